Background: an optimization exercise with open tools, aiming at small area. Do not read the settings as production practice. Where RTL was checked, it was by simulation tests only, not by an equivalence proof against the original. Runs are listed by start time; runs that overlapped did not see each other's results, and the first one shown may already differ from the original design. Some runs may be left out. An edit can pass the tests and still lose a function that they never use. The RTL of runs 3, 4, 14 and 21 was laid out without a check of its function.

==> flow/design.v <==
`timescale 1ns/1ps
`default_nettype none
package rv_pkg;
   localparam int XLEN       = 32;
   localparam int REG_COUNT  = 32;
   localparam int IMEM_WORDS = 64;
   typedef logic [XLEN-1:0]               word_t;
   typedef logic [$clog2(REG_COUNT)-1:0]  reg_idx_t;
   typedef logic [$clog2(IMEM_WORDS)-1:0] imem_addr_t;
   typedef logic [6:0]                    opcode_t;
   localparam opcode_t OPC_OP     = 7'b0110011;
   localparam opcode_t OPC_OP_IMM = 7'b0010011;
   localparam opcode_t OPC_LUI    = 7'b0110111;
   localparam opcode_t OPC_AUIPC  = 7'b0010111;
   localparam opcode_t OPC_JAL    = 7'b1101111;
   localparam opcode_t OPC_BRANCH = 7'b1100011;
   typedef enum logic [4:0] {
      OP_ADD, OP_SUB, OP_AND, OP_OR, OP_XOR,
      OP_SLL, OP_SRL, OP_SRA, OP_SLT, OP_SLTU,
      OP_ADDI, OP_ANDI, OP_ORI, OP_XORI,
      OP_SLLI, OP_SRLI, OP_SRAI, OP_SLTI, OP_SLTIU,
      OP_LUI, OP_AUIPC, OP_JAL,
      OP_BEQ, OP_BNE, OP_BLT, OP_BGE, OP_BLTU, OP_BGEU,
      OP_ILLEGAL
   } alu_op_e;
   typedef enum logic [1:0] {
      IDLE,
      ACK,
      WAIT_DROP
   } readout_state_e;
endpackage
`default_nettype wire
`timescale 1ns/1ps
`default_nettype none
module instr_fetch (
   input  logic               clk,
   input  logic               arst_n,
   input  logic               run,
   input  logic               load_req,
   input  rv_pkg::imem_addr_t load_addr,
   input  rv_pkg::word_t      load_data,
   output logic               load_ack,
   input  rv_pkg::word_t      next_pc,
   output rv_pkg::word_t      pc,
   output rv_pkg::word_t      instr,
   output logic               halted
);
   rv_pkg::word_t      imem [rv_pkg::IMEM_WORDS];
   rv_pkg::imem_addr_t fetch_addr;
   logic               load_accept;
   logic               stepping;
   logic               self_jump;
   assign load_accept = load_req & ~load_ack & ~run;
   always_ff @(posedge clk) begin
      if (load_accept) begin
         imem[load_addr] <= load_data;
      end
   end
   always_ff @(posedge clk or negedge arst_n) begin
      if (!arst_n) begin
         load_ack <= 1'b0;
      end else if (load_accept) begin
         load_ack <= 1'b1;
      end else if (!load_req) begin
         load_ack <= 1'b0;
      end
   end
   assign fetch_addr = pc[2 +: $clog2(rv_pkg::IMEM_WORDS)];
   assign instr      = imem[fetch_addr];
   assign self_jump = (instr[6:0] == rv_pkg::OPC_JAL) && (instr[31:12] == '0);
   assign stepping = run & ~halted;
   always_ff @(posedge clk or negedge arst_n) begin
      if (!arst_n) begin
         pc     <= '0;
         halted <= 1'b0;
      end else if (stepping) begin
         pc <= next_pc;
         if (self_jump) begin
            halted <= 1'b1;
         end
      end
   end
endmodule
`default_nettype wire
`timescale 1ns/1ps
`default_nettype none
module rv_decoder (
   input  rv_pkg::word_t    instr,
   output rv_pkg::alu_op_e  dec_op,
   output rv_pkg::reg_idx_t dec_rd,
   output rv_pkg::reg_idx_t dec_rs1,
   output rv_pkg::reg_idx_t dec_rs2,
   output rv_pkg::word_t    dec_imm,
   output logic             dec_wr_en
);
   rv_pkg::opcode_t opcode;
   logic [2:0]      funct3;
   logic            f7_bit5;
   rv_pkg::word_t   imm_i;
   rv_pkg::word_t   imm_u;
   rv_pkg::word_t   imm_b;
   rv_pkg::word_t   imm_j;
   rv_pkg::alu_op_e op_dec;
   rv_pkg::word_t   imm_dec;
   logic            writes_rd;
   assign opcode  = instr[6:0];
   assign funct3  = instr[14:12];
   assign f7_bit5 = instr[30];
   assign dec_rd  = instr[11:7];
   assign dec_rs1 = instr[19:15];
   assign dec_rs2 = instr[24:20];
   assign imm_i = {{21{instr[31]}}, instr[30:20]};
   assign imm_u = {instr[31:12], 12'b0};
   assign imm_b = {{20{instr[31]}}, instr[7], instr[30:25], instr[11:8], 1'b0};
   assign imm_j = {{12{instr[31]}}, instr[19:12], instr[20], instr[30:21], 1'b0};
   always_comb begin
      op_dec    = rv_pkg::OP_ILLEGAL;
      imm_dec   = '0;
      writes_rd = 1'b0;
      case (opcode)
         rv_pkg::OPC_OP: begin
            writes_rd = 1'b1;
            case ({f7_bit5, funct3})
               4'b0_000: op_dec = rv_pkg::OP_ADD;
               4'b1_000: op_dec = rv_pkg::OP_SUB;
               4'b0_001: op_dec = rv_pkg::OP_SLL;
               4'b0_010: op_dec = rv_pkg::OP_SLT;
               4'b0_011: op_dec = rv_pkg::OP_SLTU;
               4'b0_100: op_dec = rv_pkg::OP_XOR;
               4'b0_101: op_dec = rv_pkg::OP_SRL;
               4'b1_101: op_dec = rv_pkg::OP_SRA;
               4'b0_110: op_dec = rv_pkg::OP_OR;
               4'b0_111: op_dec = rv_pkg::OP_AND;
               default:  op_dec = rv_pkg::OP_ILLEGAL;
            endcase
         end
         rv_pkg::OPC_OP_IMM: begin
            writes_rd = 1'b1;
            imm_dec   = imm_i;
            case (funct3)
               3'b000:  op_dec = rv_pkg::OP_ADDI;
               3'b001:  op_dec = f7_bit5 ? rv_pkg::OP_ILLEGAL : rv_pkg::OP_SLLI;
               3'b010:  op_dec = rv_pkg::OP_SLTI;
               3'b011:  op_dec = rv_pkg::OP_SLTIU;
               3'b100:  op_dec = rv_pkg::OP_XORI;
               3'b101:  op_dec = f7_bit5 ? rv_pkg::OP_SRAI : rv_pkg::OP_SRLI;
               3'b110:  op_dec = rv_pkg::OP_ORI;
               default: op_dec = rv_pkg::OP_ANDI;
            endcase
         end
         rv_pkg::OPC_LUI: begin
            writes_rd = 1'b1;
            imm_dec   = imm_u;
            op_dec    = rv_pkg::OP_LUI;
         end
         rv_pkg::OPC_AUIPC: begin
            writes_rd = 1'b1;
            imm_dec   = imm_u;
            op_dec    = rv_pkg::OP_AUIPC;
         end
         rv_pkg::OPC_JAL: begin
            writes_rd = 1'b1;
            imm_dec   = imm_j;
            op_dec    = rv_pkg::OP_JAL;
         end
         rv_pkg::OPC_BRANCH: begin
            imm_dec = imm_b;
            case (funct3)
               3'b000:  op_dec = rv_pkg::OP_BEQ;
               3'b001:  op_dec = rv_pkg::OP_BNE;
               3'b100:  op_dec = rv_pkg::OP_BLT;
               3'b101:  op_dec = rv_pkg::OP_BGE;
               3'b110:  op_dec = rv_pkg::OP_BLTU;
               3'b111:  op_dec = rv_pkg::OP_BGEU;
               default: op_dec = rv_pkg::OP_ILLEGAL;
            endcase
         end
         default: op_dec = rv_pkg::OP_ILLEGAL;
      endcase
   end
   assign dec_op  = op_dec;
   assign dec_imm = imm_dec;
   assign dec_wr_en = writes_rd && (op_dec != rv_pkg::OP_ILLEGAL) && (instr[11:7] != '0);
endmodule
`default_nettype wire
`timescale 1ns/1ps
`default_nettype none
module rv_alu (
   input  rv_pkg::alu_op_e dec_op,
   input  rv_pkg::word_t  dec_imm,
   input  rv_pkg::word_t  src1,
   input  rv_pkg::word_t  src2,
   input  rv_pkg::word_t  pc,
   output rv_pkg::word_t  result,
   output rv_pkg::word_t  next_pc
);
   rv_pkg::word_t                opb;
   rv_pkg::word_t                pc_plus4;
   rv_pkg::word_t                pc_plus_imm;
   logic [2*rv_pkg::XLEN-1:0]    sext_src1;
   rv_pkg::word_t                sra_res;
   logic                         lt_u;
   logic                         lt_s;
   logic                         eq;
   logic                         taken;
   always_comb begin
      case (dec_op)
         rv_pkg::OP_ADDI, rv_pkg::OP_ANDI, rv_pkg::OP_ORI, rv_pkg::OP_XORI,
         rv_pkg::OP_SLLI, rv_pkg::OP_SRLI, rv_pkg::OP_SRAI,
         rv_pkg::OP_SLTI, rv_pkg::OP_SLTIU: opb = dec_imm;
         default:                            opb = src2;
      endcase
   end
   assign eq   = (src1 == opb);
   assign lt_u = (src1 < opb);
   assign lt_s = (src1[rv_pkg::XLEN-1] == opb[rv_pkg::XLEN-1]) ? lt_u : src1[rv_pkg::XLEN-1];
   assign sext_src1 = {{rv_pkg::XLEN{src1[rv_pkg::XLEN-1]}}, src1};
   assign sra_res   = rv_pkg::word_t'(sext_src1 >> opb[4:0]);
   assign pc_plus4    = pc + 32'd4;
   assign pc_plus_imm = pc + dec_imm;
   always_comb begin
      case (dec_op)
         rv_pkg::OP_ADD,  rv_pkg::OP_ADDI:  result = src1 + opb;
         rv_pkg::OP_SUB:                    result = src1 - opb;
         rv_pkg::OP_AND,  rv_pkg::OP_ANDI:  result = src1 & opb;
         rv_pkg::OP_OR,   rv_pkg::OP_ORI:   result = src1 | opb;
         rv_pkg::OP_XOR,  rv_pkg::OP_XORI:  result = src1 ^ opb;
         rv_pkg::OP_SLL,  rv_pkg::OP_SLLI:  result = src1 << opb[4:0];
         rv_pkg::OP_SRL,  rv_pkg::OP_SRLI:  result = src1 >> opb[4:0];
         rv_pkg::OP_SRA,  rv_pkg::OP_SRAI:  result = sra_res;
         rv_pkg::OP_SLT,  rv_pkg::OP_SLTI:  result = {31'b0, lt_s};
         rv_pkg::OP_SLTU, rv_pkg::OP_SLTIU: result = {31'b0, lt_u};
         rv_pkg::OP_LUI:                    result = dec_imm;
         rv_pkg::OP_AUIPC:                  result = pc_plus_imm;
         rv_pkg::OP_JAL:                    result = pc_plus4;
         default:                           result = '0;
      endcase
   end
   always_comb begin
      case (dec_op)
         rv_pkg::OP_BEQ:  taken = eq;
         rv_pkg::OP_BNE:  taken = ~eq;
         rv_pkg::OP_BLT:  taken = lt_s;
         rv_pkg::OP_BGE:  taken = ~lt_s;
         rv_pkg::OP_BLTU: taken = lt_u;
         rv_pkg::OP_BGEU: taken = ~lt_u;
         rv_pkg::OP_JAL:  taken = 1'b1;
         default:         taken = 1'b0;
      endcase
   end
   assign next_pc = taken ? pc_plus_imm : pc_plus4;
endmodule
`default_nettype wire
`timescale 1ns/1ps
`default_nettype none
module reg_file (
   input  logic             clk,
   input  logic             arst_n,
   input  logic             commit,
   input  rv_pkg::reg_idx_t dec_rs1,
   input  rv_pkg::reg_idx_t dec_rs2,
   input  rv_pkg::reg_idx_t dec_rd,
   input  logic             dec_wr_en,
   input  rv_pkg::word_t    wr_data,
   output rv_pkg::word_t    src1,
   output rv_pkg::word_t    src2,
   input  rv_pkg::reg_idx_t peek_index,
   output rv_pkg::word_t    peek_data
);
   rv_pkg::word_t regs [rv_pkg::REG_COUNT];
   always_ff @(posedge clk or negedge arst_n) begin
      if (!arst_n) begin
         for (int i = 0; i < rv_pkg::REG_COUNT; i++) begin
            regs[i] <= rv_pkg::word_t'(i);
         end
      end else if (commit && dec_wr_en) begin
         regs[dec_rd] <= wr_data;
      end
   end
   assign src1      = (dec_rs1 == '0) ? '0 : regs[dec_rs1];
   assign src2      = (dec_rs2 == '0) ? '0 : regs[dec_rs2];
   assign peek_data = (peek_index == '0) ? '0 : regs[peek_index];
endmodule
`default_nettype wire
`timescale 1ns/1ps
`default_nettype none
module reg_readout (
   input  logic             clk,
   input  logic             arst_n,
   input  logic             rd_req,
   input  rv_pkg::reg_idx_t rd_index,
   output logic             rd_ack,
   output rv_pkg::word_t    rd_data,
   output rv_pkg::reg_idx_t peek_index,
   input  rv_pkg::word_t    peek_data
);
   rv_pkg::readout_state_e state;
   rv_pkg::word_t          data_q;
   always_ff @(posedge clk or negedge arst_n) begin
      if (!arst_n) begin
         state <= rv_pkg::IDLE;
      end else begin
         case (state)
            rv_pkg::IDLE:      if (rd_req) state <= rv_pkg::ACK;
            rv_pkg::ACK:       state <= rd_req ? rv_pkg::WAIT_DROP : rv_pkg::IDLE;
            rv_pkg::WAIT_DROP: if (!rd_req) state <= rv_pkg::IDLE;
            default:           state <= rv_pkg::IDLE;
         endcase
      end
   end
   always_ff @(posedge clk) begin
      if (state == rv_pkg::IDLE && rd_req) begin
         data_q <= peek_data;
      end
   end
   assign peek_index = rd_index;
   assign rd_ack     = (state != rv_pkg::IDLE);
   assign rd_data    = data_q;
endmodule
`default_nettype wire
`timescale 1ns/1ps
`default_nettype none
module rv_core_top (
   input  logic               clk,
   input  logic               arst_n,
   input  logic               run,
   input  logic               load_req,
   input  rv_pkg::imem_addr_t load_addr,
   input  rv_pkg::word_t      load_data,
   output logic               load_ack,
   input  logic               rd_req,
   input  rv_pkg::reg_idx_t   rd_index,
   output logic               rd_ack,
   output rv_pkg::word_t      rd_data,
   output logic               halted
);
   rv_pkg::word_t    pc;
   rv_pkg::word_t    instr;
   rv_pkg::word_t    next_pc;
   rv_pkg::word_t    src1;
   rv_pkg::word_t    src2;
   rv_pkg::word_t    result;
   rv_pkg::reg_idx_t peek_index;
   rv_pkg::word_t    peek_data;
   logic             commit;
   rv_pkg::alu_op_e  dec_op;
   rv_pkg::reg_idx_t dec_rd;
   rv_pkg::reg_idx_t dec_rs1;
   rv_pkg::reg_idx_t dec_rs2;
   rv_pkg::word_t    dec_imm;
   logic             dec_wr_en;
   assign commit = run & ~halted;
   instr_fetch u_fetch (
      .clk       (clk),
      .arst_n    (arst_n),
      .run       (run),
      .load_req  (load_req),
      .load_addr (load_addr),
      .load_data (load_data),
      .load_ack  (load_ack),
      .next_pc   (next_pc),
      .pc        (pc),
      .instr     (instr),
      .halted    (halted)
   );
   rv_decoder u_decoder (
      .instr (instr),
      .dec_op    (dec_op),
      .dec_rd    (dec_rd),
      .dec_rs1   (dec_rs1),
      .dec_rs2   (dec_rs2),
      .dec_imm   (dec_imm),
      .dec_wr_en (dec_wr_en)
   );
   rv_alu u_alu (
      .dec_op  (dec_op),
      .dec_imm (dec_imm),
      .src1    (src1),
      .src2    (src2),
      .pc      (pc),
      .result  (result),
      .next_pc (next_pc)
   );
   reg_file u_regs (
      .clk        (clk),
      .arst_n     (arst_n),
      .commit     (commit),
      .dec_rs1    (dec_rs1),
      .dec_rs2    (dec_rs2),
      .dec_rd     (dec_rd),
      .dec_wr_en  (dec_wr_en),
      .wr_data    (result),
      .src1       (src1),
      .src2       (src2),
      .peek_index (peek_index),
      .peek_data  (peek_data)
   );
   reg_readout u_readout (
      .clk        (clk),
      .arst_n     (arst_n),
      .rd_req     (rd_req),
      .rd_index   (rd_index),
      .rd_ack     (rd_ack),
      .rd_data    (rd_data),
      .peek_index (peek_index),
      .peek_data  (peek_data)
   );
endmodule
`default_nettype wire
==> flow/run.sh <==
#!/bin/bash
# synth_recipe.tcl (not shown) runs the flow's synth.tcl, then flattens the netlist and writes it again
# the make line also repeats each setting of config.mk as NAME=value (left out here)
make -C /OpenROAD-flow-scripts/flow DESIGN_CONFIG=/design/flow/config.mk WORK_HOME=/design/flow/orfs CLKGATE_MAP_FILE= SYNTH_SCRIPT=/design/flow/synth_recipe.tcl finish
==> flow/config.mk <==
export PLATFORM = sky130hd
export DESIGN_NAME = rv_core_top
export DESIGN_NICKNAME = rv_core_top
export VERILOG_FILES = /design/flow/design.v
export SDC_FILE = /design/flow/constraint.sdc
export NUM_CORES = 4
export LEC_CHECK = 0
export CAP_MARGIN = 35
export CELL_PAD_IN_SITES_DETAIL_PLACEMENT = 1
export CELL_PAD_IN_SITES_GLOBAL_PLACEMENT = 2
export CORE_MARGIN = 2
export CORE_UTILIZATION = 30
export PLACE_DENSITY = 0.42
export SLEW_MARGIN = 20
==> flow/constraint.sdc <==
create_clock -name core_clock -period 13.0 [get_ports {clk}]
set_input_delay 2.6000 -clock core_clock [delete_from_list [all_inputs] [get_ports {clk}]]
set_output_delay 2.6000 -clock core_clock [all_outputs]
set_load 0.01 [all_outputs]
==> key figures, run 1 <==
Floorplan
  • Std cell rows: 260
  • Die X-Extent: 714 µm
  • IO Pins: 83
  • Die area: 510000 µm²
  • Core ar.: 502000 µm²
  • Initial core utilization: 30.1%
  • Vert. Die Dim: 714 µm

Setup path
  • FF-to-FF path depth: 37
  • Worst setup EP type: flop
  • Crit-path most repeated cell: buf_4
  • Crit path largest cell delay: 890 ps
  • Crit-path max FO: 35
  • Reg2reg start: u_fetch.pc[2]$_DFFE_PN0P_
  • Kind of critical path: flop to flop
  • Crit path max-delay family: compound AO/OA/AOI/OAI gates
  • Setup slack, reg-to-reg: 530 ps
  • Worst Path Buf+Inv: 9
  • Worst setup SP type: flop
  • Crit-path slowest cell: dfrtp_4
  • Arr. time, crit path: 13360 ps
  • CP Depth: 37
  • Critical path required time: 13900 ps
  • Worst reg2reg path endpoint: u_regs.regs[19][29]$_DFFE_PN0P_

STA
  • Relative slew slack: 12.5%
  • Final setup vio count: 0
  • Minimum clock period: 12470 ps
  • Fin. Hold Viols: 0
  • RSZ-0062 raised after global routing: false
  • Period utilization: 95.9%
  • Total Neg Setup Slack: 0 ps
  • Final Max Slew Viols: 0
  • Clock Skews: 109 ps
  • FMAX: 80.2 MHz
  • Worst Tran Pin Value: 1310 ps

Clock tree
  • CTS tree: built
  • CTS H-tree depth: 5
  • Clock buffer depth: 4
  • Root buffer cell: clkbuf_16
  • CTS clk-pin slew, worst paths: 60 ps
  • Cts bufs inserted: 374
  • Clk Latency, worst-skew pair: 1040 ps
  • Post-cts resize count: 0
  • # hold bufs at CTS: 0
  • Sink Count: 3108
  • Setup Buffers After CTS: 0

Run
  • Max cap viols: 0

Hold path
  • Hold_sp: u_regs.regs[5][2]$_DFFE_PN1P_
  • Hold Path Sink: u_regs.regs[5][2]$_DFFE_PN1P_
  • Hold-critical path depth: 2
  • Min-delay worst type: flop to flop

Place
  • GPL Wtd Cong: 1.01
  • Detailed Place HPWL: 660 mm
  • Port bufs: 82
  • Placed cells: 18400

Layout
  • Proportion of layout cells with a drive suffix above 1: 21.6%
  • Area growth from synthesis to layout: 17.3%
  • Fin nets: 12300
  • Final Non-Filler Cells: 19200

Global routing
  • Largest net degree at the start of global routing: 143
  • Total gr overflow: 0
  • Vias in the first global route: 123000
  • GR Util All Layers: 37.5%
  • Initial antenna violation count: 108
  • First-pass GRT wire length: 1270 mm

Yosys
  • Register bit total from synthesis: 3108
  • Synth warn: 6
  • Top cell type's share of synthesized area: 41.3%
  • Number of flops mapped to enable cells by yosys: 2080
  • Synthesized cell area: 151000 µm²
  • Syn Inst Count: 11800
  • Cell with the most instances after synthesis: edfxtp_1
  • Sequential share of the synthesized area: 58.3%
  • Async set-reset flop share out of synthesis: 33.1%
  • Synth top cells by count: edfxtp_1, nor2_1, dfrtp_1
  • Post-synth top flop: edfxtp_1
  • Syn Area/Cell: 12.8 µm²
  • Yosys cell types: 145
  • Syn_nets: 12000
  • Synth area leader: edfxtp_1
  • Synth top area cells: edfxtp_1, dfrtp_1, mux4_2

Route
  • Routed Antenna Nets: 0
  • Routed WL per cell: 51.1 µm
  • Vias per cell: 6.53
  • Vias: 125000
  • Final wirelength: 981 mm
  • Detailed Routing Iterations Pass 1: 8
  • Detailed Route Iter0 Violations: 17000
  • Residual DRC: 0

Status
  • Status: finished clean
==> worst max-delay path by stage <==
stage / start / to
after floorplan: u_fetch.pc[2]$_DFFE_PN0P_ / u_regs.regs[12][29]$_DFFE_PN0P_
after global placement: u_fetch.pc[2]$_DFFE_PN0P_ / u_fetch.pc[3]$_DFFE_PN0P_
after detailed placement: u_fetch.pc[2]$_DFFE_PN0P_ / u_regs.regs[30][29]$_DFFE_PN0P_
after CTS: u_fetch.pc[2]$_DFFE_PN0P_ / u_regs.regs[30][29]$_DFFE_PN0P_
after global routing: u_fetch.pc[2]$_DFFE_PN0P_ / u_regs.regs[9][28]$_DFFE_PN0P_
final: u_fetch.pc[2]$_DFFE_PN0P_ / u_regs.regs[19][29]$_DFFE_PN0P_
==> through the flow <==
| stage | hold WS, ps | utilization [%] | instance area (µm²) | setup slack, ps |
|---|---|---|---|---|
| after global placement | 497 | 32.6 | 164000 | 535 |
| after floorplan | 459 | - | 151000 | 4320 |
| final | 517 | 35.4 | 177000 | 534 |
| after global routing | 535 | 35.3 | 177000 | 80.4 |
| after CTS | 514 | 35.3 | 177000 | 447 |
| after detailed placement | 505 | 32.8 | 165000 | 617 |
==> cells in the final DEF (no fill, tap or decap), types with 99 or more instances in the layout <==
| cell | netlist | layout |
|---|---|---|
| nand2_1 | 669 | 659 |
| inv_1 | 125 | 124 |
| mux2_2 | 283 | 283 |
| dfrtp_1 | 948 | 942 |
| o21ai_0 | 297 | 288 |
| ha_1 | 132 | 132 |
| a22o_1 | 288 | 286 |
| nand3_1 | 301 | 299 |
| buf_4 | 57 | 739 |
| nand4_1 | 156 | 156 |
| clkbuf_16 | 0 | 376 |
| o22ai_1 | 103 | 99 |
| edfxtp_1 | 2080 | 2080 |
| mux4_2 | 410 | 410 |
| mux2i_1 | 420 | 419 |
| nor2_4 | 1 | 124 |
| nor2_1 | 986 | 858 |
| a221oi_1 | 276 | 276 |
| nor3_1 | 149 | 135 |
| a21oi_1 | 905 | 897 |
| a22oi_1 | 552 | 547 |
==> logic make-up after synthesis <==
| kind of cell | share of synthesized area [%] |
|---|---|
| adders and majority gates | 1.13 |
| xor gates and xnor gates | 0.411 |
| buffers and inverters | 3.57 |
| muxes | 11.7 |
| DFF | 58.3 |
| AOI/OAI and AO/OA | 16.5 |
| and+or+nand+nor | 8.37 |
==> registers in the layout (all words and copies together) (netlist names) <==
signal / cells
u_readout.state: 2
u_fetch.load_ack: 1
u_regs.regs: 992
u_fetch.pc: 32
u_fetch.halted: 1
u_readout.data_q: 32
u_fetch.imem: 2048
==> layout make-up <==
cell class              count  area (µm²)
fillers                 52300      324000
flip-flops and latches   3108       88300
multi-input cells        7564       59400
clock buffers             489       10200
well taps                6681        8360
repair buffers            932        8180
clock inverters           198        2230
inverters                 140         532
diodes                     87         218
==> metal layers <==
| layer | wire, µm | vias to the layer above | share of wire [%] | track usage (%) |
|---|---|---|---|---|
| li1 | - | 47600 | - | - |
| met1 | 393000 | 67400 | 40 | 47.7 |
| met2 | 438000 | 7908 | 45 | 58.1 |
| met3 | 78700 | 2512 | 8.0 | 8.70 |
| met4 | 71800 | 44 | 7.3 | 22.7 |
| met5 | 297 | - | 0.030 | 0 |
==> worst register-to-register path: cells and delay by family (launching register included) <==
kind | cells | cell delay (ps)
compound gates | 17 | 5320
xor+xnor | 1 | 130
fa+ha+maj | 1 | 440
buf+inv | 9 | 2210
flops | 1 | 890
mux | 2 | 1040
simple gates | 7 | 2310
Power of run 1 is not shown: the default activity estimate is doubtful for this run.
==> run 2: changes to the inputs <==
==> flow/design.v (replaced) <==
`timescale 1ns/1ps
`default_nettype none
package rv_pkg;
   localparam int XLEN       = 32;
   localparam int REG_COUNT  = 32;
   localparam int IMEM_WORDS = 64;
   typedef logic [XLEN-1:0]               word_t;
   typedef logic [$clog2(REG_COUNT)-1:0]  reg_idx_t;
   typedef logic [$clog2(IMEM_WORDS)-1:0] imem_addr_t;
   typedef logic [6:0]                    opcode_t;
   localparam opcode_t OPC_OP     = 7'b0110011;
   localparam opcode_t OPC_OP_IMM = 7'b0010011;
   localparam opcode_t OPC_LUI    = 7'b0110111;
   localparam opcode_t OPC_AUIPC  = 7'b0010111;
   localparam opcode_t OPC_JAL    = 7'b1101111;
   localparam opcode_t OPC_BRANCH = 7'b1100011;
   typedef enum logic [4:0] {
      OP_ADD, OP_SUB, OP_AND, OP_OR, OP_XOR,
      OP_SLL, OP_SRL, OP_SRA, OP_SLT, OP_SLTU,
      OP_ADDI, OP_ANDI, OP_ORI, OP_XORI,
      OP_SLLI, OP_SRLI, OP_SRAI, OP_SLTI, OP_SLTIU,
      OP_LUI, OP_AUIPC, OP_JAL,
      OP_BEQ, OP_BNE, OP_BLT, OP_BGE, OP_BLTU, OP_BGEU,
      OP_ILLEGAL
   } alu_op_e;
   typedef enum logic [1:0] {
      IDLE,
      ACK,
      WAIT_DROP
   } readout_state_e;
endpackage
`default_nettype wire
`timescale 1ns/1ps
`default_nettype none
module instr_fetch (
   input  logic        clk,
   input  logic        arst_n,
   input  logic        run,
   input  logic [1:0]  ph,
   input  logic        load_req,
   input  logic [5:0]  load_addr,
   input  logic [31:0] load_data,
   output logic        load_ack,
   input  logic [5:0]  fetch_addr,
   input  logic        fetch_win,
   output logic [31:0] instr
);
   logic [15:0][31:0] m0, m1, m2, m3;
   logic [31:0]       wb_data;
   logic [5:0]        wb_addr;
   logic              wb_v;
   logic              load_accept;
   logic              ins0, ins2;
   assign load_accept = load_req & ~load_ack & ~run;
   always_ff @(posedge clk or negedge arst_n) begin
      if (!arst_n) begin
         load_ack <= 1'b0;
      end else begin
         load_ack <= load_req & (load_ack | ~run);
      end
   end
   assign ins0 = wb_v & (wb_addr[1:0] == ph + 2'd1);
   assign ins2 = wb_v & (wb_addr[1:0] == ph + 2'd3);
   always_ff @(posedge clk) begin
      if (load_accept) begin
         wb_data <= load_data;
         wb_addr <= load_addr;
      end
      wb_v <= load_accept | (wb_v & ~ins0 & ~ins2);
   end
   always_ff @(posedge clk) begin
      for (int r = 0; r < 16; r++) begin
         m0[r] <= (ins0 && wb_addr[5:2] == 4'(r)) ? wb_data : m3[r];
         m1[r] <= m0[r];
         m2[r] <= (ins2 && wb_addr[5:2] == 4'(r)) ? wb_data : m1[r];
         m3[r] <= m2[r];
      end
   end
   always_ff @(posedge clk) begin
      if (fetch_win && fetch_addr[1:0] == ph + 2'd1) begin
         instr <= m3[fetch_addr[5:2]];
      end
   end
endmodule
`default_nettype wire
`timescale 1ns/1ps
`default_nettype none
module rv_decoder (
   input  logic [31:0] instr,
   output logic        is_op,
   output logic        is_opimm,
   output logic        is_lui,
   output logic        is_auipc,
   output logic        is_jal,
   output logic        is_br,
   output logic [31:0] imm,
   output logic        wr_en,
   output logic        halt
);
   logic [6:0] opcode;
   logic [2:0] f3;
   logic       b30;
   logic       writes;
   assign opcode = instr[6:0];
   assign f3     = instr[14:12];
   assign b30    = instr[30];
   assign is_op    = (opcode == 7'b0110011);
   assign is_opimm = (opcode == 7'b0010011);
   assign is_lui   = (opcode == 7'b0110111);
   assign is_auipc = (opcode == 7'b0010111);
   assign is_jal   = (opcode == 7'b1101111);
   assign is_br    = (opcode == 7'b1100011);
   always_comb begin
      if (is_opimm)
         imm = {{21{instr[31]}}, instr[30:20]};
      else if (is_br)
         imm = {{20{instr[31]}}, instr[7], instr[30:25], instr[11:8], 1'b0};
      else if (is_jal)
         imm = {{12{instr[31]}}, instr[19:12], instr[20], instr[30:21], 1'b0};
      else
         imm = {instr[31:12], 12'b0};
   end
   assign writes = (is_op & (~b30 | f3 == 3'b000 | f3 == 3'b101))
                 | (is_opimm & ~(b30 & f3 == 3'b001))
                 | is_lui | is_auipc | is_jal;
   assign wr_en  = writes & (instr[11:7] != 5'd0);
   assign halt = is_jal & (instr[31:12] == 20'd0);
endmodule
`default_nettype wire
`timescale 1ns/1ps
`default_nettype none
module rv_alu (
   input  logic [31:0] a,
   input  logic [31:0] b,
   input  logic        sub,
   input  logic        alu_sel,    
   input  logic [2:0]  f3,
   input  logic        arith,
   output logic [31:0] result,
   output logic [31:0] sum,
   output logic        cond
);
   logic        cout;
   logic        lt_u, lt_s, eq;
   logic        left;
   logic [31:0] sh_in, sh_out, shifted;
   logic [31:0] a_rev, sh_rev;
   logic [63:0] sh_ext;
   assign {cout, sum} = {1'b0, a} + {1'b0, b ^ {32{sub}}} + {32'b0, sub};
   assign lt_u = ~cout;
   assign lt_s = (a[31] ^ b[31]) ? a[31] : lt_u;
   assign eq   = (sum == 32'd0);
   always_comb begin
      case (f3)
         3'b000:  cond = eq;
         3'b001:  cond = ~eq;
         3'b100:  cond = lt_s;
         3'b101:  cond = ~lt_s;
         3'b110:  cond = lt_u;
         3'b111:  cond = ~lt_u;
         default: cond = 1'b0;
      endcase
   end
   assign left   = ~f3[2];
   always_comb begin
      for (int i = 0; i < 32; i++) begin
         a_rev[i]  = a[31 - i];
         sh_rev[i] = sh_out[31 - i];
      end
   end
   assign sh_in  = left ? a_rev : a;
   assign sh_ext = {{32{arith & a[31]}}, sh_in};
   assign sh_out = 32'(sh_ext >> b[4:0]);
   assign shifted = left ? sh_rev : sh_out;
   always_comb begin
      if (alu_sel) begin
         case (f3)
            3'b001, 3'b101: result = shifted;
            3'b010:         result = {31'b0, lt_s};
            3'b011:         result = {31'b0, lt_u};
            3'b100:         result = a ^ b;
            3'b110:         result = a | b;
            3'b111:         result = a & b;
            default:        result = sum;
         endcase
      end else begin
         result = sum;
      end
   end
endmodule
`default_nettype wire
`timescale 1ns/1ps
`default_nettype none
module reg_file (
   input  logic        clk,
   input  logic        arst_n,
   input  logic [1:0]  ph,
   input  logic        wr_win,
   input  logic [4:0]  wr_idx,
   input  logic [31:0] wr_data,
   input  logic [4:0]  rd_idx,
   output logic [31:0] rd_val
);
   logic [7:0][31:0]  g0, g1, g2, g3;
   logic [31:1]       valid;
   logic              ins;
   logic [31:0][31:0] flat;
   logic [1:0]        stage;
   logic [31:0]       vfull;
   assign ins = wr_win & (wr_idx[1:0] == ph + 2'd1);
   always_ff @(posedge clk) begin
      for (int q = 0; q < 8; q++) begin
         g0[q] <= (ins && wr_idx[4:2] == 3'(q)) ? wr_data : g3[q];
         g1[q] <= g0[q];
         g2[q] <= g1[q];
         g3[q] <= g2[q];
      end
   end
   always_ff @(posedge clk or negedge arst_n) begin
      if (!arst_n) begin
         valid <= '0;
      end else begin
         for (int r = 1; r < 32; r++) begin
            if (ins && wr_idx == 5'(r)) valid[r] <= 1'b1;
         end
      end
   end
   always_comb begin
      for (int q = 0; q < 8; q++) begin
         flat[4*q + 0] = g0[q];
         flat[4*q + 1] = g1[q];
         flat[4*q + 2] = g2[q];
         flat[4*q + 3] = g3[q];
      end
   end
   assign stage  = ph - rd_idx[1:0];
   assign vfull  = {valid, 1'b0};
   assign rd_val = vfull[rd_idx] ? flat[{rd_idx[4:2], stage}]
                                                   : {27'b0, rd_idx};
endmodule
`default_nettype wire
`timescale 1ns/1ps
`default_nettype none
module reg_readout (
   input  logic        clk,
   input  logic        arst_n,
   input  logic        rd_req,
   output logic        rd_ack,
   output logic [31:0] rd_data,
   input  logic [31:0] peek_data
);
   always_ff @(posedge clk or negedge arst_n) begin
      if (!arst_n) begin
         rd_ack <= 1'b0;
      end else begin
         rd_ack <= rd_req;
      end
   end
   always_ff @(posedge clk) begin
      if (rd_req && !rd_ack) begin
         rd_data <= peek_data;
      end
   end
endmodule
`default_nettype wire
`timescale 1ns/1ps
`default_nettype none
module rv_core_top (
   input  logic               clk,
   input  logic               arst_n,
   input  logic               run,
   input  logic               load_req,
   input  rv_pkg::imem_addr_t load_addr,
   input  rv_pkg::word_t      load_data,
   output logic               load_ack,
   input  logic               rd_req,
   input  rv_pkg::reg_idx_t   rd_index,
   output logic               rd_ack,
   output rv_pkg::word_t      rd_data,
   output logic               halted
);
   localparam logic [2:0] X0 = 3'd0, X1 = 3'd1, X2 = 3'd2, F0 = 3'd3,
                          F3 = 3'd6, IDLE = 3'd7;
   logic [1:0]  ph;
   logic [2:0]  st;
   logic [31:0] pc;
   logic [31:0] instr;
   logic [31:0] res;
   logic        taken;
   logic [4:0]  rdq;
   logic        wenq;
   logic        hltq;
   logic        is_op, is_opimm, is_lui, is_auipc, is_jal, is_br;
   logic [31:0] imm;
   logic        dec_wen, dec_halt;
   logic [4:0]  port_idx;
   logic [31:0] port_val;
   logic        in_x0, in_x1, in_x2;
   logic        fetch_win, wr_win;
   logic [31:0] alu_a, alu_b, alu_res, alu_sum;
   logic        alu_cond, use_imm, use4, sub;
   always_ff @(posedge clk) begin
      ph <= ph + 2'd1;
   end
   assign in_x0     = (st == X0);
   assign in_x1     = (st == X1);
   assign in_x2     = (st == X2);
   assign fetch_win = (st >= F0) && (st <= F3);
   assign wr_win    = wenq && (st >= X2) && (st <= 3'd5);
   instr_fetch u_fetch (
      .clk        (clk),
      .arst_n     (arst_n),
      .run        (run),
      .ph         (ph),
      .load_req   (load_req),
      .load_addr  (load_addr),
      .load_data  (load_data),
      .load_ack   (load_ack),
      .fetch_addr (pc[7:2]),
      .fetch_win  (fetch_win),
      .instr      (instr)
   );
   rv_decoder u_decoder (
      .instr    (instr),
      .is_op    (is_op),
      .is_opimm (is_opimm),
      .is_lui   (is_lui),
      .is_auipc (is_auipc),
      .is_jal   (is_jal),
      .is_br    (is_br),
      .imm      (imm),
      .wr_en    (dec_wen),
      .halt     (dec_halt)
   );
   always_comb begin
      if (in_x0)      port_idx = is_lui ? 5'd0 : instr[19:15];
      else if (in_x1) port_idx = instr[24:20];
      else            port_idx = rd_index;
   end
   reg_file u_regs (
      .clk     (clk),
      .arst_n  (arst_n),
      .ph      (ph),
      .wr_win  (wr_win),
      .wr_idx  (rdq),
      .wr_data (res),
      .rd_idx  (port_idx),
      .rd_val  (port_val)
   );
   assign use4    = in_x2 ? ~taken : is_jal;
   assign use_imm = in_x2 ? taken : (is_opimm | is_lui | is_auipc);
   assign alu_a   = (in_x2 | is_auipc | is_jal) ? pc : res;
   assign alu_b   = use4 ? 32'd4 : (use_imm ? imm : port_val);
   assign sub     = in_x1 & ((is_op & instr[30] & instr[14:12] == 3'b000)
                           | ((is_op | is_opimm) & instr[14:13] == 2'b01)
                           | is_br);
   rv_alu u_alu (
      .a       (alu_a),
      .b       (alu_b),
      .sub     (sub),
      .alu_sel (is_op | is_opimm),
      .f3      (instr[14:12]),
      .arith   (instr[30]),
      .result  (alu_res),
      .sum     (alu_sum),
      .cond    (alu_cond)
   );
   always_ff @(posedge clk) begin
      if (in_x0) begin
         res <= port_val;
      end else if (in_x1) begin
         res <= alu_res;
      end
      if (in_x1) begin
         taken <= is_jal | (is_br & alu_cond);
         rdq   <= instr[11:7];
      end
   end
   always_ff @(posedge clk or negedge arst_n) begin
      if (!arst_n) begin
         st     <= IDLE;
         pc     <= '0;
         wenq   <= 1'b0;
         hltq   <= 1'b0;
         halted <= 1'b0;
      end else begin
         if (in_x1) begin
            wenq <= dec_wen;
            hltq <= dec_halt;
         end
         if (in_x2) begin
            pc <= alu_sum;
         end
         case (st)
            IDLE: if (run && !halted) st <= F0;
            F3: begin
               if (hltq) begin
                  st     <= IDLE;
                  halted <= 1'b1;
               end else begin
                  st <= X0;
               end
            end
            default: st <= st + 3'd1;
         endcase
      end
   end
   reg_readout u_readout (
      .clk       (clk),
      .arst_n    (arst_n),
      .rd_req    (rd_req),
      .rd_ack    (rd_ack),
      .rd_data   (rd_data),
      .peek_data (port_val)
   );
endmodule
`default_nettype wire
==> run 2 against run 1 <==
  * Die area decreased by 30%
  * Global-route usage decreased by 18 points
  * Register-to-register slack improved by 1800 ps
  * Flip-flop and latch count increased by 178
  * Synthesized cell count decreased by 38%
  * Hold slack got worse by 230 ps
  * Maximum frequency increased by 5.0%
  * Non-clock buffer count decreased by 639
  * Via count decreased by 53%
  * Critical path depth decreased by 3
  * Critical path type is now primary input to flop
  * Critical endpoint is now taken$_DFFE_PP_
  * Highest routed layer is now met4
==> key figures, run 2 <==
STA
  • Period utilization: 91.3% (-4.6 points)
  • RSZ-0062 raised after global routing: false
  • FMAX: 84.3 MHz (+5.0%)
  • Total Neg Setup Slack: 0 ps (unchanged)
  • Final Max Slew Viols: 0 (unchanged)
  • Final setup vio count: 0 (unchanged)
  • Worst Tran Pin Value: 920 ps (-392 ps)
  • Setup ws final: 1130 ps (+597 ps)
  • Fin. Hold Viols: 0 (unchanged)
  • Clock Skews: 61.3 ps (-47.3 ps)
  • Minimum clock period: 11870 ps (-597 ps)
  • Relative slew slack: 38.7% (+26 points)

Setup path
  • Crit-path max FO: 39 (+11%)
  • Worst setup EP type: flop
  • Crit path largest cell delay: 760 ps (-130 ps)
  • Critical path required time: 13670 ps (-230 ps)
  • Crit-path slowest cell: xnor2_4
  • Crit-path most repeated cell: xnor2_1
  • Arr. time, crit path: 12540 ps (-820 ps)
  • Worst setup SP type: primary input
  • Kind of critical path: primary input to flop

Floorplan
  • Die X-Extent: 596 µm (-17%)
  • IO Pins: 83 (unchanged)
  • Initial core utilization: 30.1% (-0.047 points)
  • Die area: 355000 µm² (-30%)
  • Vert. Die Dim: 596 µm (-17%)
  • Core ar.: 349000 µm² (-30%)
  • Std cell rows: 217 (-17%)

Yosys
  • Top cell type's share of synthesized area: 58.6% (+17 points)
  • Async set-reset flop share out of synthesis: 2.16% (-31 points)
  • Yosys cell types: 106 (-27%)
  • Syn Inst Count: 7283 (-38%)
  • Sequential share of the synthesized area: 64.3% (+5.9 points)
  • Number of flops mapped to enable cells by yosys: 140 (-93%)
  • Post-synth top flop: dfxtp_1
  • Synth warn: 6 (unchanged)
  • Synthesized cell area: 105000 µm² (-31%)
  • Syn Area/Cell: 14.4 µm² (+12%)
  • Synth top cells by count: dfxtp_1, mux2_2, mux4_2
  • Synth area leader: dfxtp_1
  • Cell with the most instances after synthesis: dfxtp_1
  • Syn_nets: 7434 (-38%)
  • Synth top area cells: dfxtp_1, mux2_2, mux4_2
  • Register bit total from synthesis: 3286 (+5.7%)

Place
  • Port bufs: 82 (unchanged)
  • Post-place instance area: 112000 µm² (-32%)
  • Detailed Place HPWL: 222 mm (-66%)
  • GPL Wtd Cong: 0.844 (-16%)
  • Pre-CTS setup slack: 150 ps (-468 ps)

Route
  • Vias: 58500 (-53%)
  • Vias per cell: 4.73 (-28%)
  • Residual DRC: 0 (unchanged)
  • Routed WL per cell: 28.7 µm (-44%)
  • Final wirelength: 355 mm (-64%)
  • Detailed Routing Iterations Pass 1: 5 (-3)
  • Routed Antenna Nets: 0 (unchanged)
  • Detailed Route Iter0 Violations: 2453 (-86%)

Global routing
  • Largest net degree at the start of global routing: 83 (-42%)
  • Vias in the first global route: 64100 (-48%)
  • Total gr overflow: 0 (unchanged)
  • Initial antenna violation count: 21 (-81%)
  • GR Util All Layers: 19.8% (-18 points)
  • First-pass GRT wire length: 504 mm (-60%)

Layout
  • Most common cell after layout, fill and taps aside: dfxtp_1
  • # fillers: 35400 (-32%)
  • Fin nets: 7639 (-38%)
  • Multi-input logic area: 35800 µm² (-40%)
  • Area growth from synthesis to layout: 18.8%
  • Register area: 67600 µm² (-23%)
  • Proportion of layout cells with a drive suffix above 1: 34.2% (+13 points)
  • Commonest cells after routing, fill and taps aside: dfxtp_1, mux2_2, mux4_2, nand2_1, clkbuf_16
  • Fin util: 35.8% (+0.40 points)
  • Final instance area: 125000 µm² (-30%)

Hold path
  • Min-delay worst type: flop to flop

Status
  • Status: finished clean

Clock tree
  • Root buffer cell: clkbuf_16
  • Clk Latency, worst-skew pair: 930 ps (-110 ps)
  • CTS H-tree depth: 5 (unchanged)
  • Sink Count: 3286 (+5.7%)
  • Setup Buffers After CTS: 0 (unchanged)
  • CTS tree: built
  • # hold bufs at CTS: 0 (unchanged)
  • CTS clk-pin slew, worst paths: 60 ps (about the same)
  • Post-cts resize count: 0 (unchanged)
  • Cts bufs inserted: 371 (-0.80%)
  • Clock buffer depth: 4 (unchanged)

Run
  • Max cap viols: 0 (unchanged)
## run 2: per-stage QoR
step                hold slack [ps]  instances
floorplan                       310       7283
global placement                310      11700
detailed placement              313      11700
CTS                             287      12400
global route                    298      12400
finish                          291      12400
## run 2: kinds of logic (layout without fill, tap and decap cells)
family	count (synthesis)	count (layout)	share of synthesized area, %
buf+inv	562	1064	2.08
flops	3286	3286	64.3
other cells	0	4	0
mux	1863	1863	24.6
xor+xnor	66	66	0.557
fa+ha+maj	103	103	1.23
compound gates	570	570	3.76
simple gates	833	833	3.55
## run 2: final cells by class
class | instances | share of cell area [%]
inverter | 101 | 0.306
clock inverter | 116 | 1.00
sequential | 3286 | 54.1
timing repair buffer | 293 | 2.40
antenna | 4 | 0.00802
multi-input combinational | 3435 | 28.7
tap | 4599 | 4.61
clock buffer | 554 | 8.88
## run 2: final timing paths
path | startpoint | end | slack [ps] | depth (start not counted)
worst min register to register | u_fetch.m2[48]$_DFF_P_ | u_fetch.m3[48]$_DFF_P_ | 290 | 0
worst max register to register | st[0]$_DFFE_PN1P_ | taken$_DFFE_PP_ | 2330 | 36
max in group asynchronous | arst_n | pc[5]$_DFFE_PN0P_ | 9960 | 2
worst min-delay path | u_fetch.m2[48]$_DFF_P_ | u_fetch.m3[48]$_DFF_P_ | 290 | 0
min in group asynchronous | arst_n | u_fetch.load_ack$_DFF_PN0_ | 1700 | 1
worst max-delay path | rd_index[0] | taken$_DFFE_PP_ | 1130 | 34
## run 2: critical path, delay by kind of cell
| kind | cells | cell delay (ps) |
|---|---|---|
| xor gates and xnor gates | 5 | 1820 |
| and+or+nand+nor | 12 | 2800 |
| buffers and inverters | 4 | 1480 |
| adders and majority gates | 2 | 590 |
| AOI/OAI and AO/OA | 10 | 2830 |
| muxes | 1 | 340 |
## run 2: routing by layer
| metal | vias to the layer above | share of wire (%) | track usage [%] |
|---|---|---|---|
| met5 | - | 0 | 0 |
| met4 | 0 | 2.3 | 4.80 |
| met3 | 461 | 2.6 | 2.26 |
| met2 | 838 | 50 | 35.0 |
| met1 | 30700 | 45 | 25.7 |
| li1 | 26500 | - | - |
Power of run 2 is not shown: the default activity estimate is doubtful for this run.
==> run 3: changes to the inputs <==
--- a/flow/design.v
+++ b/flow/design.v
@@ -45,12 +45,18 @@
    input  logic        fetch_win,
    output logic [31:0] instr
 );
-   logic [15:0][31:0] m0, m1, m2, m3;
-   logic [31:0]       wb_data;
+   logic [15:0][31:0] q0, q1, q2, q3;    
    logic [5:0]        wb_addr;
-   logic              wb_v;
+   logic              wb_v;              
    logic              load_accept;
-   logic              ins0, ins2;
+   logic              clr_en;
+   logic [5:0]        clr_addr;
+   logic              clr_a, clr_b;
+   logic              set_a, set_b;
+   logic [15:0]       ring_clr, ring_set;
+   logic [15:0]       fsel;
+   logic [31:0]       head;
+   logic              capture;
    assign load_accept = load_req & ~load_ack & ~run;
    always_ff @(posedge clk or negedge arst_n) begin
       if (!arst_n) begin
@@ -59,26 +65,43 @@
          load_ack <= load_req & (load_ack | ~run);
       end
    end
-   assign ins0 = wb_v & (wb_addr[1:0] == ph + 2'd1);
-   assign ins2 = wb_v & (wb_addr[1:0] == ph + 2'd3);
+   assign clr_addr = load_accept ? load_addr : wb_addr;
+   assign clr_en   = load_accept | wb_v;
+   assign clr_a    = clr_en & (clr_addr[1:0] == ph);
+   assign clr_b    = clr_en & (clr_addr[1:0] == ph + 2'd2);
    always_ff @(posedge clk) begin
       if (load_accept) begin
-         wb_data <= load_data;
          wb_addr <= load_addr;
       end
-      wb_v <= load_accept | (wb_v & ~ins0 & ~ins2);
+      wb_v  <= load_accept & ~clr_a & ~clr_b;
+      set_a <= clr_a;
+      set_b <= clr_b;
+   end
+   always_comb begin
+      for (int r = 0; r < 16; r++) begin
+         ring_clr[r] = (clr_addr[5:2] == 4'(r));
+         ring_set[r] = (wb_addr[5:2] == 4'(r));
+      end
    end
    always_ff @(posedge clk) begin
       for (int r = 0; r < 16; r++) begin
-         m0[r] <= (ins0 && wb_addr[5:2] == 4'(r)) ? wb_data : m3[r];
-         m1[r] <= m0[r];
-         m2[r] <= (ins2 && wb_addr[5:2] == 4'(r)) ? wb_data : m1[r];
-         m3[r] <= m2[r];
+         q1[r] <= ~(q0[r] | {32{clr_a & ring_clr[r]}});
+         q2[r] <= ~(q1[r] | ({32{set_a & ring_set[r]}} & instr));
+         q3[r] <= ~(q2[r] | {32{clr_b & ring_clr[r]}});
+         q0[r] <= ~(q3[r] | ({32{set_b & ring_set[r]}} & instr));
       end
    end
+   always_comb begin
+      for (int r = 0; r < 16; r++) fsel[r] = (fetch_addr[5:2] == 4'(r));
+      head = '0;
+      for (int r = 0; r < 16; r++) head = head | ({32{fsel[r]}} & q3[r]);
+   end
+   assign capture = fetch_win & (fetch_addr[1:0] == ph + 2'd1);
    always_ff @(posedge clk) begin
-      if (fetch_win && fetch_addr[1:0] == ph + 2'd1) begin
-         instr <= m3[fetch_addr[5:2]];
+      if (load_accept) begin
+         instr <= load_data;
+      end else if (capture) begin
+         instr <= head;
       end
    end
 endmodule
@@ -201,19 +224,30 @@
    input  logic [4:0]  rd_idx,
    output logic [31:0] rd_val
 );
-   logic [7:0][31:0]  g0, g1, g2, g3;
+   logic [7:0][31:0]  g0, g1, g2, g3;    
    logic [31:1]       valid;
-   logic              ins;
-   logic [31:0][31:0] flat;
-   logic [1:0]        stage;
+   logic              clr;
+   logic              set;
+   logic [7:0]        ring;
    logic [31:0]       vfull;
-   assign ins = wr_win & (wr_idx[1:0] == ph + 2'd1);
+   logic              rvalid;
+   logic [1:0]        stage;
+   logic [7:0]        rsel;
+   logic [3:0]        ssel;
+   logic [31:0]       acc;
+   assign clr = wr_win & (wr_idx[1:0] == ph);
+   always_ff @(posedge clk) begin
+      set <= clr;
+   end
+   always_comb begin
+      for (int q = 0; q < 8; q++) ring[q] = (wr_idx[4:2] == 3'(q));
+   end
    always_ff @(posedge clk) begin
       for (int q = 0; q < 8; q++) begin
-         g0[q] <= (ins && wr_idx[4:2] == 3'(q)) ? wr_data : g3[q];
-         g1[q] <= g0[q];
-         g2[q] <= g1[q];
+         g1[q] <= ~(g0[q] | {32{clr & ring[q]}});
+         g2[q] <= ~(g1[q] | ({32{set & ring[q]}} & wr_data));
          g3[q] <= g2[q];
+         g0[q] <= g3[q];
       end
    end
    always_ff @(posedge clk or negedge arst_n) begin
@@ -221,46 +255,25 @@
          valid <= '0;
       end else begin
          for (int r = 1; r < 32; r++) begin
-            if (ins && wr_idx == 5'(r)) valid[r] <= 1'b1;
+            if (clr && wr_idx == 5'(r)) valid[r] <= 1'b1;
          end
       end
    end
+   assign vfull  = {valid, 1'b0};
+   assign rvalid = vfull[rd_idx];
+   assign stage  = ph - rd_idx[1:0];
    always_comb begin
+      for (int q = 0; q < 8; q++) rsel[q] = rvalid & (rd_idx[4:2] == 3'(q));
+      for (int k = 0; k < 4; k++) ssel[k] = (stage == 2'(k));
+      acc = '0;
       for (int q = 0; q < 8; q++) begin
-         flat[4*q + 0] = g0[q];
-         flat[4*q + 1] = g1[q];
-         flat[4*q + 2] = g2[q];
-         flat[4*q + 3] = g3[q];
-      end
-   end
-   assign stage  = ph - rd_idx[1:0];
-   assign vfull  = {valid, 1'b0};
-   assign rd_val = vfull[rd_idx] ? flat[{rd_idx[4:2], stage}]
-                                                   : {27'b0, rd_idx};
-endmodule
-`default_nettype wire
-`timescale 1ns/1ps
-`default_nettype none
-module reg_readout (
-   input  logic        clk,
-   input  logic        arst_n,
-   input  logic        rd_req,
-   output logic        rd_ack,
-   output logic [31:0] rd_data,
-   input  logic [31:0] peek_data
-);
-   always_ff @(posedge clk or negedge arst_n) begin
-      if (!arst_n) begin
-         rd_ack <= 1'b0;
-      end else begin
-         rd_ack <= rd_req;
-      end
-   end
-   always_ff @(posedge clk) begin
-      if (rd_req && !rd_ack) begin
-         rd_data <= peek_data;
+         acc = acc | ({32{rsel[q] & ssel[0]}} & ~g0[q])
+                   | ({32{rsel[q] & ssel[1]}} &  g1[q])
+                   | ({32{rsel[q] & ssel[2]}} & ~g2[q])
+                   | ({32{rsel[q] & ssel[3]}} & ~g3[q]);
       end
    end
+   assign rd_val = acc | (rvalid ? 32'd0 : {27'b0, rd_idx});
 endmodule
 `default_nettype wire
 `timescale 1ns/1ps
@@ -290,6 +303,7 @@
    logic [4:0]  rdq;
    logic        wenq;
    logic        hltq;
+   logic        rd_cap;
    logic        is_op, is_opimm, is_lui, is_auipc, is_jal, is_br;
    logic [31:0] imm;
    logic        dec_wen, dec_halt;
@@ -302,6 +316,7 @@
    always_ff @(posedge clk) begin
       ph <= ph + 2'd1;
    end
+   assign pc[0] = 1'b0;
    assign in_x0     = (st == X0);
    assign in_x1     = (st == X1);
    assign in_x2     = (st == X2);
@@ -365,8 +380,9 @@
       .sum     (alu_sum),
       .cond    (alu_cond)
    );
+   assign rd_cap = rd_req & ~rd_ack & (st == IDLE);
    always_ff @(posedge clk) begin
-      if (in_x0) begin
+      if (in_x0 | rd_cap) begin
          res <= port_val;
       end else if (in_x1) begin
          res <= alu_res;
@@ -379,7 +395,7 @@
    always_ff @(posedge clk or negedge arst_n) begin
       if (!arst_n) begin
          st     <= IDLE;
-         pc     <= '0;
+         pc[31:1] <= '0;
          wenq   <= 1'b0;
          hltq   <= 1'b0;
          halted <= 1'b0;
@@ -389,7 +405,7 @@
             hltq <= dec_halt;
          end
          if (in_x2) begin
-            pc <= alu_sum;
+            pc[31:1] <= alu_sum[31:1];
          end
          case (st)
             IDLE: if (run && !halted) st <= F0;
@@ -405,13 +421,13 @@
          endcase
       end
    end
-   reg_readout u_readout (
-      .clk       (clk),
-      .arst_n    (arst_n),
-      .rd_req    (rd_req),
-      .rd_ack    (rd_ack),
-      .rd_data   (rd_data),
-      .peek_data (port_val)
-   );
+   always_ff @(posedge clk or negedge arst_n) begin
+      if (!arst_n) begin
+         rd_ack <= 1'b0;
+      end else begin
+         rd_ack <= rd_req;
+      end
+   end
+   assign rd_data = res;
 endmodule
 `default_nettype wire
--- a/flow/config.mk
+++ b/flow/config.mk
@@ -9,6 +9,9 @@
 export CELL_PAD_IN_SITES_DETAIL_PLACEMENT = 1
 export CELL_PAD_IN_SITES_GLOBAL_PLACEMENT = 2
 export CORE_MARGIN = 2
-export CORE_UTILIZATION = 30
-export PLACE_DENSITY = 0.42
+export CORE_UTILIZATION = 50
+export CTS_BUF_LIST = sky130_fd_sc_hd__clkbuf_8
+export CTS_CLUSTER_DIAMETER = 50
+export CTS_CLUSTER_SIZE = 16
+export PLACE_DENSITY = 0.6
 export SLEW_MARGIN = 20
==> run 3 against run 2 <==
  * Maximum frequency up 0.76%
  * Non-clock buffer count up 103
  * Count of clock-buffer cells in the layout down 237
  * Clock skew up 49 ps
  * Via count up 29%
  * Cell area down 13%
  * Critical path depth up 1
  * Sequential share of layout area up 6.1 points
  * Final cell count down 2.0%
  * Synthesized cell count up 28%
  * Still clean
  * Hold slack better by 8.2 ps
  * Global-route usage up 19 points
==> key figures, run 3 <==
Status
  • Status: finished clean

Layout
  • Area growth from synthesis to layout: 10.3%
  • Proportion of layout cells with a drive suffix above 1: 10.1% (-24 points)
  • Final Non-Filler Cells: 12100 (-2.0%)
  • Most common cell after layout, fill and taps aside: dfxtp_1
  • Fin util: 55.3% (+20 points)
  • # fillers: 20900 (-41%)
  • Final instance area: 109000 µm² (-13%)
  • Fin nets: 9498 (+24%)
  • Commonest cells after routing, fill and taps aside: dfxtp_1, nor2_1, a21oi_1, clkbuf_8, nand2_1

STA
  • Fin. Hold Viols: 0 (unchanged)
  • Total Neg Setup Slack: 0 ps (unchanged)
  • FMAX: 84.9 MHz (+0.76%)
  • Clock Skews: 111 ps (+49.3 ps)
  • Minimum clock period: 11780 ps (-89.3 ps)
  • Relative slew slack: 30.4% (-8.3 points)
  • Worst Tran Pin Value: 1040 ps (+118 ps)
  • Final setup vio count: 0 (unchanged)
  • RSZ-0062 raised after global routing: false
  • Period utilization: 90.6% (-0.69 points)
  • Final Max Slew Viols: 0 (unchanged)

Setup path
  • Crit-path most repeated cell: buf_4
  • Crit path largest cell delay: 700 ps (-60 ps)
  • Crit-path slowest cell: a2111oi_0
  • Crit path max-delay family: compound AO/OA/AOI/OAI gates
  • Crit-path max FO: 19 (-51%)
  • Reg2reg start: st[1]$_DFFE_PN1P_
  • Worst setup EP type: flop
  • Kind of critical path: primary input to flop
  • Worst Path Buf+Inv: 5 (+1)
  • Worst setup SP type: primary input
  • Critical path required time: 13770 ps (+100 ps)
  • Critical path launch point: rd_index[0]
  • Arr. time, crit path: 12550 ps (about the same)

Yosys
  • Syn Inst Count: 9337 (+28%)
  • Synthesized cell area: 98700 µm² (-6.1%)
  • Synth area leader: dfxtp_1
  • Async set-reset flop share out of synthesis: 2.17% (+0.011 points)
  • Top cell type's share of synthesized area: 62.6% (+4.0 points)
  • Synth top area cells: dfxtp_1, a21oi_1, nor2_1
  • Syn_nets: 9488 (+28%)
  • Syn Area/Cell: 10.6 µm² (-27%)
  • Post-synth top flop: dfxtp_1
  • Number of flops mapped to enable cells by yosys: 70 (-50%)
  • Synth top cells by count: dfxtp_1, nor2_1, a21oi_1
  • Sequential share of the synthesized area: 66.5% (+2.2 points)
  • Yosys cell types: 128 (+21%)
  • Synth warn: 5 (-1)
  • Cell with the most instances after synthesis: dfxtp_1
  • Register bit total from synthesis: 3224 (-1.9%)

Clock tree
  • Root buffer cell: clkbuf_8
  • # hold bufs at CTS: 0 (unchanged)
  • CTS tree: built
  • Post-cts resize count: 0 (unchanged)
  • CTS clk-pin slew, worst paths: 100 ps (+40 ps)
  • Clk Latency, worst-skew pair: 1100 ps (+170 ps)
  • Setup Buffers After CTS: 0 (unchanged)
  • Cts bufs inserted: 286 (-23%)
  • Clock buffer depth: 4 (unchanged)
  • Sink Count: 3224 (-1.9%)
  • CTS H-tree depth: 5 (unchanged)

Floorplan
  • Die area: 201000 µm² (-43%)
  • Core ar.: 197000 µm² (-44%)
  • Std cell rows: 163 (-25%)
  • Initial core utilization: 50.1% (+20 points)
  • IO Pins: 83 (unchanged)
  • Die X-Extent: 448 µm (-25%)
  • Vert. Die Dim: 448 µm (-25%)

Place
  • Post-place instance area: 103000 µm² (-8.0%)
  • GPL Wtd Cong: 1.04 (+23%)
  • Port bufs: 82 (unchanged)
  • Placed cells: 11700 (-0.19%)
  • Detailed Place HPWL: 260 mm (+17%)

Route
  • Vias: 75600 (+29%)
  • Routed Antenna Nets: 0 (unchanged)
  • Vias per cell: 6.23 (+32%)
  • Detailed Route Iter0 Violations: 7170 (+190%)
  • Residual DRC: 0 (unchanged)
  • Detailed Routing Iterations Pass 1: 6 (+1)
  • Routed WL per cell: 33.0 µm (+15%)
  • Final wirelength: 401 mm (+13%)

Hold path
  • Hold_sp: u_regs.g2[255]$_DFF_P_
  • Min-delay worst type: flop to flop

Global routing
  • Largest net degree at the start of global routing: 79 (-4.8%)
  • Total gr overflow: 0 (unchanged)
  • Initial antenna violation count: 16 (-24%)
  • First-pass GRT wire length: 564 mm (+12%)
  • GR Util All Layers: 39.1% (+19 points)
  • Vias in the first global route: 76800 (+20%)

Run
  • Max cap viols: 0 (unchanged)
[run 3: cell types whose count changed in the layout (fill, tap and decap cells not counted), sizes merged, moves of 128 or more]
cell	delta
a21oi	+1341
a22oi	+128
clkbuf	-232
mux2	-1276
mux4	-431
nand2	-136
nor2	+1499
o22ai	+198
[run 3: path summary, 6_finish.rpt]
kind                       slack (ps)  depth (start not counted)                      endpoint
max                              1220                         35               taken$_DFFE_PP_
min                               300                          0        u_regs.g3[255]$_DFF_P_
max reg2reg                      1590                         37               taken$_DFFE_PP_
min reg2reg                       300                          0        u_regs.g3[255]$_DFF_P_
max in group asynchronous       10240                          2            pc[29]$_DFFE_PN0P_
min in group asynchronous        1530                          1  u_regs.valid[30]$_DFFE_PN0P_
[run 3: routing by layer]
metal / wire length, µm / GRT usage, %
met3: 28600 / 7.05
met4: 29000 / 24.8
met5: 81 / 0
met1: 156000 / 47.4
met2: 187000 / 64.3
[run 3: cell families (layout without fill, tap and decap cells)]
family                   count (synthesis)  count (layout)  share of synthesized area [%]
buffers and inverters                  789             936                           3.17
multiplexers                           203             203                           2.24
adder cells (fa/ha/maj)                103             103                           1.31
flip-flops                            3224            3224                           66.5
AND/OR/NAND/NOR                       2363            2363                           10.2
AO/OA/AOI/OAI                         2592            2592                           16.1
other                                    0              14                              0
XOR/XNOR                                63              63                          0.567
[run 3: layout make-up]
cell class                      instances  area [µm²]  share of cell area (%)
Sequential cell                      3224       65600                    60.3
Multi-Input combinational cell       5324       30800                    28.3
Clock buffer                          317        4360                    4.01
Timing Repair Buffer                  396        3410                    3.14
Tap cell                             2640        3300                    3.03
Clock inverter                        108         925                   0.849
Inverter                              115         433                   0.398
Antenna cell                           14        35.0                  0.0322
[run 3: through the flow]
step | setup slack, ps | hold slack (ps)
after global routing | 478 | 296
after global placement | 573 | 328
after detailed placement | 430 | 335
after floorplan | 2920 | 323
after CTS | 1500 | 298
final | 1220 | 299
[run 3: worst register-to-register path: cells and delay by family (launching register included)]
| family | cells | cell delay (ps) |
|---|---|---|
| AOI/OAI and AO/OA | 15 | 4160 |
| xor gates and xnor gates | 2 | 520 |
| adders and majority gates | 3 | 1110 |
| buffers and inverters | 6 | 1520 |
| DFF | 1 | 640 |
| muxes | 1 | 190 |
| and+or+nand+nor | 10 | 3010 |
Power of run 3 is not shown: the default activity estimate is doubtful for this run.
==> run 4: changes to the inputs <==
--- a/flow/config.mk
+++ b/flow/config.mk
@@ -10,8 +10,8 @@
 export CELL_PAD_IN_SITES_GLOBAL_PLACEMENT = 2
 export CORE_MARGIN = 2
 export CORE_UTILIZATION = 50
-export CTS_BUF_LIST = sky130_fd_sc_hd__clkbuf_8
-export CTS_CLUSTER_DIAMETER = 50
-export CTS_CLUSTER_SIZE = 16
+export CTS_BUF_LIST = sky130_fd_sc_hd__clkbuf_16
+export CTS_CLUSTER_DIAMETER = 60
+export CTS_CLUSTER_SIZE = 24
 export PLACE_DENSITY = 0.6
 export SLEW_MARGIN = 20
==> run 4 against run 3 <==
  * First-iteration DRC count grew 5.4%
  * Utilization grew 0.46 points
  * Count of clock-buffer cells in the layout shrank 129
  * Sequential share of layout area shrank 0.50 points
  * Largest cell class unchanged
  * Worst setup slack lost 99 ps
  * Final cell count shrank 0.97%
  * Still clean on timing, DRC and antenna
  * Hold slack gained 21 ps
==> key figures, run 4 <==
Yosys
  • Register bit total from synthesis: 3224 (unchanged)
  • Syn_nets: 9488 (unchanged)
  • Synthesized cell area: 98700 µm² (unchanged)
  • Number of flops mapped to enable cells by yosys: 70 (unchanged)
  • Synth top cells by count: dfxtp_1, nor2_1, a21oi_1
  • Synth warn: 5 (unchanged)
  • Synth area leader: dfxtp_1
  • Sequential share of the synthesized area: 66.5% (unchanged)
  • Synth top area cells: dfxtp_1, a21oi_1, nor2_1
  • Syn Inst Count: 9337 (unchanged)
  • Top cell type's share of synthesized area: 62.6% (unchanged)
  • Async set-reset flop share out of synthesis: 2.17% (unchanged)
  • Post-synth top flop: dfxtp_1
  • Cell with the most instances after synthesis: dfxtp_1
  • Syn Area/Cell: 10.6 µm² (unchanged)
  • Yosys cell types: 128 (unchanged)

Setup path
  • Setup slack, reg-to-reg: 1700 ps (+110 ps)
  • Worst reg2reg path endpoint: taken$_DFFE_PP_
  • Reg2reg start: st[0]$_DFFE_PN1P_
  • FF-to-FF path depth: 37 (unchanged)
  • Arr. time, crit path: 12460 ps (-90 ps)
  • Critical path required time: 13580 ps (-190 ps)
  • Kind of critical path: primary input to flop
  • Crit-path most repeated cell: buf_4
  • Crit-path max FO: 19 (unchanged)
  • Crit path max-delay family: simple AND/OR/NAND/NOR gates
  • Worst setup SP type: primary input
  • Crit-path slowest cell: a2111oi_0
  • Worst setup EP type: flop
  • Worst Path Buf+Inv: 5 (unchanged)
  • Crit path largest cell delay: 690 ps (about the same)

Global routing
  • First-pass GRT wire length: 565 mm (+0.11%)
  • Vias in the first global route: 76400 (-0.49%)
  • Largest net degree at the start of global routing: 79 (unchanged)
  • GR Util All Layers: 39.2% (+0.045 points)
  • Initial antenna violation count: 19 (+3)
  • Total gr overflow: 0 (unchanged)

Layout
  • Proportion of layout cells with a drive suffix above 1: 9.19% (-0.87 points)
  • Fin nets: 9394 (-1.1%)
  • Area growth from synthesis to layout: 11.2%
  • Final Non-Filler Cells: 12000 (-0.97%)
  • Commonest cells after routing, fill and taps aside: dfxtp_1, nor2_1, a21oi_1, nand2_1, buf_4
  • Most common cell after layout, fill and taps aside: dfxtp_1

Clock tree
  • Cts bufs inserted: 184 (-36%)
  • Setup Buffers After CTS: 0 (unchanged)
  • CTS tree: built
  • # hold bufs at CTS: 0 (unchanged)
  • Clk Latency, worst-skew pair: 870 ps (-230 ps)
  • CTS H-tree depth: 4 (-1)
  • Sink Count: 3224 (unchanged)
  • Post-cts resize count: 0 (unchanged)
  • CTS clk-pin slew, worst paths: 100 ps (about the same)
  • Root buffer cell: clkbuf_16
  • Clock buffer depth: 3 (-1)

STA
  • Fin. Hold Viols: 0 (unchanged)
  • RSZ-0062 raised after global routing: false
  • Clock Skews: 61.0 ps (-49.7 ps)
  • Final Max Slew Viols: 0 (unchanged)
  • Worst Hold Slack: 320 ps (+20.7 ps)
  • Period utilization: 91.4% (+0.76 points)
  • Worst Tran Pin Value: 1040 ps (+2.02 ps)
  • Final setup vio count: 0 (unchanged)
  • FMAX: 84.2 MHz (-0.83%)
  • Minimum clock period: 11880 ps (+99.1 ps)
  • Setup ws final: 1120 ps (-99.1 ps)
  • Total Neg Setup Slack: 0 ps (unchanged)
  • Relative slew slack: 30.2% (-0.14 points)

Route
  • Routed met3 length: 26.7 mm (-6.7%)
  • Met2 wire len: 189 mm (+1.0%)
  • Detailed Routing Iterations Pass 1: 6 (unchanged)
  • Final wirelength: 401 mm (+0.13%)
  • Routed Antenna Nets: 0 (unchanged)
  • Detailed Route Iter0 Violations: 7556 (+5.4%)
  • Residual DRC: 0 (unchanged)
  • M1 WL: 158 mm (+1.2%)
  • Routed WL per cell: 33.4 µm (+1.1%)
  • Vias: 75100 (-0.57%)
  • Vias per cell: 6.25 (+0.41%)
  • Top layer in use: met5

Run
  • Max cap viols: 0 (unchanged)

Place
  • Detailed Place HPWL: 260 mm (unchanged)
  • GPL Wtd Cong: 1.04 (unchanged)
  • Placed cells: 11700 (unchanged)
  • Pre-CTS setup slack: 430 ps (unchanged)
  • Port bufs: 82 (unchanged)

Floorplan
  • Die X-Extent: 448 µm (unchanged)
  • IO Pins: 83 (unchanged)
  • Core ar.: 197000 µm² (unchanged)
  • Vert. Die Dim: 448 µm (unchanged)
  • Std cell rows: 163 (unchanged)
  • Die area: 201000 µm² (unchanged)
  • Initial core utilization: 50.1% (unchanged)

Hold path
  • Min-delay worst type: flop to flop
  • Hold Path Sink: u_regs.g0[7]$_DFF_P_
  • Hold-critical path depth: 0 (unchanged)
  • Hold_sp: u_regs.g3[7]$_DFF_P_

Status
  • Status: finished clean
==> run 4: layer usage <==
layer	vias to the layer above	global-route usage (%)
li1	32100	-
met1	38700	47.9
met2	3188	64.6
met3	1052	6.56
met4	16	24.0
met5	-	0
==> run 4: logic make-up (layout without fill, tap and decap cells) <==
kind of cell	after synthesis	count (layout)	synth area share (%)
fa+ha+maj	103	103	1.31
flops	3224	3224	66.5
simple gates	2363	2363	10.2
xor+xnor	63	63	0.567
mux	203	203	2.24
compound gates	2592	2592	16.1
other cells	0	7	0
buf+inv	789	825	3.17
==> run 4: cell type report <==
class / instances / area, µm²
inverter: 115 / 433
timing repair buffer: 394 / 3380
clock inverter: 128 / 1540
fill: 20700 / 87000
sequential: 3224 / 65600
multi-input combinational: 5324 / 30800
clock buffer: 188 / 4700
antenna: 7 / 17.5
tap: 2640 / 3300
==> run 4: how the worst max path moves through the flow <==
stage | startpoint | slack (ps) | depth (start not counted) | to
2_1_floorplan | rd_index[0] | 2920 | 36 | taken$_DFFE_PP_
3_3_place_gp | rd_index[0] | 570 | 35 | taken$_DFFE_PP_
3_5_place_dp | rd_index[0] | 430 | 37 | taken$_DFFE_PP_
4_1_cts | rd_index[0] | 1290 | 37 | taken$_DFFE_PP_
5_1_grt | rd_index[0] | 280 | 37 | taken$_DFFE_PP_
6_report | rd_index[0] | 1120 | 35 | taken$_DFFE_PP_
==> run 4: stage by stage <==
step	util [%]	cell area [µm²]
after floorplan	-	98700
after global placement	52.4	103000
after detailed placement	52.6	103000
after CTS	55.7	110000
after global routing	55.8	110000
final	55.8	110000
Power of run 4 is not shown: the default activity estimate is doubtful for this run.
==> run 5: changes to the inputs <==
--- a/flow/design.v
+++ b/flow/design.v
@@ -41,8 +41,11 @@
    input  logic [5:0]  load_addr,
    input  logic [31:0] load_data,
    output logic        load_ack,
-   input  logic [5:0]  fetch_addr,
+   input  logic [1:0]  fetch_slot,   
    input  logic        fetch_win,
+   input  logic [3:0]  fetch_ring,   
+   output logic        capture,
+   output logic [31:0] head,
    output logic [31:0] instr
 );
    logic [15:0][31:0] q0, q1, q2, q3;    
@@ -55,8 +58,6 @@
    logic              set_a, set_b;
    logic [15:0]       ring_clr, ring_set;
    logic [15:0]       fsel;
-   logic [31:0]       head;
-   logic              capture;
    assign load_accept = load_req & ~load_ack & ~run;
    always_ff @(posedge clk or negedge arst_n) begin
       if (!arst_n) begin
@@ -92,11 +93,11 @@
       end
    end
    always_comb begin
-      for (int r = 0; r < 16; r++) fsel[r] = (fetch_addr[5:2] == 4'(r));
+      for (int r = 0; r < 16; r++) fsel[r] = (fetch_ring == 4'(r));
       head = '0;
       for (int r = 0; r < 16; r++) head = head | ({32{fsel[r]}} & q3[r]);
    end
-   assign capture = fetch_win & (fetch_addr[1:0] == ph + 2'd1);
+   assign capture = fetch_win & (fetch_slot == ph + 2'd1);
    always_ff @(posedge clk) begin
       if (load_accept) begin
          instr <= load_data;
@@ -221,21 +222,31 @@
    input  logic        wr_win,
    input  logic [4:0]  wr_idx,
    input  logic [31:0] wr_data,
-   input  logic [4:0]  rd_idx,
-   output logic [31:0] rd_val
+   input  logic        sel_load,   
+   input  logic [4:0]  sel_idx,
+   output logic [31:0] rd_val      
 );
-   logic [7:0][31:0]  g0, g1, g2, g3;    
+   logic [7:0][31:0]  g0, g1, g2;
+   logic [7:1][31:0]  g3;
+   logic [1:0]        ph3;
    logic [31:1]       valid;
    logic              clr;
    logic              set;
    logic [7:0]        ring;
+   logic [1:0]        wslot;
    logic [31:0]       vfull;
    logic              rvalid;
    logic [1:0]        stage;
-   logic [7:0]        rsel;
+   logic [1:0]        slot3, stage3;
+   logic [4:0]        pidx;
+   logic [7:0]        psel;
    logic [3:0]        ssel;
-   logic [31:0]       acc;
-   assign clr = wr_win & (wr_idx[1:0] == ph);
+   logic [31:0]       w0, w1, w2, w3;
+   always_ff @(posedge clk) begin
+      ph3 <= (ph3[1] | (ph3 == 2'd3)) ? 2'd0 : ph3 + 2'd1;
+   end
+   assign wslot = (wr_idx[4:2] == 3'd0) ? (wr_idx[1:0] - 2'd1) : wr_idx[1:0];
+   assign clr   = wr_win & (wslot == ((wr_idx[4:2] == 3'd0) ? ph3 : ph));
    always_ff @(posedge clk) begin
       set <= clr;
    end
@@ -246,6 +257,9 @@
       for (int q = 0; q < 8; q++) begin
          g1[q] <= ~(g0[q] | {32{clr & ring[q]}});
          g2[q] <= ~(g1[q] | ({32{set & ring[q]}} & wr_data));
+      end
+      g0[0] <= g2[0];
+      for (int q = 1; q < 8; q++) begin
          g3[q] <= g2[q];
          g0[q] <= g3[q];
       end
@@ -259,21 +273,32 @@
          end
       end
    end
+   always_ff @(posedge clk) begin
+      if (sel_load) begin
+         pidx <= sel_idx;
+         for (int q = 0; q < 8; q++) psel[q] <= (sel_idx[4:2] == 3'(q));
+      end
+   end
    assign vfull  = {valid, 1'b0};
-   assign rvalid = vfull[rd_idx];
-   assign stage  = ph - rd_idx[1:0];
+   assign rvalid = vfull[pidx];
+   assign slot3  = pidx[1:0] - 2'd1;
+   assign stage3 = (ph3 >= slot3) ? (ph3 - slot3) : (ph3 - slot3 - 2'd1);
+   assign stage  = psel[0] ? stage3 : (ph - pidx[1:0]);
    always_comb begin
-      for (int q = 0; q < 8; q++) rsel[q] = rvalid & (rd_idx[4:2] == 3'(q));
-      for (int k = 0; k < 4; k++) ssel[k] = (stage == 2'(k));
-      acc = '0;
+      w0 = '0; w1 = '0; w2 = '0; w3 = '0;
       for (int q = 0; q < 8; q++) begin
-         acc = acc | ({32{rsel[q] & ssel[0]}} & ~g0[q])
-                   | ({32{rsel[q] & ssel[1]}} &  g1[q])
-                   | ({32{rsel[q] & ssel[2]}} & ~g2[q])
-                   | ({32{rsel[q] & ssel[3]}} & ~g3[q]);
-      end
-   end
-   assign rd_val = acc | (rvalid ? 32'd0 : {27'b0, rd_idx});
+         w0 = w0 | ({32{psel[q]}} & g0[q]);
+         w1 = w1 | ({32{psel[q]}} & g1[q]);
+         w2 = w2 | ({32{psel[q]}} & g2[q]);
+      end
+      for (int q = 1; q < 8; q++) begin
+         w3 = w3 | ({32{psel[q]}} & g3[q]);
+      end
+      for (int k = 0; k < 4; k++) ssel[k] = rvalid & (stage == 2'(k));
+   end
+   assign rd_val = ({32{ssel[0]}} & ~w0) | ({32{ssel[1]}} & w1)
+                 | ({32{ssel[2]}} & ~w2) | ({32{ssel[3]}} & ~w3)
+                 | (rvalid ? 32'd0 : {27'b0, pidx});
 endmodule
 `default_nettype wire
 `timescale 1ns/1ps
@@ -303,11 +328,14 @@
    logic [4:0]  rdq;
    logic        wenq;
    logic        hltq;
-   logic        rd_cap;
+   logic        idle;
+   logic        capture;
+   logic [31:0] head;
+   logic        sel_load;
+   logic [4:0]  sel_idx;
    logic        is_op, is_opimm, is_lui, is_auipc, is_jal, is_br;
    logic [31:0] imm;
    logic        dec_wen, dec_halt;
-   logic [4:0]  port_idx;
    logic [31:0] port_val;
    logic        in_x0, in_x1, in_x2;
    logic        fetch_win, wr_win;
@@ -317,6 +345,7 @@
       ph <= ph + 2'd1;
    end
    assign pc[0] = 1'b0;
+   assign idle      = (st == IDLE);
    assign in_x0     = (st == X0);
    assign in_x1     = (st == X1);
    assign in_x2     = (st == X2);
@@ -331,8 +360,11 @@
       .load_addr  (load_addr),
       .load_data  (load_data),
       .load_ack   (load_ack),
-      .fetch_addr (pc[7:2]),
+      .fetch_slot (pc[3:2]),
       .fetch_win  (fetch_win),
+      .fetch_ring (pc[7:4]),
+      .capture    (capture),
+      .head       (head),
       .instr      (instr)
    );
    rv_decoder u_decoder (
@@ -347,20 +379,22 @@
       .wr_en    (dec_wen),
       .halt     (dec_halt)
    );
+   assign sel_load = capture | in_x0 | (idle & rd_req & ~rd_ack);
    always_comb begin
-      if (in_x0)      port_idx = is_lui ? 5'd0 : instr[19:15];
-      else if (in_x1) port_idx = instr[24:20];
-      else            port_idx = rd_index;
+      if (idle)       sel_idx = rd_index;
+      else if (in_x0) sel_idx = instr[24:20];
+      else            sel_idx = (head[6:0] == 7'b0110111) ? 5'd0 : head[19:15];
    end
    reg_file u_regs (
-      .clk     (clk),
-      .arst_n  (arst_n),
-      .ph      (ph),
-      .wr_win  (wr_win),
-      .wr_idx  (rdq),
-      .wr_data (res),
-      .rd_idx  (port_idx),
-      .rd_val  (port_val)
+      .clk      (clk),
+      .arst_n   (arst_n),
+      .ph       (ph),
+      .wr_win   (wr_win),
+      .wr_idx   (rdq),
+      .wr_data  (res),
+      .sel_load (sel_load),
+      .sel_idx  (sel_idx),
+      .rd_val   (port_val)
    );
    assign use4    = in_x2 ? ~taken : is_jal;
    assign use_imm = in_x2 ? taken : (is_opimm | is_lui | is_auipc);
@@ -380,9 +414,8 @@
       .sum     (alu_sum),
       .cond    (alu_cond)
    );
-   assign rd_cap = rd_req & ~rd_ack & (st == IDLE);
    always_ff @(posedge clk) begin
-      if (in_x0 | rd_cap) begin
+      if (in_x0) begin
          res <= port_val;
       end else if (in_x1) begin
          res <= alu_res;
@@ -428,6 +461,6 @@
          rd_ack <= rd_req;
       end
    end
-   assign rd_data = res;
+   assign rd_data = port_val;
 endmodule
 `default_nettype wire
--- a/flow/config.mk
+++ b/flow/config.mk
@@ -10,8 +10,8 @@
 export CELL_PAD_IN_SITES_GLOBAL_PLACEMENT = 2
 export CORE_MARGIN = 2
 export CORE_UTILIZATION = 50
-export CTS_BUF_LIST = sky130_fd_sc_hd__clkbuf_16
-export CTS_CLUSTER_DIAMETER = 60
-export CTS_CLUSTER_SIZE = 24
+export CTS_BUF_LIST = sky130_fd_sc_hd__clkbuf_8
+export CTS_CLUSTER_DIAMETER = 50
+export CTS_CLUSTER_SIZE = 16
 export PLACE_DENSITY = 0.6
 export SLEW_MARGIN = 20
==> run 5 against run 4 <==
  * Still clean
  * Synthesized cell count shrank 1.2%
  * Die area shrank 0.74%
  * Via count shrank 2.6%
  * Hold slack lost 21 ps
  * Clock skew grew 58 ps
  * Critical endpoint unchanged
==> key figures, run 5 <==
Status
  • Status: finished clean

Yosys
  • Cell with the most instances after synthesis: dfxtp_1
  • Post-synth top flop: dfxtp_1
  • Yosys cell types: 89 (-30%)
  • Synth top area cells: dfxtp_1, a21oi_1, nor2_1
  • Synthesized cell area: 98000 µm² (-0.75%)
  • Post-synthesis compound-gate area fraction: 16.5% (+0.43 points)
  • Sequential share of the synthesized area: 66.8% (+0.29 points)
  • Syn Area/Cell: 10.6 µm² (+0.50%)
  • Synth area leader: dfxtp_1
  • Synth warn: 5 (unchanged)
  • Fraction of synthesized cell area in xor and xnor cells: 0.644% (+0.077 points)
  • Largest family of logic cells by synthesized area: compound AO/OA/AOI/OAI gates
  • Syn Inst Count: 9221 (-1.2%)
  • Async set-reset flop share out of synthesis: 2.18% (+0.012 points)
  • Post-synthesis adder-cell area fraction: 1.43% (+0.12 points)
  • Simple-gate share of the synthesized area: 9.50% (-0.66 points)
  • Register bit total from synthesis: 3207 (-0.53%)
  • Top cell type's share of synthesized area: 62.4% (-0.14 points)
  • Number of flops mapped to enable cells by yosys: 83 (+19%)
  • Syn_nets: 9380 (-1.1%)
  • Mux cell area share after synthesis: 1.95% (-0.29 points)
  • Synth top cells by count: dfxtp_1, nor2_1, a21oi_1

Global routing
  • Vias in the first global route: 75100 (-1.7%)
  • Total gr overflow: 0 (unchanged)
  • Largest net degree at the start of global routing: 104 (+32%)
  • First-pass GRT wire length: 536 mm (-5.0%)
  • Initial antenna violation count: 10 (-9)
  • GR Util All Layers: 36.9% (-2.2 points)

Floorplan
  • Vert. Die Dim: 447 µm (-0.37%)
  • IO Pins: 83 (unchanged)
  • Initial core utilization: 50.3% (+0.14 points)
  • Core ar.: 195000 µm² (-1.0%)
  • Die X-Extent: 447 µm (-0.37%)
  • Die area: 199000 µm² (-0.74%)
  • Std cell rows: 162 (-0.61%)

STA
  • Final Max Slew Viols: 0 (unchanged)
  • Minimum clock period: 9340 ps (-2540 ps)
  • Relative slew slack: 27.3% (-2.9 points)
  • Fin. Hold Viols: 0 (unchanged)
  • Setup ws final: 3660 ps (+2540 ps)
  • Worst Tran Pin Value: 1080 ps (+42.6 ps)
  • Total Neg Setup Slack: 0 ps (unchanged)
  • Final setup vio count: 0 (unchanged)
  • Clock Skews: 119 ps (+58.2 ps)
  • RSZ-0062 raised after global routing: false
  • Period utilization: 71.8% (-20 points)
  • FMAX: 107 MHz (+27%)

Route
  • Final wirelength: 375 mm (-6.6%)
  • Vias per cell: 6.15 (-1.6%)
  • Routed Antenna Nets: 0 (unchanged)
  • Vias: 73200 (-2.6%)
  • Routed WL per cell: 31.5 µm (-5.6%)
  • Residual DRC: 0 (unchanged)
  • Detailed Routing Iterations Pass 1: 6 (unchanged)
  • Detailed Route Iter0 Violations: 6760 (-11%)

Place
  • Port bufs: 82 (unchanged)
  • Detailed Place HPWL: 233 mm (-10%)
  • Post-place instance area: 102000 µm² (-1.3%)
  • GPL Wtd Cong: 0.963 (-7.1%)
  • Pre-CTS setup slack: 3840 ps (+3410 ps)

Setup path
  • Worst Path Buf+Inv: 3 (-2)
  • Crit-path slowest cell: edfxtp_1
  • Worst setup SP type: flop
  • Crit path max-delay family: compound AO/OA/AOI/OAI gates
  • Kind of critical path: flop to flop
  • Crit path largest cell delay: 850 ps (+160 ps)
  • Worst setup EP type: flop
  • Arr. time, crit path: 10140 ps (-2320 ps)
  • Critical path required time: 13800 ps (+220 ps)
  • Crit-path max FO: 61 (+42)

Clock tree
  • Root buffer cell: clkbuf_8
  • Cts bufs inserted: 281 (+53%)
  • Setup Buffers After CTS: 0 (unchanged)
  • Sink Count: 3207 (-0.53%)
  • Clk Latency, worst-skew pair: 1100 ps (+230 ps)
  • CTS H-tree depth: 5 (+1)
  • # hold bufs at CTS: 0 (unchanged)
  • Clock buffer depth: 4 (+1)
  • CTS tree: built
  • CTS clk-pin slew, worst paths: 100 ps (about the same)
  • Post-cts resize count: 0 (unchanged)

Hold path
  • Min-delay worst type: flop to flop

Layout
  • Most common cell after layout, fill and taps aside: dfxtp_1
  • Area growth from synthesis to layout: 9.76%
  • Multi-input logic area: 30200 µm² (-1.9%)
  • Commonest cells after routing, fill and taps aside: dfxtp_1, nor2_1, a21oi_1, a22oi_1, clkbuf_8
  • # fillers: 20700 (+0.33%)
  • Fin nets: 9286 (-1.1%)
  • Register area: 65400 µm² (-0.32%)
  • Final instance area: 108000 µm² (-2.1%)
  • Proportion of layout cells with a drive suffix above 1: 8.61% (-0.58 points)

Run
  • Max cap viols: 0 (unchanged)
[run 5: cells by family after synthesis]
group | Yosys count
DFF | 3207
AOI/OAI and AO/OA | 2601
and+or+nand+nor | 2238
buffers and inverters | 820
muxes | 172
adders and majority gates | 111
xor gates and xnor gates | 72
[run 5: worst paths after layout]
check	startpoint	end	slack (ps)	cells past startpoint
min reg2reg	u_regs.g3[199]$_DFF_P_	u_regs.g0[231]$_DFF_P_	300	0
min in group asynchronous	arst_n	u_regs.valid[31]$_DFFE_PN0P_	1440	1
max in group asynchronous	arst_n	pc[5]$_DFFE_PN0P_	10360	2
min	u_regs.g3[199]$_DFF_P_	u_regs.g0[231]$_DFF_P_	300	0
max reg2reg	u_regs.pidx[1]$_DFFE_PP_	taken$_DFFE_PP_	3660	27
max	u_regs.pidx[1]$_DFFE_PP_	taken$_DFFE_PP_	3660	27
[run 5: layer usage]
layer,global-route usage [%],vias to the layer above,share of wire [%]
li1,-,31700,-
met1,46.8,37800,41
met2,62.1,2727,48
met3,5.02,892,6.0
met4,18.1,6,5.5
met5,0,-,0.010
[run 5: cell type report]
cell class / instances / share of cell area (%)
tap: 2624 / 3.05
inverter: 113 / 0.395
clock buffer: 301 / 3.85
timing repair buffer: 330 / 2.68
antenna: 10 / 0.0233
clock inverter: 117 / 1.08
multi-input combinational: 5194 / 28.1
sequential: 3207 / 60.8
[run 5: through the flow]
| step | cells | util [%] | hold WS [ps] |
|---|---|---|---|
| 2_1_floorplan | 9221 | - | 330 |
| 3_3_place_gp | 11400 | 52.3 | 332 |
| 3_5_place_dp | 11500 | 52.4 | 338 |
| 4_1_cts | 11900 | 55.2 | 295 |
| 5_1_grt | 11900 | 55.2 | 318 |
| 6_report | 11900 | 55.2 | 299 |
[run 5: worst reg2reg max path, stage by stage, from the launching register on]
cell	delay (ps)
edfxtp_1	850
xor2_1	230
fa_1	440
nor3b_1	350
o31a_2	200
buf_4	600
mux2i_1	270
mux2i_1	110
o21ai_0	190
nand2_1	190
o211ai_1	210
buf_4	360
clkinv_1	740
xnor2_1	350
ha_1	390
o21ai_0	110
o21bai_1	310
o211ai_1	240
a211oi_1	690
or2_2	250
nor3_1	50
o21ai_0	200
xnor2_1	210
nand2_1	120
a2111oi_0	550
nor4b_2	520
mux2i_1	260
o21ai_1	80
Power of run 5 is not shown: the default activity estimate is doubtful for this run.
==> run 6: changes to the inputs <==
--- a/flow/design.v
+++ b/flow/design.v
@@ -23,6 +23,13 @@
       OP_BEQ, OP_BNE, OP_BLT, OP_BGE, OP_BLTU, OP_BGEU,
       OP_ILLEGAL
    } alu_op_e;
+   localparam logic [2:0] CLS_NOP   = 3'd0;
+   localparam logic [2:0] CLS_OP    = 3'd1;
+   localparam logic [2:0] CLS_OPIMM = 3'd2;
+   localparam logic [2:0] CLS_BR    = 3'd3;
+   localparam logic [2:0] CLS_LUI   = 3'd4;
+   localparam logic [2:0] CLS_AUIPC = 3'd5;
+   localparam logic [2:0] CLS_JAL   = 3'd6;
    typedef enum logic [1:0] {
       IDLE,
       ACK,
@@ -45,19 +52,31 @@
    input  logic        fetch_win,
    input  logic [3:0]  fetch_ring,   
    output logic        capture,
-   output logic [31:0] head,
-   output logic [31:0] instr
+   output logic [27:0] head,
+   output logic [27:0] instr
 );
-   logic [15:0][31:0] q0, q1, q2, q3;    
+   logic [15:0][27:0] q0, q1, q2, q3;    
    logic [5:0]        wb_addr;
    logic              wb_v;              
    logic              load_accept;
+   logic [2:0]        load_cls;
    logic              clr_en;
    logic [5:0]        clr_addr;
    logic              clr_a, clr_b;
    logic              set_a, set_b;
    logic [15:0]       ring_clr, ring_set;
    logic [15:0]       fsel;
+   always_comb begin
+      case (load_data[6:0])
+         7'b0110011: load_cls = rv_pkg::CLS_OP;
+         7'b0010011: load_cls = rv_pkg::CLS_OPIMM;
+         7'b0110111: load_cls = rv_pkg::CLS_LUI;
+         7'b0010111: load_cls = rv_pkg::CLS_AUIPC;
+         7'b1101111: load_cls = rv_pkg::CLS_JAL;
+         7'b1100011: load_cls = rv_pkg::CLS_BR;
+         default:    load_cls = rv_pkg::CLS_NOP;
+      endcase
+   end
    assign load_accept = load_req & ~load_ack & ~run;
    always_ff @(posedge clk or negedge arst_n) begin
       if (!arst_n) begin
@@ -86,21 +105,21 @@
    end
    always_ff @(posedge clk) begin
       for (int r = 0; r < 16; r++) begin
-         q1[r] <= ~(q0[r] | {32{clr_a & ring_clr[r]}});
-         q2[r] <= ~(q1[r] | ({32{set_a & ring_set[r]}} & instr));
-         q3[r] <= ~(q2[r] | {32{clr_b & ring_clr[r]}});
-         q0[r] <= ~(q3[r] | ({32{set_b & ring_set[r]}} & instr));
+         q1[r] <= ~(q0[r] | {28{clr_a & ring_clr[r]}});
+         q2[r] <= ~(q1[r] | ({28{set_a & ring_set[r]}} & instr));
+         q3[r] <= ~(q2[r] | {28{clr_b & ring_clr[r]}});
+         q0[r] <= ~(q3[r] | ({28{set_b & ring_set[r]}} & instr));
       end
    end
    always_comb begin
       for (int r = 0; r < 16; r++) fsel[r] = (fetch_ring == 4'(r));
       head = '0;
-      for (int r = 0; r < 16; r++) head = head | ({32{fsel[r]}} & q3[r]);
+      for (int r = 0; r < 16; r++) head = head | ({28{fsel[r]}} & q3[r]);
    end
    assign capture = fetch_win & (fetch_slot == ph + 2'd1);
    always_ff @(posedge clk) begin
       if (load_accept) begin
-         instr <= load_data;
+         instr <= {load_data[31:7], load_cls};
       end else if (capture) begin
          instr <= head;
       end
@@ -110,7 +129,7 @@
 `timescale 1ns/1ps
 `default_nettype none
 module rv_decoder (
-   input  logic [31:0] instr,
+   input  logic [31:0] instr,      
    output logic        is_op,
    output logic        is_opimm,
    output logic        is_lui,
@@ -121,19 +140,19 @@
    output logic        wr_en,
    output logic        halt
 );
-   logic [6:0] opcode;
+   logic [2:0] cls;
    logic [2:0] f3;
    logic       b30;
    logic       writes;
-   assign opcode = instr[6:0];
+   assign cls    = instr[2:0];
    assign f3     = instr[14:12];
    assign b30    = instr[30];
-   assign is_op    = (opcode == 7'b0110011);
-   assign is_opimm = (opcode == 7'b0010011);
-   assign is_lui   = (opcode == 7'b0110111);
-   assign is_auipc = (opcode == 7'b0010111);
-   assign is_jal   = (opcode == 7'b1101111);
-   assign is_br    = (opcode == 7'b1100011);
+   assign is_op    = (cls == rv_pkg::CLS_OP);
+   assign is_opimm = (cls == rv_pkg::CLS_OPIMM);
+   assign is_lui   = (cls == rv_pkg::CLS_LUI);
+   assign is_auipc = (cls == rv_pkg::CLS_AUIPC);
+   assign is_jal   = (cls == rv_pkg::CLS_JAL);
+   assign is_br    = (cls == rv_pkg::CLS_BR);
    always_comb begin
       if (is_opimm)
          imm = {{21{instr[31]}}, instr[30:20]};
@@ -322,7 +341,8 @@
    logic [1:0]  ph;
    logic [2:0]  st;
    logic [31:0] pc;
-   logic [31:0] instr;
+   logic [27:0] word;
+   logic [31:0] instr;      
    logic [31:0] res;
    logic        taken;
    logic [4:0]  rdq;
@@ -330,7 +350,7 @@
    logic        hltq;
    logic        idle;
    logic        capture;
-   logic [31:0] head;
+   logic [27:0] head;
    logic        sel_load;
    logic [4:0]  sel_idx;
    logic        is_op, is_opimm, is_lui, is_auipc, is_jal, is_br;
@@ -365,8 +385,9 @@
       .fetch_ring (pc[7:4]),
       .capture    (capture),
       .head       (head),
-      .instr      (instr)
+      .instr      (word)
    );
+   assign instr = {word[27:3], 4'b0, word[2:0]};
    rv_decoder u_decoder (
       .instr    (instr),
       .is_op    (is_op),
@@ -383,7 +404,7 @@
    always_comb begin
       if (idle)       sel_idx = rd_index;
       else if (in_x0) sel_idx = instr[24:20];
-      else            sel_idx = (head[6:0] == 7'b0110111) ? 5'd0 : head[19:15];
+      else            sel_idx = (head[2:0] == rv_pkg::CLS_LUI) ? 5'd0 : head[15:11];
    end
    reg_file u_regs (
       .clk      (clk),
==> run 6 against run 5 <==
  * Still clean
  * Utilization shrank 0.19 points
  * Worst setup slack lost 240 ps
  * Cell area shrank 7.5%
  * Wire length shrank 6.9%
  * Global-route usage shrank 0.15 points
  * Critical path depth is the same
  * First-iteration DRC count shrank 15%
==> key figures, run 6 <==
Layout
  • Most common cell after layout, fill and taps aside: dfxtp_1
  • Proportion of layout cells with a drive suffix above 1: 8.90% (+0.29 points)
  • Fin nets: 8612 (-7.3%)
  • # fillers: 19200 (-7.6%)
  • Area growth from synthesis to layout: 9.23%
  • Final Non-Filler Cells: 10900 (-8.0%)
  • Multi-input logic area: 28800 µm² (-4.7%)
  • Commonest cells after routing, fill and taps aside: dfxtp_1, nor2_1, a21oi_1, a22oi_1, clkbuf_8
  • Register area: 60100 µm² (-8.0%)

Yosys
  • Mux cell area share after synthesis: 2.27% (+0.32 points)
  • Yosys cell types: 99 (+11%)
  • Simple-gate share of the synthesized area: 9.09% (-0.41 points)
  • Synth top cells by count: dfxtp_1, nor2_1, a21oi_1
  • Largest family of logic cells by synthesized area: compound AO/OA/AOI/OAI gates
  • Cell with the most instances after synthesis: dfxtp_1
  • Async set-reset flop share out of synthesis: 2.38% (+0.19 points)
  • Post-synthesis adder-cell area fraction: 1.54% (+0.11 points)
  • Post-synth top flop: dfxtp_1
  • Synth warn: 5 (unchanged)
  • Post-synthesis compound-gate area fraction: 17.3% (+0.75 points)
  • Register bit total from synthesis: 2947 (-8.1%)
  • Fraction of synthesized cell area in xor and xnor cells: 0.678% (+0.034 points)
  • Number of flops mapped to enable cells by yosys: 79 (-4.8%)
  • Synthesized cell area: 91000 µm² (-7.1%)
  • Synth area leader: dfxtp_1
  • Syn_nets: 8674 (-7.5%)
  • Synth top area cells: dfxtp_1, a21oi_1, nor2_1
  • Top cell type's share of synthesized area: 61.5% (-0.87 points)
  • Syn Inst Count: 8515 (-7.7%)
  • Syn Area/Cell: 10.7 µm² (+0.62%)
  • Sequential share of the synthesized area: 66.1% (-0.67 points)

Route
  • Routed Antenna Nets: 0 (unchanged)
  • Routed WL per cell: 31.9 µm (+1.1%)
  • Detailed Routing Iterations Pass 1: 6 (unchanged)
  • Detailed Route Iter0 Violations: 5770 (-15%)
  • Vias: 68100 (-6.9%)
  • Vias per cell: 6.22 (+1.1%)
  • Residual DRC: 0 (unchanged)
  • Final wirelength: 349 mm (-6.9%)

STA
  • Relative slew slack: 27.5% (+0.23 points)
  • Minimum clock period: 9580 ps (+238 ps)
  • Final setup vio count: 0 (unchanged)
  • Period utilization: 73.7% (+1.8 points)
  • RSZ-0062 raised after global routing: false
  • Worst Tran Pin Value: 1090 ps (+3.86 ps)
  • Fin. Hold Viols: 0 (unchanged)
  • FMAX: 104 MHz (-2.5%)
  • Final Max Slew Viols: 0 (unchanged)
  • Clock Skews: 67.6 ps (-51.6 ps)
  • Total Neg Setup Slack: 0 ps (unchanged)

Clock tree
  • CTS clk-pin slew, worst paths: 100 ps (about the same)
  • Post-cts resize count: 0 (unchanged)
  • CTS H-tree depth: 4 (-1)
  • Setup Buffers After CTS: 0 (unchanged)
  • Clk Latency, worst-skew pair: 1070 ps (-30 ps)
  • Sink Count: 2947 (-8.1%)
  • Cts bufs inserted: 228 (-19%)
  • Root buffer cell: clkbuf_8
  • # hold bufs at CTS: 0 (unchanged)
  • Clock buffer depth: 3 (-1)
  • CTS tree: built

Setup path
  • Kind of critical path: flop to flop
  • Worst setup SP type: flop
  • Crit-path max FO: 64 (+4.9%)
  • Critical path required time: 13890 ps (+90 ps)
  • Worst setup EP type: flop
  • Arr. time, crit path: 10470 ps (+330 ps)

Place
  • Port bufs: 82 (unchanged)
  • Placed cells: 10600 (-7.7%)
  • GPL Wtd Cong: 0.977 (+1.5%)
  • Detailed Place HPWL: 222 mm (-4.6%)

Hold path
  • Min-delay worst type: flop to flop

Global routing
  • First-pass GRT wire length: 498 mm (-7.1%)
  • Largest net degree at the start of global routing: 129 (+24%)
  • Initial antenna violation count: 7 (-3)
  • GR Util All Layers: 36.8% (-0.15 points)
  • Vias in the first global route: 70300 (-6.4%)
  • Total gr overflow: 0 (unchanged)

Floorplan
  • Std cell rows: 156 (-3.7%)
  • Core ar.: 181000 µm² (-7.2%)
  • Vert. Die Dim: 431 µm (-3.6%)
  • IO Pins: 83 (unchanged)
  • Initial core utilization: 50.4% (+0.068 points)
  • Die X-Extent: 431 µm (-3.6%)
  • Die area: 185000 µm² (-7.0%)

Run
  • Max cap viols: 0 (unchanged)

Status
  • Status: finished clean
run 6: cell families (layout without fill, tap and decap cells):
family          Yosys count  in the layout
other cells               0              4
flops                  2947           2947
compound gates         2486           2486
mux                     182            182
xor+xnor                 68             68
simple gates           2001           2001
buf+inv                 720            779
fa+ha+maj               111            111
run 6: area by class of cell:
type                    instances  area share, %
repair buffers                319           2.74
inverters                     109          0.414
multi-input cells            4848           29.0
clock buffers                 240           3.32
diodes                          4         0.0101
flip-flops and latches       2947           60.5
well taps                    2370           2.98
clock inverters               111           1.07
run 6: through the flow:
step	utilization, %	hold slack [ps]	area, µm²	worst slack, ps
after global placement	52.5	333	94800	3590
after CTS	55.0	326	99300	3550
after floorplan	-	330	91000	5540
after detailed placement	52.5	337	95000	3620
final	55.0	325	99400	3420
after global routing	55.0	321	99400	2830
run 6: final timing paths:
path | to | slack [ps] | depth (start not counted) | from
max | taken$_DFFE_PP_ | 3420 | 27 | u_regs.pidx[1]$_DFFE_PP_
min reg2reg | u_regs.g3[35]$_DFF_P_ | 330 | 0 | u_regs.g2[67]$_DFF_P_
max reg2reg | taken$_DFFE_PP_ | 3420 | 27 | u_regs.pidx[1]$_DFFE_PP_
min in group asynchronous | u_regs.valid[29]$_DFFE_PN0P_ | 1500 | 1 | arst_n
min | u_regs.g3[35]$_DFF_P_ | 330 | 0 | u_regs.g2[67]$_DFF_P_
max in group asynchronous | pc[11]$_DFFE_PN0P_ | 10280 | 2 | arst_n
run 6: worst max-delay path: stages (launching register included):
cell       delay (ps)
edfxtp_1          680
nor2b_1           270
or2_2             330
fa_1              390
nor3b_1           330
o31a_2            200
buf_4             530
buf_4             700
mux2_2            420
mux2i_1           170
mux2_4            230
a311oi_1          130
or2_2             340
fa_1              480
a211oi_1          360
o21ai_0           280
a311oi_1          320
nand3_1           190
a2111oi_0         860
o21bai_1          260
o31ai_1           430
o21bai_1          100
a21oi_1           190
xor2_1            300
nand4_1           140
nor2_1            200
mux2_4            330
a41oi_2           150
run 6: metal layers:
layer  vias to the layer above  GRT usage, %  part of all wire, %
met5                         -             0               0.0075
met4                         4          18.8                  5.6
met3                       770          5.14                  5.8
met2                      2543          61.6                   48
met1                     35200          46.4                   41
li1                      29600             -                    -
Power of run 6 is not shown: the default activity estimate is doubtful for this run.
==> run 7: changes to the inputs <==
==> flow/flow/run.sh (new file) <==
#!/bin/bash
# Standard layout, except that clock tree synthesis inserts no dummy loads.
set -euo pipefail
export CTS_ARGS="-sink_clustering_enable -repair_clock_nets -dont_use_dummy_load -sink_clustering_size 16 -sink_clustering_max_diameter 50 -buf_list sky130_fd_sc_hd__clkbuf_8"
bash standard.sh > standard.log 2>&1
==> flow/standard.sh (new file) <==
#!/bin/bash
# synth_recipe.tcl (not shown) runs the flow's synth.tcl, then flattens the netlist and writes it again
# the make line also repeats each setting of config.mk as NAME=value (left out here)
make -C /OpenROAD-flow-scripts/flow DESIGN_CONFIG=/design/flow/config.mk WORK_HOME=/design/flow/orfs CLKGATE_MAP_FILE= SYNTH_SCRIPT=/design/flow/synth_recipe.tcl "${@:-finish}"
removed: flow/run.sh
==> run 7 against run 6 <==
  * Clock skew increased by 77 ps
  * Synthesized area unchanged
  * Critical path depth unchanged
  * Cell area decreased by 1.2%
  * Critical path type unchanged
  * Critical endpoint unchanged
==> key figures, run 7 <==
Status
  • Status: finished clean

Yosys
  • Synthesized cell area: 91000 µm² (unchanged)
  • Syn_nets: 8674 (unchanged)
  • Post-synth top flop: dfxtp_1
  • Synth top cells by count: dfxtp_1, nor2_1, a21oi_1
  • Yosys cell types: 99 (unchanged)
  • Syn Area/Cell: 10.7 µm² (unchanged)
  • Sequential share of the synthesized area: 66.1% (unchanged)
  • Number of flops mapped to enable cells by yosys: 79 (unchanged)
  • Top cell type's share of synthesized area: 61.5% (unchanged)
  • Synth warn: 5 (unchanged)
  • Synth area leader: dfxtp_1
  • Syn Inst Count: 8515 (unchanged)
  • Register bit total from synthesis: 2947 (unchanged)
  • Synth top area cells: dfxtp_1, a21oi_1, nor2_1
  • Async set-reset flop share out of synthesis: 2.38% (unchanged)
  • Cell with the most instances after synthesis: dfxtp_1

STA
  • Relative slew slack: 24.9% (-2.7 points)
  • Final setup vio count: 0 (unchanged)
  • Setup ws final: 3470 ps (+49.8 ps)
  • Worst Tran Pin Value: 1130 ps (+40.4 ps)
  • Minimum clock period: 9530 ps (-49.8 ps)
  • FMAX: 105 MHz (+0.52%)
  • Worst Hold Slack: 267 ps (-58.2 ps)
  • Total Neg Setup Slack: 0 ps (unchanged)
  • RSZ-0062 raised after global routing: false
  • Fin. Hold Viols: 0 (unchanged)
  • Final Max Slew Viols: 0 (unchanged)
  • Clock Skews: 144 ps (+76.6 ps)
  • Period utilization: 73.3% (-0.38 points)

Clock tree
  • Root buffer cell: clkbuf_8
  • Clk Latency, worst-skew pair: 1080 ps (about the same)
  • CTS H-tree depth: 4 (unchanged)
  • Cts bufs inserted: 228 (unchanged)
  • CTS tree: built
  • # hold bufs at CTS: 0 (unchanged)
  • CTS clk-pin slew, worst paths: 100 ps (about the same)
  • Sink Count: 2947 (unchanged)
  • Setup Buffers After CTS: 0 (unchanged)
  • Post-cts resize count: 0 (unchanged)
  • Clock buffer depth: 3 (unchanged)

Route
  • Routed Antenna Nets: 0 (unchanged)
  • Vias: 68000 (-0.16%)
  • Vias per cell: 6.28 (+0.92%)
  • Residual DRC: 0 (unchanged)
  • Routed WL per cell: 32.1 µm (+0.76%)
  • Detailed Route Iter0 Violations: 5851 (+1.4%)
  • Final wirelength: 348 mm (-0.32%)
  • Detailed Routing Iterations Pass 1: 5 (-1)

Hold path
  • Hold-critical path depth: 0 (unchanged)
  • Hold_sp: u_regs.g2[238]$_DFF_P_
  • Min-delay worst type: flop to flop
  • Hold Path Sink: u_regs.g3[206]$_DFF_P_

Global routing
  • Routing usage on met3: 5.01% (-0.14 points)
  • Initial antenna violation count: 7 (unchanged)
  • Met2 GRT Util: 61.5% (-0.11 points)
  • Vias in the first global route: 70000 (-0.48%)
  • Largest net degree at the start of global routing: 129 (unchanged)
  • First-pass GRT wire length: 496 mm (-0.37%)
  • Top Usage Layer GRT: met2
  • Total gr overflow: 0 (unchanged)
  • Met1 usage: 46.5% (+0.060 points)
  • GR Util All Layers: 36.7% (-0.088 points)

Setup path
  • Setup slack, reg-to-reg: 3470 ps (+50 ps)
  • Critical path required time: 13840 ps (-50 ps)
  • Worst setup SP type: flop
  • Arr. time, crit path: 10370 ps (-100 ps)
  • Kind of critical path: flop to flop
  • Reg2reg start: u_regs.pidx[1]$_DFFE_PP_
  • Crit-path max FO: 64 (unchanged)
  • FF-to-FF path depth: 27 (unchanged)
  • Worst reg2reg path endpoint: taken$_DFFE_PP_
  • Worst setup EP type: flop

Floorplan
  • Die X-Extent: 431 µm (unchanged)
  • IO Pins: 83 (unchanged)
  • Core ar.: 181000 µm² (unchanged)
  • Initial core utilization: 50.4% (unchanged)
  • Std cell rows: 156 (unchanged)
  • Die area: 185000 µm² (unchanged)
  • Vert. Die Dim: 431 µm (unchanged)

Layout
  • Area growth from synthesis to layout: 7.89%
  • Most common cell after layout, fill and taps aside: dfxtp_1
  • Proportion of layout cells with a drive suffix above 1: 8.02% (-0.87 points)
  • Commonest cells after routing, fill and taps aside: dfxtp_1, nor2_1, a21oi_1, a22oi_1, clkbuf_8
  • # fillers: 19200 (+0.042%)
  • Final instance area: 98200 µm² (-1.2%)
  • Fin nets: 8610 (-0.023%)

Place
  • Detailed Place HPWL: 222 mm (unchanged)
  • Port bufs: 82 (unchanged)
  • Post-place instance area: 95000 µm² (unchanged)
  • Pre-CTS setup slack: 3620 ps (unchanged)
  • GPL Wtd Cong: 0.977 (unchanged)

Run
  • Max cap viols: 0 (unchanged)
[run 7: changes by cell type in the layout (fill, tap and decap cells not counted), sizes merged]
cell / delta
inv: -70
clkinv: -25
clkbuf: -13
bufinv: -11
diode: +8
clkinvlp: -5
buf: -1
[run 7: worst max-delay path by stage]
stage,cells after the start,from,to
floorplan,32,u_regs.pidx[1]$_DFFE_PP_,taken$_DFFE_PP_
global placement,27,u_regs.pidx[1]$_DFFE_PP_,taken$_DFFE_PP_
detailed placement,27,u_regs.pidx[1]$_DFFE_PP_,taken$_DFFE_PP_
CTS,27,u_regs.pidx[1]$_DFFE_PP_,taken$_DFFE_PP_
global route,27,u_regs.pidx[1]$_DFFE_PP_,taken$_DFFE_PP_
finish,27,u_regs.pidx[1]$_DFFE_PP_,taken$_DFFE_PP_
[run 7: metal layers]
layer | share of wire [%] | up-vias
met3 | 5.7 | 797
met2 | 48 | 2553
met5 | 0.016 | -
li1 | - | 29400
met1 | 41 | 35200
met4 | 5.7 | 8
[run 7: metrics by stage]
| step | utilization [%] | instances |
|---|---|---|
| after floorplan | - | 8515 |
| after global placement | 52.5 | 10600 |
| after detailed placement | 52.5 | 10600 |
| after CTS | 54.3 | 10800 |
| after global routing | 54.3 | 10800 |
| final | 54.3 | 10800 |
[run 7: kinds of logic (layout without fill, tap and decap cells)]
kind of cell,Yosys count,after routing,synth area share [%]
flops,2947,2947,66.1
compound gates,2486,2486,17.3
simple gates,2001,2001,9.09
buf+inv,720,654,3.08
mux,182,182,2.27
fa+ha+maj,111,111,1.54
xor+xnor,68,68,0.678
other cells,0,12,0
[run 7: area by class of cell]
class | instances | area [µm²] | share of cell area (%)
sequential | 2947 | 60100 | 61.2
multi-input combinational | 4848 | 28800 | 29.3
clock buffer | 228 | 3140 | 3.20
tap | 2370 | 2970 | 3.02
timing repair buffer | 317 | 2710 | 2.76
inverter | 109 | 412 | 0.419
antenna | 12 | 30.0 | 0.0306
[run 7: worst max-delay path: stages (launching register included)]
cell and delay, ps:
edfxtp_1 670, nor2b_1 270, or2_2 330, fa_1 390, nor3b_1 330, o31a_2 200, buf_4 540, buf_4 730
mux2_2 420, mux2i_1 170, mux2_4 230, a311oi_1 140, or2_2 350, fa_1 480, a211oi_1 360, o21ai_0 270
a311oi_1 310, nand3_1 190, a2111oi_0 800, o21bai_1 250, o31ai_1 430, o21bai_1 100, a21oi_1 190, xor2_1 300
nand4_1 140, nor2_1 200, mux2_4 330, a41oi_2 150
Power of run 7 is not shown: the default activity estimate is doubtful for this run.
==> run 8: changes to the inputs <==
==> flow/run.sh (new file) <==
#!/bin/bash
# synth_recipe.tcl (not shown) runs the flow's synth.tcl, then flattens the netlist and writes it again
# the make line also repeats each setting of config.mk as NAME=value (left out here)
make -C /OpenROAD-flow-scripts/flow DESIGN_CONFIG=/design/flow/config.mk WORK_HOME=/design/flow/orfs CLKGATE_MAP_FILE= SYNTH_SCRIPT=/design/flow/synth_recipe.tcl finish
--- a/flow/config.mk
+++ b/flow/config.mk
@@ -5,7 +5,7 @@
 export SDC_FILE = /design/flow/constraint.sdc
 export NUM_CORES = 4
 export LEC_CHECK = 0
-export CAP_MARGIN = 35
+export CAP_MARGIN = 10
 export CELL_PAD_IN_SITES_DETAIL_PLACEMENT = 1
 export CELL_PAD_IN_SITES_GLOBAL_PLACEMENT = 2
 export CORE_MARGIN = 2
@@ -14,4 +14,4 @@
 export CTS_CLUSTER_DIAMETER = 50
 export CTS_CLUSTER_SIZE = 16
 export PLACE_DENSITY = 0.6
-export SLEW_MARGIN = 20
+export SLEW_MARGIN = 10
removed: flow/flow/run.sh
removed: flow/standard.sh
==> run 8 against run 7 <==
  * Synthesized area stayed put
  * Synthesized cell count stayed put
  * Worst setup slack worse by 28 ps
  * Cell area is 0.91% higher
  * Utilization is 0.49 points higher
  * Maximum frequency is 0.30% lower
  * Hold slack better by 56 ps
  * Global-route usage hardly changed
  * Critical path depth stayed put
  * Still clean
  * Final cell count is 0.82% higher
==> key figures, run 8 <==
Floorplan
  • Core ar.: 181000 µm² (unchanged)
  • Initial core utilization: 50.4% (unchanged)
  • Std cell rows: 156 (unchanged)
  • IO Pins: 83 (unchanged)
  • Die X-Extent: 431 µm (unchanged)
  • Die area: 185000 µm² (unchanged)
  • Vert. Die Dim: 431 µm (unchanged)

Route
  • Vias per cell: 6.24 (-0.59%)
  • Detailed Route Iter0 Violations: 6210 (+6.1%)
  • Residual DRC: 0 (unchanged)
  • Routed Antenna Nets: 0 (unchanged)
  • Detailed Routing Iterations Pass 1: 8 (+3)
  • Routed WL per cell: 31.9 µm (-0.68%)
  • Final wirelength: 348 mm (+0.13%)
  • Vias: 68200 (+0.23%)

Clock tree
  • Setup Buffers After CTS: 0 (unchanged)
  • CTS tree: built
  • Post-cts resize count: 0 (unchanged)
  • CTS H-tree depth: 4 (unchanged)
  • CTS clk-pin slew, worst paths: 100 ps (about the same)
  • Cts bufs inserted: 224 (-1.8%)
  • Clk Latency, worst-skew pair: 1070 ps (about the same)
  • # hold bufs at CTS: 0 (unchanged)
  • Clock buffer depth: 3 (unchanged)
  • Sink Count: 2947 (unchanged)
  • Root buffer cell: clkbuf_8

Setup path
  • Worst setup SP type: flop
  • Reg2reg start: u_regs.pidx[1]$_DFFE_PP_
  • Critical path required time: 13870 ps (+30 ps)
  • Setup slack, reg-to-reg: 3440 ps (-30 ps)
  • Crit-path max FO: 64 (unchanged)
  • Arr. time, crit path: 10430 ps (+60 ps)
  • Critical path launch point: u_regs.pidx[1]$_DFFE_PP_
  • Kind of critical path: flop to flop
  • Critical Path End: taken$_DFFE_PP_
  • FF-to-FF path depth: 27 (unchanged)
  • Worst reg2reg path endpoint: taken$_DFFE_PP_
  • Worst setup EP type: flop

Yosys
  • Synth top area cells: dfxtp_1, a21oi_1, nor2_1
  • Syn Area/Cell: 10.7 µm² (unchanged)
  • Syn Inst Count: 8515 (unchanged)
  • Cell with the most instances after synthesis: dfxtp_1
  • Number of flops mapped to enable cells by yosys: 79 (unchanged)
  • Top cell type's share of synthesized area: 61.5% (unchanged)
  • Fraction of synthesized cell area in xor and xnor cells: 0.678% (unchanged)
  • Post-synthesis adder-cell area fraction: 1.54% (unchanged)
  • Synthesized cell area: 91000 µm² (unchanged)
  • Synth top cells by count: dfxtp_1, nor2_1, a21oi_1
  • Post-synthesis compound-gate area fraction: 17.3% (unchanged)
  • Syn_nets: 8674 (unchanged)
  • Mux cell area share after synthesis: 2.27% (unchanged)
  • Simple-gate share of the synthesized area: 9.09% (unchanged)
  • Largest family of logic cells by synthesized area: compound AO/OA/AOI/OAI gates
  • Async set-reset flop share out of synthesis: 2.38% (unchanged)
  • Synth area leader: dfxtp_1
  • Synth warn: 5 (unchanged)
  • Post-synth top flop: dfxtp_1
  • Sequential share of the synthesized area: 66.1% (unchanged)
  • Register bit total from synthesis: 2947 (unchanged)
  • Yosys cell types: 99 (unchanged)

STA
  • Clock Skews: 70.0 ps (-74.2 ps)
  • Final Max Slew Viols: 0 (unchanged)
  • Total Neg Setup Slack: 0 ps (unchanged)
  • Fin. Hold Viols: 0 (unchanged)
  • FMAX: 105 MHz (-0.30%)
  • Worst Tran Pin Value: 1270 ps (+146 ps)
  • RSZ-0062 raised after global routing: false
  • Final setup vio count: 0 (unchanged)
  • Minimum clock period: 9560 ps (+28.4 ps)
  • Period utilization: 73.5% (+0.22 points)
  • Relative slew slack: 14.4% (-10 points)

Global routing
  • Largest net degree at the start of global routing: 129 (unchanged)
  • Vias in the first global route: 70300 (+0.51%)
  • GR Util All Layers: 36.8% (+0.047 points)
  • First-pass GRT wire length: 497 mm (+0.18%)
  • Initial antenna violation count: 9 (+2)
  • Total gr overflow: 0 (unchanged)

Layout
  • Most common cell after layout, fill and taps aside: dfxtp_1
  • Fin nets: 8587 (-0.27%)
  • Area growth from synthesis to layout: 8.87%
  • Proportion of layout cells with a drive suffix above 1: 8.53% (+0.51 points)
  • Fin util: 54.8% (+0.49 points)
  • Commonest cells after routing, fill and taps aside: dfxtp_1, nor2_1, a21oi_1, a22oi_1, clkbuf_8

Place
  • Detailed Place HPWL: 222 mm (-0.33%)
  • GPL Wtd Cong: 0.977 (unchanged)
  • Port bufs: 82 (unchanged)

Hold path
  • Min-delay worst type: flop to flop

Status
  • Status: finished clean

Run
  • Max cap viols: 0 (unchanged)
## run 8: cell counts after synthesis
Identical to the previous run, type by type.
## run 8: cells by family (layout without fill, tap and decap cells)
| family | count (synthesis) | count (layout) |
|---|---|---|
| compound gates | 2486 | 2486 |
| flops | 2947 | 2947 |
| fa+ha+maj | 111 | 111 |
| buf+inv | 720 | 750 |
| other cells | 0 | 5 |
| xor+xnor | 68 | 68 |
| simple gates | 2001 | 2001 |
| mux | 182 | 182 |
## run 8: worst min path at each step
stage | startpoint | endpoint | slack [ps] | cells after the start
finish | u_regs.g2[45]$_DFF_P_ | u_regs.g3[13]$_DFF_P_ | 320 | 0
global route | u_regs.g2[45]$_DFF_P_ | u_regs.g3[13]$_DFF_P_ | 320 | 0
CTS | u_regs.g2[45]$_DFF_P_ | u_regs.g3[13]$_DFF_P_ | 310 | 0
detailed placement | u_regs.g3[6]$_DFF_P_ | u_regs.g0[38]$_DFF_P_ | 340 | 0
global placement | u_regs.g3[145]$_DFF_P_ | u_regs.g0[177]$_DFF_P_ | 330 | 0
floorplan | u_regs.g3[69]$_DFF_P_ | u_regs.g0[101]$_DFF_P_ | 330 | 0
## run 8: final cells by class
class,instances,area (µm²)
Clock inverter,105,951
Tap cell,2370,2970
Timing Repair Buffer,298,2530
Antenna cell,5,12.5
Multi-Input combinational cell,4848,28800
Sequential cell,2947,60100
Clock buffer,238,3280
Inverter,109,412
Fill cell,19200,81700
## run 8: worst max-delay path: stages (launching register included)
cell,delay (ps)
edfxtp_1,690
nor2b_1,280
or2_2,340
fa_1,400
nor3b_1,320
o31a_2,200
buf_4,540
buf_4,690
mux2_2,410
mux2i_1,170
mux2_4,230
a311oi_1,140
or2_2,350
fa_1,480
a211oi_1,380
o21ai_0,290
a311oi_1,320
nand3_1,190
a2111oi_0,790
o21bai_1,240
o31ai_1,430
o21bai_1,110
a21oi_1,190
xor2_1,310
nand4_1,130
nor2_1,210
mux2_4,330
a41oi_2,160
## run 8: routing by layer
metal	global-route usage [%]	wire length, µm
met1	46.0	142000
met2	61.8	167000
met3	5.40	20300
met4	18.7	19100
met5	0	96
## run 8: through the flow
step / instances / instance area, µm² / setup slack [ps] / hold slack [ps]
after CTS: 10900 / 99100 / 3570 / 314
after detailed placement: 10600 / 94800 / 3640 / 337
after global routing: 10900 / 99100 / 2830 / 319
final: 10900 / 99100 / 3440 / 323
after floorplan: 8515 / 91000 / 5540 / 330
after global placement: 10600 / 94800 / 3590 / 333
Power of run 8 is not shown: the default activity estimate is doubtful for this run.
==> run 9: changes to the inputs <==
--- a/flow/design.v
+++ b/flow/design.v
@@ -184,12 +184,39 @@
    output logic        cond
 );
    logic        cout;
+   logic [31:0] bb, pg, gg, pp;
+   logic [32:0] carry;
    logic        lt_u, lt_s, eq;
    logic        left;
    logic [31:0] sh_in, sh_out, shifted;
    logic [31:0] a_rev, sh_rev;
    logic [63:0] sh_ext;
-   assign {cout, sum} = {1'b0, a} + {1'b0, b ^ {32{sub}}} + {32'b0, sub};
+   always_comb begin
+      bb = b ^ {32{sub}};
+      pg = a ^ bb;
+      gg = a & bb;
+      pp = pg;
+      for (int d = 0; d < 5; d++) begin
+         for (int i = 0; i < 32; i++) begin
+            if (((i + 1) % (2 << d)) == 0) begin
+               gg[i] = gg[i] | (pp[i] & gg[i - (1 << d)]);
+               pp[i] = pp[i] & pp[i - (1 << d)];
+            end
+         end
+      end
+      for (int d = 3; d >= 0; d--) begin
+         for (int i = 0; i < 32; i++) begin
+            if (((i + 1) % (2 << d)) == (1 << d) && i >= (2 << d)) begin
+               gg[i] = gg[i] | (pp[i] & gg[i - (1 << d)]);
+               pp[i] = pp[i] & pp[i - (1 << d)];
+            end
+         end
+      end
+      carry[0] = sub;
+      for (int i = 0; i < 32; i++) carry[i + 1] = gg[i] | (pp[i] & sub);
+   end
+   assign sum  = pg ^ carry[31:0];
+   assign cout = carry[32];
    assign lt_u = ~cout;
    assign lt_s = (a[31] ^ b[31]) ? a[31] : lt_u;
    assign eq   = (sum == 32'd0);
==> flow/flow/run.sh (new file) <==
#!/bin/bash
# Standard layout, except that clock tree synthesis inserts no dummy loads
# and the port buffers are the smallest buffer.
set -euo pipefail
export CTS_ARGS="-sink_clustering_enable -repair_clock_nets -dont_use_dummy_load -sink_clustering_size 22 -sink_clustering_max_diameter 40 -buf_list sky130_fd_sc_hd__clkbuf_8"
export BUFFER_PORTS_ARGS="-buffer_cell sky130_fd_sc_hd__buf_1"
bash standard.sh > standard.log 2>&1
==> flow/standard.sh (new file) <==
#!/bin/bash
# synth_recipe.tcl (not shown) runs the flow's synth.tcl, then flattens the netlist and writes it again
# the make line also repeats each setting of config.mk as NAME=value (left out here)
make -C /OpenROAD-flow-scripts/flow DESIGN_CONFIG=/design/flow/config.mk WORK_HOME=/design/flow/orfs CLKGATE_MAP_FILE= SYNTH_SCRIPT=/design/flow/synth_recipe.tcl "${@:-finish}"
--- a/flow/config.mk
+++ b/flow/config.mk
@@ -10,8 +10,5 @@
 export CELL_PAD_IN_SITES_GLOBAL_PLACEMENT = 2
 export CORE_MARGIN = 2
 export CORE_UTILIZATION = 50
-export CTS_BUF_LIST = sky130_fd_sc_hd__clkbuf_8
-export CTS_CLUSTER_DIAMETER = 50
-export CTS_CLUSTER_SIZE = 16
 export PLACE_DENSITY = 0.6
 export SLEW_MARGIN = 10
removed: flow/run.sh
==> run 9 against run 8 <==
  * Still clean
  * Clock skew grew 74 ps
  * Sequential share of layout area barely moved
  * Non-clock buffer count is 10 lower
  * Final cell count increased by 0.32%
  * Hold slack lost 40 ps
  * Wire length decreased by 0.45%
  * Register-to-register slack improved by 190 ps
  * Largest cell class unchanged
==> key figures, run 9 <==
Status
  • Status: finished clean

Yosys
  • Async set-reset flop share out of synthesis: 2.38% (unchanged)
  • Synth warn: 5 (unchanged)
  • Synth area leader: dfxtp_1
  • Syn_nets: 8713 (+0.45%)
  • Top cell type's share of synthesized area: 61.6% (+0.065 points)
  • Largest family of logic cells by synthesized area: compound AO/OA/AOI/OAI gates
  • Syn Area/Cell: 10.6 µm² (-0.56%)
  • Post-synthesis compound-gate area fraction: 17.5% (+0.21 points)
  • Cell with the most instances after synthesis: dfxtp_1
  • Simple-gate share of the synthesized area: 9.26% (+0.17 points)
  • Mux cell area share after synthesis: 1.73% (-0.54 points)
  • Sequential share of the synthesized area: 66.1% (+0.070 points)
  • Synthesized cell area: 90900 µm² (-0.11%)
  • Post-synthesis adder-cell area fraction: 1.54% (-0.0066 points)
  • Synth top cells by count: dfxtp_1, nor2_1, a21oi_1
  • Register bit total from synthesis: 2947 (unchanged)
  • Yosys cell types: 107 (+8.1%)
  • Syn Inst Count: 8554 (+0.46%)
  • Fraction of synthesized cell area in xor and xnor cells: 0.760% (+0.082 points)
  • Synth top area cells: dfxtp_1, a21oi_1, nor2_1
  • Post-synth top flop: dfxtp_1
  • Number of flops mapped to enable cells by yosys: 79 (unchanged)

STA
  • Worst Tran Pin Value: 1160 ps (-112 ps)
  • Final setup vio count: 0 (unchanged)
  • Period utilization: 72.1% (-1.4 points)
  • Clock Skews: 144 ps (+73.8 ps)
  • FMAX: 107 MHz (+2.0%)
  • Total Neg Setup Slack: 0 ps (unchanged)
  • Setup ws final: 3630 ps (+186 ps)
  • Minimum clock period: 9370 ps (-186 ps)
  • RSZ-0062 raised after global routing: false
  • Relative slew slack: 22.3% (+7.9 points)
  • Final Max Slew Viols: 0 (unchanged)
  • Fin. Hold Viols: 0 (unchanged)

Clock tree
  • CTS tree: built
  • Post-cts resize count: 0 (unchanged)
  • Clock buffer depth: 4 (+1)
  • Sink Count: 2947 (unchanged)
  • Setup Buffers After CTS: 0 (unchanged)
  • # hold bufs at CTS: 0 (unchanged)
  • Root buffer cell: clkbuf_8
  • Clk Latency, worst-skew pair: 1140 ps (+70 ps)
  • CTS H-tree depth: 5 (+1)
  • CTS clk-pin slew, worst paths: 90 ps (about the same)
  • Cts bufs inserted: 360 (+61%)

Layout
  • Most common cell after layout, fill and taps aside: dfxtp_1
  • Commonest cells after routing, fill and taps aside: dfxtp_1, nor2_1, a21oi_1, a22oi_1, clkbuf_8
  • Area growth from synthesis to layout: 9.03%
  • Fin util: 54.8% (about the same)
  • Proportion of layout cells with a drive suffix above 1: 8.89% (+0.36 points)
  • Fin nets: 8743 (+1.8%)

Route
  • Residual DRC: 0 (unchanged)
  • Final wirelength: 347 mm (-0.45%)
  • Vias per cell: 6.24 (about the same)
  • Routed WL per cell: 31.6 µm (-0.77%)
  • Vias: 68400 (+0.30%)
  • Detailed Route Iter0 Violations: 6051 (-2.6%)
  • Routed Antenna Nets: 0 (unchanged)
  • Detailed Routing Iterations Pass 1: 7 (-1)

Run
  • Max cap viols: 0 (unchanged)

Setup path
  • Crit path largest cell delay: 850 ps (+60 ps)
  • Kind of critical path: flop to flop
  • FF-to-FF path depth: 26 (-3.7%)
  • Worst Path Buf+Inv: 4 (+2)
  • Worst setup EP type: flop
  • Crit path max-delay family: simple AND/OR/NAND/NOR gates
  • Critical path required time: 13760 ps (-110 ps)
  • Crit-path max FO: 36 (-44%)
  • Arr. time, crit path: 10130 ps (-300 ps)
  • Setup slack, reg-to-reg: 3630 ps (+190 ps)
  • Worst setup SP type: flop
  • Crit-path slowest cell: edfxtp_1
  • Crit-path most repeated cell: buf_4
  • CP Depth: 26 (-3.7%)

Floorplan
  • IO Pins: 83 (unchanged)
  • Std cell rows: 156 (unchanged)
  • Die area: 185000 µm² (-0.10%)
  • Core ar.: 181000 µm² (unchanged)
  • Die X-Extent: 430 µm (about the same)
  • Vert. Die Dim: 430 µm (about the same)
  • Initial core utilization: 50.3% (-0.053 points)

Hold path
  • Min-delay worst type: flop to flop
  • Hold-critical path depth: 0 (unchanged)

Global routing
  • Initial antenna violation count: 12 (+3)
  • Largest net degree at the start of global routing: 129 (unchanged)
  • GR Util All Layers: 36.6% (-0.14 points)
  • Total gr overflow: 0 (unchanged)
  • Vias in the first global route: 70300 (-0.067%)
  • First-pass GRT wire length: 495 mm (-0.44%)

Place
  • Detailed Place HPWL: 215 mm (-3.1%)
  • Port bufs: 82 (unchanged)
  • Pre-CTS setup slack: 3870 ps (+230 ps)
  • GPL Wtd Cong: 0.952 (-2.6%)
-- run 9: cell count changes after synthesis, sizes merged, moves of 23 or more --
cell | before | now
buf | 76 | 104
a22o | 121 | 69
nor2 | 1470 | 1425
a221oi | 106 | 83
o21ai | 122 | 196
a22oi | 500 | 548
xor2 | 17 | 43
-- run 9: final timing paths --
kind                                          start                      endpoint
max                        u_regs.pidx[1]$_DFFE_PP_               taken$_DFFE_PP_
min                           u_regs.g3[50]$_DFF_P_         u_regs.g0[82]$_DFF_P_
max reg2reg                u_regs.pidx[1]$_DFFE_PP_               taken$_DFFE_PP_
min reg2reg                   u_regs.g3[50]$_DFF_P_         u_regs.g0[82]$_DFF_P_
max in group asynchronous                    arst_n  u_regs.valid[20]$_DFFE_PN0P_
min in group asynchronous                    arst_n            pc[23]$_DFFE_PN0P_
-- run 9: cells by family (layout without fill, tap and decap cells) --
family / after synthesis / count (layout)
DFF: 2947 / 2947
xor gates and xnor gates: 78 / 78
and+or+nand+nor: 2005 / 2005
muxes: 144 / 144
AOI/OAI and AO/OA: 2546 / 2546
adders and majority gates: 111 / 111
buffers and inverters: 723 / 751
other: 0 / 3
-- run 9: layer usage --
layer	wire (µm)	GRT usage (%)	up-vias
met5	13	0	-
met4	19000	18.6	2
met3	23300	6.26	865
met2	161000	59.6	2767
met1	143000	47.0	35000
li1	-	-	29700
-- run 9: area by class of cell --
type / count / area (µm²)
fillers: 19200 / 81600
flip-flops and latches: 2947 / 60100
multi-input cells: 4884 / 28700
clock buffers: 360 / 4950
well taps: 2370 / 2970
repair buffers: 288 / 1950
inverters: 103 / 392
diodes: 3 / 7.51
-- run 9: worst register-to-register path: cells and delay by family (launching register included) --
kind	cells	cell delay (ps)
and+or+nand+nor	10	2960
buffers and inverters	4	1860
AOI/OAI and AO/OA	4	1190
adders and majority gates	2	880
DFF	1	850
muxes	3	700
xor gates and xnor gates	3	600
-- run 9: per-stage QoR --
step | instance area, µm² | hold slack (ps) | instances
after detailed placement | 94200 | 338 | 10600
final | 99100 | 282 | 11000
after global placement | 94200 | 331 | 10600
after global routing | 99100 | 277 | 11000
after CTS | 99100 | 288 | 11000
after floorplan | 90900 | 330 | 8554
Power of run 9 is not shown: the default activity estimate is doubtful for this run.
==> run 10: changes to the inputs <==
==> flow/flow/run.sh (replaced) <==
#!/bin/bash
# Standard layout, except that clock tree synthesis inserts no dummy loads
# and the port buffers are the smallest buffer.
set -euo pipefail
export CTS_ARGS="-sink_clustering_enable -repair_clock_nets -dont_use_dummy_load -sink_clustering_size 16 -sink_clustering_max_diameter 50 -buf_list sky130_fd_sc_hd__clkbuf_8"
export BUFFER_PORTS_ARGS="-buffer_cell sky130_fd_sc_hd__buf_1"
bash standard.sh > standard.log 2>&1
==> run 10 against run 9 <==
  * Sequential share of layout area grew 1.1 points
  * Global-route usage shrank 0.25 points
  * Worst setup slack lost 110 ps
  * Count of clock-buffer cells in the layout shrank 132
  * Final cell count shrank 1.2%
  * Synthesized area is the same
  * First-iteration DRC count grew 2.7%
  * Register-to-register slack lost 110 ps
  * Critical path depth is the same
  * Wire length shrank 0.71%
==> key figures, run 10 <==
Status
  • Status: finished clean

Place
  • Detailed Place HPWL: 215 mm (unchanged)
  • GPL Wtd Cong: 0.952 (unchanged)
  • Port bufs: 82 (unchanged)
  • Pre-CTS setup slack: 3870 ps (unchanged)

Yosys
  • Post-synthesis compound-gate area fraction: 17.5% (unchanged)
  • Fraction of synthesized cell area in xor and xnor cells: 0.760% (unchanged)
  • Synth top area cells: dfxtp_1, a21oi_1, nor2_1
  • Register bit total from synthesis: 2947 (unchanged)
  • Number of flops mapped to enable cells by yosys: 79 (unchanged)
  • Largest family of logic cells by synthesized area: compound AO/OA/AOI/OAI gates
  • Cell with the most instances after synthesis: dfxtp_1
  • Simple-gate share of the synthesized area: 9.26% (unchanged)
  • Mux cell area share after synthesis: 1.73% (unchanged)
  • Top cell type's share of synthesized area: 61.6% (unchanged)
  • Syn Area/Cell: 10.6 µm² (unchanged)
  • Async set-reset flop share out of synthesis: 2.38% (unchanged)
  • Yosys cell types: 107 (unchanged)
  • Synthesized cell area: 90900 µm² (unchanged)
  • Post-synthesis adder-cell area fraction: 1.54% (unchanged)
  • Post-synth top flop: dfxtp_1
  • Syn_nets: 8713 (unchanged)
  • Synth warn: 5 (unchanged)
  • Synth area leader: dfxtp_1
  • Syn Inst Count: 8554 (unchanged)
  • Sequential share of the synthesized area: 66.1% (unchanged)
  • Synth top cells by count: dfxtp_1, nor2_1, a21oi_1

Floorplan
  • Die area: 185000 µm² (unchanged)
  • Core ar.: 181000 µm² (unchanged)
  • Vert. Die Dim: 430 µm (unchanged)
  • IO Pins: 83 (unchanged)
  • Die X-Extent: 430 µm (unchanged)
  • Std cell rows: 156 (unchanged)
  • Initial core utilization: 50.3% (unchanged)

STA
  • Fin. Hold Viols: 0 (unchanged)
  • Relative slew slack: 22.4% (+0.11 points)
  • FMAX: 106 MHz (-1.1%)
  • Clock Skews: 170 ps (+26.6 ps)
  • Total Neg Setup Slack: 0 ps (unchanged)
  • Minimum clock period: 9480 ps (+108 ps)
  • Final setup vio count: 0 (unchanged)
  • Period utilization: 72.9% (+0.83 points)
  • RSZ-0062 raised after global routing: false
  • Worst Hold Slack: 292 ps (+9.82 ps)
  • Worst Tran Pin Value: 1160 ps (-1.67 ps)
  • Setup ws final: 3520 ps (-108 ps)
  • Final Max Slew Viols: 0 (unchanged)

Setup path
  • Kind of critical path: flop to flop
  • Critical path required time: 13620 ps (-140 ps)
  • Crit path largest cell delay: 880 ps (+30 ps)
  • Worst reg2reg path endpoint: taken$_DFFE_PP_
  • Arr. time, crit path: 10100 ps (-30 ps)
  • Crit-path most repeated cell: buf_4
  • FF-to-FF path depth: 26 (unchanged)
  • Setup slack, reg-to-reg: 3520 ps (-110 ps)
  • Crit-path max FO: 36 (unchanged)
  • Crit-path slowest cell: edfxtp_1
  • Worst setup EP type: flop
  • Reg2reg start: u_regs.pidx[1]$_DFFE_PP_
  • Worst setup SP type: flop

Hold path
  • Min-delay worst type: flop to flop
  • Hold Path Sink: u_regs.g0[161]$_DFF_P_
  • Hold_sp: u_regs.g3[129]$_DFF_P_
  • Hold-critical path depth: 0 (unchanged)

Layout
  • Fin util: 53.8% (-1.0 points)
  • Proportion of layout cells with a drive suffix above 1: 7.47% (-1.4 points)
  • Area growth from synthesis to layout: 7.04%
  • Multi-input logic area: 28700 µm² (unchanged)
  • Register area: 60100 µm² (unchanged)
  • Most common cell after layout, fill and taps aside: dfxtp_1
  • Commonest cells after routing, fill and taps aside: dfxtp_1, nor2_1, a21oi_1, a22oi_1, clkbuf_8
  • # fillers: 19300 (+0.48%)
  • Fin nets: 8611 (-1.5%)

Global routing
  • Initial antenna violation count: 12 (unchanged)
  • GR Util All Layers: 36.4% (-0.25 points)
  • Largest net degree at the start of global routing: 129 (unchanged)
  • Vias in the first global route: 69100 (-1.6%)
  • Total gr overflow: 0 (unchanged)
  • First-pass GRT wire length: 491 mm (-0.70%)

Clock tree
  • Setup Buffers After CTS: 0 (unchanged)
  • Clk Latency, worst-skew pair: 1050 ps (-90 ps)
  • Cts bufs inserted: 228 (-37%)
  • Root buffer cell: clkbuf_8
  • Sink Count: 2947 (unchanged)
  • Clock buffer depth: 3 (-1)
  • Post-cts resize count: 0 (unchanged)
  • CTS clk-pin slew, worst paths: 100 ps (about the same)
  • # hold bufs at CTS: 0 (unchanged)
  • CTS tree: built
  • CTS H-tree depth: 4 (-1)

Route
  • Residual DRC: 0 (unchanged)
  • Routed WL per cell: 31.8 µm (+0.48%)
  • Final wirelength: 344 mm (-0.71%)
  • Vias per cell: 6.25 (+0.20%)
  • Routed Antenna Nets: 0 (unchanged)
  • Vias: 67700 (-0.98%)
  • Detailed Route Iter0 Violations: 6214 (+2.7%)
  • Detailed Routing Iterations Pass 1: 7 (unchanged)

Run
  • Max cap viols: 0 (unchanged)
==> run 10: changes by cell type in the layout (fill, tap and decap cells not counted) <==
cell / before / now
clkbuf_8: 360 / 228
diode_2: 3 / 5
==> run 10: final cells by class <==
class | instances | area share [%]
tap | 2370 | 3.05
multi-input combinational | 4884 | 29.5
sequential | 2947 | 61.8
inverter | 103 | 0.402
clock buffer | 228 | 3.22
timing repair buffer | 288 | 2.00
antenna | 5 | 0.0129
==> run 10: through the flow <==
step                std cells  instance area (µm²)
floorplan                8554                90900
global placement        10600                94200
detailed placement      10600                94200
CTS                     10800                97300
global route            10800                97300
finish                  10800                97300
==> run 10: how the worst max path moves through the flow <==
stage                             start               to
2_1_floorplan  u_regs.pidx[0]$_DFFE_PP_  taken$_DFFE_PP_
3_3_place_gp   u_regs.pidx[0]$_DFFE_PP_  taken$_DFFE_PP_
3_5_place_dp   u_regs.pidx[1]$_DFFE_PP_  taken$_DFFE_PP_
4_1_cts        u_regs.pidx[1]$_DFFE_PP_  taken$_DFFE_PP_
5_1_grt        u_regs.pidx[1]$_DFFE_PP_  taken$_DFFE_PP_
6_report       u_regs.pidx[1]$_DFFE_PP_  taken$_DFFE_PP_
==> run 10: critical path: cells and delay by family, from the launching register on <==
| kind | cells | cell delay (ps) |
|---|---|---|
| AOI/OAI and AO/OA | 4 | 1190 |
| buffers and inverters | 4 | 1850 |
| and+or+nand+nor | 10 | 2940 |
| adders and majority gates | 2 | 880 |
| xor gates and xnor gates | 3 | 600 |
| DFF | 1 | 880 |
| muxes | 3 | 690 |
==> run 10: logic make-up after synthesis <==
family | after synthesis
multiplexers | 144
XOR/XNOR | 78
flip-flops | 2947
adder cells (fa/ha/maj) | 111
buffers and inverters | 723
AND/OR/NAND/NOR | 2005
AO/OA/AOI/OAI | 2546
==> run 10: routing by layer <==
layer  vias up  wire, µm  GRT usage (%)  share of wire, %
met5         -        52              0             0.015
met4         4     19100           18.1               5.6
met3       796     22300           5.81               6.5
met2      2670    159000           59.1                46
met1     34800    143000           47.2                42
li1      29500         -              -                 -
Power of run 10 is not shown: the default activity estimate is doubtful for this run.
==> run 11: changes to the inputs <==
--- a/flow/config.mk
+++ b/flow/config.mk
@@ -9,6 +9,6 @@
 export CELL_PAD_IN_SITES_DETAIL_PLACEMENT = 1
 export CELL_PAD_IN_SITES_GLOBAL_PLACEMENT = 2
 export CORE_MARGIN = 2
-export CORE_UTILIZATION = 50
-export PLACE_DENSITY = 0.6
+export CORE_UTILIZATION = 62
+export PLACE_DENSITY = 0.72
 export SLEW_MARGIN = 10
==> run 11 against run 10 <==
  * Synthesized area unchanged
  * The run now fails in 3_1_place_gp_skip_io
  * Synthesized cell count unchanged
==> key figures, run 11 <==
Yosys
  • Post-synth top flop: dfxtp_1
  • Syn Inst Count: 8554 (unchanged)
  • Synth top area cells: dfxtp_1, a21oi_1, nor2_1
  • Syn Area/Cell: 10.6 µm² (unchanged)
  • Synthesized cell area: 90900 µm² (unchanged)
  • Largest family of logic cells by synthesized area: compound AO/OA/AOI/OAI gates
  • Mux cell area share after synthesis: 1.73% (unchanged)
  • Top cell type's share of synthesized area: 61.6% (unchanged)
  • Fraction of synthesized cell area in xor and xnor cells: 0.760% (unchanged)
  • Cell with the most instances after synthesis: dfxtp_1
  • Simple-gate share of the synthesized area: 9.26% (unchanged)
  • Async set-reset flop share out of synthesis: 2.38% (unchanged)
  • Synth top cells by count: dfxtp_1, nor2_1, a21oi_1
  • Post-synthesis adder-cell area fraction: 1.54% (unchanged)
  • Synth area leader: dfxtp_1
  • Yosys cell types: 107 (unchanged)
  • Sequential share of the synthesized area: 66.1% (unchanged)
  • Register bit total from synthesis: 2947 (unchanged)
  • Number of flops mapped to enable cells by yosys: 79 (unchanged)
  • Post-synthesis compound-gate area fraction: 17.5% (unchanged)
  • Syn_nets: 8713 (unchanged)
  • Synth warn: 5 (unchanged)

Floorplan
  • Vert. Die Dim: 387 µm (-10%)
  • Std cell rows: 140 (-10%)
  • Die X-Extent: 387 µm (-10%)
  • Initial core utilization: 62.5% (+12 points)

Status
  • Last flow stage reached: 3_1_place_gp_skip_io
  • Status: stopped before the end
  • Log Error: [ERROR GPL-0301] Utilization 102.897 % exceeds 100%.
-- run 11: cell counts after synthesis --
Identical to the previous run, type by type.
-- run 11: cell families after synthesis --
family          Yosys count
compound gates         2546
xor+xnor                 78
fa+ha+maj               111
buf+inv                 723
flops                  2947
mux                     144
simple gates           2005
==> run 12: changes to the inputs <==
==> flow/flow/run.sh (replaced) <==
#!/bin/bash
# Standard layout, except that clock tree synthesis inserts no dummy loads
# and the port buffers are the smallest buffer.
set -euo pipefail
export CTS_ARGS="-sink_clustering_enable -repair_clock_nets -dont_use_dummy_load -sink_clustering_size 28 -sink_clustering_max_diameter 60 -buf_list sky130_fd_sc_hd__clkbuf_16"
export BUFFER_PORTS_ARGS="-buffer_cell sky130_fd_sc_hd__buf_1"
bash standard.sh > standard.log 2>&1
--- a/flow/config.mk
+++ b/flow/config.mk
@@ -9,6 +9,6 @@
 export CELL_PAD_IN_SITES_DETAIL_PLACEMENT = 1
 export CELL_PAD_IN_SITES_GLOBAL_PLACEMENT = 2
 export CORE_MARGIN = 2
-export CORE_UTILIZATION = 62
-export PLACE_DENSITY = 0.72
+export CORE_UTILIZATION = 50
+export PLACE_DENSITY = 0.6
 export SLEW_MARGIN = 10
==> run 12 against run 11 <==
  * Synthesized cell count unchanged
  * Now clean on timing, DRC and antenna
  * Synthesized area is the same
==> key figures, run 12 <==
Status
  • Status: finished clean

Route
  • Vias per cell: 6.28
  • Detailed Route Iter0 Violations: 6413
  • Vias: 67600
  • Routed Antenna Nets: 0
  • Final wirelength: 345 mm
  • Detailed Routing Iterations Pass 1: 5
  • Routed WL per cell: 32.0 µm
  • Residual DRC: 0

Place
  • GPL Wtd Cong: 0.952
  • Post-place instance area: 94200 µm²
  • Port bufs: 82
  • Detailed Place HPWL: 215 mm

Floorplan
  • Die X-Extent: 430 µm (+11%)
  • Die area: 185000 µm²
  • Initial core utilization: 50.3% (-12 points)
  • IO Pins: 83
  • Vert. Die Dim: 430 µm (+11%)
  • Std cell rows: 156 (+11%)
  • Core ar.: 181000 µm²

Setup path
  • Worst setup EP type: flop
  • Crit-path max FO: 36
  • Worst setup SP type: flop
  • Kind of critical path: flop to flop
  • Arr. time, crit path: 9860 ps
  • Critical path required time: 13540 ps
  • Setup slack, reg-to-reg: 3680 ps

Clock tree
  • CTS clk-pin slew, worst paths: 90 ps
  • Root buffer cell: clkbuf_16
  • Sink Count: 2947
  • Setup Buffers After CTS: 0
  • Cts bufs inserted: 169
  • Clock buffer depth: 3
  • Post-cts resize count: 0
  • CTS tree: built
  • Clk Latency, worst-skew pair: 870 ps
  • # hold bufs at CTS: 0
  • CTS H-tree depth: 4

Yosys
  • Register bit total from synthesis: 2947 (unchanged)
  • Syn_nets: 8713 (unchanged)
  • Cell with the most instances after synthesis: dfxtp_1
  • Top cell type's share of synthesized area: 61.6% (unchanged)
  • Syn Inst Count: 8554 (unchanged)
  • Synth area leader: dfxtp_1
  • Synth top area cells: dfxtp_1, a21oi_1, nor2_1
  • Async set-reset flop share out of synthesis: 2.38% (unchanged)
  • Sequential share of the synthesized area: 66.1% (unchanged)
  • Synth warn: 5 (unchanged)
  • Number of flops mapped to enable cells by yosys: 79 (unchanged)
  • Syn Area/Cell: 10.6 µm² (unchanged)
  • Synth top cells by count: dfxtp_1, nor2_1, a21oi_1
  • Post-synth top flop: dfxtp_1
  • Yosys cell types: 107 (unchanged)
  • Synthesized cell area: 90900 µm² (unchanged)

STA
  • Total Neg Setup Slack: 0 ps
  • Minimum clock period: 9320 ps
  • Fin. Hold Viols: 0
  • Final setup vio count: 0
  • FMAX: 107 MHz
  • Relative slew slack: 23.0%
  • Worst Tran Pin Value: 1150 ps
  • RSZ-0062 raised after global routing: false
  • Final Max Slew Viols: 0
  • Clock Skews: 100 ps
  • Period utilization: 71.7%

Hold path
  • Min-delay worst type: flop to flop

Global routing
  • Largest net degree at the start of global routing: 129
  • GR Util All Layers: 36.4%
  • Vias in the first global route: 69000
  • Total gr overflow: 0
  • Initial antenna violation count: 12
  • First-pass GRT wire length: 491 mm

Layout
  • Most common cell after layout, fill and taps aside: dfxtp_1
  • Register area: 60100 µm²
  • Commonest cells after routing, fill and taps aside: dfxtp_1, nor2_1, a21oi_1, a22oi_1, buf_4
  • Fin nets: 8552
  • Proportion of layout cells with a drive suffix above 1: 6.82%
  • # fillers: 19100
  • Area growth from synthesis to layout: 8.24%
  • Multi-input logic area: 28700 µm²
  • Final instance area: 98400 µm²

Run
  • Max cap viols: 0
run 12: cell counts after synthesis:
No cell type changed its count.
run 12: logic make-up (layout without fill, tap and decap cells):
| group | Yosys count | count (layout) | synth area share (%) |
|---|---|---|---|
| AOI/OAI and AO/OA | 2546 | 2546 | 17.5 |
| DFF | 2947 | 2947 | 66.1 |
| muxes | 144 | 144 | 1.73 |
| and+or+nand+nor | 2005 | 2005 | 9.26 |
| other | 0 | 5 | 0 |
| buffers and inverters | 723 | 560 | 3.09 |
| xor gates and xnor gates | 78 | 78 | 0.760 |
| adders and majority gates | 111 | 111 | 1.54 |
run 12: routing by layer:
layer | track usage (%) | share of wire [%] | wire, µm | vias to the layer above
li1 | - | - | - | 29400
met1 | 47.1 | 42 | 144000 | 35000
met2 | 59.5 | 47 | 160000 | 2510
met3 | 5.55 | 6.2 | 21300 | 742
met4 | 17.9 | 5.5 | 18900 | 0
met5 | 0 | 0 | 0 | -
run 12: layout make-up:
cell class	instances	area share, %
diodes	5	0.0127
clock buffers	169	4.30
inverters	103	0.398
multi-input cells	4884	29.2
flip-flops and latches	2947	61.1
well taps	2370	3.01
repair buffers	288	1.98
run 12: per-stage QoR:
stage | hold WS [ps] | setup WS, ps | util [%] | instances
floorplan | 330 | 5840 | - | 8554
global placement | 331 | 3930 | 52.1 | 10600
detailed placement | 338 | 3870 | 52.1 | 10600
CTS | 315 | 3810 | 54.4 | 10800
global route | 315 | 3230 | 54.4 | 10800
finish | 314 | 3680 | 54.4 | 10800
run 12: path summary, 6_finish.rpt:
kind                                           from  cells after the start                            to
max                        u_regs.pidx[1]$_DFFE_PP_                     26               taken$_DFFE_PP_
min                           u_fetch.q2[1]$_DFF_P_                      1         u_fetch.q3[1]$_DFF_P_
max reg2reg                u_regs.pidx[1]$_DFFE_PP_                     26               taken$_DFFE_PP_
min reg2reg                   u_fetch.q2[1]$_DFF_P_                      1         u_fetch.q3[1]$_DFF_P_
max in group asynchronous                    arst_n                      2  u_regs.valid[28]$_DFFE_PN0P_
min in group asynchronous                    arst_n                      1            pc[23]$_DFFE_PN0P_
run 12: worst max-delay path: stages, from the launching register on:
cell	delay (ps)
edfxtp_1	850
xor2_1	220
fa_1	440
or3b_1	440
xnor2_1	190
mux2i_4	130
buf_4	490
buf_4	490
mux2i_1	310
or4_1	540
and3_1	180
buf_4	270
inv_2	590
xnor2_1	180
ha_1	440
and4_1	270
or4b_1	450
a21o_1	200
a31o_2	320
nand3_1	280
nor4_1	100
a211oi_1	580
and3_1	330
nand3_1	100
nor2_1	270
mux2i_1	220
o32ai_1	90
Power of run 12 is not shown: the default activity estimate is doubtful for this run.
==> run 13: changes to the inputs <==
==> flow/flow/run.sh (replaced) <==
#!/bin/bash
# Standard layout, except that clock tree synthesis inserts no dummy loads
# and the port buffers are the smallest buffer.
set -euo pipefail
export CTS_ARGS="-sink_clustering_enable -repair_clock_nets -dont_use_dummy_load -sink_clustering_size 16 -sink_clustering_max_diameter 50 -buf_list sky130_fd_sc_hd__clkbuf_8"
export BUFFER_PORTS_ARGS="-buffer_cell sky130_fd_sc_hd__buf_1"
bash standard.sh > standard.log 2>&1
--- a/flow/config.mk
+++ b/flow/config.mk
@@ -5,10 +5,10 @@
 export SDC_FILE = /design/flow/constraint.sdc
 export NUM_CORES = 4
 export LEC_CHECK = 0
-export CAP_MARGIN = 10
+export CAP_MARGIN = 0
 export CELL_PAD_IN_SITES_DETAIL_PLACEMENT = 1
 export CELL_PAD_IN_SITES_GLOBAL_PLACEMENT = 2
 export CORE_MARGIN = 2
 export CORE_UTILIZATION = 50
 export PLACE_DENSITY = 0.6
-export SLEW_MARGIN = 10
+export SLEW_MARGIN = 0
==> run 13 against run 12 <==
  * Still clean on timing, DRC and antenna
  * Maximum frequency decreased by 0.67%
  * First-iteration DRC count increased by 1.4%
  * Hold slack worse by 15 ps
  * Cell area is 1.1% lower
  * Final cell count is 0.59% higher
  * Wire length about the same
  * Critical path depth stayed put
  * Critical path type unchanged
  * Largest cell class unchanged
==> key figures, run 13 <==
Yosys
  • Simple-gate share of the synthesized area: 9.26% (unchanged)
  • Cell with the most instances after synthesis: dfxtp_1
  • Register bit total from synthesis: 2947 (unchanged)
  • Number of flops mapped to enable cells by yosys: 79 (unchanged)
  • Async set-reset flop share out of synthesis: 2.38% (unchanged)
  • Post-synthesis compound-gate area fraction: 17.5% (unchanged)
  • Largest family of logic cells by synthesized area: compound AO/OA/AOI/OAI gates
  • Synth top area cells: dfxtp_1, a21oi_1, nor2_1
  • Top cell type's share of synthesized area: 61.6% (unchanged)
  • Mux cell area share after synthesis: 1.73% (unchanged)
  • Synthesized cell area: 90900 µm² (unchanged)
  • Syn Area/Cell: 10.6 µm² (unchanged)
  • Sequential share of the synthesized area: 66.1% (unchanged)
  • Synth area leader: dfxtp_1
  • Syn_nets: 8713 (unchanged)
  • Syn Inst Count: 8554 (unchanged)
  • Synth top cells by count: dfxtp_1, nor2_1, a21oi_1
  • Synth warn: 5 (unchanged)
  • Post-synthesis adder-cell area fraction: 1.54% (unchanged)
  • Yosys cell types: 107 (unchanged)
  • Post-synth top flop: dfxtp_1
  • Fraction of synthesized cell area in xor and xnor cells: 0.760% (unchanged)

Floorplan
  • Core ar.: 181000 µm² (unchanged)
  • IO Pins: 83 (unchanged)
  • Std cell rows: 156 (unchanged)
  • Vert. Die Dim: 430 µm (unchanged)
  • Die X-Extent: 430 µm (unchanged)
  • Die area: 185000 µm² (unchanged)
  • Initial core utilization: 50.3% (unchanged)

STA
  • Fin. Hold Viols: 0 (unchanged)
  • Worst Hold Slack: 299 ps (-15.4 ps)
  • Clock Skews: 159 ps (+59.2 ps)
  • RSZ-0062 raised after global routing: false
  • Minimum clock period: 9390 ps (+63.2 ps)
  • Period utilization: 72.2% (+0.49 points)
  • Relative slew slack: 21.3% (-1.6 points)
  • Total Neg Setup Slack: 0 ps (unchanged)
  • FMAX: 107 MHz (-0.67%)
  • Worst Tran Pin Value: 1180 ps (+24.1 ps)
  • Final Max Slew Viols: 0 (unchanged)
  • Final setup vio count: 0 (unchanged)

Global routing
  • First-pass GRT wire length: 492 mm (about the same)
  • Routing usage on met3: 5.40% (-0.15 points)
  • Top Usage Layer GRT: met2
  • Met1 usage: 47.4% (+0.33 points)
  • Total gr overflow: 0 (unchanged)
  • Largest net degree at the start of global routing: 129 (unchanged)
  • Initial antenna violation count: 14 (+2)
  • GR Util All Layers: 36.4% (about the same)
  • Met2 GRT Util: 59.2% (-0.31 points)
  • Vias in the first global route: 69100 (+0.15%)

Route
  • Routed Antenna Nets: 0 (unchanged)
  • Final wirelength: 344 mm (about the same)
  • Residual DRC: 0 (unchanged)
  • Routed WL per cell: 31.8 µm (-0.68%)
  • Vias: 67900 (+0.33%)
  • Detailed Routing Iterations Pass 1: 6 (+1)
  • Detailed Route Iter0 Violations: 6501 (+1.4%)
  • Vias per cell: 6.27 (-0.25%)

Setup path
  • Kind of critical path: flop to flop
  • Reg2reg start: u_regs.pidx[1]$_DFFE_PP_
  • Worst setup SP type: flop
  • Worst setup EP type: flop
  • Critical path launch point: u_regs.pidx[1]$_DFFE_PP_
  • Crit-path slowest cell: edfxtp_1
  • Critical path required time: 13660 ps (+120 ps)
  • Crit path largest cell delay: 890 ps (+40 ps)
  • Crit-path max FO: 36 (unchanged)
  • Arr. time, crit path: 10050 ps (+190 ps)

Clock tree
  • Root buffer cell: clkbuf_8
  • Clk Latency, worst-skew pair: 1080 ps (+210 ps)
  • Sink Count: 2947 (unchanged)
  • CTS H-tree depth: 4 (unchanged)
  • Setup Buffers After CTS: 0 (unchanged)
  • CTS clk-pin slew, worst paths: 100 ps (about the same)
  • # hold bufs at CTS: 0 (unchanged)
  • Post-cts resize count: 0 (unchanged)
  • Clock buffer depth: 3 (unchanged)
  • Cts bufs inserted: 229 (+36%)
  • CTS tree: built

Status
  • Status: finished clean

Hold path
  • Hold_sp: u_fetch.q2[8]$_DFF_P_
  • Min-delay worst type: flop to flop

Layout
  • Final instance area: 97300 µm² (-1.1%)
  • Fin util: 53.9% (-0.59 points)
  • Fin nets: 8612 (+0.70%)
  • Commonest cells after routing, fill and taps aside: dfxtp_1, nor2_1, a21oi_1, a22oi_1, clkbuf_8
  • Proportion of layout cells with a drive suffix above 1: 7.48% (+0.66 points)
  • Most common cell after layout, fill and taps aside: dfxtp_1
  • # fillers: 19300 (+1.1%)
  • Area growth from synthesis to layout: 7.07%

Place
  • Detailed Place HPWL: 215 mm (about the same)
  • Post-place instance area: 94200 µm² (unchanged)
  • Port bufs: 82 (unchanged)
  • GPL Wtd Cong: 0.952 (unchanged)

Run
  • Max cap viols: 0 (unchanged)
[run 13: changes by cell type in the layout (fill, tap and decap cells not counted)]
cell,previous run,this run
clkbuf_8,0,229
clkbuf_16,169,0
diode_2,5,8
[run 13: path summary, 6_finish.rpt]
| kind | depth (start not counted) | end | slack (ps) |
|---|---|---|---|
| min | 1 | u_fetch.q3[8]$_DFF_P_ | 300 |
| min reg2reg | 1 | u_fetch.q3[8]$_DFF_P_ | 300 |
| min in group asynchronous | 1 | pc[27]$_DFFE_PN0P_ | 1520 |
| max | 26 | taken$_DFFE_PP_ | 3610 |
| max reg2reg | 26 | taken$_DFFE_PP_ | 3610 |
| max in group asynchronous | 2 | hltq$_DFFE_PN0P_ | 10250 |
[run 13: worst max-delay path, delay by kind of cell (launching register included)]
family / cells / cell delay (ps)
compound gates: 4 / 1010
xor+xnor: 3 / 580
fa+ha+maj: 2 / 880
buf+inv: 4 / 1810
flops: 1 / 890
mux: 4 / 970
simple gates: 9 / 2780
[run 13: cell type report]
class / instances / area [µm²] / share of cell area, %
Sequential cell: 2947 / 60100 / 61.8
Multi-Input combinational cell: 4884 / 28700 / 29.5
Timing Repair Buffer: 288 / 1950 / 2.00
Inverter: 103 / 392 / 0.402
Clock buffer: 229 / 3150 / 3.24
Antenna cell: 8 / 20.0 / 0.0206
Tap cell: 2370 / 2970 / 3.05
[run 13: logic make-up (layout without fill, tap and decap cells)]
| kind of cell | Yosys count | after routing |
|---|---|---|
| mux | 144 | 144 |
| compound gates | 2546 | 2546 |
| flops | 2947 | 2947 |
| fa+ha+maj | 111 | 111 |
| buf+inv | 723 | 620 |
| other cells | 0 | 8 |
| simple gates | 2005 | 2005 |
| xor+xnor | 78 | 78 |
[run 13: per-stage QoR]
stage | setup WS [ps] | instances
finish | 3610 | 10800
global route | 3150 | 10800
CTS | 3700 | 10800
detailed placement | 3830 | 10600
global placement | 3930 | 10600
floorplan | 5840 | 8554
[run 13: routing by layer]
metal	part of all wire (%)	vias up	wire, µm
li1	-	29500	-
met1	42	34900	143000
met2	46	2746	159000
met3	6.6	795	22800
met4	5.6	2	19300
met5	0.0049	-	17
Power of run 13 is not shown: the default activity estimate is doubtful for this run.
==> run 14: changes to the inputs <==
--- a/flow/design.v
+++ b/flow/design.v
@@ -270,6 +270,8 @@
    input  logic [31:0] wr_data,
    input  logic        sel_load,   
    input  logic [4:0]  sel_idx,
+   input  logic        sel_pc,     
+   input  logic [31:0] pc,
    output logic [31:0] rd_val      
 );
    logic [7:0][31:0]  g0, g1, g2;
@@ -286,6 +288,7 @@
    logic [1:0]        slot3, stage3;
    logic [4:0]        pidx;
    logic [7:0]        psel;
+   logic              pcq;
    logic [3:0]        ssel;
    logic [31:0]       w0, w1, w2, w3;
    always_ff @(posedge clk) begin
@@ -322,6 +325,7 @@
    always_ff @(posedge clk) begin
       if (sel_load) begin
          pidx <= sel_idx;
+         pcq  <= sel_pc;
          for (int q = 0; q < 8; q++) psel[q] <= (sel_idx[4:2] == 3'(q));
       end
    end
@@ -344,7 +348,8 @@
    end
    assign rd_val = ({32{ssel[0]}} & ~w0) | ({32{ssel[1]}} & w1)
                  | ({32{ssel[2]}} & ~w2) | ({32{ssel[3]}} & ~w3)
-                 | (rvalid ? 32'd0 : {27'b0, pidx});
+                 | (rvalid ? 32'd0 : {27'b0, pidx})
+                 | (pcq ? pc : 32'd0);
 endmodule
 `default_nettype wire
 `timescale 1ns/1ps
@@ -387,7 +392,8 @@
    logic        in_x0, in_x1, in_x2;
    logic        fetch_win, wr_win;
    logic [31:0] alu_a, alu_b, alu_res, alu_sum;
-   logic        alu_cond, use_imm, use4, sub;
+   logic        alu_cond, use_imm, use4, use_res, sub;
+   logic        sel_pc;
    always_ff @(posedge clk) begin
       ph <= ph + 2'd1;
    end
@@ -427,11 +433,20 @@
       .wr_en    (dec_wen),
       .halt     (dec_halt)
    );
-   assign sel_load = capture | in_x0 | (idle & rd_req & ~rd_ack);
+   assign sel_load = capture | in_x0 | in_x1 | (idle & rd_req & ~rd_ack);
    always_comb begin
-      if (idle)       sel_idx = rd_index;
-      else if (in_x0) sel_idx = instr[24:20];
-      else            sel_idx = (head[2:0] == rv_pkg::CLS_LUI) ? 5'd0 : head[15:11];
+      sel_pc = 1'b0;
+      if (idle) begin
+         sel_idx = rd_index;
+      end else if (in_x0) begin
+         sel_idx = (is_lui | is_auipc | is_jal) ? 5'd0 : instr[19:15];
+         sel_pc  = is_auipc | is_jal;
+      end else if (in_x1) begin
+         sel_idx = 5'd0;
+         sel_pc  = 1'b1;
+      end else begin
+         sel_idx = head[20:16];
+      end
    end
    reg_file u_regs (
       .clk      (clk),
@@ -442,12 +457,15 @@
       .wr_data  (res),
       .sel_load (sel_load),
       .sel_idx  (sel_idx),
+      .sel_pc   (sel_pc),
+      .pc       (pc),
       .rd_val   (port_val)
    );
-   assign use4    = in_x2 ? ~taken : is_jal;
-   assign use_imm = in_x2 ? taken : (is_opimm | is_lui | is_auipc);
-   assign alu_a   = (in_x2 | is_auipc | is_jal) ? pc : res;
-   assign alu_b   = use4 ? 32'd4 : (use_imm ? imm : port_val);
+   assign use4    = in_x2 ? ~taken : (in_x1 & is_jal);
+   assign use_imm = in_x2 ? taken : (in_x1 & (is_opimm | is_lui | is_auipc));
+   assign use_res = in_x1 & ~is_jal & ~is_opimm & ~is_lui & ~is_auipc;
+   assign alu_a   = port_val;
+   assign alu_b   = ({32{use_imm}} & imm) | ({32{use_res}} & res) | {29'b0, use4, 2'b0};
    assign sub     = in_x1 & ((is_op & instr[30] & instr[14:12] == 3'b000)
                            | ((is_op | is_opimm) & instr[14:13] == 2'b01)
                            | is_br);
@@ -455,7 +473,7 @@
       .a       (alu_a),
       .b       (alu_b),
       .sub     (sub),
-      .alu_sel (is_op | is_opimm),
+      .alu_sel (in_x1 & (is_op | is_opimm)),
       .f3      (instr[14:12]),
       .arith   (instr[30]),
       .result  (alu_res),
@@ -463,9 +481,7 @@
       .cond    (alu_cond)
    );
    always_ff @(posedge clk) begin
-      if (in_x0) begin
-         res <= port_val;
-      end else if (in_x1) begin
+      if (in_x0 | in_x1) begin
          res <= alu_res;
       end
       if (in_x1) begin
--- a/flow/config.mk
+++ b/flow/config.mk
@@ -5,10 +5,10 @@
 export SDC_FILE = /design/flow/constraint.sdc
 export NUM_CORES = 4
 export LEC_CHECK = 0
-export CAP_MARGIN = 0
+export CAP_MARGIN = 10
 export CELL_PAD_IN_SITES_DETAIL_PLACEMENT = 1
 export CELL_PAD_IN_SITES_GLOBAL_PLACEMENT = 2
 export CORE_MARGIN = 2
 export CORE_UTILIZATION = 50
 export PLACE_DENSITY = 0.6
-export SLEW_MARGIN = 0
+export SLEW_MARGIN = 10
==> run 14 against run 13 <==
  * Still clean
  * Final cell count grew 0.25%
  * Flip-flop and latch count grew 1
  * Synthesized cell count grew 0.20%
  * Wire length grew 4.5%
  * Die area grew 0.52%
  * Clock skew shrank 25 ps
  * Hold slack lost 33 ps
  * Critical path depth shrank 5
  * Via count grew 1.3%
  * First-iteration DRC count shrank 0.31%
  * Largest cell class unchanged
==> key figures, run 14 <==
Status
  • Status: finished clean

Clock tree
  • Cts bufs inserted: 229 (unchanged)
  • Clk Latency, worst-skew pair: 1060 ps (-20 ps)
  • # hold bufs at CTS: 0 (unchanged)
  • CTS H-tree depth: 4 (unchanged)
  • Post-cts resize count: 0 (unchanged)
  • Clock buffer depth: 3 (unchanged)
  • CTS clk-pin slew, worst paths: 100 ps (about the same)
  • Sink Count: 2948 (+0.034%)
  • Setup Buffers After CTS: 0 (unchanged)
  • Root buffer cell: clkbuf_8
  • CTS tree: built

Setup path
  • Reg2reg start: u_regs.pidx[1]$_DFFE_PP_
  • Worst setup SP type: flop
  • Worst setup EP type: flop
  • Setup slack, reg-to-reg: 3950 ps (+340 ps)
  • Crit-path slowest cell: edfxtp_1
  • Critical path required time: 13710 ps (+50 ps)
  • Kind of critical path: flop to flop
  • Worst reg2reg path endpoint: taken$_DFFE_PP_
  • Crit-path max FO: 19 (-47%)
  • Crit path largest cell delay: 980 ps (+90 ps)
  • FF-to-FF path depth: 21 (-19%)
  • Arr. time, crit path: 9760 ps (-290 ps)
  • Cells along the critical path: xor2_1 -> fa_1 -> nor3b_1 -> mux2_2 -> nand2_1 -> buf_4 -> mux2i_1 -> o21ai_2 -> ha_1 -> and3_1 -> nand3_1 -> a2bb2oi_1 -> o21a_1 -> o21ai_1 -> a221o_1 -> a211oi_1 -> nor3b_1 -> o2bb2a_1 -> a41oi_1 -> mux2i_1 -> nand2_1

Yosys
  • Synth top cells by count: dfxtp_1, nor2_1, a21oi_1
  • Post-synth top flop: dfxtp_1
  • Async set-reset flop share out of synthesis: 2.37% (about the same)
  • Top cell type's share of synthesized area: 61.3% (-0.32 points)
  • Sequential share of the synthesized area: 65.8% (-0.31 points)
  • Syn Inst Count: 8571 (+0.20%)
  • Register bit total from synthesis: 2948 (+0.034%)
  • Yosys cell types: 104 (-2.8%)
  • Syn Area/Cell: 10.7 µm² (+0.32%)
  • Cell with the most instances after synthesis: dfxtp_1
  • Number of flops mapped to enable cells by yosys: 80 (+1.3%)
  • Synth top area cells: dfxtp_1, a21oi_1, nor2_1
  • Synthesized cell area: 91400 µm² (+0.52%)
  • Syn_nets: 8730 (+0.20%)
  • Synth area leader: dfxtp_1
  • Synth warn: 5 (unchanged)

STA
  • Final setup vio count: 0 (unchanged)
  • RSZ-0062 raised after global routing: false
  • Worst Hold Slack: 266 ps (-33.2 ps)
  • Worst Tran Pin Value: 1350 ps (+172 ps)
  • Minimum clock period: 9050 ps (-339 ps)
  • FMAX: 111 MHz (+3.7%)
  • Clock Skews: 134 ps (-25.2 ps)
  • Relative slew slack: 7.61% (-14 points)
  • Final Max Slew Viols: 0 (unchanged)
  • Total Neg Setup Slack: 0 ps (unchanged)
  • Setup ws final: 3950 ps (+339 ps)
  • Fin. Hold Viols: 0 (unchanged)
  • Period utilization: 69.6% (-2.6 points)

Hold path
  • Hold-critical path depth: 0 (-1)
  • Min-delay worst type: flop to flop
  • Hold Path Sink: u_regs.g3[80]$_DFF_P_
  • Hold_sp: u_regs.g2[112]$_DFF_P_

Floorplan
  • Die area: 186000 µm² (+0.52%)
  • Vert. Die Dim: 432 µm (+0.26%)
  • Core ar.: 181000 µm² (+0.22%)
  • Initial core utilization: 50.5% (+0.15 points)
  • IO Pins: 83 (unchanged)
  • Std cell rows: 156 (unchanged)
  • Die X-Extent: 432 µm (+0.26%)

Route
  • Detailed Routing Iterations Pass 1: 6 (unchanged)
  • Residual DRC: 0 (unchanged)
  • M1 WL: 147 mm (+2.4%)
  • Detailed Route Iter0 Violations: 6481 (-0.31%)
  • Top layer in use: met5
  • Routed Antenna Nets: 0 (unchanged)
  • Vias per cell: 6.33 (+1.1%)
  • Met2 wire len: 168 mm (+5.9%)
  • Routed met3 length: 22.9 mm (+0.32%)
  • Vias: 68800 (+1.3%)
  • Final wirelength: 360 mm (+4.5%)
  • Routed WL per cell: 33.1 µm (+4.2%)

Place
  • GPL Wtd Cong: 0.954 (+0.21%)
  • Port bufs: 82 (unchanged)
  • Detailed Place HPWL: 225 mm (+4.7%)
  • Pre-CTS setup slack: 4340 ps (+513 ps)

Global routing
  • Total gr overflow: 0 (unchanged)
  • First-pass GRT wire length: 510 mm (+3.8%)
  • Largest net degree at the start of global routing: 129 (unchanged)
  • Vias in the first global route: 70400 (+1.9%)
  • GR Util All Layers: 37.9% (+1.5 points)
  • Initial antenna violation count: 7 (-7)

Layout
  • Proportion of layout cells with a drive suffix above 1: 7.44% (-0.035 points)
  • Most common cell after layout, fill and taps aside: dfxtp_1
  • Commonest cells after routing, fill and taps aside: dfxtp_1, nor2_1, a21oi_1, a22oi_1, clkbuf_8
  • Fin nets: 8638 (+0.30%)
  • Area growth from synthesis to layout: 7.01% (about the same)
  • Fin util: 54.0% (+0.14 points)

Run
  • Max cap viols: 0 (unchanged)
-- run 14: worst max-delay path by stage --
stage | startpoint | to | slack [ps] | depth (start not counted)
after CTS | u_regs.pidx[1]$_DFFE_PP_ | rd_data[30] | 4170 | 9
after detailed placement | u_regs.pidx[1]$_DFFE_PP_ | taken$_DFFE_PP_ | 4340 | 21
after global placement | u_regs.pidx[1]$_DFFE_PP_ | taken$_DFFE_PP_ | 4390 | 21
after floorplan | u_regs.pidx[0]$_DFFE_PP_ | taken$_DFFE_PP_ | 6560 | 26
final | u_regs.pidx[1]$_DFFE_PP_ | taken$_DFFE_PP_ | 3950 | 21
after global routing | u_regs.pidx[1]$_DFFE_PP_ | taken$_DFFE_PP_ | 3540 | 21
-- run 14: cell type report --
class,instances,area (µm²)
antenna,9,22.5
timing repair buffer,281,1870
multi-input combinational,4915,29200
clock buffer,229,3150
inverter,104,390
fill,19300,83300
tap,2370,2970
sequential,2948,60200
-- run 14: logic make-up after synthesis --
family | Yosys count | share of synthesized area (%)
AO/OA/AOI/OAI | 2520 | 17.4
XOR/XNOR | 73 | 0.700
adder cells (fa/ha/maj) | 112 | 1.54
buffers and inverters | 708 | 2.98
flip-flops | 2948 | 65.8
multiplexers | 173 | 2.18
AND/OR/NAND/NOR | 2037 | 9.41
-- run 14: layer usage --
layer,GRT usage (%),vias up
li1,-,29600
met1,48.1,35500
met2,62.5,2810
met3,5.62,831
met4,20.2,4
met5,0,-
-- run 14: worst max-delay path, delay by kind of cell, from the launching register on --
| family | cells | cell delay [ps] |
|---|---|---|
| compound gates | 8 | 2410 |
| xor+xnor | 1 | 240 |
| fa+ha+maj | 2 | 970 |
| buf+inv | 1 | 410 |
| flops | 1 | 980 |
| mux | 3 | 1310 |
| simple gates | 6 | 2370 |
-- run 14: per-stage QoR --
step                area [µm²]  instances
floorplan                91400       8571
global placement         94600      10600
detailed placement       94600      10600
CTS                      97800      10800
global route             97800      10900
finish                   97800      10900
Power of run 14 is not shown: the default activity estimate is doubtful for this run.
==> run 15: changes to the inputs <==
==> flow/design.v: back to that of run 9 <==
==> flow/flow/run.sh (replaced) <==
#!/bin/bash
# Standard layout, except that clock tree synthesis inserts no dummy loads
# and the port buffers are the smallest buffer.
set -euo pipefail
export CTS_ARGS="-sink_clustering_enable -repair_clock_nets -dont_use_dummy_load -sink_clustering_size 10 -sink_clustering_max_diameter 40 -buf_list {sky130_fd_sc_hd__clkbuf_4 sky130_fd_sc_hd__clkbuf_8}"
export BUFFER_PORTS_ARGS="-buffer_cell sky130_fd_sc_hd__buf_1"
bash standard.sh > standard.log 2>&1
==> run 15 against run 14 <==
  * Maximum frequency decreased by 3.3%
  * Highest routed layer unchanged
  * Die area shrank 0.52%
  * Utilization grew 1.2 points
  * Sequential share of layout area is 1.2 points lower
  * Flip-flop and latch count decreased by 1
  * Final cell count grew 1.4%
==> key figures, run 15 <==
Global routing
  • Largest net degree at the start of global routing: 129 (unchanged)
  • GR Util All Layers: 36.7% (-1.2 points)
  • Initial antenna violation count: 15 (+8)
  • Vias in the first global route: 70800 (+0.53%)
  • First-pass GRT wire length: 497 mm (-2.7%)
  • Total gr overflow: 0 (unchanged)

Route
  • Residual DRC: 0 (unchanged)
  • Routed WL per cell: 31.6 µm (-4.7%)
  • Detailed Route Iter0 Violations: 6213 (-4.1%)
  • Detailed Routing Iterations Pass 1: 6 (unchanged)
  • Final wirelength: 347 mm (-3.4%)
  • Vias per cell: 6.26 (-1.1%)
  • Routed Antenna Nets: 0 (unchanged)
  • Vias: 68900 (+0.20%)

Place
  • Pre-CTS setup slack: 3870 ps (-471 ps)
  • GPL Wtd Cong: 0.952 (-0.21%)
  • Port bufs: 82 (unchanged)
  • Post-place instance area: 94200 µm² (-0.48%)
  • Detailed Place HPWL: 215 mm (-4.5%)

Clock tree
  • CTS clk-pin slew, worst paths: 70 ps (-30 ps)
  • CTS tree: built
  • Clk Latency, worst-skew pair: 1150 ps (+90 ps)
  • Sink Count: 2947 (-0.034%)
  • Setup Buffers After CTS: 0 (unchanged)
  • # hold bufs at CTS: 0 (unchanged)
  • Cts bufs inserted: 401 (+75%)
  • Post-cts resize count: 0 (unchanged)
  • Root buffer cell: clkbuf_8
  • CTS H-tree depth: 5 (+1)
  • Clock buffer depth: 4 (+1)

STA
  • Final Max Slew Viols: 0 (unchanged)
  • Relative slew slack: 22.9% (+15 points)
  • RSZ-0062 raised after global routing: false
  • FMAX: 107 MHz (-3.3%)
  • Fin. Hold Viols: 0 (unchanged)
  • Worst Tran Pin Value: 1150 ps (-195 ps)
  • Period utilization: 72.0% (+2.4 points)
  • Total Neg Setup Slack: 0 ps (unchanged)
  • Final setup vio count: 0 (unchanged)
  • Clock Skews: 114 ps (-20.3 ps)
  • Setup ws final: 3640 ps (-308 ps)
  • Minimum clock period: 9360 ps (+308 ps)
  • Worst Hold Slack: 296 ps (+30.0 ps)

Yosys
  • Post-synth top flop: dfxtp_1
  • Synthesized cell area: 90900 µm² (-0.52%)
  • Number of flops mapped to enable cells by yosys: 79 (-1.3%)
  • Yosys cell types: 107 (+2.9%)
  • Synth warn: 5 (unchanged)
  • Register bit total from synthesis: 2947 (-0.034%)
  • Sequential share of the synthesized area: 66.1% (+0.31 points)
  • Syn_nets: 8713 (-0.19%)
  • Synth top cells by count: dfxtp_1, nor2_1, a21oi_1
  • Top cell type's share of synthesized area: 61.6% (+0.32 points)
  • Syn Area/Cell: 10.6 µm² (-0.32%)
  • Synth area leader: dfxtp_1
  • Cell with the most instances after synthesis: dfxtp_1
  • Async set-reset flop share out of synthesis: 2.38% (about the same)
  • Syn Inst Count: 8554 (-0.20%)
  • Synth top area cells: dfxtp_1, a21oi_1, nor2_1

Setup path
  • Worst Path Buf+Inv: 4 (+3)
  • Critical path required time: 13780 ps (+70 ps)
  • Worst setup SP type: flop
  • Crit-path max FO: 36 (+17)
  • Kind of critical path: flop to flop
  • Worst setup EP type: flop
  • Crit path max-delay family: simple AND/OR/NAND/NOR gates
  • Arr. time, crit path: 10140 ps (+380 ps)
  • Crit-path slowest cell: edfxtp_1
  • Crit path largest cell delay: 870 ps (-110 ps)
  • Crit-path most repeated cell: buf_4

Layout
  • Area growth from synthesis to layout: 9.68%
  • Commonest cells after routing, fill and taps aside: dfxtp_1, nor2_1, a21oi_1, a22oi_1, clkbuf_8
  • Fin nets: 8784 (+1.7%)
  • Most common cell after layout, fill and taps aside: dfxtp_1
  • Proportion of layout cells with a drive suffix above 1: 9.32% (+1.9 points)
  • Final instance area: 99700 µm² (+2.0%)

Status
  • Status: finished clean

Hold path
  • Min-delay worst type: flop to flop

Floorplan
  • Die X-Extent: 430 µm (-0.26%)
  • Die area: 185000 µm² (-0.52%)
  • Initial core utilization: 50.3% (-0.15 points)
  • Std cell rows: 156 (unchanged)
  • IO Pins: 83 (unchanged)
  • Core ar.: 181000 µm² (-0.22%)
  • Vert. Die Dim: 430 µm (-0.26%)

Run
  • Max cap viols: 0 (unchanged)
-- run 15: cell types whose count changed after synthesis, moves of 16 or more --
cell / before / now
and4_1: 25 / 5
o21ai_0: 129 / 172
nand3_1: 85 / 67
clkbuf_1: 464 / 516
mux2i_1: 121 / 101
xor2_1: 23 / 43
buf_1: 115 / 68
nand2_1: 225 / 201
o211ai_1: 17 / 35
nand4_1: 87 / 132
a211oi_1: 24 / 41
a22o_1: 86 / 69
xnor2_1: 50 / 34
-- run 15: worst paths after layout --
kind	start	end	slack, ps	cells after the start
setup / recovery	u_regs.pidx[1]$_DFFE_PP_	taken$_DFFE_PP_	3640	26
hold / removal	u_regs.g3[56]$_DFF_P_	u_regs.g0[88]$_DFF_P_	300	0
setup reg to reg	u_regs.pidx[1]$_DFFE_PP_	taken$_DFFE_PP_	3640	26
hold reg to reg	u_regs.g3[56]$_DFF_P_	u_regs.g0[88]$_DFF_P_	300	0
max in group asynchronous	arst_n	u_regs.valid[28]$_DFFE_PN0P_	10290	2
min in group asynchronous	arst_n	pc[23]$_DFFE_PN0P_	1430	1
-- run 15: cells by family after synthesis --
| logic type | Yosys count | synth area share (%) |
|---|---|---|
| AOI/OAI and AO/OA | 2546 | 17.5 |
| xor gates and xnor gates | 78 | 0.760 |
| adders and majority gates | 111 | 1.54 |
| buffers and inverters | 723 | 3.09 |
| DFF | 2947 | 66.1 |
| muxes | 144 | 1.73 |
| and+or+nand+nor | 2005 | 9.26 |
-- run 15: worst register-to-register path: stages (launching register included) --
cell and delay [ps]:
edfxtp_1 870, xor2_1 230, fa_1 440, or3b_1 440, xnor2_1 190, mux2i_4 140
buf_4 490, buf_4 520, mux2i_1 320, or4_1 530, and3_1 180, buf_4 270
inv_2 610, xnor2_1 180, ha_1 440, and4_1 270, or4b_1 450, a21o_1 200
a31o_2 320, nand3_1 280, nor4_1 100, a211oi_1 570, and3_1 330, nand3_1 100
nor2_1 270, mux2i_1 230, o32ai_1 90
-- run 15: cell type report --
class	count	area, µm²
timing repair buffer	288	1950
clock buffer	401	5520
fill	19200	81000
tap	2370	2970
inverter	103	392
sequential	2947	60100
antenna	11	27.5
multi-input combinational	4884	28700
-- run 15: routing by layer --
metal	GRT usage, %	up-vias	share of wire (%)
li1	-	29800	-
met1	47.2	35300	41
met2	59.6	2891	46
met3	6.11	876	6.8
met4	19.0	8	5.5
met5	0	-	0.021
-- run 15: per-stage QoR --
stage                     std cells  utilization, %
final                         11000            55.2
after global routing          11000            55.2
after CTS                     11000            55.2
after detailed placement      10600            52.1
after global placement        10600            52.1
after floorplan                8554               -
Power of run 15 is not shown: the default activity estimate is doubtful for this run.
==> run 16: changes to the inputs <==
==> flow/flow/run.sh (replaced) <==
#!/bin/bash
# Standard layout, except that clock tree synthesis inserts no dummy loads
# and the port buffers are the smallest buffer.
set -euo pipefail
export CTS_ARGS="-sink_clustering_enable -repair_clock_nets -dont_use_dummy_load -sink_clustering_size 18 -sink_clustering_max_diameter 65 -buf_list sky130_fd_sc_hd__clkbuf_8"
export BUFFER_PORTS_ARGS="-buffer_cell sky130_fd_sc_hd__buf_1"
bash standard.sh > standard.log 2>&1
==> run 16 against run 15 <==
  * Still clean
  * Count of clock-buffer cells in the layout shrank 208
  * Die area unchanged
  * Register-to-register slack barely moved
  * Synthesized area stayed put
  * Hold slack improved by 17 ps
  * Maximum frequency is essentially flat
  * First-iteration DRC count about the same
  * Flip-flop and latch count unchanged
  * Via count is 1.7% lower
  * Critical endpoint unchanged
  * Largest cell class unchanged
==> key figures, run 16 <==
Yosys
  • Synth top area cells: dfxtp_1, a21oi_1, nor2_1
  • Mux cell area share after synthesis: 1.73% (unchanged)
  • Async set-reset flop share out of synthesis: 2.38% (unchanged)
  • Simple-gate share of the synthesized area: 9.26% (unchanged)
  • Syn Inst Count: 8554 (unchanged)
  • Register bit total from synthesis: 2947 (unchanged)
  • Post-synthesis adder-cell area fraction: 1.54% (unchanged)
  • Largest family of logic cells by synthesized area: compound AO/OA/AOI/OAI gates
  • Syn_nets: 8713 (unchanged)
  • Syn Area/Cell: 10.6 µm² (unchanged)
  • Synthesized cell area: 90900 µm² (unchanged)
  • Yosys cell types: 107 (unchanged)
  • Top cell type's share of synthesized area: 61.6% (unchanged)
  • Synth area leader: dfxtp_1
  • Synth top cells by count: dfxtp_1, nor2_1, a21oi_1
  • Fraction of synthesized cell area in xor and xnor cells: 0.760% (unchanged)
  • Cell with the most instances after synthesis: dfxtp_1
  • Synth warn: 5 (unchanged)
  • Sequential share of the synthesized area: 66.1% (unchanged)
  • Number of flops mapped to enable cells by yosys: 79 (unchanged)
  • Post-synthesis compound-gate area fraction: 17.5% (unchanged)
  • Post-synth top flop: dfxtp_1

Clock tree
  • CTS clk-pin slew, worst paths: 110 ps (+40 ps)
  • Clock buffer depth: 3 (-1)
  • Setup Buffers After CTS: 0 (unchanged)
  • Root buffer cell: clkbuf_8
  • CTS tree: built
  • CTS H-tree depth: 4 (-1)
  • Clk Latency, worst-skew pair: 1040 ps (-110 ps)
  • Cts bufs inserted: 193 (-52%)
  • Sink Count: 2947 (unchanged)
  • Post-cts resize count: 0 (unchanged)
  • # hold bufs at CTS: 0 (unchanged)

Setup path
  • Crit-path max FO: 36 (unchanged)
  • Arr. time, crit path: 10040 ps (-100 ps)
  • Kind of critical path: flop to flop
  • Worst setup EP type: flop
  • Critical path required time: 13680 ps (-100 ps)
  • Worst setup SP type: flop

Hold path
  • Min-delay worst type: flop to flop

Floorplan
  • IO Pins: 83 (unchanged)
  • Vert. Die Dim: 430 µm (unchanged)
  • Die X-Extent: 430 µm (unchanged)
  • Std cell rows: 156 (unchanged)
  • Initial core utilization: 50.3% (unchanged)
  • Core ar.: 181000 µm² (unchanged)
  • Die area: 185000 µm² (unchanged)

Place
  • Port bufs: 82 (unchanged)
  • GPL Wtd Cong: 0.952 (unchanged)
  • Detailed Place HPWL: 215 mm (unchanged)

Layout
  • Proportion of layout cells with a drive suffix above 1: 7.08% (-2.2 points)
  • Most common cell after layout, fill and taps aside: dfxtp_1
  • # fillers: 19400 (+0.73%)
  • Commonest cells after routing, fill and taps aside: dfxtp_1, nor2_1, a21oi_1, a22oi_1, buf_4
  • Fin nets: 8576 (-2.4%)
  • Area growth from synthesis to layout: 6.52%

Global routing
  • Initial antenna violation count: 13 (-2)
  • Largest net degree at the start of global routing: 129 (unchanged)
  • GR Util All Layers: 36.2% (-0.47 points)
  • First-pass GRT wire length: 489 mm (-1.4%)
  • Vias in the first global route: 68800 (-2.9%)
  • Total gr overflow: 0 (unchanged)

Route
  • Detailed Routing Iterations Pass 1: 5 (-1)
  • Final wirelength: 343 mm (-1.2%)
  • Vias: 67700 (-1.7%)
  • Routed WL per cell: 31.8 µm (+0.71%)
  • Detailed Route Iter0 Violations: 6218 (+0.080%)
  • Routed Antenna Nets: 0 (unchanged)
  • Residual DRC: 0 (unchanged)
  • Vias per cell: 6.27 (+0.19%)

STA
  • Minimum clock period: 9360 ps (-1.07 ps)
  • RSZ-0062 raised after global routing: false
  • FMAX: 107 MHz (about the same)
  • Fin. Hold Viols: 0 (unchanged)
  • Worst Tran Pin Value: 1150 ps (-3.34 ps)
  • Final Max Slew Viols: 0 (unchanged)
  • Total Neg Setup Slack: 0 ps (unchanged)
  • Relative slew slack: 23.1% (+0.22 points)
  • Clock Skews: 110 ps (-4.08 ps)
  • Final setup vio count: 0 (unchanged)
  • Period utilization: 72.0% (about the same)

Status
  • Status: finished clean

Run
  • Max cap viols: 0 (unchanged)
[run 16: worst max-delay path, stage by stage, from the launching register on]
cell and delay (ps):
edfxtp_1 870, xor2_1 220, fa_1 440, or3b_1 440
xnor2_1 190, mux2i_4 130, buf_4 480, buf_4 490
mux2i_1 310, or4_1 530, and3_1 180, buf_4 270
inv_2 600, xnor2_1 170, ha_1 430, and4_1 260
or4b_1 450, a21o_1 200, and3_1 280, o21ai_0 450
mux2i_1 330, o2111a_1 260, and4b_1 260, nand4_1 110
nor2_1 290, mux2i_1 220, o32ai_1 90
[run 16: logic make-up after synthesis]
kind of cell               after synthesis
AOI/OAI and AO/OA                     2546
xor gates and xnor gates                78
adders and majority gates              111
buffers and inverters                  723
DFF                                   2947
muxes                                  144
and+or+nand+nor                       2005
[run 16: metrics by stage]
step | std cells | util (%) | setup slack [ps] | area, µm² | hold WS (ps)
after floorplan | 8554 | - | 5840 | 90900 | 330
after global placement | 10600 | 52.1 | 3930 | 94200 | 331
after detailed placement | 10600 | 52.1 | 3870 | 94200 | 338
after CTS | 10800 | 53.6 | 3760 | 96800 | 314
after global routing | 10800 | 53.6 | 3180 | 96800 | 309
final | 10800 | 53.6 | 3640 | 96800 | 313
[run 16: layout make-up]
class	count	area [µm²]	share of cell area (%)
sequential	2947	60100	62.1
timing repair buffer	288	1950	2.01
antenna	8	20.0	0.0207
clock buffer	193	2660	2.74
multi-input combinational	4884	28700	29.7
tap	2370	2970	3.06
inverter	103	392	0.404
[run 16: final timing paths]
path	startpoint	end	slack, ps	depth (start not counted)
min in group asynchronous	arst_n	pc[23]$_DFFE_PN0P_	1510	1
min	u_regs.g3[209]$_DFF_P_	u_regs.g0[241]$_DFF_P_	310	0
max	u_regs.pidx[1]$_DFFE_PP_	taken$_DFFE_PP_	3640	26
min reg2reg	u_regs.g3[209]$_DFF_P_	u_regs.g0[241]$_DFF_P_	310	0
max reg2reg	u_regs.pidx[1]$_DFFE_PP_	taken$_DFFE_PP_	3640	26
max in group asynchronous	arst_n	u_regs.valid[21]$_DFFE_PN0P_	10210	2
[run 16: layer usage]
layer  vias up  global-route usage [%]  routed length, µm
li1      29400                       -                  -
met1     34900                    47.2             143000
met2      2635                    59.1             159000
met3       784                    5.40              22300
met4         6                    17.7              18900
met5         -                       0                 57
Power of run 16 is not shown: the default activity estimate is doubtful for this run.
==> run 17: changes to the inputs <==
==> flow/flow/run.sh (replaced) <==
#!/bin/bash
# Standard layout, except that clock tree synthesis inserts no dummy loads
# and the port buffers are the smallest buffer.
set -euo pipefail
export CTS_ARGS="-sink_clustering_enable -repair_clock_nets -dont_use_dummy_load -sink_clustering_size 18 -sink_clustering_max_diameter 55 -buf_list sky130_fd_sc_hd__clkbuf_8"
export BUFFER_PORTS_ARGS="-buffer_cell sky130_fd_sc_hd__buf_1"
bash standard.sh > standard.log 2>&1
==> run 17 against run 16 <==
  * Final cell count barely moved
  * First-iteration DRC count is 2.6% higher
  * Die area stayed put
  * Synthesized cell count unchanged
  * Via count shrank 0.58%
  * Hold slack worse by 34 ps
  * Wire length is essentially flat
  * Utilization barely moved
  * Highest routed layer unchanged
==> key figures, run 17 <==
Status
  • Status: finished clean

Global routing
  • GR Util All Layers: 36.2% (about the same)
  • Top Usage Layer GRT: met2
  • Total gr overflow: 0 (unchanged)
  • Met2 GRT Util: 58.9% (-0.22 points)
  • First-pass GRT wire length: 490 mm (about the same)
  • Initial antenna violation count: 8 (-5)
  • Largest net degree at the start of global routing: 129 (unchanged)
  • Vias in the first global route: 68800 (+0.029%)
  • Met1 usage: 47.2% (+0.054 points)
  • Routing usage on met3: 5.50% (+0.10 points)

Yosys
  • Cell with the most instances after synthesis: dfxtp_1
  • Number of flops mapped to enable cells by yosys: 79 (unchanged)
  • Yosys cell types: 107 (unchanged)
  • Syn Area/Cell: 10.6 µm² (unchanged)
  • Post-synth top flop: dfxtp_1
  • Syn_nets: 8713 (unchanged)
  • Synth area leader: dfxtp_1
  • Synth warn: 5 (unchanged)
  • Synthesized cell area: 90900 µm² (unchanged)
  • Syn Inst Count: 8554 (unchanged)
  • Synth top area cells: dfxtp_1, a21oi_1, nor2_1
  • Synth top cells by count: dfxtp_1, nor2_1, a21oi_1
  • Top cell type's share of synthesized area: 61.6% (unchanged)
  • Sequential share of the synthesized area: 66.1% (unchanged)
  • Register bit total from synthesis: 2947 (unchanged)
  • Async set-reset flop share out of synthesis: 2.38% (unchanged)

STA
  • Clock Skews: 142 ps (+31.8 ps)
  • Relative slew slack: 23.5% (+0.42 points)
  • Fin. Hold Viols: 0 (unchanged)
  • Final setup vio count: 0 (unchanged)
  • Period utilization: 71.9% (about the same)
  • Total Neg Setup Slack: 0 ps (unchanged)
  • Final Max Slew Viols: 0 (unchanged)
  • FMAX: 107 MHz (about the same)
  • Worst Tran Pin Value: 1140 ps (-6.31 ps)
  • RSZ-0062 raised after global routing: false
  • Minimum clock period: 9350 ps (-4.96 ps)

Floorplan
  • Std cell rows: 156 (unchanged)
  • Die X-Extent: 430 µm (unchanged)
  • Core ar.: 181000 µm² (unchanged)
  • Die area: 185000 µm² (unchanged)
  • Vert. Die Dim: 430 µm (unchanged)
  • IO Pins: 83 (unchanged)
  • Initial core utilization: 50.3% (unchanged)

Route
  • Detailed Routing Iterations Pass 1: 6 (+1)
  • Detailed Route Iter0 Violations: 6379 (+2.6%)
  • Residual DRC: 0 (unchanged)
  • Final wirelength: 343 mm (about the same)
  • Vias per cell: 6.23 (-0.62%)
  • Routed WL per cell: 31.8 µm (about the same)
  • Routed Antenna Nets: 0 (unchanged)
  • Vias: 67300 (-0.58%)

Clock tree
  • Root buffer cell: clkbuf_8
  • Sink Count: 2947 (unchanged)
  • Post-cts resize count: 0 (unchanged)
  • Cts bufs inserted: 200 (+3.6%)
  • CTS H-tree depth: 4 (unchanged)
  • Setup Buffers After CTS: 0 (unchanged)
  • # hold bufs at CTS: 0 (unchanged)
  • CTS clk-pin slew, worst paths: 110 ps (about the same)
  • Clock buffer depth: 3 (unchanged)
  • Clk Latency, worst-skew pair: 1060 ps (+20 ps)
  • CTS tree: built

Setup path
  • Worst setup EP type: flop
  • Kind of critical path: flop to flop
  • Worst Path Buf+Inv: 4 (unchanged)
  • Crit-path slowest cell: edfxtp_1
  • Crit path max-delay family: simple AND/OR/NAND/NOR gates
  • Worst setup SP type: flop
  • Crit-path most repeated cell: buf_4
  • Crit path largest cell delay: 860 ps (about the same)
  • Arr. time, crit path: 9990 ps (-50 ps)
  • Crit-path max FO: 36 (unchanged)
  • Critical path required time: 13640 ps (-40 ps)

Layout
  • Final Non-Filler Cells: 10800 (+0.037%)
  • Commonest cells after routing, fill and taps aside: dfxtp_1, nor2_1, a21oi_1, a22oi_1, clkbuf_8
  • Area growth from synthesis to layout: 6.62% (about the same)
  • Proportion of layout cells with a drive suffix above 1: 7.16% (+0.077 points)
  • Fin nets: 8583 (+0.082%)
  • # fillers: 19300 (-0.27%)
  • Most common cell after layout, fill and taps aside: dfxtp_1

Place
  • Placed cells: 10600 (unchanged)
  • Port bufs: 82 (unchanged)
  • Detailed Place HPWL: 215 mm (unchanged)
  • GPL Wtd Cong: 0.952 (unchanged)

Run
  • Max cap viols: 0 (unchanged)

Hold path
  • Min-delay worst type: flop to flop
[run 17: cell count changes in the layout (fill, tap and decap cells not counted), sizes merged]
cell / previous run / this run
diode: 8 / 5
clkbuf: 194 / 201
[run 17: cell families (layout without fill, tap and decap cells)]
logic type	after synthesis	after routing	synth area share (%)
XOR/XNOR	78	78	0.760
buffers and inverters	723	591	3.09
AND/OR/NAND/NOR	2005	2005	9.26
adder cells (fa/ha/maj)	111	111	1.54
flip-flops	2947	2947	66.1
multiplexers	144	144	1.73
other	0	5	0
AO/OA/AOI/OAI	2546	2546	17.5
[run 17: stage by stage]
stage / hold slack (ps) / utilization, % / instance area (µm²) / worst slack [ps]
6_report: 278 / 53.6 / 96900 / 3650
5_1_grt: 290 / 53.6 / 96900 / 3180
4_1_cts: 286 / 53.6 / 96900 / 3750
3_5_place_dp: 338 / 52.1 / 94200 / 3870
3_3_place_gp: 331 / 52.1 / 94200 / 3930
2_1_floorplan: 330 / - / 90900 / 5840
[run 17: path summary, 6_finish.rpt]
path	cells past startpoint	start	endpoint	slack, ps
worst min register to register	1	u_fetch.q2[26]$_DFF_P_	u_fetch.q3[26]$_DFF_P_	280
min in group asynchronous	1	arst_n	pc[27]$_DFFE_PN0P_	1510
max in group asynchronous	2	arst_n	u_regs.valid[29]$_DFFE_PN0P_	10210
worst max register to register	26	u_regs.pidx[1]$_DFFE_PP_	taken$_DFFE_PP_	3650
worst max-delay path	26	u_regs.pidx[1]$_DFFE_PP_	taken$_DFFE_PP_	3650
worst min-delay path	1	u_fetch.q2[26]$_DFF_P_	u_fetch.q3[26]$_DFF_P_	280
[run 17: cell type report]
class / instances / area (µm²) / area share, %
sequential: 2947 / 60100 / 62.0
multi-input combinational: 4884 / 28700 / 29.6
tap: 2370 / 2970 / 3.06
clock buffer: 200 / 2750 / 2.84
timing repair buffer: 288 / 1950 / 2.01
inverter: 103 / 392 / 0.404
antenna: 5 / 12.5 / 0.0129
[run 17: layer usage]
metal / share of wire, % / vias up
met2: 46 / 2543
met5: 0.0035 / -
met3: 6.3 / 776
met1: 42 / 34600
li1: - / 29400
met4: 5.6 / 2
Power of run 17 is not shown: the default activity estimate is doubtful for this run.
==> run 18: changes to the inputs <==
==> flow/flow/run.sh (replaced) <==
#!/bin/bash
# Standard layout, except that clock tree synthesis inserts no dummy loads
# and the port buffers are the smallest buffer.
set -euo pipefail
export CTS_ARGS="-sink_clustering_enable -repair_clock_nets -dont_use_dummy_load -sink_clustering_size 17 -sink_clustering_max_diameter 60 -buf_list sky130_fd_sc_hd__clkbuf_8"
export BUFFER_PORTS_ARGS="-buffer_cell sky130_fd_sc_hd__buf_1"
bash standard.sh > standard.log 2>&1
==> run 18 against run 17 <==
  * Count of clock-buffer cells in the layout grew 3
  * Sequential share of layout area is essentially flat
  * Flip-flop and latch count is the same
  * Still clean on timing, DRC and antenna
  * Non-clock buffer count is the same
  * Worst setup slack gained 80 ps
  * Synthesized cell count is the same
  * Cell area is essentially flat
==> key figures, run 18 <==
Route
  • Residual DRC: 0 (unchanged)
  • Vias per cell: 6.25 (+0.27%)
  • Final wirelength: 344 mm (about the same)
  • Routed Antenna Nets: 0 (unchanged)
  • Detailed Route Iter0 Violations: 6151 (-3.6%)
  • Routed WL per cell: 31.8 µm (about the same)
  • Vias: 67500 (+0.31%)
  • Detailed Routing Iterations Pass 1: 7 (+1)

Yosys
  • Synth warn: 5 (unchanged)
  • Synth area leader: dfxtp_1
  • Top cell type's share of synthesized area: 61.6% (unchanged)
  • Syn_nets: 8713 (unchanged)
  • Yosys cell types: 107 (unchanged)
  • Cell with the most instances after synthesis: dfxtp_1
  • Number of flops mapped to enable cells by yosys: 79 (unchanged)
  • Synth top area cells: dfxtp_1, a21oi_1, nor2_1
  • Synthesized cell area: 90900 µm² (unchanged)
  • Syn Inst Count: 8554 (unchanged)
  • Post-synth top flop: dfxtp_1
  • Register bit total from synthesis: 2947 (unchanged)
  • Syn Area/Cell: 10.6 µm² (unchanged)
  • Async set-reset flop share out of synthesis: 2.38% (unchanged)
  • Sequential share of the synthesized area: 66.1% (unchanged)
  • Synth top cells by count: dfxtp_1, nor2_1, a21oi_1

Clock tree
  • Cts bufs inserted: 203 (+1.5%)
  • CTS clk-pin slew, worst paths: 100 ps (about the same)
  • # hold bufs at CTS: 0 (unchanged)
  • CTS tree: built
  • Setup Buffers After CTS: 0 (unchanged)
  • Sink Count: 2947 (unchanged)
  • Clock buffer depth: 3 (unchanged)
  • CTS H-tree depth: 4 (unchanged)
  • Clk Latency, worst-skew pair: 1030 ps (-30 ps)
  • Root buffer cell: clkbuf_8
  • Post-cts resize count: 0 (unchanged)

Layout
  • Fin nets: 8586 (+0.035%)
  • Most common cell after layout, fill and taps aside: dfxtp_1
  • Commonest cells after routing, fill and taps aside: dfxtp_1, nor2_1, a21oi_1, a22oi_1, clkbuf_8
  • Proportion of layout cells with a drive suffix above 1: 7.19% (+0.033 points)
  • Area growth from synthesis to layout: 6.67% (about the same)

STA
  • Period utilization: 71.3% (-0.62 points)
  • Minimum clock period: 9270 ps (-80.3 ps)
  • Clock Skews: 118 ps (-23.5 ps)
  • Fin. Hold Viols: 0 (unchanged)
  • FMAX: 108 MHz (+0.87%)
  • Final setup vio count: 0 (unchanged)
  • Final Max Slew Viols: 0 (unchanged)
  • Total Neg Setup Slack: 0 ps (unchanged)
  • Relative slew slack: 23.8% (+0.27 points)
  • RSZ-0062 raised after global routing: false
  • Worst Tran Pin Value: 1140 ps (-4.11 ps)

Global routing
  • Initial antenna violation count: 10 (+2)
  • Vias in the first global route: 69100 (+0.35%)
  • Total gr overflow: 0 (unchanged)
  • Largest net degree at the start of global routing: 129 (unchanged)
  • GR Util All Layers: 36.3% (about the same)
  • First-pass GRT wire length: 490 mm (+0.11%)

Floorplan
  • Initial core utilization: 50.3% (unchanged)
  • IO Pins: 83 (unchanged)
  • Core ar.: 181000 µm² (unchanged)
  • Vert. Die Dim: 430 µm (unchanged)
  • Std cell rows: 156 (unchanged)
  • Die area: 185000 µm² (unchanged)
  • Die X-Extent: 430 µm (unchanged)

Setup path
  • Kind of critical path: flop to flop
  • Critical path required time: 13670 ps (+30 ps)
  • Reg2reg start: u_regs.pidx[1]$_DFFE_PP_
  • Crit-path max FO: 36 (unchanged)
  • Worst setup EP type: flop
  • Crit path largest cell delay: 860 ps (about the same)
  • Worst setup SP type: flop
  • Crit-path slowest cell: edfxtp_1
  • Worst reg2reg path endpoint: taken$_DFFE_PP_
  • FF-to-FF path depth: 26 (unchanged)
  • Arr. time, crit path: 9940 ps (-50 ps)
  • Setup slack, reg-to-reg: 3730 ps (+80 ps)

Hold path
  • Min-delay worst type: flop to flop
  • Hold Path Sink: u_fetch.q3[26]$_DFF_P_
  • Hold_sp: u_fetch.q2[26]$_DFF_P_
  • Hold-critical path depth: 1 (unchanged)

Place
  • Port bufs: 82 (unchanged)
  • Detailed Place HPWL: 215 mm (unchanged)
  • GPL Wtd Cong: 0.952 (unchanged)

Status
  • Status: finished clean

Run
  • Max cap viols: 0 (unchanged)
-- run 18: cell counts after synthesis --
No cell type changed its count.
-- run 18: worst max-delay path by stage --
stage	start	to	slack, ps	depth (start not counted)
3_3_place_gp	u_regs.pidx[0]$_DFFE_PP_	taken$_DFFE_PP_	3930	28
4_1_cts	u_regs.pidx[1]$_DFFE_PP_	taken$_DFFE_PP_	3770	26
3_5_place_dp	u_regs.pidx[1]$_DFFE_PP_	taken$_DFFE_PP_	3870	26
2_1_floorplan	u_regs.pidx[0]$_DFFE_PP_	taken$_DFFE_PP_	5840	30
5_1_grt	u_regs.pidx[1]$_DFFE_PP_	taken$_DFFE_PP_	3260	26
6_report	u_regs.pidx[1]$_DFFE_PP_	taken$_DFFE_PP_	3730	26
-- run 18: kinds of logic (layout without fill, tap and decap cells) --
group	count (synthesis)	in the layout	synth area share [%]
flip-flops	2947	2947	66.1
AO/OA/AOI/OAI	2546	2546	17.5
AND/OR/NAND/NOR	2005	2005	9.26
buffers and inverters	723	594	3.09
multiplexers	144	144	1.73
adder cells (fa/ha/maj)	111	111	1.54
XOR/XNOR	78	78	0.760
other	0	6	0
-- run 18: critical path: cells and delay by family (launching register included) --
family,cells,cell delay [ps]
simple gates,9,2790
buf+inv,4,1820
compound gates,4,990
mux,4,970
fa+ha+maj,2,880
flops,1,860
xor+xnor,3,580
-- run 18: final cells by class --
type / instances / area, µm²
Inverter: 103 / 392
Antenna cell: 6 / 15.0
Multi-Input combinational cell: 4884 / 28700
Tap cell: 2370 / 2970
Fill cell: 19300 / 83800
Timing Repair Buffer: 288 / 1950
Sequential cell: 2947 / 60100
Clock buffer: 203 / 2790
-- run 18: per-layer routing --
layer | wire, µm | GRT usage [%]
met5 | 23 | 0
met2 | 159000 | 58.9
met3 | 22700 | 5.89
met4 | 18900 | 17.9
met1 | 143000 | 47.1
-- run 18: metrics by stage --
stage	util [%]	hold WS (ps)	setup slack, ps	std cells	area (µm²)
floorplan	-	330	5840	8554	90900
global placement	52.1	331	3930	10600	94200
detailed placement	52.1	338	3870	10600	94200
CTS	53.6	259	3770	10800	97000
global route	53.7	276	3260	10800	97000
finish	53.7	287	3730	10800	97000
Power of run 18 is not shown: the default activity estimate is doubtful for this run.
==> run 19: changes to the inputs <==
==> flow/config.mk (replaced) <==
export PLATFORM = sky130hd
export DESIGN_NAME = rv_core_top
export DESIGN_NICKNAME = rv_core_top
export VERILOG_FILES = /design/flow/design.v
export SDC_FILE = /design/flow/constraint.sdc
export NUM_CORES = 4
export LEC_CHECK = 0
export CAP_MARGIN = 20
export CELL_PAD_IN_SITES_DETAIL_PLACEMENT = 0
export CELL_PAD_IN_SITES_GLOBAL_PLACEMENT = 0
export CORE_MARGIN = 2
export CORE_UTILIZATION = 60
export PLACE_DENSITY = 0.7
export SLEW_MARGIN = 20
==> run 19 against run 18 <==
  * Still clean
  * Cell area shrank 0.64%
  * Global-route usage is 3.7 points higher
  * Final cell count decreased by 3.4%
  * Flip-flop and latch count stayed put
  * Critical path depth stayed put
  * Non-clock buffer count is 12 lower
  * Die area fell by 17%
  * Count of clock-buffer cells in the layout is 3 lower
  * Utilization rose by 11 points
  * Synthesized area did not move
  * First-iteration DRC count up 40%
  * Wire length is 8.1% lower
  * Critical endpoint unchanged
==> key figures, run 19 <==
Status
  • Status: finished clean

STA
  • Clock Skews: 153 ps (+34.7 ps)
  • Total Neg Setup Slack: 0 ps (unchanged)
  • Minimum clock period: 8590 ps (-677 ps)
  • Fin. Hold Viols: 0 (unchanged)
  • Final setup vio count: 0 (unchanged)
  • Relative slew slack: 11.5% (-12 points)
  • Setup ws final: 4410 ps (+677 ps)
  • Worst Tran Pin Value: 1310 ps (+174 ps)
  • RSZ-0062 raised after global routing: false
  • Final Max Slew Viols: 0 (unchanged)
  • FMAX: 116 MHz (+7.9%)
  • Period utilization: 66.1% (-5.2 points)

Setup path
  • Worst reg2reg path endpoint: taken$_DFFE_PP_
  • Critical path required time: 13550 ps (-120 ps)
  • Worst setup EP type: flop
  • Reg2reg start: u_regs.pidx[0]$_DFFE_PP_
  • Crit-path max FO: 70 (+94%)
  • FF-to-FF path depth: 26 (unchanged)
  • Kind of critical path: flop to flop
  • Arr. time, crit path: 9150 ps (-790 ps)
  • Worst setup SP type: flop
  • Setup slack, reg-to-reg: 4410 ps (+680 ps)

Global routing
  • Initial antenna violation count: 10 (unchanged)
  • Largest net degree at the start of global routing: 112 (-13%)
  • GR Util All Layers: 40.0% (+3.7 points)
  • Vias in the first global route: 65600 (-5.1%)
  • Total gr overflow: 0 (unchanged)
  • First-pass GRT wire length: 449 mm (-8.3%)

Run
  • Max cap viols: 0 (unchanged)

Hold path
  • Hold-critical path depth: 0 (-1)
  • Hold Path Sink: u_regs.g0[0]$_DFF_P_
  • Min-delay worst type: flop to flop
  • Hold_sp: u_regs.g2[0]$_DFF_P_

Yosys
  • Cell with the most instances after synthesis: dfxtp_1
  • Top cell type's share of synthesized area: 61.6% (unchanged)
  • Simple-gate share of the synthesized area: 9.26% (unchanged)
  • Fraction of synthesized cell area in xor and xnor cells: 0.760% (unchanged)
  • Post-synthesis adder-cell area fraction: 1.54% (unchanged)
  • Mux cell area share after synthesis: 1.73% (unchanged)
  • Syn Inst Count: 8554 (unchanged)
  • Post-synthesis compound-gate area fraction: 17.5% (unchanged)
  • Synthesized cell area: 90900 µm² (unchanged)
  • Synth top area cells: dfxtp_1, a21oi_1, nor2_1
  • Largest family of logic cells by synthesized area: compound AO/OA/AOI/OAI gates
  • Number of flops mapped to enable cells by yosys: 79 (unchanged)
  • Syn Area/Cell: 10.6 µm² (unchanged)
  • Sequential share of the synthesized area: 66.1% (unchanged)
  • Async set-reset flop share out of synthesis: 2.38% (unchanged)
  • Synth warn: 5 (unchanged)
  • Synth top cells by count: dfxtp_1, nor2_1, a21oi_1
  • Register bit total from synthesis: 2947 (unchanged)
  • Yosys cell types: 107 (unchanged)
  • Syn_nets: 8713 (unchanged)
  • Synth area leader: dfxtp_1
  • Post-synth top flop: dfxtp_1

Route
  • Vias per cell: 6.60 (+5.6%)
  • Vias: 68900 (+2.0%)
  • Detailed Route Iter0 Violations: 8585 (+40%)
  • Routed Antenna Nets: 0 (unchanged)
  • Final wirelength: 316 mm (-8.1%)
  • Residual DRC: 0 (unchanged)
  • Routed WL per cell: 30.3 µm (-4.9%)
  • Detailed Routing Iterations Pass 1: 8 (+1)

Clock tree
  • Sink Count: 2947 (unchanged)
  • Post-cts resize count: 0 (unchanged)
  • Clk Latency, worst-skew pair: 970 ps (-60 ps)
  • Cts bufs inserted: 200 (-1.5%)
  • Setup Buffers After CTS: 0 (unchanged)
  • CTS H-tree depth: 4 (unchanged)
  • CTS clk-pin slew, worst paths: 100 ps (about the same)
  • CTS tree: built
  • Clock buffer depth: 3 (unchanged)
  • Root buffer cell: clkbuf_8
  • # hold bufs at CTS: 0 (unchanged)

Floorplan
  • Vert. Die Dim: 393 µm (-8.6%)
  • Die X-Extent: 393 µm (-8.6%)
  • Std cell rows: 142 (-9.0%)
  • Core ar.: 150000 µm² (-17%)
  • IO Pins: 83 (unchanged)
  • Initial core utilization: 60.6% (+10 points)
  • Die area: 155000 µm² (-17%)

Place
  • Port bufs: 82 (unchanged)
  • Detailed Place HPWL: 196 mm (-8.7%)
  • Pre-CTS setup slack: 4650 ps (+776 ps)
  • Placed cells: 10200 (-3.5%)
  • GPL Wtd Cong: 1.08 (+13%)

Layout
  • Fin util: 64.2% (+11 points)
  • Area growth from synthesis to layout: 5.98%
  • # fillers: 12200 (-37%)
  • Proportion of layout cells with a drive suffix above 1: 7.04% (-0.15 points)
  • Register area: 60100 µm² (unchanged)
  • Multi-input logic area: 28700 µm² (about the same)
  • Fin nets: 8571 (-0.17%)
  • Final Non-Filler Cells: 10400 (-3.4%)
  • Commonest cells after routing, fill and taps aside: dfxtp_1, nor2_1, a21oi_1, a22oi_1, clkbuf_8
  • Most common cell after layout, fill and taps aside: dfxtp_1
[run 19: cell counts after synthesis]
Identical to the previous run, type by type.
[run 19: worst max-delay path by stage]
stage	slack, ps	end	start
3_5_place_dp	4650	taken$_DFFE_PP_	u_regs.pidx[1]$_DFFE_PP_
2_1_floorplan	5840	taken$_DFFE_PP_	u_regs.pidx[0]$_DFFE_PP_
4_1_cts	4570	taken$_DFFE_PP_	u_regs.pidx[0]$_DFFE_PP_
6_report	4410	taken$_DFFE_PP_	u_regs.pidx[0]$_DFFE_PP_
3_3_place_gp	4670	taken$_DFFE_PP_	u_regs.pidx[0]$_DFFE_PP_
5_1_grt	4050	taken$_DFFE_PP_	u_regs.pidx[0]$_DFFE_PP_
[run 19: cell type report]
cell class              count  area share, %
well taps                2016           2.62
repair buffers            276           1.87
clock buffers             200           2.86
flip-flops and latches   2947           62.4
multi-input cells        4884           29.8
diodes                      7         0.0182
inverters                 103          0.406
[run 19: metal layers]
metal	part of all wire, %	GRT usage (%)
met2	44	61.9
met3	11	8.32
met5	0.018	0
met1	39	52.3
met4	6.6	22.4
[run 19: metrics by stage]
stage	hold WS, ps	cell area [µm²]
floorplan	330	90900
global placement	333	93600
detailed placement	337	93600
CTS	244	96300
global route	244	96300
finish	255	96400
[run 19: logic make-up (layout without fill, tap and decap cells)]
logic type	count (synthesis)	in the layout
simple gates	2005	2005
xor+xnor	78	78
fa+ha+maj	111	111
buf+inv	723	579
compound gates	2546	2546
other cells	0	7
flops	2947	2947
mux	144	144
[run 19: critical path, stage by stage (launching register included)]
cell and delay [ps]:
edfxtp_1 610, inv_1 210, ha_1 170, inv_1 50, fa_1 400, or3b_1 440, a31oi_4 170, buf_4 600
buf_4 710, a311oi_1 190, a211oi_1 770, nor2_1 80, nor3_1 380, xor2_1 130, ha_1 370, and4_1 240
nand2_1 70, or3_1 370, a31o_2 280, nand3_1 180, mux2_2 360, a211oi_1 450, and3_1 300, nand3_1 110
nor2_1 250, mux2i_1 220, o32ai_1 90
Power of run 19 is not shown: the default activity estimate is doubtful for this run.
==> run 20: changes to the inputs <==
==> flow/config.mk (replaced) <==
export PLATFORM = sky130hd
export DESIGN_NAME = rv_core_top
export DESIGN_NICKNAME = rv_core_top
export VERILOG_FILES = /design/flow/design.v
export SDC_FILE = /design/flow/constraint.sdc
export NUM_CORES = 4
export LEC_CHECK = 0
export CAP_MARGIN = 10
export CELL_PAD_IN_SITES_DETAIL_PLACEMENT = 0
export CELL_PAD_IN_SITES_GLOBAL_PLACEMENT = 1
export CORE_MARGIN = 2
export CORE_UTILIZATION = 56
export PLACE_DENSITY = 0.66
export SLEW_MARGIN = 10
==> run 20 against run 19 <==
  * Clock skew is 18 ps lower
  * Cell area increased by 0.14%
  * First-iteration DRC count fell by 5.5%
  * Count of clock-buffer cells in the layout grew 2
  * Hold slack better by 23 ps
  * Global-route usage shrank 1.6 points
  * Utilization down 4.2 points
  * Wire length rose by 2.7%
  * Flip-flop and latch count unchanged
  * Sequential share of layout area decreased by 0.087 points
  * Maximum frequency is 9.6% lower
==> key figures, run 20 <==
Status
  • Status: finished clean

Layout
  • Proportion of layout cells with a drive suffix above 1: 7.00% (-0.043 points)
  • # fillers: 13700 (+13%)
  • Fin nets: 8566 (-0.058%)
  • Commonest cells after routing, fill and taps aside: dfxtp_1, nor2_1, a21oi_1, a22oi_1, clkbuf_8
  • Most common cell after layout, fill and taps aside: dfxtp_1
  • Area growth from synthesis to layout: 6.13%

Route
  • Vias: 67700 (-1.7%)
  • Final wirelength: 324 mm (+2.7%)
  • Detailed Route Iter0 Violations: 8117 (-5.5%)
  • Vias per cell: 6.40 (-3.0%)
  • Routed Antenna Nets: 0 (unchanged)
  • Routed WL per cell: 30.7 µm (+1.3%)
  • Residual DRC: 0 (unchanged)
  • Detailed Routing Iterations Pass 1: 6 (-2)

Floorplan
  • Die area: 166000 µm² (+7.1%)
  • Initial core utilization: 56.5% (-4.1 points)
  • IO Pins: 83 (unchanged)
  • Die X-Extent: 407 µm (+3.5%)
  • Core ar.: 161000 µm² (+7.2%)
  • Std cell rows: 147 (+3.5%)
  • Vert. Die Dim: 407 µm (+3.5%)

STA
  • Total Neg Setup Slack: 0 ps (unchanged)
  • Final Max Slew Viols: 0 (unchanged)
  • FMAX: 105 MHz (-9.6%)
  • Clock Skews: 135 ps (-17.6 ps)
  • Worst Tran Pin Value: 1210 ps (-98.5 ps)
  • Minimum clock period: 9510 ps (+916 ps)
  • Setup ws final: 3490 ps (-916 ps)
  • Fin. Hold Viols: 0 (unchanged)
  • Period utilization: 73.1% (+7.0 points)
  • Relative slew slack: 19.0% (+7.5 points)
  • RSZ-0062 raised after global routing: false
  • Final setup vio count: 0 (unchanged)

Clock tree
  • Setup Buffers After CTS: 0 (unchanged)
  • Post-cts resize count: 0 (unchanged)
  • Cts bufs inserted: 202 (+1.0%)
  • CTS clk-pin slew, worst paths: 110 ps (about the same)
  • CTS tree: built
  • # hold bufs at CTS: 0 (unchanged)
  • Root buffer cell: clkbuf_8
  • Sink Count: 2947 (unchanged)
  • Clock buffer depth: 3 (unchanged)
  • Clk Latency, worst-skew pair: 1040 ps (+70 ps)
  • CTS H-tree depth: 4 (unchanged)

Setup path
  • Worst setup SP type: flop
  • Kind of critical path: flop to flop
  • Reg2reg start: u_regs.pidx[1]$_DFFE_PP_
  • Arr. time, crit path: 10140 ps (+990 ps)
  • Worst setup EP type: flop
  • Crit path largest cell delay: 860 ps (+90 ps)
  • Crit-path slowest cell: a31oi_4
  • Worst reg2reg path endpoint: taken$_DFFE_PP_
  • Setup slack, reg-to-reg: 3490 ps (-920 ps)
  • Crit-path most repeated cell: mux2i_1
  • Critical path required time: 13640 ps (+90 ps)
  • Crit-path max FO: 38 (-46%)
  • FF-to-FF path depth: 25 (-3.8%)

Yosys
  • Syn Inst Count: 8554 (unchanged)
  • Syn_nets: 8713 (unchanged)
  • Syn Area/Cell: 10.6 µm² (unchanged)
  • Top cell type's share of synthesized area: 61.6% (unchanged)
  • Sequential share of the synthesized area: 66.1% (unchanged)
  • Synth warn: 5 (unchanged)
  • Synth top cells by count: dfxtp_1, nor2_1, a21oi_1
  • Yosys cell types: 107 (unchanged)
  • Synth top area cells: dfxtp_1, a21oi_1, nor2_1
  • Number of flops mapped to enable cells by yosys: 79 (unchanged)
  • Synthesized cell area: 90900 µm² (unchanged)
  • Cell with the most instances after synthesis: dfxtp_1
  • Async set-reset flop share out of synthesis: 2.38% (unchanged)
  • Register bit total from synthesis: 2947 (unchanged)
  • Synth area leader: dfxtp_1
  • Post-synth top flop: dfxtp_1

Place
  • GPL Wtd Cong: 0.999 (-7.2%)
  • Port bufs: 82 (unchanged)
  • Pre-CTS setup slack: 3750 ps (-892 ps)
  • Detailed Place HPWL: 201 mm (+2.5%)

Global routing
  • Vias in the first global route: 64500 (-1.7%)
  • Initial antenna violation count: 10 (unchanged)
  • Total gr overflow: 0 (unchanged)
  • First-pass GRT wire length: 459 mm (+2.1%)
  • GR Util All Layers: 38.4% (-1.6 points)
  • Largest net degree at the start of global routing: 111 (-0.89%)

Hold path
  • Hold-critical path depth: 0 (unchanged)
  • Min-delay worst type: flop to flop
  • Hold Path Sink: u_regs.g0[19]$_DFF_P_
  • Hold_sp: u_regs.g2[19]$_DFF_P_

Run
  • Max cap viols: 0 (unchanged)
-- run 20: how the worst max path moves through the flow --
stage | endpoint | depth (start not counted) | from
floorplan | taken$_DFFE_PP_ | 30 | u_regs.pidx[0]$_DFFE_PP_
global route | taken$_DFFE_PP_ | 27 | u_regs.pidx[0]$_DFFE_PP_
detailed placement | taken$_DFFE_PP_ | 27 | u_regs.pidx[0]$_DFFE_PP_
finish | taken$_DFFE_PP_ | 25 | u_regs.pidx[1]$_DFFE_PP_
global placement | taken$_DFFE_PP_ | 27 | u_regs.pidx[0]$_DFFE_PP_
CTS | taken$_DFFE_PP_ | 27 | u_regs.pidx[0]$_DFFE_PP_
-- run 20: area by class of cell --
class                           instances  area (µm²)  share of cell area [%]
Inverter                              103         392                   0.406
Tap cell                             2160        2700                    2.80
Sequential cell                      2947       60100                    62.3
Timing Repair Buffer                  269        1740                    1.80
Multi-Input combinational cell       4884       28700                    29.8
Antenna cell                           10        25.0                  0.0259
Clock buffer                          202        2780                    2.88
-- run 20: cells by family (layout without fill, tap and decap cells) --
family	after synthesis	count (layout)	share of synthesized area (%)
xor gates and xnor gates	78	78	0.760
and+or+nand+nor	2005	2005	9.26
DFF	2947	2947	66.1
muxes	144	144	1.73
adders and majority gates	111	111	1.54
buffers and inverters	723	574	3.09
other	0	10	0
AOI/OAI and AO/OA	2546	2546	17.5
-- run 20: per-layer routing --
layer	share of wire [%]	GRT usage, %	vias up
met1	40	50.4	33700
met5	0.011	0	-
met2	45	60.2	3723
li1	-	-	29400
met4	6.1	20.4	6
met3	9.1	7.22	881
-- run 20: critical path, delay by kind of cell, from the launching register on --
family	cells	cell delay [ps]
buffers and inverters	3	1440
XOR/XNOR	2	370
flip-flops	1	830
adder cells (fa/ha/maj)	2	870
AO/OA/AOI/OAI	5	1890
AND/OR/NAND/NOR	9	2730
multiplexers	4	930
-- run 20: metrics by stage --
step | std cells | hold slack [ps] | area, µm² | util, %
after global routing | 10600 | 256 | 96500 | 60.0
after CTS | 10600 | 277 | 96500 | 59.9
final | 10600 | 277 | 96500 | 60.0
after global placement | 10400 | 332 | 93700 | 58.2
after floorplan | 8554 | 330 | 90900 | -
after detailed placement | 10400 | 336 | 93700 | 58.2
Power of run 20 is not shown: the default activity estimate is doubtful for this run.
==> run 21: changes to the inputs <==
--- a/flow/design.v
+++ b/flow/design.v
@@ -65,6 +65,7 @@
    logic              clr_a, clr_b;
    logic              set_a, set_b;
    logic [15:0]       ring_clr, ring_set;
+   logic [15:0]       keep_a, keep_b;
    logic [15:0]       fsel;
    always_comb begin
       case (load_data[6:0])
@@ -105,18 +106,24 @@
    end
    always_ff @(posedge clk) begin
       for (int r = 0; r < 16; r++) begin
-         q1[r] <= ~(q0[r] | {28{clr_a & ring_clr[r]}});
-         q2[r] <= ~(q1[r] | ({28{set_a & ring_set[r]}} & instr));
-         q3[r] <= ~(q2[r] | {28{clr_b & ring_clr[r]}});
-         q0[r] <= ~(q3[r] | ({28{set_b & ring_set[r]}} & instr));
+         keep_a[r] <= ~(clr_a & ring_clr[r]);
+         keep_b[r] <= ~(clr_b & ring_clr[r]);
+      end
+   end
+   always_ff @(posedge clk) begin
+      for (int r = 0; r < 16; r++) begin
+         q1[r] <= q0[r];
+         q2[r] <= ~(({28{keep_a[r]}} & q1[r]) | ({28{set_a & ring_set[r]}} & instr));
+         q3[r] <= q2[r];
+         q0[r] <= ~(({28{keep_b[r]}} & q3[r]) | ({28{set_b & ring_set[r]}} & ~instr));
       end
    end
    always_comb begin
       for (int r = 0; r < 16; r++) fsel[r] = (fetch_ring == 4'(r));
       head = '0;
-      for (int r = 0; r < 16; r++) head = head | ({28{fsel[r]}} & q3[r]);
+      for (int r = 0; r < 16; r++) head = head | ({28{fsel[r]}} & q1[r]);
    end
-   assign capture = fetch_win & (fetch_slot == ph + 2'd1);
+   assign capture = fetch_win & (fetch_slot == ph + 2'd3);
    always_ff @(posedge clk) begin
       if (load_accept) begin
          instr <= {load_data[31:7], load_cls};
==> run 21 against run 20 <==
  * Global-route usage decreased by 1.2 points
  * Synthesized area grew 1.1%
  * Non-clock buffer count is 4 higher
  * Sequential share of layout area increased by 0.28 points
  * Die area up 1.1%
  * Final cell count fell by 3.3%
  * Utilization is 0.35 points lower
  * Critical path type unchanged
  * Critical path depth is the same
  * Worst setup slack worse by 250 ps
  * Cell area increased by 0.67%
  * Highest routed layer unchanged
  * Register-to-register slack got worse by 250 ps
==> key figures, run 21 <==
STA
  • Clock Skews: 140 ps (+4.45 ps)
  • Fin. Hold Viols: 0 (unchanged)
  • Worst Tran Pin Value: 1290 ps (+78.7 ps)
  • Final Max Slew Viols: 0 (unchanged)
  • Period utilization: 75.1% (+1.9 points)
  • Minimum clock period: 9760 ps (+248 ps)
  • Final setup vio count: 0 (unchanged)
  • Total Neg Setup Slack: 0 ps (unchanged)
  • RSZ-0062 raised after global routing: false
  • FMAX: 102 MHz (-2.5%)
  • Relative slew slack: 13.6% (-5.5 points)

Place
  • GPL Wtd Cong: 1.02 (+2.3%)
  • Detailed Place HPWL: 194 mm (-3.3%)
  • Port bufs: 82 (unchanged)
  • Post-place instance area: 94300 µm² (+0.69%)
  • Placed cells: 10000 (-3.4%)

Layout
  • Most common cell after layout, fill and taps aside: dfxtp_1
  • # fillers: 13700 (-0.051%)
  • Final instance area: 97100 µm² (+0.67%)
  • Fin nets: 8202 (-4.2%)
  • Area growth from synthesis to layout: 5.69%
  • Commonest cells after routing, fill and taps aside: dfxtp_1, a22oi_1, a21oi_1, nor2_1, nand2_1
  • Final Non-Filler Cells: 10200 (-3.3%)
  • Fin util: 59.6% (-0.35 points)
  • Proportion of layout cells with a drive suffix above 1: 7.47% (+0.48 points)

Setup path
  • Worst setup SP type: flop
  • Worst reg2reg path endpoint: taken$_DFFE_PP_
  • Setup slack, reg-to-reg: 3240 ps (-250 ps)
  • Kind of critical path: flop to flop
  • Crit-path slowest cell: a21oi_1
  • Crit path max-delay family: compound AO/OA/AOI/OAI gates
  • Crit path largest cell delay: 870 ps (about the same)
  • Worst setup EP type: flop
  • Reg2reg start: u_regs.pidx[1]$_DFFE_PP_
  • FF-to-FF path depth: 25 (unchanged)
  • Critical path required time: 13650 ps (about the same)
  • Arr. time, crit path: 10410 ps (+270 ps)
  • Worst Path Buf+Inv: 3 (unchanged)
  • Crit-path max FO: 60 (+58%)

Yosys
  • Syn Inst Count: 8226 (-3.8%)
  • Cell with the most instances after synthesis: dfxtp_1
  • Synth warn: 5 (unchanged)
  • Synth top area cells: dfxtp_1, a22oi_1, a21oi_1
  • Synth top cells by count: dfxtp_1, nor2_1, a22oi_1
  • Sequential share of the synthesized area: 66.1% (about the same)
  • Yosys cell types: 91 (-15%)
  • Syn_nets: 8385 (-3.8%)
  • Synthesized cell area: 91900 µm² (+1.1%)
  • Post-synth top flop: dfxtp_1
  • Top cell type's share of synthesized area: 61.6% (about the same)
  • Syn Area/Cell: 11.2 µm² (+5.1%)
  • Register bit total from synthesis: 2979 (+1.1%)
  • Synth area leader: dfxtp_1
  • Number of flops mapped to enable cells by yosys: 79 (unchanged)
  • Async set-reset flop share out of synthesis: 2.35% (-0.026 points)

Global routing
  • Total gr overflow: 0 (unchanged)
  • Initial antenna violation count: 7 (-3)
  • Largest net degree at the start of global routing: 97 (-13%)
  • First-pass GRT wire length: 455 mm (-0.89%)
  • GR Util All Layers: 37.2% (-1.2 points)
  • Vias in the first global route: 64400 (-0.10%)

Route
  • Final wirelength: 320 mm (-1.3%)
  • Vias: 66200 (-2.2%)
  • Routed Antenna Nets: 0 (unchanged)
  • Vias per cell: 6.48 (+1.2%)
  • Residual DRC: 0 (unchanged)
  • Detailed Routing Iterations Pass 1: 6 (unchanged)
  • Routed WL per cell: 31.3 µm (+2.1%)
  • Detailed Route Iter0 Violations: 8248 (+1.6%)

Clock tree
  • Cts bufs inserted: 203 (+0.50%)
  • Sink Count: 2979 (+1.1%)
  • CTS tree: built
  • Clk Latency, worst-skew pair: 1010 ps (-30 ps)
  • Setup Buffers After CTS: 0 (unchanged)
  • Clock buffer depth: 3 (unchanged)
  • CTS clk-pin slew, worst paths: 110 ps (about the same)
  • Post-cts resize count: 0 (unchanged)
  • CTS H-tree depth: 4 (unchanged)
  • # hold bufs at CTS: 0 (unchanged)
  • Root buffer cell: clkbuf_8

Hold path
  • Hold_sp: u_fetch.q0[204]$_DFF_P_
  • Hold Path Sink: u_fetch.q1[204]$_DFF_P_
  • Hold-critical path depth: 0 (unchanged)
  • Min-delay worst type: flop to flop

Floorplan
  • Core ar.: 163000 µm² (+1.3%)
  • Std cell rows: 148 (+0.68%)
  • IO Pins: 83 (unchanged)
  • Die X-Extent: 409 µm (+0.54%)
  • Vert. Die Dim: 409 µm (+0.54%)
  • Initial core utilization: 56.4% (-0.092 points)
  • Die area: 167000 µm² (+1.1%)

Status
  • Status: finished clean

Run
  • Max cap viols: 0 (unchanged)
==> run 21: cell count changes after synthesis, moves of 26 or more <==
| cell | before | now |
|---|---|---|
| nand4_1 | 132 | 86 |
| a31oi_1 | 26 | 71 |
| dfxtp_1 | 2798 | 2830 |
| clkbuf_1 | 516 | 542 |
| a22oi_1 | 548 | 889 |
| mux2i_1 | 101 | 75 |
| a221oi_1 | 79 | 152 |
| nor2_1 | 1424 | 898 |
| a22o_1 | 69 | 126 |
| mux4_2 | 7 | 34 |
| nand2_1 | 201 | 263 |
| a21oi_1 | 1294 | 873 |
==> run 21: layer usage <==
layer	global-route usage, %	vias up	part of all wire [%]
li1	-	29000	-
met1	48.3	33100	40
met3	5.88	831	7.7
met5	0	-	0.0041
met4	19.9	2	5.9
met2	60.0	3266	46
==> run 21: worst max path at each step <==
| stage | startpoint | to | slack, ps | depth (start not counted) |
|---|---|---|---|---|
| after floorplan | u_regs.pidx[1]$_DFFE_PP_ | taken$_DFFE_PP_ | 4710 | 34 |
| after global placement | u_regs.pidx[0]$_DFFE_PP_ | taken$_DFFE_PP_ | 3610 | 26 |
| after detailed placement | u_regs.pidx[0]$_DFFE_PP_ | taken$_DFFE_PP_ | 3580 | 26 |
| after CTS | u_regs.pidx[0]$_DFFE_PP_ | taken$_DFFE_PP_ | 3470 | 26 |
| after global routing | u_regs.pidx[0]$_DFFE_PP_ | taken$_DFFE_PP_ | 2800 | 26 |
| final | u_regs.pidx[1]$_DFFE_PP_ | taken$_DFFE_PP_ | 3240 | 25 |
==> run 21: layout make-up <==
type	count	area (µm²)	area share, %
Clock buffer	203	2790	2.88
Sequential cell	2979	60800	62.6
Inverter	115	432	0.444
Multi-Input combinational cell	4471	28600	29.4
Tap cell	2175	2720	2.80
Timing Repair Buffer	273	1770	1.82
Antenna cell	5	12.5	0.0129
==> run 21: logic make-up (layout without fill, tap and decap cells) <==
logic type / count (synthesis) / in the layout / share of synthesized area, %
AOI/OAI and AO/OA: 2600 / 2600 / 19.0
xor gates and xnor gates: 76 / 76 / 0.739
adders and majority gates: 111 / 111 / 1.52
buffers and inverters: 776 / 591 / 3.25
DFF: 2979 / 2979 / 66.1
muxes: 153 / 153 / 2.19
other: 0 / 5 / 0
and+or+nand+nor: 1531 / 1531 / 7.16
==> run 21: through the flow <==
| stage | hold slack [ps] | worst slack [ps] |
|---|---|---|
| 2_1_floorplan | 310 | 4710 |
| 3_5_place_dp | 312 | 3580 |
| 6_report | 289 | 3240 |
| 3_3_place_gp | 310 | 3610 |
| 5_1_grt | 297 | 2800 |
| 4_1_cts | 281 | 3470 |
==> run 21: worst register-to-register path, delay by kind of cell, from the launching register on <==
kind	cells	cell delay, ps
muxes	1	170
DFF	1	340
adders and majority gates	2	680
and+or+nand+nor	6	2120
buffers and inverters	3	1340
AOI/OAI and AO/OA	10	4170
xor gates and xnor gates	3	650
Power of run 21 is not shown: the default activity estimate is doubtful for this run.
==> run 22: changes to the inputs <==
--- a/flow/design.v
+++ b/flow/design.v
@@ -65,7 +65,6 @@
    logic              clr_a, clr_b;
    logic              set_a, set_b;
    logic [15:0]       ring_clr, ring_set;
-   logic [15:0]       keep_a, keep_b;
    logic [15:0]       fsel;
    always_comb begin
       case (load_data[6:0])
@@ -106,24 +105,18 @@
    end
    always_ff @(posedge clk) begin
       for (int r = 0; r < 16; r++) begin
-         keep_a[r] <= ~(clr_a & ring_clr[r]);
-         keep_b[r] <= ~(clr_b & ring_clr[r]);
-      end
-   end
-   always_ff @(posedge clk) begin
-      for (int r = 0; r < 16; r++) begin
-         q1[r] <= q0[r];
-         q2[r] <= ~(({28{keep_a[r]}} & q1[r]) | ({28{set_a & ring_set[r]}} & instr));
-         q3[r] <= q2[r];
-         q0[r] <= ~(({28{keep_b[r]}} & q3[r]) | ({28{set_b & ring_set[r]}} & ~instr));
+         q1[r] <= ~(q0[r] | {28{clr_a & ring_clr[r]}});
+         q2[r] <= ~(q1[r] | ({28{set_a & ring_set[r]}} & instr));
+         q3[r] <= ~(q2[r] | {28{clr_b & ring_clr[r]}});
+         q0[r] <= ~(q3[r] | ({28{set_b & ring_set[r]}} & instr));
       end
    end
    always_comb begin
       for (int r = 0; r < 16; r++) fsel[r] = (fetch_ring == 4'(r));
       head = '0;
-      for (int r = 0; r < 16; r++) head = head | ({28{fsel[r]}} & q1[r]);
+      for (int r = 0; r < 16; r++) head = head | ({28{fsel[r]}} & q3[r]);
    end
-   assign capture = fetch_win & (fetch_slot == ph + 2'd3);
+   assign capture = fetch_win & (fetch_slot == ph + 2'd1);
    always_ff @(posedge clk) begin
       if (load_accept) begin
          instr <= {load_data[31:7], load_cls};
==> flow/flow/run.sh (replaced) <==
#!/bin/bash
# Standard layout, except that clock tree synthesis inserts no dummy loads,
# the port buffers are the smallest buffer, and combinational cells that
# synthesis upsized start global placement at drive 1.
set -euo pipefail
export CTS_ARGS="-sink_clustering_enable -repair_clock_nets -dont_use_dummy_load -sink_clustering_size 17 -sink_clustering_max_diameter 60 -buf_list sky130_fd_sc_hd__clkbuf_8"
export BUFFER_PORTS_ARGS="-buffer_cell sky130_fd_sc_hd__buf_1"
export PRE_GLOBAL_PLACE_TCL="$PWD/flow/downsize.tcl"
bash standard.sh > standard.log 2>&1
==> flow/flow/downsize.tcl (new file) <==
# Before global placement: put every combinational cell that synthesis
# upsized back to its drive-1 size (or the smallest size below that); the
# placement's own repair then buffers or resizes whatever needs it.
# Flip-flops, buffers, clock cells and physical cells are left alone.
set db [ord::get_db]
set n 0
foreach inst [[ord::get_db_block] getInsts] {
  set name [[$inst getMaster] getName]
  if {![regexp {^sky130_fd_sc_hd__(\w+)_(\d+)$} $name -> base drv]} { continue }
  if {$drv <= 1} { continue }
  if {[regexp {^(df|edf|sdf|dl|clk|buf|tap|fill|decap|conb|diode|lpflow|probe|ebuf|einv|inv$|bufinv|bufbuf)} $base]} { continue }
  foreach d {1 0} {
    set new "sky130_fd_sc_hd__${base}_$d"
    if {[$db findMaster $new] ne "NULL"} {
      replace_cell [$inst getName] $new
      incr n
      break
    }
  }
}
puts "downsize.tcl: resized $n instances"
==> run 22 against run 21 <==
  * Still clean
  * Utilization rose by 0.36 points
  * Global-route usage rose by 0.66 points
  * Die area fell by 1.1%
  * Critical path type unchanged
  * Highest routed layer is now met4
==> key figures, run 22 <==
Yosys
  • Synth top cells by count: dfxtp_1, nor2_1, a21oi_1
  • Post-synth top flop: dfxtp_1
  • Async set-reset flop share out of synthesis: 2.38% (+0.026 points)
  • Synth area leader: dfxtp_1
  • Synthesized cell area: 90900 µm² (-1.1%)
  • Syn_nets: 8713 (+3.9%)
  • Cell with the most instances after synthesis: dfxtp_1
  • Top cell type's share of synthesized area: 61.6% (about the same)
  • Sequential share of the synthesized area: 66.1% (about the same)
  • Yosys cell types: 107 (+18%)
  • Syn Inst Count: 8554 (+4.0%)
  • Register bit total from synthesis: 2947 (-1.1%)
  • Number of flops mapped to enable cells by yosys: 79 (unchanged)
  • Syn Area/Cell: 10.6 µm² (-4.9%)
  • Synth warn: 5 (unchanged)
  • Synth top area cells: dfxtp_1, a21oi_1, nor2_1

Global routing
  • Initial antenna violation count: 5 (-2)
  • GR Util All Layers: 37.9% (+0.66 points)
  • Vias in the first global route: 63700 (-1.1%)
  • Total gr overflow: 0 (unchanged)
  • Largest net degree at the start of global routing: 100 (+3.1%)
  • First-pass GRT wire length: 453 mm (-0.23%)

Layout
  • Area growth from synthesis to layout: 6.15%
  • Fin nets: 8581 (+4.6%)
  • Most common cell after layout, fill and taps aside: dfxtp_1
  • Proportion of layout cells with a drive suffix above 1: 6.18% (-1.3 points)
  • Fin util: 60.0% (+0.36 points)
  • Commonest cells after routing, fill and taps aside: dfxtp_1, nor2_1, a21oi_1, a22oi_1, clkbuf_8

STA
  • Total Neg Setup Slack: 0 ps (unchanged)
  • Final Max Slew Viols: 0 (unchanged)
  • FMAX: 112 MHz (+8.8%)
  • Worst Tran Pin Value: 1160 ps (-136 ps)
  • RSZ-0062 raised after global routing: false
  • Clock Skews: 120 ps (-19.6 ps)
  • Minimum clock period: 8970 ps (-788 ps)
  • Fin. Hold Viols: 0 (unchanged)
  • Relative slew slack: 20.6% (+7.1 points)
  • Final setup vio count: 0 (unchanged)
  • Period utilization: 69.0% (-6.1 points)

Route
  • Residual DRC: 0 (unchanged)
  • Detailed Routing Iterations Pass 1: 7 (+1)
  • Vias per cell: 6.33 (-2.3%)
  • Routed Antenna Nets: 0 (unchanged)
  • Final wirelength: 320 mm (about the same)
  • Vias: 67000 (+1.3%)
  • Detailed Route Iter0 Violations: 8261 (+0.16%)
  • Routed WL per cell: 30.2 µm (-3.5%)

Setup path
  • Crit path max-delay family: simple AND/OR/NAND/NOR gates
  • Arr. time, crit path: 9710 ps (-700 ps)
  • Setup slack, reg-to-reg: 4030 ps (+790 ps)
  • Kind of critical path: flop to flop
  • Crit-path max FO: 51 (-15%)
  • Worst setup EP type: flop
  • Worst Path Buf+Inv: 3 (unchanged)
  • Critical path required time: 13740 ps (+90 ps)
  • Crit-path slowest cell: edfxtp_1
  • Crit path largest cell delay: 840 ps (-30 ps)
  • Worst setup SP type: flop
  • Crit-path most repeated cell: mux2i_1

Floorplan
  • Die area: 166000 µm² (-1.1%)
  • Core ar.: 161000 µm² (-1.2%)
  • Std cell rows: 147 (-0.68%)
  • Die X-Extent: 407 µm (-0.54%)
  • Initial core utilization: 56.5% (+0.092 points)
  • IO Pins: 83 (unchanged)
  • Vert. Die Dim: 407 µm (-0.54%)

Clock tree
  • Cts bufs inserted: 203 (unchanged)
  • Clock buffer depth: 3 (unchanged)
  • CTS clk-pin slew, worst paths: 90 ps (-20 ps)
  • Setup Buffers After CTS: 0 (unchanged)
  • Sink Count: 2947 (-1.1%)
  • # hold bufs at CTS: 0 (unchanged)
  • CTS tree: built
  • CTS H-tree depth: 4 (unchanged)
  • Root buffer cell: clkbuf_8
  • Post-cts resize count: 0 (unchanged)
  • Clk Latency, worst-skew pair: 1050 ps (+40 ps)

Place
  • Port bufs: 82 (unchanged)
  • Detailed Place HPWL: 200 mm (+2.8%)
  • GPL Wtd Cong: 1.01 (-0.69%)

Run
  • Max cap viols: 0 (unchanged)

Hold path
  • Min-delay worst type: flop to flop

Status
  • Status: finished clean
## run 22: changes by cell type in the layout (fill, tap and decap cells not counted), sizes merged, moves of 32 or more
cell / change
nand4: +46
nor2: +524
dfxtp: -32
o21ai: +35
a21oi: +419
nand2: -61
a22o: -57
a31oi: -44
a22oi: -341
a221oi: -69
## run 22: area by class of cell
class,count,area [µm²]
diodes,14,35.0
inverters,103,392
multi-input cells,4884,28600
fillers,13700,64400
repair buffers,283,1860
flip-flops and latches,2947,60100
well taps,2160,2700
clock buffers,203,2790
## run 22: worst paths after layout
kind                                     startpoint                    endpoint  cells after the start
setup reg to reg           u_regs.pidx[1]$_DFFE_PP_             taken$_DFFE_PP_                     25
min in group asynchronous                    arst_n  u_fetch.load_ack$_DFF_PN0_                      1
setup / recovery           u_regs.pidx[1]$_DFFE_PP_             taken$_DFFE_PP_                     25
hold / removal               u_fetch.q2[78]$_DFF_P_      u_fetch.q3[78]$_DFF_P_                      1
max in group asynchronous                    arst_n            hltq$_DFFE_PN0P_                      2
hold reg to reg              u_fetch.q2[78]$_DFF_P_      u_fetch.q3[78]$_DFF_P_                      1
## run 22: per-layer routing
metal | vias to the layer above | global-route usage, % | part of all wire (%) | wire (µm)
li1 | 29400 | - | - | -
met1 | 33500 | 50.7 | 41 | 132000
met3 | 750 | 7.00 | 8.7 | 27700
met2 | 3369 | 59.9 | 45 | 144000
met5 | - | 0 | 0 | 0
met4 | 0 | 16.9 | 5.0 | 16000
## run 22: through the flow
step / cell area (µm²) / instances / hold WS, ps / setup slack, ps
after floorplan: 90900 / 8554 / 330 / 5840
after global placement: 93700 / 10400 / 332 / 4300
after detailed placement: 93700 / 10400 / 336 / 4210
after CTS: 96500 / 10600 / 289 / 4120
after global routing: 96500 / 10600 / 290 / 3550
final: 96500 / 10600 / 297 / 4030
## run 22: cells by family after synthesis
family,count (synthesis),synth area share (%)
and+or+nand+nor,2005,9.26
buffers and inverters,723,3.09
xor gates and xnor gates,78,0.760
adders and majority gates,111,1.54
muxes,144,1.73
AOI/OAI and AO/OA,2546,17.5
DFF,2947,66.1
Power of run 22 is not shown: the default activity estimate is doubtful for this run.
==> run 23: changes to the inputs <==
==> flow/flow/run.sh (replaced) <==
#!/bin/bash
# Standard layout, except that clock tree synthesis inserts no dummy loads
# and the port buffers are the smallest buffer.
set -euo pipefail
export CTS_ARGS="-sink_clustering_enable -repair_clock_nets -dont_use_dummy_load -sink_clustering_size 20 -sink_clustering_max_diameter 60 -buf_list {sky130_fd_sc_hd__clkbuf_8 sky130_fd_sc_hd__clkbuf_16}"
export BUFFER_PORTS_ARGS="-buffer_cell sky130_fd_sc_hd__buf_1"
bash standard.sh > standard.log 2>&1
removed: flow/flow/downsize.tcl
==> run 23 against run 22 <==
  * Still clean
  * Critical path depth increased by 2
  * Via count increased by 0.90%
  * Clock skew decreased by 1.5 ps
  * Final cell count decreased by 0.45%
  * Hold slack improved by 9.9 ps
  * Worst setup slack got worse by 500 ps
  * Die area unchanged
  * Wire length increased by 1.5%
  * Non-clock buffer count decreased by 14
  * Register-to-register slack got worse by 500 ps
  * Highest routed layer is now met5
==> key figures, run 23 <==
Yosys
  • Synthesized cell area: 90900 µm² (unchanged)
  • Register bit total from synthesis: 2947 (unchanged)
  • Synth top cells by count: dfxtp_1, nor2_1, a21oi_1
  • Cell with the most instances after synthesis: dfxtp_1
  • Post-synth top flop: dfxtp_1
  • Async set-reset flop share out of synthesis: 2.38% (unchanged)
  • Sequential share of the synthesized area: 66.1% (unchanged)
  • Synth area leader: dfxtp_1
  • Syn_nets: 8713 (unchanged)
  • Syn Inst Count: 8554 (unchanged)
  • Yosys cell types: 107 (unchanged)
  • Number of flops mapped to enable cells by yosys: 79 (unchanged)
  • Synth warn: 5 (unchanged)
  • Syn Area/Cell: 10.6 µm² (unchanged)
  • Top cell type's share of synthesized area: 61.6% (unchanged)
  • Synth top area cells: dfxtp_1, a21oi_1, nor2_1

Floorplan
  • Vert. Die Dim: 407 µm (unchanged)
  • Std cell rows: 147 (unchanged)
  • Core ar.: 161000 µm² (unchanged)
  • Die area: 166000 µm² (unchanged)
  • Die X-Extent: 407 µm (unchanged)
  • IO Pins: 83 (unchanged)
  • Initial core utilization: 56.5% (unchanged)

STA
  • RSZ-0062 raised after global routing: false
  • Final setup vio count: 0 (unchanged)
  • Final Max Slew Viols: 0 (unchanged)
  • FMAX: 106 MHz (-5.2%)
  • Total Neg Setup Slack: 0 ps (unchanged)
  • Worst Tran Pin Value: 1220 ps (+62.2 ps)
  • Relative slew slack: 18.7% (-1.9 points)
  • Minimum clock period: 9460 ps (+497 ps)
  • Clock Skews: 119 ps (-1.51 ps)
  • Fin. Hold Viols: 0 (unchanged)
  • Period utilization: 72.8% (+3.8 points)

Layout
  • Register area: 60100 µm² (unchanged)
  • Fin nets: 8542 (-0.45%)
  • Commonest cells after routing, fill and taps aside: dfxtp_1, nor2_1, a21oi_1, a22oi_1, nand2_1
  • Proportion of layout cells with a drive suffix above 1: 6.73% (+0.55 points)
  • Most common cell after layout, fill and taps aside: dfxtp_1
  • Area growth from synthesis to layout: 7.96%
  • # fillers: 13500 (-1.9%)
  • Multi-input logic area: 28700 µm² (+0.44%)

Status
  • Status: finished clean

Route
  • Detailed Route Iter0 Violations: 8067 (-2.3%)
  • Final wirelength: 325 mm (+1.5%)
  • Vias per cell: 6.41 (+1.4%)
  • Routed Antenna Nets: 0 (unchanged)
  • Routed WL per cell: 30.8 µm (+1.9%)
  • Vias: 67600 (+0.90%)
  • Residual DRC: 0 (unchanged)
  • Detailed Routing Iterations Pass 1: 8 (+1)

Place
  • GPL Wtd Cong: 0.999 (-1.5%)
  • Detailed Place HPWL: 201 mm (+0.61%)
  • Port bufs: 82 (unchanged)

Clock tree
  • # hold bufs at CTS: 0 (unchanged)
  • CTS H-tree depth: 4 (unchanged)
  • Clk Latency, worst-skew pair: 860 ps (-190 ps)
  • CTS tree: built
  • Setup Buffers After CTS: 0 (unchanged)
  • Root buffer cell: clkbuf_16
  • Clock buffer depth: 3 (unchanged)
  • CTS clk-pin slew, worst paths: 80 ps (about the same)
  • Post-cts resize count: 0 (unchanged)
  • Sink Count: 2947 (unchanged)
  • Cts bufs inserted: 178 (-12%)

Setup path
  • Crit-path max FO: 38 (-25%)
  • Worst setup EP type: flop
  • Arr. time, crit path: 9940 ps (+230 ps)
  • Crit-path slowest cell: a31oi_4
  • Critical path launch point: u_regs.pidx[0]$_DFFE_PP_
  • Crit-path most repeated cell: mux2i_1
  • Critical path required time: 13470 ps (-270 ps)
  • Reg2reg start: u_regs.pidx[0]$_DFFE_PP_
  • Kind of critical path: flop to flop
  • Crit path largest cell delay: 840 ps (about the same)
  • Worst setup SP type: flop

Run
  • Max cap viols: 0 (unchanged)

Global routing
  • GR Util All Layers: 38.4% (+0.55 points)
  • Largest net degree at the start of global routing: 111 (+11%)
  • First-pass GRT wire length: 459 mm (+1.3%)
  • Vias in the first global route: 64500 (+1.3%)
  • Initial antenna violation count: 8 (+3)
  • Total gr overflow: 0 (unchanged)

Hold path
  • Min-delay worst type: flop to flop
  • Hold_sp: u_regs.g2[241]$_DFF_P_
run 23: cell counts after synthesis:
No cell type changed its count.
run 23: worst paths after layout:
path | endpoint | slack (ps) | cells past startpoint
worst max register to register | taken$_DFFE_PP_ | 3540 | 27
worst min register to register | u_regs.g3[209]$_DFF_P_ | 310 | 0
max in group asynchronous | pc[17]$_DFFE_PN0P_ | 10100 | 2
worst max-delay path | taken$_DFFE_PP_ | 3540 | 27
min in group asynchronous | pc[15]$_DFFE_PN0P_ | 1890 | 1
worst min-delay path | u_regs.g3[209]$_DFF_P_ | 310 | 0
run 23: worst max-delay path: cells and delay by family (launching register included):
family                   cells  cell delay, ps
adder cells (fa/ha/maj)      3            1030
AND/OR/NAND/NOR              9            2720
buffers and inverters        5            1740
flip-flops                   1             590
XOR/XNOR                     1             160
multiplexers                 4             930
AO/OA/AOI/OAI                5            1890
run 23: layer usage:
layer	up-vias	GRT usage, %	routed length (µm)
met1	33800	50.5	131000
met4	8	19.9	19000
met5	-	0	51
met2	3666	60.5	146000
met3	827	7.21	28500
li1	29400	-	-
run 23: stage by stage:
stage	util (%)	instance area, µm²	hold WS, ps	instances	setup slack (ps)
finish	61.0	98200	307	10500	3540
global route	61.0	98200	313	10500	3160
CTS	61.0	98100	302	10500	3660
detailed placement	58.2	93700	336	10400	3750
global placement	58.2	93700	332	10400	3840
floorplan	-	90900	330	8554	5840
run 23: cell type report:
class / count / share of cell area, %
antenna: 5 / 0.0127
sequential: 2947 / 61.3
multi-input combinational: 4884 / 29.3
inverter: 103 / 0.399
clock buffer: 178 / 4.54
timing repair buffer: 269 / 1.77
tap: 2160 / 2.75
run 23: logic make-up after synthesis:
kind of cell	after synthesis	share of synthesized area, %
AO/OA/AOI/OAI	2546	17.5
XOR/XNOR	78	0.760
adder cells (fa/ha/maj)	111	1.54
buffers and inverters	723	3.09
flip-flops	2947	66.1
multiplexers	144	1.73
AND/OR/NAND/NOR	2005	9.26
Power of run 23 is not shown: the default activity estimate is doubtful for this run.
==> run 24: changes to the inputs <==
==> flow/flow/run.sh (replaced) <==
#!/bin/bash
# Standard layout, except that clock tree synthesis inserts no dummy loads
# and the port buffers are the smallest buffer.
set -euo pipefail
export CTS_ARGS="-sink_clustering_enable -repair_clock_nets -dont_use_dummy_load -sink_clustering_size 17 -sink_clustering_max_diameter 60 -buf_list sky130_fd_sc_hd__clkbuf_8"
export BUFFER_PORTS_ARGS="-buffer_cell sky130_fd_sc_hd__buf_1"
bash standard.sh > standard.log 2>&1
--- a/flow/config.mk
+++ b/flow/config.mk
@@ -10,5 +10,5 @@
 export CELL_PAD_IN_SITES_GLOBAL_PLACEMENT = 1
 export CORE_MARGIN = 2
 export CORE_UTILIZATION = 56
-export PLACE_DENSITY = 0.66
+export PLACE_DENSITY = 0.78
 export SLEW_MARGIN = 10
==> run 24 against run 23 <==
  * Flip-flop and latch count unchanged
  * Cell area down 1.7%
  * First-iteration DRC count up 2.3%
  * Highest routed layer unchanged
  * Critical path depth shrank 2
  * Synthesized area stayed put
  * Still clean
  * Critical endpoint unchanged
  * Via count about the same
  * Critical path type unchanged
  * Largest cell class unchanged
==> key figures, run 24 <==
STA
  • Relative slew slack: 17.8% (-0.95 points)
  • Worst Tran Pin Value: 1230 ps (+14.2 ps)
  • FMAX: 108 MHz (+2.1%)
  • Final Max Slew Viols: 0 (unchanged)
  • Clock Skews: 153 ps (+34.1 ps)
  • Final setup vio count: 0 (unchanged)
  • Total Neg Setup Slack: 0 ps (unchanged)
  • RSZ-0062 raised after global routing: false
  • Fin. Hold Viols: 0 (unchanged)
  • Period utilization: 71.3% (-1.5 points)
  • Minimum clock period: 9270 ps (-191 ps)

Yosys
  • Synth top cells by count: dfxtp_1, nor2_1, a21oi_1
  • Syn Area/Cell: 10.6 µm² (unchanged)
  • Synth area leader: dfxtp_1
  • Post-synth top flop: dfxtp_1
  • Register bit total from synthesis: 2947 (unchanged)
  • Sequential share of the synthesized area: 66.1% (unchanged)
  • Top cell type's share of synthesized area: 61.6% (unchanged)
  • Cell with the most instances after synthesis: dfxtp_1
  • Synthesized cell area: 90900 µm² (unchanged)
  • Syn Inst Count: 8554 (unchanged)
  • Synth top area cells: dfxtp_1, a21oi_1, nor2_1
  • Async set-reset flop share out of synthesis: 2.38% (unchanged)
  • Yosys cell types: 107 (unchanged)
  • Synth warn: 5 (unchanged)
  • Syn_nets: 8713 (unchanged)
  • Number of flops mapped to enable cells by yosys: 79 (unchanged)

Layout
  • # fillers: 13600 (+0.96%)
  • Fin nets: 8570 (+0.33%)
  • Most common cell after layout, fill and taps aside: dfxtp_1
  • Area growth from synthesis to layout: 6.17%
  • Proportion of layout cells with a drive suffix above 1: 7.04% (+0.31 points)
  • Commonest cells after routing, fill and taps aside: dfxtp_1, nor2_1, a21oi_1, a22oi_1, clkbuf_8

Clock tree
  • # hold bufs at CTS: 0 (unchanged)
  • Sink Count: 2947 (unchanged)
  • Root buffer cell: clkbuf_8
  • CTS tree: built
  • Cts bufs inserted: 204 (+15%)
  • CTS clk-pin slew, worst paths: 100 ps (+20 ps)
  • Setup Buffers After CTS: 0 (unchanged)
  • Post-cts resize count: 0 (unchanged)
  • CTS H-tree depth: 4 (unchanged)
  • Clk Latency, worst-skew pair: 1050 ps (+190 ps)
  • Clock buffer depth: 3 (unchanged)

Global routing
  • Total gr overflow: 0 (unchanged)
  • First-pass GRT wire length: 460 mm (about the same)
  • Initial antenna violation count: 14 (+6)
  • Largest net degree at the start of global routing: 123 (+11%)
  • Vias in the first global route: 64700 (+0.30%)
  • GR Util All Layers: 38.3% (-0.12 points)

Route
  • Detailed Routing Iterations Pass 1: 8 (unchanged)
  • Routed Antenna Nets: 0 (unchanged)
  • Vias per cell: 6.40 (-0.23%)
  • Final wirelength: 323 mm (-0.50%)
  • Routed WL per cell: 30.5 µm (-0.81%)
  • Vias: 67700 (+0.078%)
  • Detailed Route Iter0 Violations: 8249 (+2.3%)
  • Residual DRC: 0 (unchanged)

Place
  • GPL Wtd Cong: 0.989 (-1.0%)
  • Port bufs: 82 (unchanged)
  • Detailed Place HPWL: 198 mm (-1.6%)

Setup path
  • Arr. time, crit path: 9960 ps (+20 ps)
  • Kind of critical path: flop to flop
  • Worst setup SP type: flop
  • Crit-path max FO: 36 (-5.3%)
  • Critical path required time: 13690 ps (+220 ps)
  • Worst setup EP type: flop

Floorplan
  • Die X-Extent: 407 µm (unchanged)
  • Std cell rows: 147 (unchanged)
  • IO Pins: 83 (unchanged)
  • Core ar.: 161000 µm² (unchanged)
  • Initial core utilization: 56.5% (unchanged)
  • Die area: 166000 µm² (unchanged)
  • Vert. Die Dim: 407 µm (unchanged)

Status
  • Status: finished clean

Hold path
  • Min-delay worst type: flop to flop

Run
  • Max cap viols: 0 (unchanged)
[run 24: cell counts after synthesis]
No cell type changed its count.
[run 24: worst paths after layout]
kind	startpoint	endpoint	slack [ps]	cells past startpoint
max	u_regs.pidx[1]$_DFFE_PP_	taken$_DFFE_PP_	3730	25
min	u_regs.g3[161]$_DFF_P_	u_regs.g0[193]$_DFF_P_	270	0
max reg2reg	u_regs.pidx[1]$_DFFE_PP_	taken$_DFFE_PP_	3730	25
min reg2reg	u_regs.g3[161]$_DFF_P_	u_regs.g0[193]$_DFF_P_	270	0
max in group asynchronous	arst_n	pc[4]$_DFFE_PN0P_	10210	2
min in group asynchronous	arst_n	pc[20]$_DFFE_PN0P_	1570	1
[run 24: logic make-up (layout without fill, tap and decap cells)]
family / after synthesis / after routing / synth area share [%]
DFF: 2947 / 2947 / 66.1
muxes: 144 / 144 / 1.73
AOI/OAI and AO/OA: 2546 / 2546 / 17.5
xor gates and xnor gates: 78 / 78 / 0.760
adders and majority gates: 111 / 111 / 1.54
and+or+nand+nor: 2005 / 2005 / 9.26
other: 0 / 10 / 0
buffers and inverters: 723 / 578 / 3.09
[run 24: worst max-delay path, stage by stage, from the launching register on]
cell      delay (ps)
edfxtp_1         850
xor2_1           220
fa_1             440
or3b_1           440
xnor2_1          180
mux2i_4          130
buf_4            380
buf_4            540
mux2i_1          860
o211a_4          500
nor2_8           140
inv_4            320
xnor2_1          110
ha_1             450
and4_1           280
or4b_1           450
a21o_1           200
and3_1           290
o21ai_0          440
mux2i_1          320
o2111a_1         300
and4b_1          270
nand4_1          110
nor2_1           360
mux2i_1          260
o32ai_1          100
[run 24: per-stage QoR]
step / instances / cell area (µm²) / setup slack [ps] / utilization [%] / hold WS [ps]
2_1_floorplan: 8554 / 90900 / 5840 / - / 330
6_report: 10600 / 96500 / 3730 / 60.0 / 267
3_5_place_dp: 10400 / 93700 / 3880 / 58.2 / 335
4_1_cts: 10600 / 96500 / 3840 / 60.0 / 264
5_1_grt: 10600 / 96500 / 3440 / 60.0 / 263
3_3_place_gp: 10400 / 93700 / 3910 / 58.2 / 332
[run 24: layer usage]
layer,global-route usage (%),up-vias,wire length [µm]
met3,7.55,788,31100
met1,51.3,33800,130000
met2,60.2,3733,146000
li1,-,29400,-
met4,17.1,22,15900
met5,0,-,149
[run 24: cell type report]
cell class              count  area (µm²)  share of cell area, %
repair buffers            271        1770                   1.83
clock buffers             204        2810                   2.91
inverters                 103         392                  0.406
flip-flops and latches   2947       60100                   62.3
well taps                2160        2700                   2.80
multi-input cells        4884       28700                   29.7
diodes                     10        25.0                 0.0259
Power of run 24 is not shown: the default activity estimate is doubtful for this run.

[afterwards: timing with drivers on the ports]
The flow's constraints put no driver on any port. The routed layouts listed below were extracted and timed again, unchanged, in two steps. Step 1 (the two cells are an assumption about what drives the block):
set clk [get_ports {clk}]
set_driving_cell -lib_cell sky130_fd_sc_hd__clkbuf_16 $clk
set_driving_cell -lib_cell sky130_fd_sc_hd__buf_2 [delete_from_list [all_inputs] $clk]
Step 2 also shifts input and output timing later by t, the mid clock arrival at the registers, as if the neighbouring blocks saw the same clock. Three values: ideal ports, drivers, drivers and shift; two values: the first two.
| run | t, ns | slack for setup (ns) | hold slack, ns | worst setup path after step 2 | pins driven straight from the clock port |
|---|---|---|---|---|---|
| run 1 | 1.124 | 0.534 / 0.534 / 0.534 | 0.517 / 0.517 / 0.517 | register to register | 1 |
| run 2 | 1.004 | 1.131 / 1.204 / 0.200 | 0.291 / 0.291 / 0.291 | input to register | 1 |
| run 3 | 1.129 | 1.221 / 1.287 / 0.158 | 0.299 / 0.299 / 0.299 | input to register | 1 |
| run 4 | 0.935 | 1.122 / 1.191 / 0.256 | 0.320 / 0.320 / 0.320 | input to register | 1 |
| run 5 | 1.135 | 3.662 / 3.662 / 3.662 | 0.299 / 0.299 / 0.299 | register to register | 1 |
| run 6 | 1.124 | 3.424 / 3.424 / 3.424 | 0.325 / 0.325 / 0.325 | register to register | 1 |
| run 7 | 1.095 | 3.473 / 3.473 / 3.473 | 0.267 / 0.267 / 0.267 | register to register | 1 |
| run 8 | 1.123 | 3.445 / 3.445 / 3.445 | 0.323 / 0.323 / 0.323 | register to register | 1 |
| run 9 | 1.149 | 3.630 / 3.630 / 3.630 | 0.282 / 0.282 / 0.282 | register to register | 1 |
| run 10 | 1.067 | 3.522 / 3.522 / 3.522 | 0.292 / 0.292 / 0.292 | register to register | 1 |
| run 12 | 0.915 | 3.676 / 3.676 / 3.676 | 0.314 / 0.314 / 0.314 | register to register | 1 |
| run 13 | 1.093 | 3.613 / 3.613 / 3.613 | 0.299 / 0.299 / 0.299 | register to register | 1 |
| run 14 | 1.078 | 3.952 / 3.952 / 3.952 | 0.266 / 0.266 / 0.266 | register to register | 1 |
| run 15 | 1.179 | 3.644 / 3.644 / 3.644 | 0.296 / 0.296 / 0.296 | register to register | 1 |
| run 16 | 1.067 | 3.645 / 3.645 / 3.645 | 0.313 / 0.313 / 0.313 | register to register | 1 |
| run 17 | 1.082 | 3.650 / 3.650 / 3.650 | 0.278 / 0.278 / 0.278 | register to register | 1 |
| run 18 | 1.054 | 3.730 / 3.730 / 3.730 | 0.287 / 0.287 / 0.287 | register to register | 1 |
| run 19 | 0.980 | 4.407 / 4.407 / 4.407 | 0.255 / 0.255 / 0.255 | register to register | 1 |
| run 20 | 1.058 | 3.491 / 3.491 / 3.491 | 0.277 / 0.277 / 0.277 | register to register | 1 |
| run 21 | 1.016 | 3.243 / 3.243 / 3.243 | 0.289 / 0.289 / 0.289 | register to register | 1 |
| run 22 | 1.067 | 4.032 / 4.032 / 4.032 | 0.297 / 0.297 / 0.297 | register to register | 1 |
| run 23 | 0.894 | 3.535 / 3.535 / 3.535 | 0.307 / 0.307 / 0.307 | register to register | 1 |
| run 24 | 1.056 | 3.726 / 3.726 / 3.726 | 0.267 / 0.267 / 0.267 | register to register | 1 |
After both steps every run listed still meets setup and hold. For run 3, which loses most, drivers alone change the setup slack by +0.066 ns; drivers and shift together by -1.063 ns.
